From an optimization exercise on the open Yosys and OpenROAD flow, aimed at small area, a short achievable clock period and few clock cycles per item; shortcuts taken in it are not production practice. At most, simulation tests tie the RTL to the original design; equivalence was not proved. Runs are listed by start time; runs that overlapped did not see each other's results, and the first one shown may already differ from the original design. Some runs may be left out. An edit can pass the tests and still lose a function that they never use. Function not checked in run 1: the RTL went through the layout flow alone.

**design.v**
```verilog
package rcg_pkg;
   localparam int DEF_MAX_WIDTH  = 256;
   localparam int DEF_MAX_HEIGHT = 4096;
   localparam int CSR_WIDTH      = 11;
   localparam logic [CSR_WIDTH-1:0] WIDTH_RESET = 11'd1024;
   localparam int PIX_W  = 8;
   localparam int GRAD_W = 9;
   localparam int ROW_W  = 12;
   localparam int COL_W  = 10;
   localparam int MAG_W  = 13;
   localparam int SQ_W   = 17;
   localparam int RAD_W  = 25;
   typedef enum logic [2:0] {
      ST_IDLE,
      ST_READ,
      ST_DIFF,
      ST_SQUARE,
      ST_SUM,
      ST_ROOT,
      ST_ROUND,
      ST_EMIT
   } state_type;
   typedef struct packed {
      logic load;
      logic read;
      logic diff;
      logic square;
      logic sum;
      logic step;
      logic round;
      logic advance;
   } cmd_type;
   typedef struct packed {
      logic has_result;
      logic root_done;
      logic last_result;
   } status_type;
endpackage
import rcg_pkg::*;
module rcg_ctrl
(
   input  logic       clock,
   input  logic       reset,
   input  logic       req_valid,
   output logic       req_ready,
   output logic       rsp_valid,
   input  logic       rsp_ready,
   input  rcg_pkg::status_type status,
   output rcg_pkg::cmd_type    cmd
);
   rcg_pkg::state_type state_ff, state_in;
   always_ff @(posedge clock) begin
      if (reset) begin
         state_ff <= ST_IDLE;
      end else begin
         state_ff <= state_in;
      end
   end
   always_comb begin
      state_in = state_ff;
      unique case (state_ff)
         ST_IDLE: begin
            if (req_valid) state_in = ST_READ;
         end
         ST_READ:   state_in = ST_DIFF;
         ST_DIFF: begin
            state_in = status.has_result ? ST_SQUARE : ST_IDLE;
         end
         ST_SQUARE: state_in = ST_SUM;
         ST_SUM:    state_in = ST_ROOT;
         ST_ROOT: begin
            if (status.root_done) state_in = ST_ROUND;
         end
         ST_ROUND:  state_in = ST_EMIT;
         ST_EMIT: begin
            if (rsp_ready && status.last_result) state_in = ST_IDLE;
         end
         default:   state_in = ST_IDLE;
      endcase
   end
   always_comb begin
      cmd       = '0;
      req_ready = 1'b0;
      rsp_valid = 1'b0;
      unique case (state_ff)
         ST_IDLE: begin
            req_ready = 1'b1;
            cmd.load  = req_valid;
         end
         ST_READ:   cmd.read   = 1'b1;
         ST_DIFF:   cmd.diff   = 1'b1;
         ST_SQUARE: cmd.square = 1'b1;
         ST_SUM:    cmd.sum    = 1'b1;
         ST_ROOT:   cmd.step   = 1'b1;
         ST_ROUND:  cmd.round  = 1'b1;
         ST_EMIT: begin
            rsp_valid   = 1'b1;
            cmd.advance = rsp_ready;
         end
         default: begin
            cmd = '0;
         end
      endcase
   end
endmodule
import rcg_pkg::*;
module rcg_datapath
#(
   parameter int MAX_WIDTH  = rcg_pkg::DEF_MAX_WIDTH,
   parameter int MAX_HEIGHT = rcg_pkg::DEF_MAX_HEIGHT
)(
   input  logic                     clock,
   input  logic                     reset,
   input  rcg_pkg::cmd_type                  cmd,
   output rcg_pkg::status_type               status,
   input  logic                     csr_wr_en,
   input  logic [rcg_pkg::CSR_WIDTH-1:0]     csr_wr_data,
   input  logic [rcg_pkg::PIX_W-1:0]         req_pixel,
   input  logic                     req_start_of_frame,
   output logic [rcg_pkg::ROW_W-1:0]         rsp_out_row,
   output logic [rcg_pkg::COL_W-1:0]         rsp_out_col,
   output logic signed [rcg_pkg::GRAD_W-1:0] rsp_diag_grad,
   output logic signed [rcg_pkg::GRAD_W-1:0] rsp_anti_grad,
   output logic [rcg_pkg::MAG_W-1:0]         rsp_magnitude,
   output logic                     rsp_last
);
   localparam int CW = (MAX_WIDTH > 1) ? $clog2(MAX_WIDTH) : 1;
   localparam int RW = (MAX_HEIGHT > 1) ? $clog2(MAX_HEIGHT) : 1;
   localparam int WW = (CW + 1 > CSR_WIDTH) ? CW + 1 : CSR_WIDTH;
   localparam int OW = (RW > ROW_W) ? RW : ROW_W;
   localparam int XW = CW + COL_W;
   logic [CSR_WIDTH-1:0]     width_ff;
   logic [CW-1:0]            col_ff, cur_col_ff;
   logic [RW-1:0]            row_ff, cur_row_ff;
   logic [PIX_W-1:0]         pixel_ff, up_ff, left_ff, ul_ff;
   logic [PIX_W-1:0]         line_mem [MAX_WIDTH];
   logic signed [GRAD_W-1:0] x_ff, y_ff;
   logic [SQ_W-1:0]          xx_ff, yy_ff;
   logic [RAD_W-1:0]         rad_ff, res_ff, bit_ff;
   logic [MAG_W-1:0]         mag_ff;
   logic [3:0]               pend_ff;
   logic [WW-1:0]            w_cfg, w_eff, next_col;
   logic                     wrap_start;
   logic [RW-1:0]            row_inc, cur_row_inc;
   logic signed [2*GRAD_W-1:0] x_sq, y_sq;
   logic [RAD_W:0]           trial;
   logic [RW-1:0]            sel_row;
   logic [CW-1:0]            sel_col;
   logic [OW-1:0]            row_ext;
   logic [XW-1:0]            col_ext;
   always_comb begin
      w_cfg = WW'(width_ff);
      if (w_cfg < WW'(2)) begin
         w_eff = WW'(2);
      end else if (w_cfg > WW'(MAX_WIDTH)) begin
         w_eff = WW'(MAX_WIDTH);
      end else begin
         w_eff = w_cfg;
      end
      wrap_start  = WW'(col_ff) >= w_eff;
      next_col    = WW'(cur_col_ff) + WW'(1);
      row_inc     = (row_ff == RW'(MAX_HEIGHT - 1)) ? row_ff : row_ff + RW'(1);
      cur_row_inc = (cur_row_ff == RW'(MAX_HEIGHT - 1)) ? cur_row_ff
                                                        : cur_row_ff + RW'(1);
   end
   always_ff @(posedge clock) begin
      if (reset) begin
         width_ff   <= WIDTH_RESET;
         col_ff     <= '0;
         row_ff     <= '0;
         cur_col_ff <= '0;
         cur_row_ff <= '0;
         left_ff    <= '0;
         ul_ff      <= '0;
         pend_ff    <= '0;
         bit_ff     <= '0;
      end else begin
         if (csr_wr_en) width_ff <= csr_wr_data;
         if (cmd.load) begin
            priority if (req_start_of_frame) begin
               cur_col_ff <= '0;
               cur_row_ff <= '0;
            end else if (wrap_start) begin
               cur_col_ff <= '0;
               cur_row_ff <= row_inc;
            end else begin
               cur_col_ff <= col_ff;
               cur_row_ff <= row_ff;
            end
         end
         if (cmd.diff) begin
            if (next_col >= w_eff) begin
               col_ff <= '0;
               row_ff <= cur_row_inc;
            end else begin
               col_ff <= next_col[CW-1:0];
               row_ff <= cur_row_ff;
            end
            left_ff <= pixel_ff;
            ul_ff   <= up_ff;
            pend_ff <= {1'b1, cur_col_ff == CW'(1), cur_row_ff == RW'(1),
                        (cur_row_ff == RW'(1)) && (cur_col_ff == CW'(1))};
         end
         if (cmd.sum) begin
            bit_ff <= {1'b1, {(RAD_W-1){1'b0}}};
         end
         if (cmd.step) begin
            bit_ff <= bit_ff >> 2;
         end
         if (cmd.advance) begin
            pend_ff <= pend_ff & (pend_ff - 4'd1);
         end
      end
   end
   always_ff @(posedge clock) begin
      if (cmd.load) pixel_ff <= req_pixel;
      if (cmd.read) up_ff <= line_mem[cur_col_ff];
      if (cmd.diff) line_mem[cur_col_ff] <= pixel_ff;
   end
   assign x_sq  = x_ff * x_ff;
   assign y_sq  = y_ff * y_ff;
   assign trial = {1'b0, res_ff} + {1'b0, bit_ff};
   always_ff @(posedge clock) begin
      if (cmd.diff) begin
         x_ff <= $signed({1'b0, ul_ff}) - $signed({1'b0, pixel_ff});
         y_ff <= $signed({1'b0, up_ff}) - $signed({1'b0, left_ff});
      end
      if (cmd.square) begin
         xx_ff <= x_sq[SQ_W-1:0];
         yy_ff <= y_sq[SQ_W-1:0];
      end
      if (cmd.sum) begin
         rad_ff <= {xx_ff + yy_ff, 8'd0};
         res_ff <= '0;
      end
      if (cmd.step) begin
         if ({1'b0, rad_ff} >= trial) begin
            rad_ff <= rad_ff - trial[RAD_W-1:0];
            res_ff <= (res_ff >> 1) + bit_ff;
         end else begin
            res_ff <= res_ff >> 1;
         end
      end
      if (cmd.round) begin
         mag_ff <= res_ff[MAG_W-1:0] + MAG_W'(rad_ff > res_ff);
      end
   end
   always_comb begin
      sel_row       = cur_row_ff;
      sel_col       = cur_col_ff;
      rsp_diag_grad = x_ff;
      rsp_anti_grad = y_ff;
      priority if (pend_ff[0]) begin
         sel_row       = '0;
         sel_col       = '0;
         rsp_diag_grad = -x_ff;
         rsp_anti_grad = -y_ff;
      end else if (pend_ff[1]) begin
         sel_row       = '0;
         rsp_diag_grad = -y_ff;
         rsp_anti_grad = -x_ff;
      end else if (pend_ff[2]) begin
         sel_col       = '0;
         rsp_diag_grad = y_ff;
         rsp_anti_grad = x_ff;
      end else begin
         sel_row       = cur_row_ff;
      end
      row_ext       = OW'(sel_row);
      col_ext       = XW'(sel_col);
      rsp_out_row   = (row_ext > OW'(4095)) ? {ROW_W{1'b1}} : row_ext[ROW_W-1:0];
      rsp_out_col   = col_ext[COL_W-1:0];
      rsp_magnitude = mag_ff;
      rsp_last      = (pend_ff & (pend_ff - 4'd1)) == 4'd0;
   end
   assign status.has_result  = (cur_col_ff != '0) && (cur_row_ff != '0);
   assign status.root_done   = bit_ff[0];
   assign status.last_result = rsp_last;
endmodule
import rcg_pkg::*;
module roberts_cross_gradient
#(
   parameter int MAX_WIDTH  = rcg_pkg::DEF_MAX_WIDTH,
   parameter int MAX_HEIGHT = rcg_pkg::DEF_MAX_HEIGHT
)(
   input  logic                     clock,
   input  logic                     reset,
   input  logic                     csr_wr_en,
   input  logic [rcg_pkg::CSR_WIDTH-1:0]     csr_wr_data,
   input  logic                     req_valid,
   output logic                     req_ready,
   input  logic [rcg_pkg::PIX_W-1:0]         req_pixel,
   input  logic                     req_start_of_frame,
   output logic                     rsp_valid,
   input  logic                     rsp_ready,
   output logic [rcg_pkg::ROW_W-1:0]         rsp_out_row,
   output logic [rcg_pkg::COL_W-1:0]         rsp_out_col,
   output logic signed [rcg_pkg::GRAD_W-1:0] rsp_diag_grad,
   output logic signed [rcg_pkg::GRAD_W-1:0] rsp_anti_grad,
   output logic [rcg_pkg::MAG_W-1:0]         rsp_magnitude,
   output logic                     rsp_last
);
   rcg_pkg::cmd_type    cmd;
   rcg_pkg::status_type status;
   rcg_ctrl u_ctrl (
      .clock     (clock),
      .reset     (reset),
      .req_valid (req_valid),
      .req_ready (req_ready),
      .rsp_valid (rsp_valid),
      .rsp_ready (rsp_ready),
      .status    (status),
      .cmd       (cmd)
   );
   rcg_datapath #(
      .MAX_WIDTH  (MAX_WIDTH),
      .MAX_HEIGHT (MAX_HEIGHT)
   ) u_datapath (
      .clock              (clock),
      .reset              (reset),
      .cmd                (cmd),
      .status             (status),
      .csr_wr_en          (csr_wr_en),
      .csr_wr_data        (csr_wr_data),
      .req_pixel          (req_pixel),
      .req_start_of_frame (req_start_of_frame),
      .rsp_out_row        (rsp_out_row),
      .rsp_out_col        (rsp_out_col),
      .rsp_diag_grad      (rsp_diag_grad),
      .rsp_anti_grad      (rsp_anti_grad),
      .rsp_magnitude      (rsp_magnitude),
      .rsp_last           (rsp_last)
   );
endmodule
```
**run.sh**
```bash
#!/bin/bash
# synth_recipe.tcl (not shown) runs the flow's synth.tcl, then flattens the netlist and writes it again
# the make line also repeats each setting of config.mk as NAME=value (left out here)
make -C /OpenROAD-flow-scripts/flow DESIGN_CONFIG=/design/flow/config.mk WORK_HOME=/design/flow/orfs CLKGATE_MAP_FILE= SYNTH_SCRIPT=/design/flow/synth_recipe.tcl finish
```
**config.mk**
```make
export PLATFORM = sky130hd
export DESIGN_NAME = roberts_cross_gradient
export DESIGN_NICKNAME = roberts_cross_gradient
export VERILOG_FILES = /design/flow/design.v
export SDC_FILE = /design/flow/constraint.sdc
export NUM_CORES = 4
export LEC_CHECK = 0
export CAP_MARGIN = 20
export CORE_MARGIN = 2
export CORE_UTILIZATION = 40
export SLEW_MARGIN = 20
```
**constraint.sdc**
```tcl
create_clock -name core_clock -period 7.0 [get_ports {clock}]
set_input_delay 1.4000 -clock core_clock [delete_from_list [all_inputs] [get_ports {clock}]]
set_output_delay 1.4000 -clock core_clock [all_outputs]
set_load 0.01 [all_outputs]
```
==> impl_metrics.env, run 1 <==
export IMPL_outcome="timing/DRC/antenna clean"
export IMPL_ys_seq_elements=2264
export IMPL_yosysSeqAreaShare_pct=68.1
export IMPL_syn_area_mm2=0.0981
export IMPL_slowest_delay_ps=560
export IMPL_row_count=181
export IMPL_initial_core_util_pct=40.3
export IMPL_ys_async_sr_fraction_pct=0
export IMPL_via_per_inst=5.68
export IMPL_die_h_um=499
export IMPL_grt_pass1_vias=51207
export IMPL_fmax_mhz=177
export IMPL_maxCapViolations=0
export IMPL_fin_tns_setup_ps=0
export IMPL_cts_sinks=2264
export IMPL_crit_type="reg -> reg"
export IMPL_cp_buffers_inverters=3
export IMPL_crit_top_cell="fa_1"
export IMPL_syn_avg_cell_area_um2=17.9
export IMPL_crit_path_end_kind="register"
export IMPL_setup_violations=0
export IMPL_overflow=0
export IMPL_crit_chain="clkinv_1 -> nor2_1 -> fa_1 -> fa_1 -> ha_1 -> inv_1 -> fa_1 -> inv_1 -> ha_1 -> ha_1 -> fa_1 -> a21o_1 -> a21oi_1 -> o21bai_1 -> a21oi_1 -> o21bai_1 -> a21oi_1 -> nor4bb_1 -> or3_1"
export IMPL_clk_pin_slew_ps=60
export IMPL_drc=0
export IMPL_layout_min_cycle_time_ps=5650
export IMPL_root_buffer="clkbuf_16"
export IMPL_drive_gt1_share_pct=19.7
export IMPL_synth_cell_type_count=72
export IMPL_worstSetupStartpointType="register"
export IMPL_die_area_mm2=0.249
export IMPL_fin_nets=5985
export IMPL_grt_pass1_wl_um=363000
export IMPL_cts_path_max_buffers=3
export IMPL_setup_ws_ps=1350
export IMPL_fp_dieW_um=499
export IMPL_min_from="u_datapath.left_ff[7]"
export IMPL_synth_largest_area_cell="edfxtp_1"
export IMPL_ctsHoldBuffers=0
export IMPL_cts_tree="done"
export IMPL_routedWlPerCell_um=27.5
export IMPL_maxSlewViolCount=0
export IMPL_cp_slowest_cell="edfxtp_1"
export IMPL_synth_edf_count=2152
export IMPL_yosys_top_cells_area="edfxtp_1 66%, mux4_2 15%, ha_1 2.7%, fa_1 2.4%, dfxtp_1 2.3%"
export IMPL_dp_hpwl_um=155000
export IMPL_worst_endpoint_arrival_ps=6210
export IMPL_netlist_area_leader_share_pct=65.8
export IMPL_coreArea_mm2=0.244
export IMPL_gp_congestion=0.838
export IMPL_cts_resized=0
export IMPL_crit_start="u_datapath.x_ff[4]"
export IMPL_ios=81
export IMPL_drt_iter0_drc=5786
export IMPL_yosysMostFrequentCell="edfxtp_1"
export IMPL_htreeDepth=4
export IMPL_skew_ps=97.1
export IMPL_place_ws_ps=1400
export IMPL_routed_wl_um=248000
export IMPL_hold_viol_final=0
export IMPL_yosys_top_cells_count="2,152 x edfxtp_1, 648 x mux4_2, 442 x nor2_1, 257 x nand2_1, 234 x inv_1"
export IMPL_vias=51271
export IMPL_track_usage_pct=19.8
export IMPL_r2r_start="u_datapath.x_ff[4]"
export IMPL_worst_pin_slew_ps=1170
export IMPL_cts_setup_buffers=0
export IMPL_cp_max_fo=10
export IMPL_fillers=20643
export IMPL_crit_family="adder cells"
export IMPL_io_buffers=78
export IMPL_relSlewSlack_pct=21.0
export IMPL_hold_ws_ps=454
export IMPL_area_growth_pct=12.6
export IMPL_ys_warnings_count=2
export IMPL_ant_nets=0
export IMPL_rsz0062_at_grt="false"
export IMPL_hp_class="reg -> reg"
export IMPL_dr_pass1_iters=6
export IMPL_antenna_found_initial=6
export IMPL_grt_max_degree=217
export IMPL_clkLatencyLatePin_ps=910
export IMPL_period_share_pct=80.8
export IMPL_synth_cells=5478
export IMPL_ys_flop_type="edfxtp_1"
export IMPL_numCtsBuffers=229
export IMPL_worst_ep_required_time_ps=7550
==> through the flow <==
step | util (%) | instances | area, µm²
2_1_floorplan | - | 5479 | 98100
3_3_place_gp | 42.2 | 8598 | 103000
3_5_place_dp | 42.2 | 8598 | 103000
4_1_cts | 45.3 | 9021 | 110000
5_1_grt | 45.4 | 9024 | 111000
6_report | 45.4 | 9026 | 111000
==> layout by cell type (no fill, tap or decap), types with 18 or more instances in the layout <==
master / n
a211oi_1: 24
a21o_1: 34
a21oi_1: 121
a22oi_1: 26
a31oi_1: 36
and2_1: 41
buf_12: 21
buf_4: 100
bufinv_16: 23
clkbuf_1: 39
clkbuf_16: 230
clkdlybuf4s50_1: 77
clkinv_1: 65
clkinv_2: 39
dfxtp_1: 106
edfxtp_1: 2152
fa_1: 117
ha_1: 213
inv_1: 233
mux2i_1: 34
mux4_2: 648
nand2_1: 242
nand2b_1: 18
nand3_1: 86
nand4_1: 35
nor2_1: 438
nor2b_1: 51
nor3_1: 51
o21ai_0: 100
o21bai_1: 21
xnor2_1: 116
xor2_1: 46
==> worst min-delay path: cells and delay by family (launching register included) <==
kind            cells  cell delay (ps)
compound gates      1               50
flops               1              310
simple gates        1               50
==> per-layer routing <==
metal	GRT usage, %	vias up	wire length (µm)
met5	0	-	15
met4	4.61	4	5640
met3	3.97	324	18800
met2	31.3	1850	118000
met1	28.4	27172	106000
li1	-	21921	-
==> kinds of logic (layout without fill, tap and decap cells) <==
group / Yosys count / count (layout) / share of synthesized area (%)
adders and majority gates: 331 / 331 / 5.11
and+or+nand+nor: 1064 / 1064 / 4.88
other: 1 / 4 / 0.00382
muxes: 689 / 689 / 15.3
AOI/OAI and AO/OA: 446 / 446 / 2.89
buffers and inverters: 521 / 864 / 2.23
DFF: 2264 / 2264 / 68.1
xor gates and xnor gates: 162 / 162 / 1.45
==> path summary, 6_finish.rpt <==
check | to | slack [ps] | cells past startpoint
setup / recovery | u_datapath.xx_ff[15] | 1350 | 19
hold reg to reg | u_datapath.left_ff[7] | 450 | 2
setup reg to reg | u_datapath.xx_ff[15] | 1350 | 19
hold / removal | u_datapath.left_ff[7] | 450 | 2
==> cell type report <==
cell class | count | area (µm²) | share of cell area, %
Sequential cell | 2264 | 66900 | 60.5
Multi-Input combinational cell | 2694 | 29200 | 26.4
Clock buffer | 269 | 5890 | 5.33
Tap cell | 3202 | 4010 | 3.63
Timing Repair Buffer | 203 | 2040 | 1.84
Clock inverter | 154 | 1640 | 1.48
Inverter | 238 | 893 | 0.808
Antenna cell | 2 | 5.00 | 0.00453
==> sequential cells by signal (all words and copies together) (netlist names), 9 cells and up <==
signal                 flops
u_datapath.yy_ff          16
u_datapath.xx_ff          16
u_datapath.cur_row_ff     12
u_datapath.y_ff            9
u_datapath.rad_ff         25
u_datapath.mag_ff         13
u_datapath.res_ff         25
u_datapath.line_mem     2048
u_datapath.x_ff            9
u_datapath.width_ff       11
u_datapath.row_ff         12
u_datapath.bit_ff         13
Power of run 1 is not shown: the default activity estimate is doubtful for this run.
==> inputs of run 2 (changes only) <==
==> design.v (replaced) <==
package rcg_pkg;
   localparam int DEF_MAX_WIDTH  = 256;
   localparam int DEF_MAX_HEIGHT = 4096;
   localparam int CSR_WIDTH      = 11;
   localparam logic [CSR_WIDTH-1:0] WIDTH_RESET = 11'd1024;
   localparam int PIX_W  = 8;
   localparam int GRAD_W = 9;
   localparam int ROW_W  = 12;
   localparam int COL_W  = 10;
   localparam int MAG_W  = 13;
   localparam int SQ_W   = 17;
endpackage
module rcg_sqrt_step
#(
   parameter int J = 1
)(
   input  logic [J-1:0]              rem_in,
   input  logic [(J > 1 ? J-1 : 1)-1:0] root_in,
   input  logic [1:0]                pair,
   output logic [J:0]                rem_out,
   output logic [J-1:0]              root_out
);
   logic [J+1:0] r2, tr;
   logic [J+2:0] d;
   logic         ge;
   assign r2 = {rem_in, pair};
   if (J == 1) begin : g_first
      assign tr       = (J+2)'(1);
      assign root_out = ge;
   end else begin : g_next
      assign tr       = {1'b0, root_in, 2'b01};
      assign root_out = {root_in, ge};
   end
   assign d       = {1'b0, r2} - {1'b0, tr};
   assign ge      = ~d[J+2];
   assign rem_out = ge ? d[J:0] : r2[J:0];
endmodule
import rcg_pkg::*;
module roberts_cross_gradient
#(
   parameter int MAX_WIDTH  = rcg_pkg::DEF_MAX_WIDTH,
   parameter int MAX_HEIGHT = rcg_pkg::DEF_MAX_HEIGHT
)(
   input  logic                     clock,
   input  logic                     reset,
   input  logic                     csr_wr_en,
   input  logic [rcg_pkg::CSR_WIDTH-1:0]     csr_wr_data,
   input  logic                     req_valid,
   output logic                     req_ready,
   input  logic [rcg_pkg::PIX_W-1:0]         req_pixel,
   input  logic                     req_start_of_frame,
   output logic                     rsp_valid,
   input  logic                     rsp_ready,
   output logic [rcg_pkg::ROW_W-1:0]         rsp_out_row,
   output logic [rcg_pkg::COL_W-1:0]         rsp_out_col,
   output logic signed [rcg_pkg::GRAD_W-1:0] rsp_diag_grad,
   output logic signed [rcg_pkg::GRAD_W-1:0] rsp_anti_grad,
   output logic [rcg_pkg::MAG_W-1:0]         rsp_magnitude,
   output logic                     rsp_last
);
   localparam int CW = $clog2(MAX_WIDTH);       
   localparam int RW = $clog2(MAX_HEIGHT);      
   localparam logic [13:0] CUT = 14'b10_1010_1010_1010;
   localparam int NST = 9;    
   logic adv;    
   logic            rdy_ff, sk_v, sk_sof;
   logic [7:0]      sk_p;
   logic            a_v, a_z, a_c0;
   logic [7:0]      a_p;
   logic [CW-1:0]   a_col;
   logic            origin;
   logic [CW:0]     ncol;          
   logic [CW:0]     weff;          
   logic            acc, a_free, src_v, src_sof, ent_z, wrap;
   logic [7:0]      src_p;
   logic [CW-1:0]   ent_col;
   logic [CW:0]     wr_clamp;
   assign req_ready = rdy_ff;
   assign acc     = req_valid & rdy_ff;
   assign a_free  = ~a_v | adv;
   assign src_v   = sk_v | acc;
   assign src_p   = sk_v ? sk_p : req_pixel;
   assign src_sof = sk_v ? sk_sof : req_start_of_frame;
   assign wrap    = ncol >= weff;
   assign ent_z   = src_sof | origin;
   assign ent_col = (ent_z | wrap) ? '0 : ncol[CW-1:0];
   always_comb begin
      if (csr_wr_data < CSR_WIDTH'(2))              wr_clamp = (CW+1)'(2);
      else if (csr_wr_data > CSR_WIDTH'(MAX_WIDTH)) wr_clamp = (CW+1)'(MAX_WIDTH);
      else                                          wr_clamp = csr_wr_data[CW:0];
   end
   always_ff @(posedge clock) begin
      if (reset) begin
         rdy_ff <= 1'b1;
         sk_v   <= 1'b0;
         a_v    <= 1'b0;
         origin <= 1'b1;
         ncol   <= '0;
         weff   <= (CW+1)'(MAX_WIDTH);
      end else begin
         if (csr_wr_en) weff <= wr_clamp;
         if (a_free) begin
            a_v    <= src_v;
            sk_v   <= 1'b0;
            rdy_ff <= 1'b1;
            if (src_v) begin
               origin <= 1'b0;
               ncol   <= (CW+1)'(ent_col) + (CW+1)'(1);
            end
         end else if (acc) begin
            sk_v   <= 1'b1;
            rdy_ff <= 1'b0;
         end
      end
   end
   always_ff @(posedge clock) begin
      if (~a_free & acc) begin
         sk_p   <= req_pixel;
         sk_sof <= req_start_of_frame;
      end
      if (a_free) begin
         a_p   <= src_p;
         a_z   <= ent_z;
         a_col <= ent_col;
         a_c0  <= (ent_col == '0);
      end
   end
   logic [7:0]      line_mem [MAX_WIDTH];
   logic            b_v, b_w, b_z, b_c0;
   logic [7:0]      b_p, u_hold, b_rd;
   logic [CW-1:0]   b_col;
   assign b_rd = line_mem[b_col];
   always_ff @(posedge clock) begin
      if (reset) begin
         b_v <= 1'b0;
         b_w <= 1'b0;
      end else if (adv) begin
         b_v <= a_v;
         b_w <= 1'b0;
      end else begin
         b_w <= b_w | b_v;
      end
   end
   always_ff @(posedge clock) begin
      if (adv) begin
         b_p   <= a_p;
         b_col <= a_col;
         b_z   <= a_z;
         b_c0  <= a_c0;
      end
      if (~b_w) u_hold <= b_rd;
      if (b_v & ~b_w) line_mem[b_col] <= b_p;
   end
   logic            c_v, c_z, c_c0;
   logic [7:0]      c_p, c_u, lp, ulp;
   always_ff @(posedge clock) begin
      if (reset) c_v <= 1'b0;
      else if (adv) c_v <= b_v;
   end
   always_ff @(posedge clock) begin
      if (adv) begin
         c_p  <= b_p;
         c_u  <= b_w ? u_hold : b_rd;
         c_z  <= b_z;
         c_c0 <= b_c0;
      end
      if (adv & c_v) begin
         lp  <= c_p;
         ulp <= c_u;
      end
   end
   logic                     p_v  [NST];
   logic                     p_z  [NST];
   logic                     p_c0 [NST];
   logic signed [GRAD_W-1:0] p_x  [NST];
   logic signed [GRAD_W-1:0] p_y  [NST];
   logic [SQ_W-1:0]          e_s;
   logic signed [2*GRAD_W-1:0] xsq, ysq;
   assign xsq = p_x[0] * p_x[0];
   assign ysq = p_y[0] * p_y[0];
   always_ff @(posedge clock) begin
      if (reset) begin
         for (int k = 0; k < NST; k++) p_v[k] <= 1'b0;
      end else if (adv) begin
         p_v[0] <= c_v;
         for (int k = 1; k < NST; k++) p_v[k] <= p_v[k-1];
      end
   end
   always_ff @(posedge clock) begin
      if (adv) begin
         p_z[0]  <= c_z;
         p_c0[0] <= c_c0;
         p_x[0]  <= $signed({1'b0, ulp}) - $signed({1'b0, c_p});
         p_y[0]  <= $signed({1'b0, c_u}) - $signed({1'b0, lp});
         for (int k = 1; k < NST; k++) begin
            p_z[k]  <= p_z[k-1];
            p_c0[k] <= p_c0[k-1];
            p_x[k]  <= p_x[k-1];
            p_y[k]  <= p_y[k-1];
         end
         e_s <= xsq[SQ_W-1:0] + ysq[SQ_W-1:0];
      end
   end
   logic [15:0] rem_c  [15];
   logic [13:0] root_c [15];
   logic [15:0] rem_q  [15];
   logic [13:0] root_q [15];
   logic [SQ_W-1:0] s_q [15];
   logic [SQ_W-1:0] s_at [15];    
   assign rem_c[0]  = '0;
   assign root_c[0] = '0;
   assign s_at[0]   = e_s;
   for (genvar j = 1; j <= 14; j++) begin : g_step
      logic [15:0] rin;
      logic [13:0] oin;
      logic [SQ_W-1:0] sin;
      logic [1:0]  pair;
      logic [j:0]  rout;
      logic [j-1:0] oout;
      if (j > 1 && CUT[j-2]) begin : g_reg
         assign rin = rem_q[j-1];
         assign oin = root_q[j-1];
         assign sin = s_q[j-1];
      end else begin : g_comb
         assign rin = rem_c[j-1];
         assign oin = root_c[j-1];
         assign sin = s_at[j-1];
      end
      assign s_at[j] = sin;
      if (14 - j >= 5) begin : g_pair
         localparam int LO = 2 * (14 - j - 5);
         if (LO + 1 < SQ_W) begin : g_two
            assign pair = sin[LO+1:LO];
         end else begin : g_one
            assign pair = {1'b0, sin[LO]};
         end
      end else begin : g_zero
         assign pair = 2'b00;
      end
      rcg_sqrt_step #(.J(j)) u_step (
         .rem_in   (rin[j-1:0]),
         .root_in  (oin[(j > 1 ? j-1 : 1)-1:0]),
         .pair     (pair),
         .rem_out  (rout),
         .root_out (oout)
      );
      assign rem_c[j]  = 16'(rout);
      assign root_c[j] = 14'(oout);
      if (CUT[j-1]) begin : g_cut
         always_ff @(posedge clock) begin
            if (adv) begin
               rem_q[j]  <= rem_c[j];
               root_q[j] <= root_c[j];
               s_q[j]    <= sin;
            end
         end
      end
   end
   localparam int LS = NST - 1;
   logic [RW-1:0]   rr;
   logic [CW-1:0]   rc;
   logic [RW-1:0]   pos_r, rr_inc;
   logic [CW-1:0]   pos_c;
   logic            l_v, r1, c1, has_res;
   logic [12:0]     mag;
   assign l_v     = p_v[LS];
   assign rr_inc  = (rr == RW'(MAX_HEIGHT - 1)) ? rr : rr + RW'(1);
   assign pos_r   = p_z[LS] ? '0 : p_c0[LS] ? rr_inc : rr;
   assign pos_c   = (p_z[LS] | p_c0[LS]) ? '0 : rc + CW'(1);
   assign r1      = ~p_z[LS] & (p_c0[LS] ? (rr == '0) : (rr == RW'(1)));
   assign c1      = ~p_z[LS] & ~p_c0[LS] & (rc == '0);
   assign has_res = ~p_z[LS] & ~p_c0[LS] & (rr != '0);
   assign mag     = 13'((15'(root_q[14]) + 15'(1)) >> 1);
   always_ff @(posedge clock) begin
      if (adv & l_v) begin
         rr <= pos_r;
         rc <= pos_c;
      end
   end
   logic            o_v, o_last, o_c1;
   logic [1:0]      o_kind;
   logic [RW-1:0]   o_row;
   logic [CW-1:0]   o_col;
   logic signed [GRAD_W-1:0] o_diag, o_anti;
   logic [12:0]     o_mag;
   logic            o_en, o_more;
   assign o_more = o_v & ~o_last;
   assign o_en   = ~o_v | rsp_ready;
   assign adv    = ~o_v | (rsp_ready & o_last);
   always_ff @(posedge clock) begin
      if (reset) o_v <= 1'b0;
      else if (o_en) o_v <= o_more | (l_v & has_res);
   end
   always_ff @(posedge clock) begin
      if (o_en) begin
         if (o_more) begin
            unique case (o_kind)
               2'd0: begin    
                  o_kind <= 2'd1;
                  o_col  <= CW'(1);
                  o_diag <= o_anti;
                  o_anti <= o_diag;
                  o_last <= 1'b0;
               end
               2'd1: begin    
                  o_kind <= o_c1 ? 2'd2 : 2'd3;
                  o_row  <= RW'(1);
                  if (o_c1) o_col <= '0;
                  o_diag <= o_c1 ? -o_diag : -o_anti;
                  o_anti <= o_c1 ? -o_anti : -o_diag;
                  o_last <= ~o_c1;
               end
               default: begin    
                  o_kind <= 2'd3;
                  o_col  <= CW'(1);
                  o_diag <= o_anti;
                  o_anti <= o_diag;
                  o_last <= 1'b1;
               end
            endcase
         end else begin
            o_c1  <= c1;
            o_mag <= mag;
            o_row <= r1 ? '0 : pos_r;
            o_col <= c1 ? '0 : pos_c;
            if (r1) begin
               o_kind <= c1 ? 2'd0 : 2'd1;
               o_diag <= c1 ? -p_x[LS] : -p_y[LS];
               o_anti <= c1 ? -p_y[LS] : -p_x[LS];
               o_last <= 1'b0;
            end else begin
               o_kind <= c1 ? 2'd2 : 2'd3;
               o_diag <= c1 ? p_y[LS] : p_x[LS];
               o_anti <= c1 ? p_x[LS] : p_y[LS];
               o_last <= ~c1;
            end
         end
      end
   end
   assign rsp_valid     = o_v;
   assign rsp_out_row   = o_row;
   assign rsp_out_col   = COL_W'(o_col);
   assign rsp_diag_grad = o_diag;
   assign rsp_anti_grad = o_anti;
   assign rsp_magnitude = o_mag;
   assign rsp_last      = o_last;
endmodule
--- a/config.mk
+++ b/config.mk
@@ -5,7 +5,9 @@
 export SDC_FILE = /design/flow/constraint.sdc
 export NUM_CORES = 4
 export LEC_CHECK = 0
+export ABC_CLOCK_PERIOD_IN_PS = 2700
 export CAP_MARGIN = 20
 export CORE_MARGIN = 2
 export CORE_UTILIZATION = 40
+export SETUP_SLACK_MARGIN = 4.3
 export SLEW_MARGIN = 20
==> run 2 against run 1 <==
- largest cell class unchanged
- global-route usage fell by 0.53 points
- synthesized cell count is 12% higher
- still clean
- highest routed layer is now met4
- synthesized area increased by 11%
- first-iteration DRC count rose by 7.4%
==> impl_metrics.env, run 2 <==
export IMPL_outcome="timing/DRC/antenna clean"
export IMPL_ys_flop_type="edfxtp_1"
export IMPL_fin_nets=7187
export IMPL_dpl_cell_area_mm2=0.114
export IMPL_ys_seq_elements=2584
export IMPL_vias=58905
export IMPL_maxCapViolations=0
export IMPL_final_cell_area_mm2=0.133
export IMPL_drt_iter0_drc=6214
export IMPL_ctsHoldBuffers=0
export IMPL_yosysMostFrequentCell="edfxtp_1"
export IMPL_synth_cells=6122
export IMPL_worst_pin_slew_ps=1060
export IMPL_syn_area_mm2=0.109
export IMPL_crit_chain="buf_6 -> and2_4 -> fa_2 -> fa_1 -> ha_1 -> fa_1 -> inv_1 -> fa_1 -> fa_1 -> inv_2 -> ha_4 -> ha_4 -> fa_2 -> a21o_1 -> a21oi_2 -> o21bai_1 -> a21oi_2 -> o21ai_2 -> a21o_1 -> a21oi_2 -> xnor2_1"
export IMPL_hold_viol_final=0
export IMPL_holdPathEnd="g_step[5].sin[8]"
export IMPL_clkLatencyLatePin_ps=880
export IMPL_initial_core_util_pct=40.2
export IMPL_ys_warnings_count=12
export IMPL_drc=0
export IMPL_finish_utilization_pct=49.0
export IMPL_overflow=0
export IMPL_final_cell_mix="2,533 x edfxtp_1, 514 x mux4_2, 427 x buf_4"
export IMPL_netlist_area_leader_share_pct=69.8
export IMPL_skew_ps=116
export IMPL_worst_ep_required_time_ps=7530
export IMPL_root_buffer="clkbuf_16"
export IMPL_row_count=191
export IMPL_cts_sinks=2584
export IMPL_numCtsBuffers=281
export IMPL_rrSetupSlack_ps=1200
export IMPL_grt_pass1_wl_um=397000
export IMPL_grt_pass1_vias=58281
export IMPL_hold_ws_ps=366
export IMPL_routed_wl_um=276000
export IMPL_crit_top_cell="fa_1"
export IMPL_yosysSeqAreaShare_pct=70.7
export IMPL_grt_max_degree=225
export IMPL_cp_slowest_cell="fa_2"
export IMPL_hp_class="reg -> reg"
export IMPL_register_area_mm2=0.0771
export IMPL_die_h_um=526
export IMPL_synth_largest_area_cell="edfxtp_1"
export IMPL_routedWlPerCell_um=26.0
export IMPL_r2r_end="e_s[15]"
export IMPL_gp_congestion=0.835
export IMPL_crit_path_end_kind="register"
export IMPL_area_growth_pct=21.9
export IMPL_cts_tree="done"
export IMPL_period_share_pct=82.9
export IMPL_crit_type="reg -> reg"
export IMPL_die_area_mm2=0.277
export IMPL_cts_path_max_buffers=4
export IMPL_track_usage_pct=19.3
export IMPL_fillers=22083
export IMPL_top_register="line_mem"
export IMPL_r2r_start="p_x[0][2]"
export IMPL_reg_top3="line_mem: 2048 flops, p_x: 81 flops, p_y: 81 flops"
export IMPL_min_from="g_step[3].sin[8]"
export IMPL_ys_async_sr_fraction_pct=0
export IMPL_rr_worst_depth=21
export IMPL_holdPathStages=0
export IMPL_worstSetupStartpointType="register"
export IMPL_syn_avg_cell_area_um2=17.8
export IMPL_drive_gt1_share_pct=33.1
export IMPL_layout_commonest_cell="edfxtp_1"
export IMPL_dp_hpwl_um=158000
export IMPL_relSlewSlack_pct=28.9
export IMPL_rsz0062_at_grt="true"
export IMPL_slowest_delay_ps=550
export IMPL_fin_tns_setup_ps=0
export IMPL_ios=81
export IMPL_fmax_mhz=172
export IMPL_ant_nets=0
export IMPL_clk_pin_slew_ps=60
export IMPL_worst_endpoint_arrival_ps=6330
export IMPL_synth_edf_count=2533
export IMPL_largest_register_ffs=2048
export IMPL_htreeDepth=5
export IMPL_dr_pass1_iters=5
export IMPL_fp_dieW_um=526
export IMPL_via_per_inst=5.55
export IMPL_yosys_top_cells_area="edfxtp_1 70%, mux4_2 11%, fa_1 2.6%, ha_1 2.3%, nor2_1 1.5%"
export IMPL_synth_cell_type_count=82
export IMPL_multi_input_area_mm2=0.0339
export IMPL_layout_min_cycle_time_ps=5800
export IMPL_io_buffers=78
export IMPL_antenna_found_initial=3
export IMPL_maxSlewViolCount=0
export IMPL_cp_max_fo=5
export IMPL_setup_violations=0
export IMPL_coreArea_mm2=0.271
export IMPL_yosys_top_cells_count="2,533 x edfxtp_1, 514 x mux4_2, 440 x nor2_1, 317 x inv_1, 266 x nand2_1"
==> run 2: cell count changes after synthesis, sizes merged, moves of 23 or more <==
cell / change
edfxtp: +381
mux2: +55
a21oi: +66
a221oi: +34
o21ai: +74
inv: +84
a31oi: -30
mux4: -134
dfxtp: -61
mux2i: +125
fa: +23
o221ai: +23
==> run 2: area by class of cell <==
class	instances	area share (%)
antenna	4	0.00753
clock buffer	359	5.68
timing repair inverter	3	0.0160
inverter	318	0.931
multi-input combinational	2938	25.5
timing repair buffer	696	5.69
tap	3570	3.36
sequential	2584	58.0
clock inverter	133	0.757
==> run 2: stage by stage <==
step | cells | setup slack, ps
after global placement | 9580 | 789
after floorplan | 6123 | -801
final | 10605 | 1200
after detailed placement | 9581 | 734
after CTS | 10392 | 1180
after global routing | 10602 | 1030
==> run 2: kinds of logic after synthesis <==
| logic type | synth area share, % |
|---|---|
| adder cells (fa/ha/maj) | 4.87 |
| flip-flops | 70.7 |
| AND/OR/NAND/NOR | 4.34 |
| XOR/XNOR | 1.24 |
| buffers and inverters | 2.41 |
| other | 0.00344 |
| multiplexers | 12.7 |
| AO/OA/AOI/OAI | 3.70 |
==> run 2: worst max-delay path: cells and delay by family (launching register included) <==
kind	cells	cell delay, ps
DFF	1	510
adders and majority gates	9	3440
AOI/OAI and AO/OA	7	1030
buffers and inverters	3	280
and+or+nand+nor	1	130
xor gates and xnor gates	1	70
==> run 2: metal layers <==
| metal | vias to the layer above | global-route usage (%) | wire length, µm |
|---|---|---|---|
| met2 | 2188 | 30.3 | 131000 |
| met1 | 30994 | 27.7 | 118000 |
| met4 | 0 | 4.57 | 5900 |
| met3 | 337 | 3.84 | 21600 |
| met5 | - | 0 | 0 |
| li1 | 25386 | - | - |
==> run 2: worst max-delay path by stage <==
| stage | startpoint | to | slack (ps) | cells after the start |
|---|---|---|---|---|
| 3_5_place_dp | p_y[0][8] | e_s[16] | 730 | 17 |
| 3_3_place_gp | p_y[0][8] | e_s[16] | 790 | 17 |
| 6_report | p_x[0][2] | e_s[15] | 1200 | 21 |
| 2_1_floorplan | rsp_ready | b_c0 | -800 | 5 |
| 4_1_cts | p_x[0][2] | e_s[15] | 1180 | 21 |
| 5_1_grt | p_y[0][1] | e_s[15] | 1030 | 22 |
==> run 2: timing repair <==
item,in CTS,in global routing
setup buffers,286,192
endpoints found under the setup margin,2539,1430
pin swaps,158,124
resized for setup,1151,288
cloned,33,14
Testbench counts for the RTL of run 2, summed over its fixed seeds: cycles 20,187, items 17,628.
Power of run 2 is not shown: the default activity estimate is doubtful for this run.
==> inputs of run 3 (changes only) <==
--- a/design.v
+++ b/design.v
@@ -10,6 +10,98 @@
    localparam int MAG_W  = 13;
    localparam int SQ_W   = 17;
 endpackage
+module rcg_sumsq (
+   input  logic [7:0]  a,
+   input  logic [7:0]  b,
+   output logic [16:0] r0,
+   output logic [16:0] r1,
+   output logic [16:0] r2
+);
+   logic t1, t2, t3, t4, t5, t6, t7, t8, t9, t10, t11, t12;
+   logic t13, t14, t15, t16, t17, t18, t19, t20, t21, t22, t23, t24;
+   logic t25, t26, t27, t28, t29, t30, t31, t32, t33, t34, t35, t36;
+   logic t37, t38, t39, t40, t41, t42, t43, t44, t45, t46, t47, t48;
+   logic t49, t50, t51, t52, t53, t54, t55, t56, t57, t58, t59, t60;
+   logic t61, t62, t63, t64, t65, t66, t67, t68, t69, t70, t71, t72;
+   logic t73, t74;
+   assign t1 = (a[0] & a[7]) ^ (a[1] & a[6]);
+   assign t2 = (a[0] & a[7]) & (a[1] & a[6]);
+   assign t3 = (a[0] & a[5]) ^ (a[1] & a[4]) ^ (a[2] & a[3]);
+   assign t4 = ((a[0] & a[5]) & (a[1] & a[4])) | ((a[0] & a[5]) & (a[2] & a[3])) | ((a[1] & a[4]) & (a[2] & a[3]));
+   assign t5 = (a[0] & a[6]) ^ (a[1] & a[5]);
+   assign t6 = (a[0] & a[6]) & (a[1] & a[5]);
+   assign t7 = t1 ^ (a[2] & a[5]) ^ (a[3] & a[4]);
+   assign t8 = (t1 & (a[2] & a[5])) | (t1 & (a[3] & a[4])) | ((a[2] & a[5]) & (a[3] & a[4]));
+   assign t9 = a[4] ^ (b[0] & b[7]) ^ (b[1] & b[6]);
+   assign t10 = (a[4] & (b[0] & b[7])) | (a[4] & (b[1] & b[6])) | ((b[0] & b[7]) & (b[1] & b[6]));
+   assign t11 = t2 ^ (a[1] & a[7]) ^ (a[2] & a[6]);
+   assign t12 = (t2 & (a[1] & a[7])) | (t2 & (a[2] & a[6])) | ((a[1] & a[7]) & (a[2] & a[6]));
+   assign t13 = (a[3] & a[5]) ^ (b[1] & b[7]);
+   assign t14 = (a[3] & a[5]) & (b[1] & b[7]);
+   assign t15 = (a[2] & a[7]) ^ (a[3] & a[6]) ^ (a[4] & a[5]);
+   assign t16 = ((a[2] & a[7]) & (a[3] & a[6])) | ((a[2] & a[7]) & (a[4] & a[5])) | ((a[3] & a[6]) & (a[4] & a[5]));
+   assign t17 = a[5] ^ (b[2] & b[7]) ^ (b[3] & b[6]);
+   assign t18 = (a[5] & (b[2] & b[7])) | (a[5] & (b[3] & b[6])) | ((b[2] & b[7]) & (b[3] & b[6]));
+   assign t19 = (a[0] & a[3]) ^ (a[1] & a[2]) ^ a[2];
+   assign t20 = ((a[0] & a[3]) & (a[1] & a[2])) | ((a[0] & a[3]) & a[2]) | ((a[1] & a[2]) & a[2]);
+   assign t21 = (a[0] & a[4]) ^ (a[1] & a[3]);
+   assign t22 = (a[0] & a[4]) & (a[1] & a[3]);
+   assign t23 = t3 ^ a[3] ^ (b[0] & b[5]);
+   assign t24 = (t3 & a[3]) | (t3 & (b[0] & b[5])) | (a[3] & (b[0] & b[5]));
+   assign t25 = (b[1] & b[4]) ^ (b[2] & b[3]);
+   assign t26 = (b[1] & b[4]) & (b[2] & b[3]);
+   assign t27 = t4 ^ t5 ^ (a[2] & a[4]);
+   assign t28 = (t4 & t5) | (t4 & (a[2] & a[4])) | (t5 & (a[2] & a[4]));
+   assign t29 = (b[0] & b[6]) ^ (b[1] & b[5]) ^ (b[2] & b[4]);
+   assign t30 = ((b[0] & b[6]) & (b[1] & b[5])) | ((b[0] & b[6]) & (b[2] & b[4])) | ((b[1] & b[5]) & (b[2] & b[4]));
+   assign t31 = t6 ^ t7 ^ t9;
+   assign t32 = (t6 & t7) | (t6 & t9) | (t7 & t9);
+   assign t33 = (b[2] & b[5]) ^ (b[3] & b[4]) ^ b[4];
+   assign t34 = ((b[2] & b[5]) & (b[3] & b[4])) | ((b[2] & b[5]) & b[4]) | ((b[3] & b[4]) & b[4]);
+   assign t35 = t8 ^ t10 ^ t11;
+   assign t36 = (t8 & t10) | (t8 & t11) | (t10 & t11);
+   assign t37 = t13 ^ (b[2] & b[6]) ^ (b[3] & b[5]);
+   assign t38 = (t13 & (b[2] & b[6])) | (t13 & (b[3] & b[5])) | ((b[2] & b[6]) & (b[3] & b[5]));
+   assign t39 = t12 ^ t14 ^ t15;
+   assign t40 = (t12 & t14) | (t12 & t15) | (t14 & t15);
+   assign t41 = t17 ^ (b[4] & b[5]) ^ b[5];
+   assign t42 = (t17 & (b[4] & b[5])) | (t17 & b[5]) | ((b[4] & b[5]) & b[5]);
+   assign t43 = t16 ^ t18 ^ (a[3] & a[7]);
+   assign t44 = (t16 & t18) | (t16 & (a[3] & a[7])) | (t18 & (a[3] & a[7]));
+   assign t45 = (a[4] & a[6]) ^ (b[3] & b[7]) ^ (b[4] & b[6]);
+   assign t46 = ((a[4] & a[6]) & (b[3] & b[7])) | ((a[4] & a[6]) & (b[4] & b[6])) | ((b[3] & b[7]) & (b[4] & b[6]));
+   assign t47 = (a[4] & a[7]) ^ (a[5] & a[6]) ^ a[6];
+   assign t48 = ((a[4] & a[7]) & (a[5] & a[6])) | ((a[4] & a[7]) & a[6]) | ((a[5] & a[6]) & a[6]);
+   assign t49 = (b[4] & b[7]) ^ (b[5] & b[6]) ^ b[6];
+   assign t50 = ((b[4] & b[7]) & (b[5] & b[6])) | ((b[4] & b[7]) & b[6]) | ((b[5] & b[6]) & b[6]);
+   assign t51 = (a[0] & a[1]) ^ a[1];
+   assign t52 = (a[0] & a[1]) & a[1];
+   assign t53 = t19 ^ (b[0] & b[3]);
+   assign t54 = t19 & (b[0] & b[3]);
+   assign t55 = t20 ^ t21 ^ (b[0] & b[4]);
+   assign t56 = (t20 & t21) | (t20 & (b[0] & b[4])) | (t21 & (b[0] & b[4]));
+   assign t57 = t22 ^ t23 ^ t25;
+   assign t58 = (t22 & t23) | (t22 & t25) | (t23 & t25);
+   assign t59 = t24 ^ t26 ^ t27;
+   assign t60 = (t24 & t26) | (t24 & t27) | (t26 & t27);
+   assign t61 = t28 ^ t30 ^ t31;
+   assign t62 = (t28 & t30) | (t28 & t31) | (t30 & t31);
+   assign t63 = t32 ^ t34 ^ t35;
+   assign t64 = (t32 & t34) | (t32 & t35) | (t34 & t35);
+   assign t65 = t36 ^ t38 ^ t39;
+   assign t66 = (t36 & t38) | (t36 & t39) | (t38 & t39);
+   assign t67 = t40 ^ t42 ^ t43;
+   assign t68 = (t40 & t42) | (t40 & t43) | (t42 & t43);
+   assign t69 = t44 ^ t46 ^ t47;
+   assign t70 = (t44 & t46) | (t44 & t47) | (t46 & t47);
+   assign t71 = t48 ^ t50 ^ (a[5] & a[7]);
+   assign t72 = (t48 & t50) | (t48 & (a[5] & a[7])) | (t50 & (a[5] & a[7]));
+   assign t73 = (a[6] & a[7]) ^ a[7] ^ (b[6] & b[7]);
+   assign t74 = ((a[6] & a[7]) & a[7]) | ((a[6] & a[7]) & (b[6] & b[7])) | (a[7] & (b[6] & b[7]));
+   assign r0 = {1'b0, t74, t72, t70, t68, t66, t64, t62, t60, t58, t56, t54, t53, t52, t51, 1'b0, a[0]};
+   assign r1 = {1'b0, 1'b0, t73, t71, t69, t67, t65, t63, t61, t59, t57, t55, (b[1] & b[2]), (a[0] & a[2]), (b[0] & b[1]), 1'b0, b[0]};
+   assign r2 = {1'b0, 1'b0, b[7], (b[5] & b[7]), t49, t45, t41, t37, t33, t29, b[3], (b[1] & b[3]), b[2], (b[0] & b[2]), b[1], 1'b0, 1'b0};
+endmodule
 module rcg_sqrt_step
 #(
    parameter int J = 1
@@ -60,8 +152,8 @@
 );
    localparam int CW = $clog2(MAX_WIDTH);       
    localparam int RW = $clog2(MAX_HEIGHT);      
-   localparam logic [13:0] CUT = 14'b10_1010_1010_1010;
-   localparam int NST = 9;    
+   localparam logic [13:0] CUT = 14'b11_1111_1111_1100;
+   localparam int NST = 15;   
    logic adv;    
    logic            rdy_ff, sk_v, sk_sof;
    logic [7:0]      sk_p;
@@ -105,7 +197,7 @@
             rdy_ff <= 1'b1;
             if (src_v) begin
                origin <= 1'b0;
-               ncol   <= (CW+1)'(ent_col) + (CW+1)'(1);
+               ncol   <= (ent_z | wrap) ? (CW+1)'(1) : ncol + (CW+1)'(1);
             end
          end else if (acc) begin
             sk_v   <= 1'b1;
@@ -127,29 +219,46 @@
    end
    logic [7:0]      line_mem [MAX_WIDTH];
    logic            b_v, b_w, b_z, b_c0;
-   logic [7:0]      b_p, u_hold, b_rd;
-   logic [CW-1:0]   b_col;
-   assign b_rd = line_mem[b_col];
+   logic [7:0]      u_hold, b_rd, b_p;
+   logic [7:0]      b_pq [4];
+   logic [15:0]     b_lq [4];
+   logic [3:0]      b_g;
+   logic [7:0]      grp [16];
+   always_comb begin
+      for (int g = 0; g < 16; g++) begin
+         grp[g] = '0;
+         for (int k = 0; k < 16; k++) grp[g] |= line_mem[16*g+k] & {8{b_lq[g/4][k]}};
+      end
+      b_rd = u_hold & {8{b_w}};
+      for (int g = 0; g < 16; g++) b_rd |= grp[g] & {8{b_g[g%4]}};
+      b_p = b_pq[0] | b_pq[1] | b_pq[2] | b_pq[3];
+   end
    always_ff @(posedge clock) begin
       if (reset) begin
          b_v <= 1'b0;
          b_w <= 1'b0;
+         b_g <= '0;
       end else if (adv) begin
          b_v <= a_v;
          b_w <= 1'b0;
+         b_g <= a_v ? 4'(1) << a_col[5:4] : '0;
       end else begin
          b_w <= b_w | b_v;
+         b_g <= '0;
       end
    end
    always_ff @(posedge clock) begin
       if (adv) begin
-         b_p   <= a_p;
-         b_col <= a_col;
-         b_z   <= a_z;
-         b_c0  <= a_c0;
+         for (int q = 0; q < 4; q++) begin
+            b_pq[q] <= (a_col[7:6] == 2'(q)) ? a_p : '0;
+            b_lq[q] <= (a_col[7:6] == 2'(q)) ? 16'(1) << a_col[3:0] : '0;
+         end
+         b_z  <= a_z;
+         b_c0 <= a_c0;
       end
       if (~b_w) u_hold <= b_rd;
-      if (b_v & ~b_w) line_mem[b_col] <= b_p;
+      for (int i = 0; i < MAX_WIDTH; i++)
+         if (b_g[(i/16)%4] & b_lq[i/64][i%16]) line_mem[i] <= b_pq[i/64];
    end
    logic            c_v, c_z, c_c0;
    logic [7:0]      c_p, c_u, lp, ulp;
@@ -160,7 +269,7 @@
    always_ff @(posedge clock) begin
       if (adv) begin
          c_p  <= b_p;
-         c_u  <= b_w ? u_hold : b_rd;
+         c_u  <= b_rd;
          c_z  <= b_z;
          c_c0 <= b_c0;
       end
@@ -174,10 +283,16 @@
    logic                     p_c0 [NST];
    logic signed [GRAD_W-1:0] p_x  [NST];
    logic signed [GRAD_W-1:0] p_y  [NST];
+   logic [7:0]               d_ax, d_ay;
+   logic [16:0]              sq_r0, sq_r1, sq_r2, e_r0, e_r1, e_r2;
    logic [SQ_W-1:0]          e_s;
-   logic signed [2*GRAD_W-1:0] xsq, ysq;
-   assign xsq = p_x[0] * p_x[0];
-   assign ysq = p_y[0] * p_y[0];
+   rcg_sumsq u_sumsq (
+      .a  (d_ax),
+      .b  (d_ay),
+      .r0 (sq_r0),
+      .r1 (sq_r1),
+      .r2 (sq_r2)
+   );
    always_ff @(posedge clock) begin
       if (reset) begin
          for (int k = 0; k < NST; k++) p_v[k] <= 1'b0;
@@ -198,7 +313,12 @@
             p_x[k]  <= p_x[k-1];
             p_y[k]  <= p_y[k-1];
          end
-         e_s <= xsq[SQ_W-1:0] + ysq[SQ_W-1:0];
+         d_ax <= (ulp >= c_p) ? ulp - c_p : c_p - ulp;
+         d_ay <= (c_u >= lp) ? c_u - lp : lp - c_u;
+         e_r0 <= sq_r0;
+         e_r1 <= sq_r1;
+         e_r2 <= sq_r2;
+         e_s  <= SQ_W'(e_r0 + e_r1 + e_r2);
       end
    end
    logic [15:0] rem_c  [15];
--- a/config.mk
+++ b/config.mk
@@ -8,6 +8,6 @@
 export ABC_CLOCK_PERIOD_IN_PS = 2700
 export CAP_MARGIN = 20
 export CORE_MARGIN = 2
-export CORE_UTILIZATION = 40
-export SETUP_SLACK_MARGIN = 4.3
+export CORE_UTILIZATION = 60
+export SETUP_SLACK_MARGIN = 4.0
 export SLEW_MARGIN = 20
==> run 3 against run 2 <==
- synthesized cell count is 8.0% higher
- routed wire length is 48% higher
- core utilization is 20 points higher
- worst hold slack better by 29 ps
- first-iteration DRC count is 130% higher
- global-route usage is 22 points higher
==> impl_metrics.env, run 3 <==
export IMPL_fp_dieW_um=440
export IMPL_fillers=12405
export IMPL_htreeDepth=5
export IMPL_hp_class="reg -> reg"
export IMPL_via_per_inst=7.32
export IMPL_numCtsBuffers=307
export IMPL_hold_viol_final=0
export IMPL_fin_nets=7255
export IMPL_ant_nets=0
export IMPL_setup_violations=0
export IMPL_crit_type="reg -> reg"
export IMPL_worstSetupStartpointType="register"
export IMPL_drive_gt1_share_pct=14.9
export IMPL_die_area_mm2=0.194
export IMPL_die_h_um=440
export IMPL_rsz0062_at_grt="true"
export IMPL_cp_max_fo=3
export IMPL_synth_largest_area_cell="edfxtp_1"
export IMPL_yosysMostFrequentCell="edfxtp_1"
export IMPL_worst_ep_required_time_ps=7650
export IMPL_clkLatencyLatePin_ps=970
export IMPL_period_share_pct=46.6
export IMPL_ios=81
export IMPL_grt_max_degree=185
export IMPL_cts_tree="done"
export IMPL_maxCapViolations=0
export IMPL_ys_async_sr_fraction_pct=0
export IMPL_routedWlPerCell_um=41.8
export IMPL_cts_path_max_buffers=4
export IMPL_skew_ps=53.3
export IMPL_layout_commonest_cell="edfxtp_1"
export IMPL_fmax_mhz=306
export IMPL_track_usage_pct=41.4
export IMPL_worst_endpoint_arrival_ps=3910
export IMPL_maxSlewViolCount=0
export IMPL_reg_top3="line_mem: 2048 flops, p_x: 133 flops, p_y: 133 flops"
export IMPL_root_buffer="clkbuf_16"
export IMPL_relSlewSlack_pct=18.0
export IMPL_grt_pass1_vias=65753
export IMPL_routed_wl_um=408000
export IMPL_antenna_found_initial=25
export IMPL_grt_pass1_wl_um=539000
export IMPL_dp_hpwl_um=233000
export IMPL_ys_flop_type="edfxtp_1"
export IMPL_top_register="line_mem"
export IMPL_largest_register_ffs=2048
export IMPL_cts_sinks=2945
export IMPL_ys_warnings_count=16
export IMPL_synth_cell_type_count=81
export IMPL_layout_min_cycle_time_ps=3260
export IMPL_clk_pin_slew_ps=60
export IMPL_outcome="timing/DRC/antenna clean"
export IMPL_worst_pin_slew_ps=1230
export IMPL_gp_congestion=0.948
export IMPL_drc=0
export IMPL_synth_edf_count=2900
export IMPL_final_cell_mix="2,900 x edfxtp_1, 374 x a22o_1, 333 x and2_1"
export IMPL_yosys_top_cells_count="2,900 x edfxtp_1, 377 x a22o_1, 356 x a221oi_1, 333 x and2_1, 280 x a22oi_1"
export IMPL_netlist_area_leader_share_pct=76.4
export IMPL_drt_iter0_drc=14106
export IMPL_synth_cells=6614
export IMPL_yosysSeqAreaShare_pct=77.2
export IMPL_syn_avg_cell_area_um2=17.2
export IMPL_coreArea_mm2=0.190
export IMPL_ys_seq_elements=2945
export IMPL_dr_pass1_iters=8
export IMPL_io_buffers=78
export IMPL_rrSetupSlack_ps=3740
export IMPL_fin_tns_setup_ps=0
export IMPL_overflow=0
export IMPL_vias=71427
export IMPL_yosys_top_cells_area="edfxtp_1 76%, a22o_1 2.9%, a221oi_1 2.7%, ha_1 1.9%, a22oi_1 1.8%"
export IMPL_syn_area_mm2=0.114
export IMPL_area_growth_pct=14.6
export IMPL_initial_core_util_pct=60.1
export IMPL_crit_path_end_kind="register"
export IMPL_row_count=160
==> run 3: cell count changes after synthesis, sizes merged, moves of 94 or more <==
cell    change
nand4     +114
o21ai     -106
nor2      -217
fa         -94
a22o      +377
mux4      -514
mux2i     -132
a22oi     +271
a221oi    +347
nand2     -105
edfxtp    +367
and2      +289
==> run 3: cell families (layout without fill, tap and decap cells) <==
family | Yosys count | in the layout | share of synthesized area (%)
fa+ha+maj | 218 | 218 | 2.70
xor+xnor | 152 | 152 | 1.17
other cells | 1 | 29 | 0.00329
simple gates | 1201 | 1201 | 5.72
compound gates | 1413 | 1413 | 9.93
mux | 94 | 94 | 0.899
flops | 2945 | 2945 | 77.2
buf+inv | 590 | 1196 | 2.42
==> run 3: worst max-delay path, cell delays in order (launching register included) <==
cell and delay [ps]:
edfxtp_1 400, buf_6 170, buf_4 160, a22o_1 220, a221oi_2 250, nand4_1 380
or4_4 670, a22oi_2 480, nand4_1 200
==> run 3: stage by stage <==
step | area, µm² | std cells | util (%) | setup WS, ps | hold WS, ps
2_1_floorplan | 114000 | 6615 | - | -6090 | 400
3_3_place_gp | 118000 | 9038 | 62.1 | 2570 | 401
3_5_place_dp | 118000 | 9041 | 62.2 | 2520 | 405
4_1_cts | 129000 | 9638 | 68.0 | 3970 | 401
5_1_grt | 131000 | 9733 | 68.9 | 3800 | 407
6_report | 131000 | 9759 | 68.9 | 3740 | 396
==> run 3: cell type report <==
| cell class | instances | area (µm²) | share of cell area (%) |
|---|---|---|---|
| sequential | 2945 | 88000 | 67.3 |
| multi-input combinational | 3080 | 24700 | 18.9 |
| clock buffer | 390 | 8090 | 6.19 |
| timing repair buffer | 444 | 4780 | 3.65 |
| tap | 2511 | 3140 | 2.40 |
| clock inverter | 128 | 1050 | 0.805 |
| inverter | 234 | 892 | 0.683 |
| antenna | 27 | 67.6 | 0.0517 |
==> run 3: final timing paths <==
path              startpoint   endpoint  cells after the start
hold reg to reg    p_x[0][1]  p_x[1][1]                      0
hold / removal     p_x[0][1]  p_x[1][1]                      0
setup reg to reg  b_lq[0][1]     c_u[0]                      8
setup / recovery  b_lq[0][1]     c_u[0]                      8
==> run 3: repair_timing <==
item	in CTS	in global routing
gates resized for setup	388	145
setup endpoints to repair	795	504
hold endpoints to repair	0	0
hold buffers	0	0
setup buffers	75	84
pin swaps	42	67
cloned	4	9
==> run 3: routing by layer <==
layer  share of wire, %  global-route usage (%)  routed length [µm]
met5              0.049                   0.546                 201
met4                6.7                    21.9               27200
met3                 18                    17.1               74800
met2                 42                    58.6              170000
met1                 33                    54.8              136000
Testbench counts for the RTL of run 3, summed over its fixed seeds: cycles 20,283, items 17,628.
Power of run 3 is not shown: the default activity estimate is doubtful for this run.
==> inputs of run 4 (changes only) <==
--- a/config.mk
+++ b/config.mk
@@ -8,6 +8,6 @@
 export ABC_CLOCK_PERIOD_IN_PS = 2700
 export CAP_MARGIN = 20
 export CORE_MARGIN = 2
-export CORE_UTILIZATION = 60
+export CORE_UTILIZATION = 40
 export SETUP_SLACK_MARGIN = 4.0
 export SLEW_MARGIN = 20
==> run 4 against run 3 <==
- synthesized area unchanged
- critical path type unchanged
- critical endpoint is now c_u[3]
- global-route usage down 13 points
- die area is 49% higher
- still clean
- first-iteration DRC count grew 9.8%
==> impl_metrics.env, run 4 <==
export IMPL_cp_max_fo=17
export IMPL_synth_cell_type_count=81
export IMPL_area_growth_pct=17.4
export IMPL_layout_commonest_cell="edfxtp_1"
export IMPL_largest_register_ffs=2048
export IMPL_crit_path_end_kind="register"
export IMPL_fmax_mhz=293
export IMPL_worstSetupStartpointType="register"
export IMPL_synth_compound_area_share_pct=9.93
export IMPL_synth_comb_area_leader="compound AO/OA/AOI/OAI gates"
export IMPL_hold_viol_final=0
export IMPL_die_area_mm2=0.289
export IMPL_synth_cells=6614
export IMPL_yosys_top_cells_area="edfxtp_1 76%, a22o_1 2.9%, a221oi_1 2.7%, ha_1 1.9%, a22oi_1 1.8%"
export IMPL_yosysSeqAreaShare_pct=77.2
export IMPL_setup_ws_ps=3590
export IMPL_vias=73106
export IMPL_dr_pass1_iters=6
export IMPL_via_per_inst=6.59
export IMPL_finish_utilization_pct=47.1
export IMPL_fp_dieW_um=538
export IMPL_drc=0
export IMPL_worst_endpoint_arrival_ps=3930
export IMPL_syn_area_mm2=0.114
export IMPL_setup_violations=0
export IMPL_final_cell_mix="2,900 x edfxtp_1, 376 x a22o_1, 332 x and2_1"
export IMPL_synth_largest_area_cell="edfxtp_1"
export IMPL_reg_top3="line_mem: 2048 flops, p_x: 133 flops, p_y: 133 flops"
export IMPL_io_buffers=78
export IMPL_ys_warnings_count=16
export IMPL_gp_congestion=0.971
export IMPL_rsz0062_at_grt="true"
export IMPL_maxCapViolations=0
export IMPL_root_buffer="clkbuf_16"
export IMPL_htreeDepth=5
export IMPL_clk_pin_slew_ps=60
export IMPL_hp_class="reg -> reg"
export IMPL_grt_pass1_vias=68045
export IMPL_antenna_found_initial=55
export IMPL_cts_path_max_buffers=4
export IMPL_min_from="p_x[5][4]"
export IMPL_initial_core_util_pct=40.1
export IMPL_outcome="timing/DRC/antenna clean"
export IMPL_clkLatencyLatePin_ps=930
export IMPL_worst_ep_required_time_ps=7520
export IMPL_place_ws_ps=2480
export IMPL_ctsHoldBuffers=0
export IMPL_ys_flop_type="edfxtp_1"
export IMPL_routedWlPerCell_um=38.8
export IMPL_synth_fa_ha_area_share_pct=2.70
export IMPL_dp_hpwl_um=237000
export IMPL_grt_max_degree=185
export IMPL_overflow=0
export IMPL_crit_start="b_lq[2][7]"
export IMPL_cts_sinks=2945
export IMPL_drive_gt1_share_pct=16.1
export IMPL_yosys_area_share_xor_xnor_pct=1.17
export IMPL_maxSlewViolCount=0
export IMPL_coreArea_mm2=0.284
export IMPL_syn_avg_cell_area_um2=17.2
export IMPL_fillers=23639
export IMPL_ant_nets=0
export IMPL_synth_edf_count=2900
export IMPL_r2r_start="b_lq[2][7]"
export IMPL_muxShareOfSynthArea_pct=0.899
export IMPL_synth_simple_area_share_pct=5.72
export IMPL_relSlewSlack_pct=16.7
export IMPL_ys_seq_elements=2945
export IMPL_netlist_area_leader_share_pct=76.4
export IMPL_crit_type="reg -> reg"
export IMPL_drt_iter0_drc=15491
export IMPL_worst_pin_slew_ps=1250
export IMPL_fin_nets=7293
export IMPL_cts_tree="done"
export IMPL_grt_pass1_wl_um=568000
export IMPL_track_usage_pct=28.7
export IMPL_numCtsBuffers=310
export IMPL_ys_async_sr_fraction_pct=0
export IMPL_routed_wl_um=431000
export IMPL_skew_ps=161
export IMPL_ios=81
export IMPL_yosysMostFrequentCell="edfxtp_1"
export IMPL_layout_min_cycle_time_ps=3410
export IMPL_die_h_um=538
export IMPL_period_share_pct=48.8
export IMPL_row_count=196
export IMPL_top_register="line_mem"
export IMPL_yosys_top_cells_count="2,900 x edfxtp_1, 377 x a22o_1, 356 x a221oi_1, 333 x and2_1, 280 x a22oi_1"
run 4: cell types whose count changed in the layout (fill, tap and decap cells not counted), moves of 13 or more:
cell	delta
diode_2	+13
dlygate4sd2_1	+25
clkdlybuf4s15_1	-18
buf_4	+15
clkinv_2	+33
bufinv_16	+14
buf_16	+15
clkbuf_1	-20
run 4: final timing paths:
path               endpoint  slack [ps]  cells past startpoint
hold / removal    p_x[6][4]         380                      0
setup / recovery     c_u[3]        3590                      7
hold reg to reg   p_x[6][4]         380                      0
setup reg to reg     c_u[3]        3590                      7
run 4: worst max-delay path: stages, from the launching register on:
cell and delay (ps):
edfxtp_1 420, buf_4 290, a22o_1 300, a221oi_4 390, nand4_1 360, or4_1 520
a22oi_2 510, nand4_1 220
run 4: cell type report:
cell class,count,area (µm²),share of cell area (%)
Sequential cell,2945,88000,65.7
Multi-Input combinational cell,3081,24700,18.4
Clock buffer,379,8240,6.15
Timing Repair Buffer,477,5560,4.15
Tap cell,3762,4710,3.52
Clock inverter,176,1700,1.27
Inverter,234,890,0.665
Antenna cell,40,100,0.0748
Timing Repair inverter,1,5.00,0.00374
run 4: cell families after synthesis:
group	Yosys count
other cells	1
compound gates	1413
simple gates	1201
buf+inv	590
mux	94
xor+xnor	152
flops	2945
fa+ha+maj	218
run 4: through the flow:
step / instances / instance area (µm²) / hold slack, ps / TNS [ps]
floorplan: 6615 / 114000 / 400 / -4418180
global placement: 10289 / 119000 / 401 / 0
detailed placement: 10289 / 119000 / 405 / 0
CTS: 10984 / 133000 / 382 / 0
global route: 11057 / 134000 / 384 / 0
finish: 11095 / 134000 / 383 / 0
run 4: metal layers:
metal / wire [µm] / vias to the layer above / GRT usage, % / share of wire (%)
met1: 143000 / 36318 / 36.1 / 33
li1: - / 27461 / - / -
met4: 34600 / 22 / 18.7 / 8.0
met5: 150 / - / 0 / 0.035
met2: 178000 / 7511 / 40.9 / 41
met3: 75000 / 1794 / 11.5 / 17
run 4: what timing repair did:
item                       CTS  global route
setup endpoints to repair  827           164
gates cloned                18             8
gates resized for setup    481            96
setup buffers              122            63
pin swaps                   79            56
Power of run 4 is not shown: the default activity estimate is doubtful for this run.
==> inputs of run 5 (changes only) <==
--- a/design.v
+++ b/design.v
@@ -218,33 +218,31 @@
       end
    end
    logic [7:0]      line_mem [MAX_WIDTH];
-   logic            b_v, b_w, b_z, b_c0;
-   logic [7:0]      u_hold, b_rd, b_p;
+   logic            b_v, b_z, b_c0;
+   logic [7:0]      b_p;
    logic [7:0]      b_pq [4];
    logic [15:0]     b_lq [4];
    logic [3:0]      b_g;
    logic [7:0]      grp [16];
+   logic [7:0]      b_rq [4];
    always_comb begin
       for (int g = 0; g < 16; g++) begin
          grp[g] = '0;
          for (int k = 0; k < 16; k++) grp[g] |= line_mem[16*g+k] & {8{b_lq[g/4][k]}};
       end
-      b_rd = u_hold & {8{b_w}};
-      for (int g = 0; g < 16; g++) b_rd |= grp[g] & {8{b_g[g%4]}};
+      for (int q = 0; q < 4; q++) begin
+         b_rq[q] = '0;
+         for (int g = 4*q; g < 4*q+4; g++) b_rq[q] |= grp[g] & {8{b_g[g%4]}};
+      end
       b_p = b_pq[0] | b_pq[1] | b_pq[2] | b_pq[3];
    end
    always_ff @(posedge clock) begin
       if (reset) begin
          b_v <= 1'b0;
-         b_w <= 1'b0;
          b_g <= '0;
       end else if (adv) begin
          b_v <= a_v;
-         b_w <= 1'b0;
          b_g <= a_v ? 4'(1) << a_col[5:4] : '0;
-      end else begin
-         b_w <= b_w | b_v;
-         b_g <= '0;
       end
    end
    always_ff @(posedge clock) begin
@@ -256,12 +254,13 @@
          b_z  <= a_z;
          b_c0 <= a_c0;
       end
-      if (~b_w) u_hold <= b_rd;
       for (int i = 0; i < MAX_WIDTH; i++)
-         if (b_g[(i/16)%4] & b_lq[i/64][i%16]) line_mem[i] <= b_pq[i/64];
+         if (adv & b_g[(i/16)%4] & b_lq[i/64][i%16]) line_mem[i] <= b_pq[i/64];
    end
    logic            c_v, c_z, c_c0;
    logic [7:0]      c_p, c_u, lp, ulp;
+   logic [7:0]      c_uq [4];
+   assign c_u = c_uq[0] | c_uq[1] | c_uq[2] | c_uq[3];
    always_ff @(posedge clock) begin
       if (reset) c_v <= 1'b0;
       else if (adv) c_v <= b_v;
@@ -269,7 +268,7 @@
    always_ff @(posedge clock) begin
       if (adv) begin
          c_p  <= b_p;
-         c_u  <= b_rd;
+         for (int q = 0; q < 4; q++) c_uq[q] <= b_rq[q];
          c_z  <= b_z;
          c_c0 <= b_c0;
       end
@@ -403,13 +402,61 @@
    logic [CW-1:0]   o_col;
    logic signed [GRAD_W-1:0] o_diag, o_anti;
    logic [12:0]     o_mag;
-   logic            o_en, o_more;
+   logic            o_en, o_more, o_take, l_res, adv_ff;
+   logic            k_v, f_last, f_c1, k_last, k_c1;
+   logic [1:0]      f_kind, k_kind;
+   logic [RW-1:0]   f_row, k_row;
+   logic [CW-1:0]   f_col, k_col;
+   logic signed [GRAD_W-1:0] f_diag, f_anti, k_diag, k_anti;
+   logic [12:0]     k_mag;
+   assign adv    = adv_ff;
+   assign l_res  = adv & l_v & has_res;
    assign o_more = o_v & ~o_last;
    assign o_en   = ~o_v | rsp_ready;
-   assign adv    = ~o_v | (rsp_ready & o_last);
+   assign o_take = o_en & ~o_more;           
+   always_comb begin
+      f_c1  = c1;
+      f_row = r1 ? '0 : pos_r;
+      f_col = c1 ? '0 : pos_c;
+      if (r1) begin
+         f_kind = c1 ? 2'd0 : 2'd1;
+         f_diag = c1 ? -p_x[LS] : -p_y[LS];
+         f_anti = c1 ? -p_y[LS] : -p_x[LS];
+         f_last = 1'b0;
+      end else begin
+         f_kind = c1 ? 2'd2 : 2'd3;
+         f_diag = c1 ? p_y[LS] : p_x[LS];
+         f_anti = c1 ? p_x[LS] : p_y[LS];
+         f_last = ~c1;
+      end
+   end
+   always_ff @(posedge clock) begin
+      if (reset) begin
+         o_v    <= 1'b0;
+         k_v    <= 1'b0;
+         adv_ff <= 1'b1;
+      end else begin
+         if (o_en) o_v <= o_more | k_v | l_res;
+         if (k_v) begin
+            k_v    <= ~o_take;
+            adv_ff <= o_take;
+         end else begin
+            k_v    <= l_res & ~o_take;
+            adv_ff <= ~(l_res & ~o_take);
+         end
+      end
+   end
    always_ff @(posedge clock) begin
-      if (reset) o_v <= 1'b0;
-      else if (o_en) o_v <= o_more | (l_v & has_res);
+      if (~k_v & l_res & ~o_take) begin
+         k_kind <= f_kind;
+         k_c1   <= f_c1;
+         k_row  <= f_row;
+         k_col  <= f_col;
+         k_diag <= f_diag;
+         k_anti <= f_anti;
+         k_mag  <= mag;
+         k_last <= f_last;
+      end
    end
    always_ff @(posedge clock) begin
       if (o_en) begin
@@ -438,22 +485,24 @@
                   o_last <= 1'b1;
                end
             endcase
+         end else if (k_v) begin
+            o_kind <= k_kind;
+            o_c1   <= k_c1;
+            o_row  <= k_row;
+            o_col  <= k_col;
+            o_diag <= k_diag;
+            o_anti <= k_anti;
+            o_mag  <= k_mag;
+            o_last <= k_last;
          end else begin
-            o_c1  <= c1;
-            o_mag <= mag;
-            o_row <= r1 ? '0 : pos_r;
-            o_col <= c1 ? '0 : pos_c;
-            if (r1) begin
-               o_kind <= c1 ? 2'd0 : 2'd1;
-               o_diag <= c1 ? -p_x[LS] : -p_y[LS];
-               o_anti <= c1 ? -p_y[LS] : -p_x[LS];
-               o_last <= 1'b0;
-            end else begin
-               o_kind <= c1 ? 2'd2 : 2'd3;
-               o_diag <= c1 ? p_y[LS] : p_x[LS];
-               o_anti <= c1 ? p_x[LS] : p_y[LS];
-               o_last <= ~c1;
-            end
+            o_kind <= f_kind;
+            o_c1   <= f_c1;
+            o_row  <= f_row;
+            o_col  <= f_col;
+            o_diag <= f_diag;
+            o_anti <= f_anti;
+            o_mag  <= mag;
+            o_last <= f_last;
          end
       end
    end
--- a/config.mk
+++ b/config.mk
@@ -5,9 +5,8 @@
 export SDC_FILE = /design/flow/constraint.sdc
 export NUM_CORES = 4
 export LEC_CHECK = 0
-export ABC_CLOCK_PERIOD_IN_PS = 2700
 export CAP_MARGIN = 20
 export CORE_MARGIN = 2
-export CORE_UTILIZATION = 40
+export CORE_UTILIZATION = 60
 export SETUP_SLACK_MARGIN = 4.0
 export SLEW_MARGIN = 20
==> run 5 against run 4 <==
- first-iteration DRC count shrank 50%
- global-route usage shrank 0.57 points
- non-clock buffer count shrank 240
- flip-flop and latch count grew 72
- synthesized cell count grew 5.3%
- clock-buffer cell count grew 22
- worst hold slack gained 11 ps
==> impl_metrics.env, run 5 <==
export IMPL_fin_nets=7355
export IMPL_synth_largest_area_cell="edfxtp_1"
export IMPL_dp_hpwl_um=161000
export IMPL_skew_ps=57.0
export IMPL_period_share_pct=43.4
export IMPL_slowest_delay_ps=570
export IMPL_top_register="line_mem"
export IMPL_syn_avg_cell_area_um2=16.8
export IMPL_row_count=162
export IMPL_setup_violations=0
export IMPL_numCtsBuffers=315
export IMPL_fin_tns_setup_ps=0
export IMPL_relSlewSlack_pct=21.9
export IMPL_maxSlewViolCount=0
export IMPL_holdPathEnd="g_step[5].sin[9]"
export IMPL_final_cell_mix="2,971 x edfxtp_1, 356 x a22oi_1, 355 x a221oi_1"
export IMPL_ios=81
export IMPL_clk_pin_slew_ps=60
export IMPL_drt_iter0_drc=7747
export IMPL_largest_register_ffs=2048
export IMPL_worst_pin_slew_ps=1170
export IMPL_grt_pass1_vias=63443
export IMPL_hold_viol_final=0
export IMPL_crit_chain="or4_4 -> inv_4 -> ha_4 -> inv_2 -> fa_2 -> a21o_1 -> a21oi_2 -> buf_4 -> buf_6 -> o21bai_1 -> a21oi_1 -> xnor2_1 -> mux2_4"
export IMPL_synth_cells=6967
export IMPL_layout_min_cycle_time_ps=3040
export IMPL_synth_edf_count=2971
export IMPL_ant_nets=0
export IMPL_yosysMostFrequentCell="edfxtp_1"
export IMPL_cp_max_fo=3
export IMPL_rrSetupSlack_ps=3960
export IMPL_cp_buffers_inverters=4
export IMPL_worst_endpoint_arrival_ps=3690
export IMPL_grt_max_degree=150
export IMPL_yosys_top_cells_area="edfxtp_1 76%, a221oi_1 2.7%, a22o_1 2.6%, a22oi_1 2.3%, ha_1 1.8%"
export IMPL_ys_flop_type="edfxtp_1"
export IMPL_root_buffer="clkbuf_16"
export IMPL_drc=0
export IMPL_netlist_area_leader_share_pct=76.3
export IMPL_syn_area_mm2=0.117
export IMPL_antenna_found_initial=4
export IMPL_r2r_start="c_uq[1][0]"
export IMPL_cts_sinks=3017
export IMPL_hp_class="reg -> reg"
export IMPL_synth_cell_type_count=78
export IMPL_track_usage_pct=28.1
export IMPL_drive_gt1_share_pct=10.2
export IMPL_holdPathStages=0
export IMPL_crit_start="c_uq[1][0]"
export IMPL_worstSetupStartpointType="register"
export IMPL_yosys_top_cells_count="2,971 x edfxtp_1, 373 x clkbuf_1, 357 x a221oi_1, 357 x a22oi_1, 353 x a22o_1"
export IMPL_rsz0062_at_grt="true"
export IMPL_fin_cells=9881
export IMPL_dp_cells=9299
export IMPL_yosysSeqAreaShare_pct=77.1
export IMPL_vias=64723
export IMPL_die_area_mm2=0.198
export IMPL_rr_worst_depth=13
export IMPL_overflow=0
export IMPL_initial_core_util_pct=60.2
export IMPL_cts_path_max_buffers=4
export IMPL_via_per_inst=6.55
export IMPL_min_from="g_step[4].sin[9]"
export IMPL_dr_pass1_iters=5
export IMPL_cts_tree="done"
export IMPL_reg_top3="line_mem: 2048 flops, p_x: 133 flops, p_y: 133 flops"
export IMPL_maxCapViolations=0
export IMPL_outcome="timing/DRC/antenna clean"
export IMPL_ctsHoldBuffers=0
export IMPL_setup_ws_ps=3960
export IMPL_routed_wl_um=279000
export IMPL_routedWlPerCell_um=28.3
export IMPL_crit_type="reg -> reg"
export IMPL_io_buffers=78
export IMPL_gp_congestion=0.832
export IMPL_area_growth_pct=11.6
export IMPL_crit_path_end_kind="register"
export IMPL_crit_family="compound AO/OA/AOI/OAI gates"
export IMPL_grt_pass1_wl_um=415000
export IMPL_htreeDepth=5
export IMPL_cp_slowest_cell="or4_4"
export IMPL_clkLatencyLatePin_ps=940
export IMPL_fmax_mhz=329
export IMPL_worst_ep_required_time_ps=7650
export IMPL_ys_async_sr_fraction_pct=0
export IMPL_r2r_end="d_ay[6]"
export IMPL_fp_dieW_um=445
export IMPL_ys_seq_elements=3017
export IMPL_place_ws_ps=3330
export IMPL_ys_warnings_count=18
export IMPL_die_h_um=445
export IMPL_coreArea_mm2=0.194
export IMPL_layout_commonest_cell="edfxtp_1"
## run 5: cell types whose count changed after synthesis, moves of 34 or more
cell      change
buf_2        -69
nand4_1      -34
a22oi_1      +77
clkbuf_1    +191
nand3_1      +76
and3_1      +255
edfxtp_1     +71
and2_1      -247
o21ai_0     +105
buf_6        -50
## run 5: repair_timing
item                                    4_1_cts  5_1_grt
pin swaps                                     8       16
endpoints found under the setup margin      491       55
cloned                                        1        1
setup buffers                                27        8
gates resized for setup                     203       38
hold endpoints to repair                      0        0
## run 5: stage by stage
stage / instance area, µm² / utilization [%] / hold WS [ps]
floorplan: 117000 / - / 400
global placement: 120000 / 62.0 / 400
detailed placement: 120000 / 62.0 / 405
CTS: 130000 / 67.0 / 393
global route: 130000 / 67.1 / 406
finish: 130000 / 67.2 / 394
## run 5: cell type report
cell class	instances	area (µm²)
diodes	6	15.0
clock buffers	401	8370
clock inverters	137	1320
fillers	13157	63800
inverters	232	878
multi-input cells	3309	24600
flip-flops and latches	3017	90200
well taps	2542	3180
repair buffers	237	1900
## run 5: worst max path at each step
stage                      endpoint  slack, ps  cells after the start
final                       d_ay[6]       3960                     13
after global routing        d_ay[2]       3860                     12
after CTS                   d_ay[7]       3930                     11
after detailed placement    ncol[5]       3330                      7
after global placement      ncol[5]       3320                      7
after floorplan           k_anti[0]      -1020                      4
## run 5: cell families after synthesis
| family | Yosys count | synth area share, % |
|---|---|---|
| AO/OA/AOI/OAI | 1562 | 10.2 |
| XOR/XNOR | 137 | 1.03 |
| adder cells (fa/ha/maj) | 218 | 2.63 |
| buffers and inverters | 644 | 2.09 |
| flip-flops | 3017 | 77.1 |
| multiplexers | 122 | 1.12 |
| other | 1 | 0.00321 |
| AND/OR/NAND/NOR | 1266 | 5.82 |
## run 5: layer usage
metal | routed length, µm | up-vias | GRT usage (%)
met5 | 13 | - | 0
met4 | 8300 | 2 | 8.90
met3 | 22400 | 447 | 4.42
met2 | 132000 | 2914 | 43.9
met1 | 117000 | 33096 | 41.2
li1 | - | 28264 | -
Testbench counts for the RTL of run 5, summed over its fixed seeds: cycles 20,259, items 17,628.
Power of run 5 is not shown: the default activity estimate is doubtful for this run.
==> inputs of run 6 (changes only) <==
--- a/config.mk
+++ b/config.mk
@@ -8,5 +8,6 @@
 export CAP_MARGIN = 20
 export CORE_MARGIN = 2
 export CORE_UTILIZATION = 60
+export CTS_BUF_LIST = sky130_fd_sc_hd__clkbuf_8
 export SETUP_SLACK_MARGIN = 4.0
 export SLEW_MARGIN = 20
==> run 6 against run 5 <==
- still clean
- critical path depth down 12
- clock-buffer cell count increased by 91
- via count up 1.2%
- global-route usage is 0.098 points higher
- largest cell class unchanged
==> impl_metrics.env, run 6 <==
export IMPL_yosys_top_cells_count="2,971 x edfxtp_1, 373 x clkbuf_1, 357 x a221oi_1, 357 x a22oi_1, 353 x a22o_1"
export IMPL_fillers=13496
export IMPL_hold_viol_final=0
export IMPL_multi_input_area_mm2=0.0245
export IMPL_drive_gt1_share_pct=12.1
export IMPL_register_area_mm2=0.0902
export IMPL_yosysMostFrequentCell="edfxtp_1"
export IMPL_drc=0
export IMPL_grt_pass1_wl_um=417000
export IMPL_gp_congestion=0.832
export IMPL_numCtsBuffers=479
export IMPL_coreArea_mm2=0.194
export IMPL_track_usage_pct=28.2
export IMPL_setup_violations=0
export IMPL_drt_iter0_drc=6796
export IMPL_ys_flop_type="edfxtp_1"
export IMPL_top_register="line_mem"
export IMPL_dr_pass1_iters=6
export IMPL_final_cell_mix="2,971 x edfxtp_1, 492 x clkbuf_8, 393 x inv_1"
export IMPL_initial_core_util_pct=60.2
export IMPL_clk_pin_slew_ps=60
export IMPL_yosys_top_cells_area="edfxtp_1 76%, a221oi_1 2.7%, a22o_1 2.6%, a22oi_1 2.3%, ha_1 1.8%"
export IMPL_ys_async_sr_fraction_pct=0
export IMPL_fmax_mhz=320
export IMPL_die_area_mm2=0.198
export IMPL_routedWlPerCell_um=27.5
export IMPL_worstSetupStartpointType="register"
export IMPL_crit_family="flip-flops"
export IMPL_ios=81
export IMPL_ant_nets=0
export IMPL_layout_min_cycle_time_ps=3120
export IMPL_dp_hpwl_um=161000
export IMPL_cp_slowest_cell="edfxtp_1"
export IMPL_crit_chain="buf_2"
export IMPL_relSlewSlack_pct=23.3
export IMPL_hp_class="reg -> reg"
export IMPL_cp_buffers_inverters=1
export IMPL_r2r_end="d_ay[7]"
export IMPL_overflow=0
export IMPL_cts_sinks=3017
export IMPL_holdPathEnd="g_step[5].sin[9]"
export IMPL_netlist_area_leader_share_pct=76.3
export IMPL_dpl_cell_area_mm2=0.120
export IMPL_min_from="g_step[4].sin[9]"
export IMPL_via_per_inst=6.42
export IMPL_clkLatencyLatePin_ps=1110
export IMPL_root_buffer="clkbuf_8"
export IMPL_worst_pin_slew_ps=1150
export IMPL_synth_edf_count=2971
export IMPL_row_count=162
export IMPL_area_growth_pct=10.5
export IMPL_rrSetupSlack_ps=3940
export IMPL_skew_ps=60.3
export IMPL_vias=65493
export IMPL_final_cell_area_mm2=0.129
export IMPL_synth_largest_area_cell="edfxtp_1"
export IMPL_syn_avg_cell_area_um2=16.8
export IMPL_crit_path_end_kind="primary output"
export IMPL_grt_pass1_vias=64649
export IMPL_htreeDepth=5
export IMPL_cts_tree="done"
export IMPL_synth_cells=6967
export IMPL_rr_worst_depth=12
export IMPL_ys_seq_elements=3017
export IMPL_holdPathStages=0
export IMPL_synth_cell_type_count=78
export IMPL_largest_register_ffs=2048
export IMPL_r2r_start="c_uq[0][0]"
export IMPL_maxCapViolations=0
export IMPL_period_share_pct=44.6
export IMPL_slowest_delay_ps=460
export IMPL_die_h_um=445
export IMPL_io_buffers=78
export IMPL_worst_endpoint_arrival_ps=1720
export IMPL_cp_max_fo=1
export IMPL_yosysSeqAreaShare_pct=77.1
export IMPL_antenna_found_initial=4
export IMPL_fp_dieW_um=445
export IMPL_ys_warnings_count=18
export IMPL_outcome="timing/DRC/antenna clean"
export IMPL_layout_commonest_cell="edfxtp_1"
export IMPL_rsz0062_at_grt="true"
export IMPL_worst_ep_required_time_ps=5600
export IMPL_syn_area_mm2=0.117
export IMPL_maxSlewViolCount=0
export IMPL_crit_type="reg -> out"
export IMPL_reg_top3="line_mem: 2048 flops, p_x: 133 flops, p_y: 133 flops"
export IMPL_routed_wl_um=281000
export IMPL_fin_nets=7530
export IMPL_grt_max_degree=150
export IMPL_cts_path_max_buffers=4
[run 6: cell counts after synthesis]
Identical to the previous run, type by type.
[run 6: kinds of logic after synthesis]
family	share of synthesized area (%)
fa+ha+maj	2.63
mux	1.12
xor+xnor	1.03
buf+inv	2.09
flops	77.1
simple gates	5.82
compound gates	10.2
other cells	0.00321
[run 6: layout make-up]
| type | count | area share, % |
|---|---|---|
| Antenna cell | 7 | 0.0136 |
| Clock buffer | 492 | 5.24 |
| Clock inverter | 360 | 1.33 |
| Timing Repair Buffer | 248 | 1.47 |
| Multi-Input combinational cell | 3309 | 19.0 |
| Tap cell | 2542 | 2.46 |
| Inverter | 232 | 0.680 |
| Sequential cell | 3017 | 69.8 |
[run 6: through the flow]
step / cells / hold WS (ps) / worst slack, ps / setup TNS (ps) / utilization, %
finish: 10207 / 386 / 3880 / 0 / 66.5
global route: 10201 / 389 / 3810 / 0 / 66.5
CTS: 10179 / 372 / 3780 / 0 / 66.4
detailed placement: 9299 / 405 / 3330 / 0 / 62.0
global placement: 9299 / 400 / 3320 / 0 / 62.0
floorplan: 6968 / 400 / -1020 / -56180 / -
[run 6: worst register-to-register path: stages, from the launching register on]
cell and delay, ps:
edfxtp_1 370, or4_4 570, inv_4 70, ha_4 120, inv_2 40, fa_2 360
a21o_1 180, a21oi_2 170, o21ai_2 80, a21oi_2 170, o21a_2 240, buf_12 130
mux2_4 290
[run 6: metal layers]
layer	share of wire [%]	global-route usage (%)
met1	42	40.8
met2	47	44.4
met5	0.0096	0
met4	2.9	9.11
met3	8.1	4.66
[run 6: worst max path at each step]
stage	startpoint	to	slack [ps]	cells past startpoint
detailed placement	req_start_of_frame	ncol[5]	3330	7
global route	o_mag[0]	rsp_magnitude[0]	3810	1
finish	o_mag[2]	rsp_magnitude[2]	3880	1
floorplan	adv_ff	k_anti[0]	-1020	4
global placement	req_start_of_frame	ncol[5]	3320	7
CTS	o_mag[3]	rsp_magnitude[3]	3780	1
[run 6: what timing repair did]
item                       CTS  global route
hold endpoints to repair     0             0
hold buffers                 0             0
setup buffers               27            19
resized for setup          249            29
cloned                       1             1
setup endpoints to repair  492           101
pin swaps                    9            16
Power of run 6 is not shown: the default activity estimate is doubtful for this run.
==> inputs of run 7 (changes only) <==
--- a/config.mk
+++ b/config.mk
@@ -8,6 +8,6 @@
 export CAP_MARGIN = 20
 export CORE_MARGIN = 2
 export CORE_UTILIZATION = 60
-export CTS_BUF_LIST = sky130_fd_sc_hd__clkbuf_8
+export CTS_BUF_LIST = sky130_fd_sc_hd__clkbuf_4
 export SETUP_SLACK_MARGIN = 4.0
 export SLEW_MARGIN = 20
==> run 7 against run 6 <==
- worst hold slack gained 12 ps
- critical path depth stayed put
- clock skew up 27 ps
- synthesized area unchanged
- via count increased by 2.7%
- sequential share of layout area down 0.42 points
- cell count is 4.3% higher
==> impl_metrics.env, run 7 <==
export IMPL_outcome="timing/DRC/antenna clean"
export IMPL_maxCapViolations=0
export IMPL_antenna_found_initial=7
export IMPL_final_cell_mix="2,971 x edfxtp_1, 1,116 x clkbuf_4, 356 x a22oi_1, 356 x a221oi_1, 353 x a22o_1"
export IMPL_hold_viol_final=0
export IMPL_skew_ps=87.4
export IMPL_routed_wl_um=283000
export IMPL_yosysSeqAreaShare_pct=77.1
export IMPL_ant_nets=0
export IMPL_ios=81
export IMPL_htreeDepth=6
export IMPL_cp_slowest_cell="edfxtp_1"
export IMPL_layout_commonest_cell="edfxtp_1"
export IMPL_cp_buffers_inverters=1
export IMPL_final_cell_area_mm2=0.130
export IMPL_syn_avg_cell_area_um2=16.8
export IMPL_numCtsBuffers=757
export IMPL_cp_max_fo=1
export IMPL_root_buffer="clkbuf_4"
export IMPL_track_usage_pct=28.5
export IMPL_routedWlPerCell_um=26.6
export IMPL_rsz0062_at_grt="true"
export IMPL_coreArea_mm2=0.194
export IMPL_grt_pass1_wl_um=422000
export IMPL_layout_min_cycle_time_ps=3450
export IMPL_synth_cell_type_count=78
export IMPL_row_count=162
export IMPL_dr_pass1_iters=7
export IMPL_relSlewSlack_pct=22.2
export IMPL_netlist_area_leader_share_pct=76.3
export IMPL_fp_dieW_um=445
export IMPL_initial_core_util_pct=60.2
export IMPL_worstSetupStartpointType="register"
export IMPL_via_per_inst=6.32
export IMPL_vias=67282
export IMPL_maxSlewViolCount=0
export IMPL_setup_violations=0
export IMPL_syn_area_mm2=0.117
export IMPL_worst_endpoint_arrival_ps=2050
export IMPL_synth_cells=6967
export IMPL_clkLatencyLatePin_ps=1420
export IMPL_drive_gt1_share_pct=18.7
export IMPL_grt_pass1_vias=67304
export IMPL_clk_pin_slew_ps=60
export IMPL_reg_top3="line_mem: 2048 flops, p_x: 133 flops, p_y: 133 flops"
export IMPL_area_growth_pct=11.2
export IMPL_synth_edf_count=2971
export IMPL_overflow=0
export IMPL_drt_iter0_drc=7162
export IMPL_yosys_top_cells_area="edfxtp_1 76%, a221oi_1 2.7%, a22o_1 2.6%, a22oi_1 2.3%, ha_1 1.8%"
export IMPL_ys_warnings_count=18
export IMPL_top_register="line_mem"
export IMPL_grt_max_degree=150
export IMPL_largest_register_ffs=2048
export IMPL_crit_family="flip-flops"
export IMPL_cts_sinks=3017
export IMPL_crit_path_end_kind="primary output"
export IMPL_ys_flop_type="edfxtp_1"
export IMPL_synth_largest_area_cell="edfxtp_1"
export IMPL_crit_type="reg -> out"
export IMPL_fin_nets=7808
export IMPL_drc=0
export IMPL_period_share_pct=49.3
export IMPL_worst_pin_slew_ps=1170
export IMPL_ys_seq_elements=3017
export IMPL_ys_async_sr_fraction_pct=0
export IMPL_dpl_cell_area_mm2=0.120
export IMPL_cts_tree="done"
export IMPL_dp_hpwl_um=161000
export IMPL_slowest_delay_ps=460
export IMPL_io_buffers=78
export IMPL_die_area_mm2=0.198
export IMPL_ctsHoldBuffers=0
export IMPL_hp_class="reg -> reg"
export IMPL_yosysMostFrequentCell="edfxtp_1"
export IMPL_die_h_um=445
export IMPL_gp_congestion=0.832
export IMPL_fmax_mhz=290
export IMPL_crit_chain="buf_2"
export IMPL_worst_ep_required_time_ps=5600
export IMPL_yosys_top_cells_count="2,971 x edfxtp_1, 373 x clkbuf_1, 357 x a221oi_1, 357 x a22oi_1, 353 x a22o_1"
export IMPL_cts_path_max_buffers=4
run 7: cell type report:
type,instances,area (µm²)
fillers,13649,64200
repair buffers,248,1890
flip-flops and latches,3017,90200
inverters,232,878
well taps,2542,3180
clock inverters,169,863
clock buffers,1116,8380
diodes,11,27.5
multi-input cells,3309,24600
run 7: path summary, 6_finish.rpt:
kind / start / end / slack [ps] / depth (start not counted)
setup / recovery: o_mag[2] / rsp_magnitude[2] / 3550 / 1
hold / removal: g_step[4].sin[9] / g_step[5].sin[9] / 400 / 0
hold reg to reg: g_step[4].sin[9] / g_step[5].sin[9] / 400 / 0
setup reg to reg: c_uq[1][0] / d_ay[6] / 3940 / 12
run 7: metrics by stage:
stage / utilization, % / std cells / hold slack, ps / setup slack [ps] / TNS [ps]
2_1_floorplan: - / 6968 / 400 / -1020 / -56180
3_3_place_gp: 62.0 / 9299 / 400 / 3320 / 0
3_5_place_dp: 62.0 / 9299 / 405 / 3330 / 0
4_1_cts: 66.8 / 10612 / 383 / 3400 / 0
5_1_grt: 66.9 / 10644 / 395 / 3380 / 0
6_report: 66.9 / 10644 / 398 / 3550 / 0
run 7: cells by family (layout without fill, tap and decap cells):
| logic type | count (synthesis) | in the layout | share of synthesized area [%] |
|---|---|---|---|
| simple gates | 1266 | 1268 | 5.82 |
| flops | 3017 | 3017 | 77.1 |
| xor+xnor | 137 | 137 | 1.03 |
| other cells | 1 | 13 | 0.00321 |
| buf+inv | 644 | 1765 | 2.09 |
| mux | 122 | 122 | 1.12 |
| fa+ha+maj | 218 | 218 | 2.63 |
| compound gates | 1562 | 1562 | 10.2 |
run 7: routing by layer:
metal	part of all wire (%)	wire (µm)	global-route usage [%]	up-vias
li1	-	-	-	29688
met1	41	117000	40.5	33890
met2	47	134000	44.7	3234
met3	8.4	23800	5.70	468
met4	2.7	7770	9.51	2
met5	0.0046	13	0	-
run 7: repair_timing:
action / in CTS / in global routing
hold endpoints to repair: 0 / 0
setup endpoints to repair: 505 / 104
cloned: 1 / 1
resized for setup: 249 / 31
pin swaps: 9 / 20
setup buffers: 27 / 19
Power of run 7 is not shown: the default activity estimate is doubtful for this run.
==> inputs of run 8 (changes only) <==
--- a/config.mk
+++ b/config.mk
@@ -7,7 +7,6 @@
 export LEC_CHECK = 0
 export CAP_MARGIN = 20
 export CORE_MARGIN = 2
-export CORE_UTILIZATION = 60
-export CTS_BUF_LIST = sky130_fd_sc_hd__clkbuf_4
+export CORE_UTILIZATION = 70
 export SETUP_SLACK_MARGIN = 4.0
 export SLEW_MARGIN = 20
==> run 8 against run 7 <==
- still clean on timing, DRC and antenna
- sequential share of layout area rose by 0.13 points
- critical path depth did not move
- fmax rose by 15%
- flip-flop and latch count did not move
- global-route usage rose by 3.6 points
- design area fell by 0.19%
- cell count fell by 11%
- worst hold slack got worse by 4.3 ps
- routed wire length fell by 4.0%
- core utilization rose by 12 points
- via count fell by 2.3%
- die area fell by 14%
- critical endpoint is now rsp_magnitude[3]
- largest cell class unchanged
==> impl_metrics.env, run 8 <==
export IMPL_outcome="timing/DRC/antenna clean"
export IMPL_netlist_area_leader_share_pct=76.3
export IMPL_crit_family="flip-flops"
export IMPL_synth_edf_count=2971
export IMPL_setup_violations=0
export IMPL_cp_slowest_cell="edfxtp_1"
export IMPL_ys_async_sr_fraction_pct=0
export IMPL_antenna_found_initial=7
export IMPL_drc=0
export IMPL_syn_avg_cell_area_um2=16.8
export IMPL_root_buffer="clkbuf_16"
export IMPL_initial_core_util_pct=70.7
export IMPL_routed_wl_um=271000
export IMPL_top_register="line_mem"
export IMPL_row_count=149
export IMPL_fillers=8865
export IMPL_yosys_top_cells_area="edfxtp_1 76%, a221oi_1 2.7%, a22o_1 2.6%, a22oi_1 2.3%, ha_1 1.8%"
export IMPL_place_ws_ps=3370
export IMPL_ys_warnings_count=18
export IMPL_largest_register_ffs=2048
export IMPL_yosys_top_cells_count="2,971 x edfxtp_1, 373 x clkbuf_1, 357 x a221oi_1, 357 x a22oi_1, 353 x a22o_1"
export IMPL_ant_nets=0
export IMPL_layout_min_cycle_time_ps=3000
export IMPL_synth_largest_area_cell="edfxtp_1"
export IMPL_dr_pass1_iters=8
export IMPL_routedWlPerCell_um=28.6
export IMPL_ys_seq_elements=3017
export IMPL_yosysMostFrequentCell="edfxtp_1"
export IMPL_skew_ps=43.2
export IMPL_worst_ep_required_time_ps=5600
export IMPL_io_buffers=78
export IMPL_cts_path_max_buffers=4
export IMPL_coreArea_mm2=0.165
export IMPL_cp_buffers_inverters=1
export IMPL_clkLatencyLatePin_ps=940
export IMPL_clk_pin_slew_ps=60
export IMPL_yosysSeqAreaShare_pct=77.1
export IMPL_grt_pass1_wl_um=405000
export IMPL_worst_endpoint_arrival_ps=1600
export IMPL_die_area_mm2=0.170
export IMPL_rsz0062_at_grt="true"
export IMPL_fp_dieW_um=413
export IMPL_slowest_delay_ps=500
export IMPL_hold_viol_final=0
export IMPL_setup_ws_ps=4000
export IMPL_cts_tree="done"
export IMPL_grt_pass1_vias=63420
export IMPL_cts_sinks=3017
export IMPL_crit_type="reg -> out"
export IMPL_area_growth_pct=11.0
export IMPL_synth_cells=6967
export IMPL_cp_max_fo=1
export IMPL_hp_class="reg -> reg"
export IMPL_track_usage_pct=32.1
export IMPL_maxCapViolations=0
export IMPL_fin_nets=7354
export IMPL_ys_flop_type="edfxtp_1"
export IMPL_relSlewSlack_pct=31.7
export IMPL_numCtsBuffers=305
export IMPL_worstSetupStartpointType="register"
export IMPL_dp_hpwl_um=155000
export IMPL_period_share_pct=42.8
export IMPL_drive_gt1_share_pct=9.91
export IMPL_syn_area_mm2=0.117
export IMPL_worst_pin_slew_ps=1020
export IMPL_final_cell_mix="2,971 x edfxtp_1, 357 x a22oi_1, 355 x a221oi_1"
export IMPL_reg_top3="line_mem: 2048 flops, p_x: 133 flops, p_y: 133 flops"
export IMPL_layout_commonest_cell="edfxtp_1"
export IMPL_via_per_inst=6.91
export IMPL_grt_max_degree=171
export IMPL_register_area_mm2=0.0902
export IMPL_crit_chain="buf_2"
export IMPL_fmax_mhz=334
export IMPL_drt_iter0_drc=9089
export IMPL_vias=65719
export IMPL_gp_congestion=0.866
export IMPL_crit_path_end_kind="primary output"
export IMPL_ios=81
export IMPL_synth_cell_type_count=78
export IMPL_overflow=0
export IMPL_die_h_um=413
export IMPL_maxSlewViolCount=0
export IMPL_htreeDepth=5
export IMPL_multi_input_area_mm2=0.0245
[run 8: cell counts after synthesis]
No cell type changed its count.
[run 8: area by class of cell]
| class | count | share of cell area [%] |
|---|---|---|
| flip-flops and latches | 3017 | 69.5 |
| multi-input cells | 3309 | 18.9 |
| clock buffers | 375 | 6.18 |
| well taps | 2189 | 2.11 |
| repair buffers | 246 | 1.57 |
| clock inverters | 135 | 1.03 |
| inverters | 232 | 0.677 |
| diodes | 1 | 0.00193 |
[run 8: per-layer routing]
metal / track usage (%) / routed length, µm
met5: 0 / 25
met4: 9.33 / 7220
met3: 7.06 / 31800
met2: 48.4 / 126000
met1: 48.1 / 107000
[run 8: cell families (layout without fill, tap and decap cells)]
kind of cell	Yosys count	count (layout)	share of synthesized area [%]
flops	3017	3017	77.1
compound gates	1562	1562	10.2
simple gates	1266	1268	5.82
buf+inv	644	988	2.09
fa+ha+maj	218	218	2.63
xor+xnor	137	137	1.03
mux	122	122	1.12
other cells	1	3	0.00321
[run 8: stage by stage]
| step | TNS (ps) | instance area (µm²) | cells | util, % | hold slack [ps] |
|---|---|---|---|---|---|
| 2_1_floorplan | -56180 | 117000 | 6968 | - | 400 |
| 3_3_place_gp | 0 | 120000 | 8941 | 72.5 | 400 |
| 3_5_place_dp | 0 | 120000 | 8941 | 72.5 | 405 |
| 4_1_cts | 0 | 129000 | 9485 | 78.3 | 389 |
| 5_1_grt | 0 | 130000 | 9503 | 78.4 | 398 |
| 6_report | 0 | 130000 | 9504 | 78.4 | 394 |
[run 8: timing repair]
item,in CTS,in global routing
gates cloned,2,0
hold buffers,0,0
gates resized for setup,174,38
setup endpoints to repair,290,1113
pin swaps,11,14
endpoints found under the hold margin,0,0
setup buffers,32,18
[run 8: path summary, 6_finish.rpt]
check                     endpoint  depth (start not counted)  slack [ps]         from
setup reg to reg        c_uq[1][0]                          6        4020  b_lq[1][14]
hold / removal           p_x[8][4]                          0         390    p_x[7][4]
hold reg to reg          p_x[8][4]                          0         390    p_x[7][4]
setup / recovery  rsp_magnitude[3]                          1        4000     o_mag[3]
Power of run 8 is not shown: the default activity estimate is doubtful for this run.
==> inputs of run 9 (changes only) <==
--- a/config.mk
+++ b/config.mk
@@ -7,6 +7,6 @@
 export LEC_CHECK = 0
 export CAP_MARGIN = 20
 export CORE_MARGIN = 2
-export CORE_UTILIZATION = 70
-export SETUP_SLACK_MARGIN = 4.0
+export CORE_UTILIZATION = 60
+export SETUP_SLACK_MARGIN = 4.3
 export SLEW_MARGIN = 20
==> run 9 against run 8 <==
- clock skew rose by 14 ps
- register-to-register slack got worse by 50 ps
- critical path depth rose by 11
- via count fell by 0.82%
- critical path type is now reg -> reg
- largest cell class unchanged
- highest routed layer unchanged
==> impl_metrics.env, run 9 <==
export IMPL_reg_top3="line_mem: 2048 flops, p_x: 133 flops, p_y: 133 flops"
export IMPL_dp_hpwl_um=161000
export IMPL_gp_congestion=0.832
export IMPL_antenna_found_initial=5
export IMPL_crit_chain="or4_4 -> inv_4 -> ha_4 -> inv_2 -> fa_2 -> a21o_1 -> a21oi_2 -> o21ai_1 -> a21oi_2 -> o21a_2 -> buf_12 -> mux2_4"
export IMPL_yosysMostFrequentCell="edfxtp_1"
export IMPL_area_growth_pct=12.4
export IMPL_layout_min_cycle_time_ps=3030
export IMPL_cts_tree="done"
export IMPL_routed_wl_um=282000
export IMPL_hp_class="reg -> reg"
export IMPL_period_share_pct=43.2
export IMPL_yosys_top_cells_count="2,971 x edfxtp_1, 373 x clkbuf_1, 357 x a221oi_1, 357 x a22oi_1, 353 x a22o_1"
export IMPL_syn_area_mm2=0.117
export IMPL_register_area_mm2=0.0902
export IMPL_track_usage_pct=28.3
export IMPL_ys_flop_type="edfxtp_1"
export IMPL_fp_dieW_um=445
export IMPL_clkLatencyLatePin_ps=940
export IMPL_drt_met1_wl_um=117000
export IMPL_grt_max_degree=150
export IMPL_final_cell_mix="2,971 x edfxtp_1, 353 x a22o_1, 346 x a22oi_1"
export IMPL_ant_nets=0
export IMPL_die_area_mm2=0.198
export IMPL_htreeDepth=5
export IMPL_via_per_inst=6.55
export IMPL_numCtsBuffers=315
export IMPL_die_h_um=445
export IMPL_relSlewSlack_pct=25.4
export IMPL_worst_ep_required_time_ps=7650
export IMPL_crit_family="compound AO/OA/AOI/OAI gates"
export IMPL_slowest_delay_ps=570
export IMPL_cts_sinks=3017
export IMPL_drive_gt1_share_pct=12.2
export IMPL_fillers=13058
export IMPL_overflow=0
export IMPL_drc=0
export IMPL_skew_ps=56.8
export IMPL_syn_avg_cell_area_um2=16.8
export IMPL_hold_viol_final=0
export IMPL_maxCapViolations=0
export IMPL_crit_path_end_kind="register"
export IMPL_cp_buffers_inverters=3
export IMPL_grt_pass1_vias=63716
export IMPL_layout_commonest_cell="edfxtp_1"
export IMPL_worst_endpoint_arrival_ps=3680
export IMPL_fin_nets=7426
export IMPL_synth_cells=6967
export IMPL_initial_core_util_pct=60.2
export IMPL_io_buffers=78
export IMPL_hold_ws_ps=393
export IMPL_clk_pin_slew_ps=60
export IMPL_netlist_area_leader_share_pct=76.3
export IMPL_grt_pass1_wl_um=417000
export IMPL_cp_slowest_cell="or4_4"
export IMPL_route_met2_wl_um=133000
export IMPL_ios=81
export IMPL_largest_register_ffs=2048
export IMPL_outcome="timing/DRC/antenna clean"
export IMPL_ys_seq_elements=3017
export IMPL_setup_violations=0
export IMPL_root_buffer="clkbuf_16"
export IMPL_cp_max_fo=4
export IMPL_top_register="line_mem"
export IMPL_synth_largest_area_cell="edfxtp_1"
export IMPL_ys_async_sr_fraction_pct=0
export IMPL_worstSetupStartpointType="register"
export IMPL_yosys_top_cells_area="edfxtp_1 76%, a221oi_1 2.7%, a22o_1 2.6%, a22oi_1 2.3%, ha_1 1.8%"
export IMPL_multi_input_area_mm2=0.0250
export IMPL_wl_met3_um=22900
export IMPL_coreArea_mm2=0.194
export IMPL_synth_cell_type_count=78
export IMPL_vias=65179
export IMPL_worst_pin_slew_ps=1120
export IMPL_synth_edf_count=2971
export IMPL_maxSlewViolCount=0
export IMPL_row_count=162
export IMPL_crit_type="reg -> reg"
export IMPL_routedWlPerCell_um=28.3
export IMPL_fmax_mhz=331
export IMPL_rsz0062_at_grt="true"
export IMPL_yosysSeqAreaShare_pct=77.1
export IMPL_cts_path_max_buffers=4
export IMPL_ys_warnings_count=18
export IMPL_drt_iter0_drc=7666
export IMPL_crit_top_cell="a21oi_2"
export IMPL_dr_pass1_iters=7
export IMPL_highest_layer="met5"
## run 9: logic make-up (layout without fill, tap and decap cells)
group | after synthesis | in the layout | synth area share (%)
compound gates | 1562 | 1563 | 10.2
xor+xnor | 137 | 137 | 1.03
fa+ha+maj | 218 | 218 | 2.63
buf+inv | 644 | 1077 | 2.09
flops | 3017 | 3017 | 77.1
mux | 122 | 122 | 1.12
other cells | 1 | 5 | 0.00321
simple gates | 1266 | 1268 | 5.82
## run 9: final timing paths
| path | start | end | slack (ps) | cells after the start |
|---|---|---|---|---|
| max | c_uq[1][0] | d_ay[6] | 3970 | 12 |
| min | g_step[4].sin[9] | g_step[5].sin[9] | 390 | 0 |
| max reg2reg | c_uq[1][0] | d_ay[6] | 3970 | 12 |
| min reg2reg | g_step[4].sin[9] | g_step[5].sin[9] | 390 | 0 |
## run 9: layout make-up
type	count	area share (%)
diodes	3	0.00571
clock inverters	137	1.00
multi-input cells	3310	19.0
flip-flops and latches	3017	68.6
inverters	232	0.671
well taps	2542	2.42
repair buffers	307	1.88
clock buffers	401	6.37
## run 9: what timing repair did
action	in CTS	in global routing
pin swaps	24	34
hold buffers	0	0
hold endpoints to repair	0	0
setup buffers	68	37
gates cloned	2	2
setup endpoints to repair	853	431
gates resized for setup	305	87
## run 9: per-layer routing
metal  vias to the layer above  global-route usage [%]
met2                      2926                    44.2
met3                       454                    4.55
met5                         -                       0
met1                     33363                    41.4
li1                      28434                       -
met4                         2                    8.90
## run 9: per-stage QoR
stage | setup WS [ps] | area, µm² | TNS [ps] | util [%] | std cells
2_1_floorplan | -1020 | 117000 | -56180 | - | 6968
6_report | 3970 | 131000 | 0 | 67.7 | 9949
3_3_place_gp | 3320 | 120000 | 0 | 62.0 | 9299
5_1_grt | 3910 | 131000 | 0 | 67.6 | 9947
3_5_place_dp | 3330 | 120000 | 0 | 62.0 | 9299
4_1_cts | 3960 | 131000 | 0 | 67.3 | 9907
Power of run 9 is not shown: the default activity estimate is doubtful for this run.
==> inputs of run 10 (changes only) <==
--- a/design.v
+++ b/design.v
@@ -280,9 +280,11 @@
    logic                     p_v  [NST];
    logic                     p_z  [NST];
    logic                     p_c0 [NST];
-   logic signed [GRAD_W-1:0] p_x  [NST];
-   logic signed [GRAD_W-1:0] p_y  [NST];
+   logic [GRAD_W-1:0]        p_x  [NST];
+   logic [GRAD_W-1:0]        p_y  [NST];
    logic [7:0]               d_ax, d_ay;
+   assign d_ax = p_x[0][7:0];
+   assign d_ay = p_y[0][7:0];
    logic [16:0]              sq_r0, sq_r1, sq_r2, e_r0, e_r1, e_r2;
    logic [SQ_W-1:0]          e_s;
    rcg_sumsq u_sumsq (
@@ -304,16 +306,14 @@
       if (adv) begin
          p_z[0]  <= c_z;
          p_c0[0] <= c_c0;
-         p_x[0]  <= $signed({1'b0, ulp}) - $signed({1'b0, c_p});
-         p_y[0]  <= $signed({1'b0, c_u}) - $signed({1'b0, lp});
+         p_x[0]  <= (ulp >= c_p) ? {1'b0, ulp - c_p} : {1'b1, c_p - ulp};
+         p_y[0]  <= (c_u >= lp) ? {1'b0, c_u - lp} : {1'b1, lp - c_u};
          for (int k = 1; k < NST; k++) begin
             p_z[k]  <= p_z[k-1];
             p_c0[k] <= p_c0[k-1];
             p_x[k]  <= p_x[k-1];
             p_y[k]  <= p_y[k-1];
          end
-         d_ax <= (ulp >= c_p) ? ulp - c_p : c_p - ulp;
-         d_ay <= (c_u >= lp) ? c_u - lp : lp - c_u;
          e_r0 <= sq_r0;
          e_r1 <= sq_r1;
          e_r2 <= sq_r2;
@@ -414,19 +414,24 @@
    assign o_more = o_v & ~o_last;
    assign o_en   = ~o_v | rsp_ready;
    assign o_take = o_en & ~o_more;           
+   logic signed [GRAD_W-1:0] lx_pos, lx_neg, ly_pos, ly_neg;
    always_comb begin
+      lx_pos = p_x[LS][8] ? -$signed({1'b0, p_x[LS][7:0]}) : $signed({1'b0, p_x[LS][7:0]});
+      lx_neg = p_x[LS][8] ? $signed({1'b0, p_x[LS][7:0]}) : -$signed({1'b0, p_x[LS][7:0]});
+      ly_pos = p_y[LS][8] ? -$signed({1'b0, p_y[LS][7:0]}) : $signed({1'b0, p_y[LS][7:0]});
+      ly_neg = p_y[LS][8] ? $signed({1'b0, p_y[LS][7:0]}) : -$signed({1'b0, p_y[LS][7:0]});
       f_c1  = c1;
       f_row = r1 ? '0 : pos_r;
       f_col = c1 ? '0 : pos_c;
       if (r1) begin
          f_kind = c1 ? 2'd0 : 2'd1;
-         f_diag = c1 ? -p_x[LS] : -p_y[LS];
-         f_anti = c1 ? -p_y[LS] : -p_x[LS];
+         f_diag = c1 ? lx_neg : ly_neg;
+         f_anti = c1 ? ly_neg : lx_neg;
          f_last = 1'b0;
       end else begin
          f_kind = c1 ? 2'd2 : 2'd3;
-         f_diag = c1 ? p_y[LS] : p_x[LS];
-         f_anti = c1 ? p_x[LS] : p_y[LS];
+         f_diag = c1 ? ly_pos : lx_pos;
+         f_anti = c1 ? lx_pos : ly_pos;
          f_last = ~c1;
       end
    end
--- a/config.mk
+++ b/config.mk
@@ -7,6 +7,6 @@
 export LEC_CHECK = 0
 export CAP_MARGIN = 20
 export CORE_MARGIN = 2
-export CORE_UTILIZATION = 60
-export SETUP_SLACK_MARGIN = 4.3
+export CORE_UTILIZATION = 80
+export SETUP_SLACK_MARGIN = 4.0
 export SLEW_MARGIN = 20
==> run 10 against run 9 <==
- critical path depth up 1
- worst hold slack better by 11 ps
- routed wire length up 1.4%
- first-iteration DRC count up 41%
- synthesized cell count down 1.4%
- clock skew up 10 ps
- register-to-register slack worse by 160 ps
- cell count down 8.2%
- design area down 2.2%
- fmax down 5.0%
- global-route usage up 11 points
- critical path type unchanged
- critical endpoint is now p_y[0][6]
- largest cell class unchanged
- highest routed layer unchanged
==> impl_metrics.env, run 10 <==
export IMPL_row_count=139
export IMPL_finish_utilization_pct=89.4
export IMPL_htreeDepth=5
export IMPL_cp_slowest_cell="or4_4"
export IMPL_yosys_top_cells_area="edfxtp_1 76%, a221oi_1 2.7%, a22o_1 2.7%, a22oi_1 2.3%, ha_1 1.9%"
export IMPL_holdPathStages=0
export IMPL_layout_min_cycle_time_ps=3180
export IMPL_ys_async_sr_fraction_pct=0
export IMPL_yosys_top_cells_count="2,953 x edfxtp_1, 361 x a221oi_1, 356 x a22oi_1, 352 x a22o_1, 348 x clkbuf_1"
export IMPL_hold_ws_ps=404
export IMPL_fin_cells=9135
export IMPL_syn_area_mm2=0.116
export IMPL_ys_warnings_count=18
export IMPL_numCtsBuffers=295
export IMPL_routed_wl_um=286000
export IMPL_overflow=0
export IMPL_crit_type="reg -> reg"
export IMPL_routedWlPerCell_um=31.3
export IMPL_yosysSeqAreaShare_pct=77.2
export IMPL_crit_cells=13
export IMPL_cts_path_max_buffers=4
export IMPL_fmax_mhz=314
export IMPL_cts_tree="done"
export IMPL_worst_ep_required_time_ps=7730
export IMPL_maxCapViolations=0
export IMPL_synth_largest_area_cell="edfxtp_1"
export IMPL_worst_pin_slew_ps=1200
export IMPL_maxSlewViolCount=0
export IMPL_top_register="line_mem"
export IMPL_dp_hpwl_um=152000
export IMPL_rr_worst_depth=13
export IMPL_rsz0062_at_grt="true"
export IMPL_io_buffers=78
export IMPL_area_growth_pct=10.7
export IMPL_crit_path_end_kind="register"
export IMPL_drt_iter0_drc=10794
export IMPL_worstSetupStartpointType="register"
export IMPL_fp_dieW_um=385
export IMPL_outcome="timing/DRC/antenna clean"
export IMPL_antenna_found_initial=9
export IMPL_dr_pass1_iters=7
export IMPL_drive_gt1_share_pct=10.1
export IMPL_ctsHoldBuffers=0
export IMPL_via_per_inst=7.45
export IMPL_ios=81
export IMPL_worst_endpoint_arrival_ps=3910
export IMPL_clkLatencyLatePin_ps=930
export IMPL_drc=0
export IMPL_layout_commonest_cell="edfxtp_1"
export IMPL_die_h_um=385
export IMPL_gp_congestion=0.874
export IMPL_hp_class="reg -> reg"
export IMPL_die_area_mm2=0.148
export IMPL_relSlewSlack_pct=20.1
export IMPL_ys_seq_elements=2999
export IMPL_netlist_area_leader_share_pct=76.4
export IMPL_dp_cells=8572
export IMPL_initial_core_util_pct=80.7
export IMPL_setup_violations=0
export IMPL_crit_chain="or4_4 -> inv_2 -> ha_4 -> inv_2 -> fa_2 -> a21o_1 -> a21oi_4 -> a31oi_4 -> a21oi_4 -> buf_4 -> mux2_2 -> o21ai_2 -> xor2_1"
export IMPL_cp_buffers_inverters=3
export IMPL_hold_viol_final=0
export IMPL_clk_pin_slew_ps=70
export IMPL_ant_nets=0
export IMPL_reg_top3="line_mem: 2048 flops, p_x: 135 flops, p_y: 135 flops"
export IMPL_cts_sinks=2999
export IMPL_root_buffer="clkbuf_16"
export IMPL_coreArea_mm2=0.144
export IMPL_synth_cells=6866
export IMPL_largest_register_ffs=2048
export IMPL_grt_pass1_vias=68354
export IMPL_final_cell_mix="2,953 x edfxtp_1, 359 x a221oi_1, 355 x a22oi_1"
export IMPL_synth_edf_count=2953
export IMPL_period_share_pct=45.5
export IMPL_syn_avg_cell_area_um2=16.9
export IMPL_synth_cell_type_count=77
export IMPL_grt_max_degree=175
export IMPL_grt_pass1_wl_um=423000
export IMPL_slowest_delay_ps=550
export IMPL_ys_flop_type="edfxtp_1"
export IMPL_vias=68032
export IMPL_skew_ps=66.9
export IMPL_yosysMostFrequentCell="edfxtp_1"
export IMPL_crit_family="compound AO/OA/AOI/OAI gates"
export IMPL_cp_max_fo=4
export IMPL_fin_nets=7265
export IMPL_track_usage_pct=38.8
-- run 10: cell types whose count changed after synthesis, sizes merged, moves of 15 or more --
cell and delta:
mux2i +23, nand2 -33, o21ai -42, a21o -15
xnor2 +16, edfxtp -18, clkbuf -25
-- run 10: logic make-up (layout without fill, tap and decap cells) --
| logic type | after synthesis | after routing | synth area share, % |
|---|---|---|---|
| adder cells (fa/ha/maj) | 218 | 218 | 2.65 |
| multiplexers | 156 | 156 | 1.43 |
| AND/OR/NAND/NOR | 1204 | 1204 | 5.57 |
| other | 1 | 4 | 0.00323 |
| flip-flops | 2999 | 2999 | 77.2 |
| XOR/XNOR | 149 | 149 | 1.12 |
| buffers and inverters | 631 | 994 | 2.06 |
| AO/OA/AOI/OAI | 1508 | 1508 | 10.0 |
-- run 10: layout make-up --
type,instances,area [µm²]
diodes,2,5.00
clock buffers,364,7830
clock inverters,141,1170
fillers,5005,15300
inverters,233,881
multi-input cells,3237,24500
flip-flops and latches,2999,89600
well taps,1903,2380
repair buffers,256,2160
-- run 10: timing repair --
| action | CTS | global route |
|---|---|---|
| pin swaps | 5 | 5 |
| gates resized for setup | 98 | 43 |
| setup endpoints to repair | 881 | 91 |
| setup buffers | 35 | 21 |
-- run 10: layer usage --
| metal | part of all wire [%] | wire (µm) | global-route usage, % | vias up |
|---|---|---|---|---|
| li1 | - | - | - | 27854 |
| met1 | 33 | 93700 | 51.6 | 32999 |
| met2 | 49 | 139000 | 62.3 | 6008 |
| met3 | 13 | 38000 | 8.59 | 1159 |
| met4 | 5.3 | 15300 | 18.5 | 12 |
| met5 | 0.024 | 69 | 0 | - |
-- run 10: path summary, 6_finish.rpt --
check / from / end / slack, ps
hold / removal: p_y[6][8] / p_y[7][8] / 400
setup / recovery: c_uq[3][0] / p_y[0][6] / 3820
setup reg to reg: c_uq[3][0] / p_y[0][6] / 3820
hold reg to reg: p_y[6][8] / p_y[7][8] / 400
-- run 10: through the flow --
stage	area, µm²	setup slack, ps	setup TNS (ps)
after global routing	129000	3710	0
final	129000	3820	0
after CTS	128000	3890	0
after floorplan	116000	-895	-49230
after global placement	119000	2350	0
after detailed placement	119000	2270	0
Testbench counts for the RTL of run 10, summed over its fixed seeds: cycles 20,259, items 17,628.
Power of run 10 is not shown: the default activity estimate is doubtful for this run.
==> inputs of run 11 (changes only) <==
--- a/config.mk
+++ b/config.mk
@@ -7,6 +7,6 @@
 export LEC_CHECK = 0
 export CAP_MARGIN = 20
 export CORE_MARGIN = 2
-export CORE_UTILIZATION = 80
+export CORE_UTILIZATION = 70
 export SETUP_SLACK_MARGIN = 4.0
 export SLEW_MARGIN = 20
==> run 11 against run 10 <==
- still clean
- synthesized cell count stayed put
- global-route usage decreased by 7.1 points
- worst hold slack worse by 4.7 ps
- critical path depth unchanged
- flip-flop and latch count unchanged
- routed wire length fell by 6.7%
- worst setup slack improved by 48 ps
- synthesized area is the same
- die area increased by 14%
- highest routed layer unchanged
==> impl_metrics.env, run 11 <==
export IMPL_initial_core_util_pct=70.5
export IMPL_coreArea_mm2=0.165
export IMPL_cp_slowest_cell="or4_4"
export IMPL_hold_viol_final=0
export IMPL_cts_path_max_buffers=4
export IMPL_maxCapViolations=0
export IMPL_final_cell_mix="2,953 x edfxtp_1, 359 x a221oi_1, 356 x a22oi_1"
export IMPL_ant_nets=0
export IMPL_outcome="timing/DRC/antenna clean"
export IMPL_grt_pass1_wl_um=398000
export IMPL_hold_ws_ps=399
export IMPL_synth_cells=6866
export IMPL_yosysSeqAreaShare_pct=77.2
export IMPL_hp_class="reg -> reg"
export IMPL_skew_ps=37.6
export IMPL_antenna_found_initial=8
export IMPL_row_count=149
export IMPL_die_h_um=411
export IMPL_reg_top3="line_mem: 2048 flops, p_x: 135 flops, p_y: 135 flops"
export IMPL_setup_violations=0
export IMPL_cp_buffers_inverters=3
export IMPL_die_area_mm2=0.169
export IMPL_syn_area_mm2=0.116
export IMPL_ys_seq_elements=2999
export IMPL_yosys_top_cells_area="edfxtp_1 76%, a221oi_1 2.7%, a22o_1 2.7%, a22oi_1 2.3%, ha_1 1.9%"
export IMPL_netlist_area_leader_share_pct=76.4
export IMPL_top_register="line_mem"
export IMPL_dp_hpwl_um=153000
export IMPL_drive_gt1_share_pct=10.5
export IMPL_clk_pin_slew_ps=60
export IMPL_synth_largest_area_cell="edfxtp_1"
export IMPL_worst_endpoint_arrival_ps=3790
export IMPL_place_ws_ps=2220
export IMPL_ys_flop_type="edfxtp_1"
export IMPL_maxSlewViolCount=0
export IMPL_setup_ws_ps=3860
export IMPL_dr_pass1_iters=8
export IMPL_crit_family="compound AO/OA/AOI/OAI gates"
export IMPL_slowest_delay_ps=570
export IMPL_crit_top_cell="a21oi_4"
export IMPL_track_usage_pct=31.7
export IMPL_htreeDepth=5
export IMPL_synth_edf_count=2953
export IMPL_yosysMostFrequentCell="edfxtp_1"
export IMPL_fmax_mhz=319
export IMPL_fin_tns_setup_ps=0
export IMPL_crit_chain="or4_4 -> inv_4 -> ha_4 -> inv_2 -> fa_2 -> a21o_1 -> a21oi_4 -> a31oi_4 -> a21oi_4 -> buf_6 -> mux2_4 -> o21ai_2 -> xor2_1"
export IMPL_clkLatencyLatePin_ps=930
export IMPL_routed_wl_um=267000
export IMPL_cts_tree="done"
export IMPL_crit_path_end_kind="register"
export IMPL_numCtsBuffers=307
export IMPL_grt_max_degree=159
export IMPL_worstSetupStartpointType="register"
export IMPL_fin_nets=7277
export IMPL_yosys_top_cells_count="2,953 x edfxtp_1, 361 x a221oi_1, 356 x a22oi_1, 352 x a22o_1, 348 x clkbuf_1"
export IMPL_worst_ep_required_time_ps=7650
export IMPL_root_buffer="clkbuf_16"
export IMPL_period_share_pct=44.8
export IMPL_drt_iter0_drc=8056
export IMPL_relSlewSlack_pct=30.5
export IMPL_synth_cell_type_count=77
export IMPL_drc=0
export IMPL_ys_warnings_count=18
export IMPL_routedWlPerCell_um=28.3
export IMPL_worst_pin_slew_ps=1040
export IMPL_largest_register_ffs=2048
export IMPL_io_buffers=78
export IMPL_cts_sinks=2999
export IMPL_dp_cells=8861
export IMPL_crit_type="reg -> reg"
export IMPL_fin_cells=9437
export IMPL_grt_pass1_vias=63684
export IMPL_layout_min_cycle_time_ps=3140
export IMPL_rrSetupSlack_ps=3860
export IMPL_vias=64494
export IMPL_ctsHoldBuffers=0
export IMPL_layout_commonest_cell="edfxtp_1"
export IMPL_rsz0062_at_grt="true"
export IMPL_fp_dieW_um=411
export IMPL_gp_congestion=0.865
export IMPL_area_growth_pct=11.2
export IMPL_syn_avg_cell_area_um2=16.9
export IMPL_ios=81
export IMPL_via_per_inst=6.83
export IMPL_ys_async_sr_fraction_pct=0
export IMPL_cp_max_fo=4
export IMPL_overflow=0
[run 11: logic make-up after synthesis]
| logic type | after synthesis | synth area share, % |
|---|---|---|
| compound gates | 1508 | 10.0 |
| simple gates | 1204 | 5.57 |
| other cells | 1 | 0.00323 |
| buf+inv | 631 | 2.06 |
| fa+ha+maj | 218 | 2.65 |
| xor+xnor | 149 | 1.12 |
| mux | 156 | 1.43 |
| flops | 2999 | 77.2 |
[run 11: layout make-up]
type	instances	area, µm²
Multi-Input combinational cell	3238	24400
Inverter	233	883
Clock inverter	142	1230
Tap cell	2189	2740
Fill cell	8976	35700
Antenna cell	1	2.50
Timing Repair Buffer	255	2050
Clock buffer	380	8130
Sequential cell	2999	89600
[run 11: metrics by stage]
| step | util [%] | cell area, µm² |
|---|---|---|
| 2_1_floorplan | - | 116000 |
| 3_3_place_gp | 72.3 | 119000 |
| 3_5_place_dp | 72.3 | 119000 |
| 4_1_cts | 78.1 | 129000 |
| 5_1_grt | 78.3 | 129000 |
| 6_report | 78.3 | 129000 |
[run 11: path summary, 6_finish.rpt]
check,start,end,cells past startpoint
worst min-delay path,p_y[1][8],p_y[2][8],0
worst max register to register,c_uq[3][0],p_y[0][6],13
worst max-delay path,c_uq[3][0],p_y[0][6],13
worst min register to register,p_y[1][8],p_y[2][8],0
[run 11: routing by layer]
| metal | wire, µm | global-route usage (%) | vias to the layer above | share of wire [%] |
|---|---|---|---|---|
| met5 | 61 | 0 | - | 0.023 |
| met4 | 11400 | 13.2 | 8 | 4.3 |
| met3 | 24700 | 4.87 | 688 | 9.3 |
| met2 | 130000 | 51.5 | 3628 | 49 |
| met1 | 100000 | 43.7 | 32247 | 38 |
| li1 | - | - | 27923 | - |
[run 11: worst register-to-register path, stage by stage, from the launching register on]
cell and delay [ps]:
edfxtp_1 360, or4_4 570, inv_4 80, ha_4 120
inv_2 40, fa_2 350, a21o_1 190, a21oi_4 160
a31oi_4 130, a21oi_4 210, buf_6 130, mux2_4 310
o21ai_2 160, xor2_1 80
[run 11: timing repair]
| item | 4_1_cts | 5_1_grt |
|---|---|---|
| pin swaps | 5 | 9 |
| resized for setup | 162 | 40 |
| setup endpoints to repair | 682 | 142 |
| setup buffers | 33 | 19 |
| gates cloned | 1 | 0 |
Power of run 11 is not shown: the default activity estimate is doubtful for this run.
==> inputs of run 12 (changes only) <==
==> design.v: back to that of run 5 <==
--- a/config.mk
+++ b/config.mk
@@ -8,5 +8,7 @@
 export CAP_MARGIN = 20
 export CORE_MARGIN = 2
 export CORE_UTILIZATION = 70
+export CTS_CLUSTER_DIAMETER = 80
+export CTS_CLUSTER_SIZE = 25
 export SETUP_SLACK_MARGIN = 4.0
 export SLEW_MARGIN = 20
==> run 12 against run 11 <==
- clock skew fell by 9.3 ps
- die area rose by 0.64%
- flip-flop and latch count rose by 18
- register-to-register slack improved by 70 ps
- still clean on timing, DRC and antenna
- first-iteration DRC count rose by 12%
- global-route usage fell by 0.52 points
- sequential share of layout area rose by 2.9 points
- worst setup slack improved by 74 ps
==> impl_metrics.env, run 12 <==
export IMPL_row_count=149
export IMPL_clkLatencyLatePin_ps=830
export IMPL_worst_pin_slew_ps=1150
export IMPL_vias=64375
export IMPL_netlist_area_leader_share_pct=76.3
export IMPL_fin_tns_setup_ps=0
export IMPL_synth_edf_count=2971
export IMPL_gp_congestion=0.866
export IMPL_yosys_top_cells_area="edfxtp_1 76%, a221oi_1 2.7%, a22o_1 2.6%, a22oi_1 2.3%, ha_1 1.8%"
export IMPL_hold_ws_ps=418
export IMPL_cp_max_fo=9
export IMPL_outcome="timing/DRC/antenna clean"
export IMPL_worst_endpoint_arrival_ps=3640
export IMPL_ys_flop_type="edfxtp_1"
export IMPL_cts_path_max_buffers=3
export IMPL_hp_class="reg -> reg"
export IMPL_layout_commonest_cell="edfxtp_1"
export IMPL_skew_ps=28.3
export IMPL_antenna_found_initial=6
export IMPL_fmax_mhz=327
export IMPL_worst_ep_required_time_ps=7570
export IMPL_dr_pass1_iters=6
export IMPL_numCtsBuffers=145
export IMPL_ctsHoldBuffers=0
export IMPL_ys_seq_elements=3017
export IMPL_crit_path_end_kind="register"
export IMPL_htreeDepth=4
export IMPL_grt_pass1_wl_um=394000
export IMPL_yosysMostFrequentCell="edfxtp_1"
export IMPL_period_share_pct=43.7
export IMPL_cts_tree="done"
export IMPL_top_register="line_mem"
export IMPL_overflow=0
export IMPL_die_h_um=413
export IMPL_routedWlPerCell_um=28.8
export IMPL_hold_viol_final=0
export IMPL_synth_largest_area_cell="edfxtp_1"
export IMPL_syn_area_mm2=0.117
export IMPL_cts_sinks=3017
export IMPL_track_usage_pct=31.2
export IMPL_synth_cell_type_count=78
export IMPL_grt_pass1_vias=61414
export IMPL_ys_async_sr_fraction_pct=0
export IMPL_place_ws_ps=3370
export IMPL_maxSlewViolCount=0
export IMPL_yosysSeqAreaShare_pct=77.1
export IMPL_ios=81
export IMPL_grt_max_degree=171
export IMPL_fp_dieW_um=413
export IMPL_final_cell_mix="2,971 x edfxtp_1, 357 x a22oi_1, 356 x a221oi_1"
export IMPL_drive_gt1_share_pct=7.06
export IMPL_drt_iter0_drc=9010
export IMPL_layout_min_cycle_time_ps=3060
export IMPL_routed_wl_um=264000
export IMPL_rsz0062_at_grt="true"
export IMPL_die_area_mm2=0.170
export IMPL_via_per_inst=7.00
export IMPL_clk_pin_slew_ps=90
export IMPL_setup_ws_ps=3940
export IMPL_worstSetupStartpointType="register"
export IMPL_crit_type="reg -> reg"
export IMPL_ys_warnings_count=18
export IMPL_yosys_top_cells_count="2,971 x edfxtp_1, 373 x clkbuf_1, 357 x a221oi_1, 357 x a22oi_1, 353 x a22o_1"
export IMPL_root_buffer="clkbuf_16"
export IMPL_reg_top3="line_mem: 2048 flops, p_x: 133 flops, p_y: 133 flops"
export IMPL_io_buffers=78
export IMPL_area_growth_pct=6.66
export IMPL_ant_nets=0
export IMPL_drc=0
export IMPL_initial_core_util_pct=70.7
export IMPL_synth_cells=6967
export IMPL_relSlewSlack_pct=23.1
export IMPL_maxCapViolations=0
export IMPL_coreArea_mm2=0.165
export IMPL_fin_nets=7191
export IMPL_syn_avg_cell_area_um2=16.8
export IMPL_setup_violations=0
export IMPL_dp_hpwl_um=155000
export IMPL_largest_register_ffs=2048
==> run 12: metrics by stage <==
step,area [µm²],instances,util [%]
after global placement,120000,8941,72.5
after CTS,124000,9171,75.2
after global routing,125000,9190,75.4
after detailed placement,120000,8941,72.5
after floorplan,117000,6968,-
final,125000,9191,75.4
==> run 12: area by class of cell <==
| cell class | instances | area, µm² |
|---|---|---|
| clock buffers | 172 | 3950 |
| repair buffers | 244 | 2050 |
| multi-input cells | 3308 | 24500 |
| diodes | 1 | 2.50 |
| flip-flops and latches | 3017 | 90200 |
| fillers | 9499 | 40700 |
| well taps | 2189 | 2740 |
| clock inverters | 28 | 359 |
| inverters | 232 | 878 |
==> run 12: worst paths after layout <==
path                   start   endpoint  slack (ps)  depth (start not counted)
setup / recovery  c_uq[1][5]    d_ay[5]        3940                          9
hold / removal     p_x[2][8]  p_x[3][8]         420                          0
setup reg to reg  c_uq[1][5]    d_ay[5]        3940                          9
hold reg to reg    p_x[2][8]  p_x[3][8]         420                          0
==> run 12: cells by family after synthesis <==
kind of cell / after synthesis / share of synthesized area [%]
compound gates: 1562 / 10.2
buf+inv: 644 / 2.09
other cells: 1 / 0.00321
flops: 3017 / 77.1
mux: 122 / 1.12
xor+xnor: 137 / 1.03
simple gates: 1266 / 5.82
fa+ha+maj: 218 / 2.63
==> run 12: routing by layer <==
metal	global-route usage (%)	vias up	wire, µm	share of wire [%]
met1	47.6	32319	105000	40
li1	-	27720	-	-
met4	7.97	4	7020	2.7
met3	5.74	438	29500	11
met2	47.5	3894	122000	46
met5	0	-	27	0.010
==> run 12: worst max-delay path: stages (launching register included) <==
cell and delay, ps:
edfxtp_1 650, or4_4 620, ha_4 280, a21o_1 160, a21oi_1 140, o21ai_1 80
a21oi_1 190, o21a_2 250, buf_12 140, mux2_4 290
==> run 12: what timing repair did <==
action                     in CTS  in global routing
cloned                          1                  0
setup buffers                  29                 19
pin swaps                       8                 16
resized for setup              93                 37
setup endpoints to repair     302               1214
Testbench counts for the RTL of run 12, summed over its fixed seeds: cycles 20,259, items 17,628.
Power of run 12 is not shown: the default activity estimate is doubtful for this run.
==> inputs of run 13 (changes only) <==
--- a/config.mk
+++ b/config.mk
@@ -8,7 +8,7 @@
 export CAP_MARGIN = 20
 export CORE_MARGIN = 2
 export CORE_UTILIZATION = 70
-export CTS_CLUSTER_DIAMETER = 80
-export CTS_CLUSTER_SIZE = 25
+export CTS_CLUSTER_DIAMETER = 70
+export CTS_CLUSTER_SIZE = 20
 export SETUP_SLACK_MARGIN = 4.0
 export SLEW_MARGIN = 20
==> run 13 against run 12 <==
- worst hold slack got worse by 6.9 ps
- cell count increased by 0.36%
- first-iteration DRC count about the same
- critical path type unchanged
- routed wire length increased by 0.69%
- critical path depth decreased by 1
- still clean
- via count increased by 0.50%
==> impl_metrics.env, run 13 <==
export IMPL_drc=0
export IMPL_io_buffers=78
export IMPL_worstSetupStartpointType="register"
export IMPL_fillers=9452
export IMPL_ios=81
export IMPL_area_growth_pct=7.17
export IMPL_yosys_top_cells_count="2,971 x edfxtp_1, 373 x clkbuf_1, 357 x a221oi_1, 357 x a22oi_1, 353 x a22o_1"
export IMPL_cp_slowest_cell="or4_4"
export IMPL_netlist_area_leader_share_pct=76.3
export IMPL_worst_endpoint_arrival_ps=3620
export IMPL_row_count=149
export IMPL_ys_seq_elements=3017
export IMPL_reg_top3="line_mem: 2048 flops, p_x: 133 flops, p_y: 133 flops"
export IMPL_layout_commonest_cell="edfxtp_1"
export IMPL_dp_cells=8941
export IMPL_grt_util_met1_pct=48.0
export IMPL_rsz0062_at_grt="true"
export IMPL_grtUsageMet3_pct=5.59
export IMPL_worst_pin_slew_ps=1040
export IMPL_clk_pin_slew_ps=80
export IMPL_antenna_found_initial=5
export IMPL_layout_min_cycle_time_ps=3030
export IMPL_holdPathStages=0
export IMPL_synth_cells=6967
export IMPL_grt_max_degree=171
export IMPL_rr_worst_depth=8
export IMPL_setup_violations=0
export IMPL_crit_cells=8
export IMPL_numCtsBuffers=174
export IMPL_skew_ps=34.3
export IMPL_syn_area_mm2=0.117
export IMPL_routed_wl_um=266000
export IMPL_outcome="timing/DRC/antenna clean"
export IMPL_root_buffer="clkbuf_16"
export IMPL_hold_viol_final=0
export IMPL_fin_cells=9224
export IMPL_cts_sinks=3017
export IMPL_crit_chain="or4_4 -> ha_1 -> a21oi_1 -> o21ai_1 -> a21oi_1 -> o21a_2 -> buf_12 -> mux2_4"
export IMPL_largest_register_ffs=2048
export IMPL_hp_class="reg -> reg"
export IMPL_fp_dieW_um=413
export IMPL_drt_iter0_drc=9012
export IMPL_maxSlewViolCount=0
export IMPL_initial_core_util_pct=70.7
export IMPL_routedWlPerCell_um=28.9
export IMPL_grt_pass1_vias=61499
export IMPL_die_area_mm2=0.170
export IMPL_met2_usage_pct=48.1
export IMPL_dr_pass1_iters=8
export IMPL_ys_flop_type="edfxtp_1"
export IMPL_coreArea_mm2=0.165
export IMPL_clkLatencyLatePin_ps=850
export IMPL_syn_avg_cell_area_um2=16.8
export IMPL_vias=64696
export IMPL_yosysSeqAreaShare_pct=77.1
export IMPL_overflow=0
export IMPL_ys_warnings_count=18
export IMPL_worst_ep_required_time_ps=7590
export IMPL_cp_max_fo=7
export IMPL_synth_edf_count=2971
export IMPL_ant_nets=0
export IMPL_fmax_mhz=330
export IMPL_grt_busiest_layer="met2"
export IMPL_crit_path_end_kind="register"
export IMPL_final_cell_mix="2,971 x edfxtp_1, 357 x a22oi_1, 355 x a221oi_1"
export IMPL_ys_async_sr_fraction_pct=0
export IMPL_dp_hpwl_um=155000
export IMPL_drive_gt1_share_pct=7.34
export IMPL_fin_nets=7223
export IMPL_top_register="line_mem"
export IMPL_via_per_inst=7.01
export IMPL_cp_buffers_inverters=1
export IMPL_crit_top_cell="a21oi_1"
export IMPL_gp_congestion=0.866
export IMPL_crit_family="compound AO/OA/AOI/OAI gates"
export IMPL_period_share_pct=43.3
export IMPL_relSlewSlack_pct=30.4
export IMPL_track_usage_pct=31.3
export IMPL_yosys_top_cells_area="edfxtp_1 76%, a221oi_1 2.7%, a22o_1 2.6%, a22oi_1 2.3%, ha_1 1.8%"
export IMPL_cts_path_max_buffers=3
export IMPL_htreeDepth=4
export IMPL_yosysMostFrequentCell="edfxtp_1"
export IMPL_die_h_um=413
export IMPL_synth_largest_area_cell="edfxtp_1"
export IMPL_grt_pass1_wl_um=396000
export IMPL_synth_cell_type_count=78
export IMPL_cts_tree="done"
export IMPL_crit_type="reg -> reg"
export IMPL_maxCapViolations=0
export IMPL_slowest_delay_ps=650
[run 13: cell counts after synthesis]
No cell type changed its count.
[run 13: through the flow]
stage | TNS, ps | setup WS (ps) | hold WS [ps] | utilization [%] | instance area, µm²
finish | 0 | 3970 | 411 | 75.7 | 125000
global route | 0 | 3860 | 414 | 75.7 | 125000
CTS | 0 | 3970 | 415 | 75.6 | 125000
detailed placement | 0 | 3370 | 405 | 72.5 | 120000
global placement | 0 | 3370 | 400 | 72.5 | 120000
floorplan | -56180 | -1020 | 400 | - | 117000
[run 13: logic make-up after synthesis]
family	count (synthesis)	synth area share, %
other	1	0.00321
AOI/OAI and AO/OA	1562	10.2
buffers and inverters	644	2.09
xor gates and xnor gates	137	1.03
adders and majority gates	218	2.63
muxes	122	1.12
DFF	3017	77.1
and+or+nand+nor	1266	5.82
[run 13: final timing paths]
check / from / endpoint / slack (ps)
setup / recovery: c_uq[1][6] / d_ay[3] / 3970
hold / removal: p_x[7][4] / p_x[8][4] / 410
setup reg to reg: c_uq[1][6] / d_ay[3] / 3970
hold reg to reg: p_x[7][4] / p_x[8][4] / 410
[run 13: layer usage]
layer	routed length (µm)	up-vias
met5	13	-
met4	6620	2
met3	29500	433
met2	124000	3987
met1	106000	32484
li1	-	27790
[run 13: timing repair]
| action | 4_1_cts | 5_1_grt |
|---|---|---|
| resized for setup | 94 | 31 |
| pin swaps | 10 | 17 |
| hold buffers | 0 | 0 |
| setup buffers | 29 | 21 |
| cloned | 2 | 0 |
| endpoints found under the setup margin | 317 | 1272 |
[run 13: cell type report]
| type | instances | area (µm²) | share of cell area [%] |
|---|---|---|---|
| Clock buffer | 196 | 4510 | 3.60 |
| Antenna cell | 2 | 5.00 | 0.00400 |
| Clock inverter | 33 | 372 | 0.297 |
| Sequential cell | 3017 | 90200 | 72.0 |
| Timing Repair Buffer | 246 | 2080 | 1.66 |
| Multi-Input combinational cell | 3309 | 24500 | 19.6 |
| Tap cell | 2189 | 2740 | 2.19 |
| Inverter | 232 | 878 | 0.701 |
[run 13: worst reg2reg max path: cells and delay by family (launching register included)]
family	cells	cell delay, ps
simple gates	1	660
buf+inv	1	140
flops	1	580
fa+ha+maj	1	420
compound gates	4	700
mux	1	290
Power of run 13 is not shown: the default activity estimate is doubtful for this run.
==> inputs of run 14 (changes only) <==
--- a/config.mk
+++ b/config.mk
@@ -8,7 +8,7 @@
 export CAP_MARGIN = 20
 export CORE_MARGIN = 2
 export CORE_UTILIZATION = 70
-export CTS_CLUSTER_DIAMETER = 70
-export CTS_CLUSTER_SIZE = 20
+export CTS_CLUSTER_DIAMETER = 85
+export CTS_CLUSTER_SIZE = 32
 export SETUP_SLACK_MARGIN = 4.0
 export SLEW_MARGIN = 20
==> run 14 against run 13 <==
- synthesized area unchanged
- synthesized cell count is the same
- clock-buffer cell count shrank 57
- non-clock buffer count is 7 lower
- design area fell by 0.87%
- worst setup slack improved by 27 ps
- cell count down 0.52%
- still clean
==> impl_metrics.env, run 14 <==
export IMPL_fin_nets=7158
export IMPL_cts_sinks=3017
export IMPL_worst_pin_slew_ps=1030
export IMPL_drt_iter0_drc=9134
export IMPL_fp_dieW_um=413
export IMPL_coreArea_mm2=0.165
export IMPL_fin_tns_setup_ps=0
export IMPL_dpl_cell_area_mm2=0.120
export IMPL_dr_pass1_iters=6
export IMPL_worst_endpoint_arrival_ps=3550
export IMPL_crit_path_end_kind="register"
export IMPL_final_cell_area_mm2=0.124
export IMPL_antenna_found_initial=4
export IMPL_syn_area_mm2=0.117
export IMPL_clk_pin_slew_ps=120
export IMPL_rsz0062_at_grt="true"
export IMPL_drc=0
export IMPL_grt_pass1_vias=61013
export IMPL_relSlewSlack_pct=31.0
export IMPL_ys_seq_elements=3017
export IMPL_hp_class="reg -> reg"
export IMPL_layout_min_cycle_time_ps=3010
export IMPL_yosys_top_cells_area="edfxtp_1 76%, a221oi_1 2.7%, a22o_1 2.6%, a22oi_1 2.3%, ha_1 1.8%"
export IMPL_skew_ps=45.6
export IMPL_ys_async_sr_fraction_pct=0
export IMPL_fmax_mhz=333
export IMPL_routedWlPerCell_um=28.7
export IMPL_layout_commonest_cell="edfxtp_1"
export IMPL_cts_tree="done"
export IMPL_row_count=149
export IMPL_maxCapViolations=0
export IMPL_ctsHoldBuffers=0
export IMPL_worstSetupStartpointType="register"
export IMPL_fillers=9572
export IMPL_yosysSeqAreaShare_pct=77.1
export IMPL_yosys_top_cells_count="2,971 x edfxtp_1, 373 x clkbuf_1, 357 x a221oi_1, 357 x a22oi_1, 353 x a22o_1"
export IMPL_initial_core_util_pct=70.7
export IMPL_outcome="timing/DRC/antenna clean"
export IMPL_rrSetupSlack_ps=3990
export IMPL_drive_gt1_share_pct=6.66
export IMPL_hold_viol_final=0
export IMPL_synth_largest_area_cell="edfxtp_1"
export IMPL_ys_flop_type="edfxtp_1"
export IMPL_die_h_um=413
export IMPL_worst_ep_required_time_ps=7540
export IMPL_syn_avg_cell_area_um2=16.8
export IMPL_largest_register_ffs=2048
export IMPL_top_register="line_mem"
export IMPL_min_from="p_y[12][7]"
export IMPL_wl_met3_um=29900
export IMPL_r2r_end="d_ay[5]"
export IMPL_cp_max_fo=4
export IMPL_yosysMostFrequentCell="edfxtp_1"
export IMPL_drt_met1_wl_um=105000
export IMPL_clkLatencyLatePin_ps=810
export IMPL_overflow=0
export IMPL_highest_layer="met5"
export IMPL_numCtsBuffers=117
export IMPL_dp_hpwl_um=155000
export IMPL_synth_cell_type_count=78
export IMPL_period_share_pct=43.0
export IMPL_reg_top3="line_mem: 2048 flops, p_x: 133 flops, p_y: 133 flops"
export IMPL_grt_max_degree=171
export IMPL_track_usage_pct=30.9
export IMPL_r2r_start="c_uq[0][0]"
export IMPL_via_per_inst=6.97
export IMPL_holdPathEnd="p_y[13][7]"
export IMPL_n_antenna_cell=0
export IMPL_cts_path_max_buffers=3
export IMPL_grt_pass1_wl_um=392000
export IMPL_htreeDepth=3
export IMPL_netlist_area_leader_share_pct=76.3
export IMPL_ys_warnings_count=18
export IMPL_maxSlewViolCount=0
export IMPL_ant_nets=0
export IMPL_area_growth_pct=6.24
export IMPL_ios=81
export IMPL_die_area_mm2=0.170
export IMPL_vias=63975
export IMPL_rr_worst_depth=12
export IMPL_gp_congestion=0.866
export IMPL_io_buffers=78
export IMPL_synth_edf_count=2971
export IMPL_crit_start="c_uq[0][0]"
export IMPL_synth_cells=6967
export IMPL_crit_type="reg -> reg"
export IMPL_final_cell_mix="2,971 x edfxtp_1, 356 x a22oi_1, 356 x a221oi_1"
export IMPL_route_met2_wl_um=122000
export IMPL_routed_wl_um=263000
export IMPL_holdPathStages=0
export IMPL_setup_violations=0
export IMPL_root_buffer="clkbuf_16"
==> run 14: cell counts after synthesis <==
No cell type changed its count.
==> run 14: cells by family after synthesis <==
kind of cell | after synthesis | share of synthesized area [%]
flops | 3017 | 77.1
fa+ha+maj | 218 | 2.63
other cells | 1 | 0.00321
mux | 122 | 1.12
buf+inv | 644 | 2.09
compound gates | 1562 | 10.2
xor+xnor | 137 | 1.03
simple gates | 1266 | 5.82
==> run 14: cell type report <==
| type | count | area [µm²] | share of cell area (%) |
|---|---|---|---|
| clock inverter | 52 | 723 | 0.582 |
| clock buffer | 139 | 3130 | 2.52 |
| sequential | 3017 | 90200 | 72.6 |
| multi-input combinational | 3308 | 24500 | 19.7 |
| tap | 2189 | 2740 | 2.21 |
| timing repair buffer | 239 | 2030 | 1.64 |
| inverter | 232 | 878 | 0.707 |
==> run 14: metrics by stage <==
stage	worst slack [ps]	hold WS [ps]	util (%)	cells
2_1_floorplan	-1020	400	-	6968
3_3_place_gp	3370	400	72.5	8941
3_5_place_dp	3370	405	72.5	8941
4_1_cts	3960	420	75.0	9162
5_1_grt	3850	427	75.1	9176
6_report	3990	416	75.1	9176
==> run 14: worst max-delay path by stage <==
stage / endpoint / depth (start not counted)
6_report: d_ay[5] / 12
5_1_grt: d_ay[5] / 12
4_1_cts: d_ay[1] / 11
3_5_place_dp: ncol[5] / 7
3_3_place_gp: weff[0] / 7
2_1_floorplan: k_anti[0] / 4
==> run 14: repair_timing <==
item,4_1_cts,5_1_grt
gates cloned,1,0
pin swaps,8,15
endpoints found under the setup margin,244,1260
setup buffers,29,14
gates resized for setup,89,19
==> run 14: critical path: stages (launching register included) <==
cell	delay [ps]
edfxtp_1	380
or4_4	550
inv_2	80
ha_4	130
inv_4	40
fa_2	350
a21o_1	170
a21oi_2	150
o21ai_1	70
a21oi_1	180
o21a_2	250
buf_12	140
mux2_4	290
==> run 14: layer usage <==
layer | track usage [%] | vias up
li1 | - | 27654
met1 | 47.6 | 32122
met2 | 47.3 | 3821
met3 | 5.29 | 376
met4 | 7.36 | 2
met5 | 0 | -
Power of run 14 is not shown: the default activity estimate is doubtful for this run.
==> inputs of run 15 (changes only) <==
--- a/design.v
+++ b/design.v
@@ -260,7 +260,11 @@
    logic            c_v, c_z, c_c0;
    logic [7:0]      c_p, c_u, lp, ulp;
    logic [7:0]      c_uq [4];
-   assign c_u = c_uq[0] | c_uq[1] | c_uq[2] | c_uq[3];
+   logic [3:0]      c_qs;          
+   logic            c_ge;          
+   assign c_u  = c_uq[0] | c_uq[1] | c_uq[2] | c_uq[3];
+   assign c_ge = (c_qs[0] & (c_uq[0] >= lp)) | (c_qs[1] & (c_uq[1] >= lp)) |
+                 (c_qs[2] & (c_uq[2] >= lp)) | (c_qs[3] & (c_uq[3] >= lp));
    always_ff @(posedge clock) begin
       if (reset) c_v <= 1'b0;
       else if (adv) c_v <= b_v;
@@ -268,7 +272,10 @@
    always_ff @(posedge clock) begin
       if (adv) begin
          c_p  <= b_p;
-         for (int q = 0; q < 4; q++) c_uq[q] <= b_rq[q];
+         for (int q = 0; q < 4; q++) begin
+            c_uq[q] <= b_rq[q];
+            c_qs[q] <= |b_lq[q];
+         end
          c_z  <= b_z;
          c_c0 <= b_c0;
       end
@@ -313,7 +320,7 @@
             p_y[k]  <= p_y[k-1];
          end
          d_ax <= (ulp >= c_p) ? ulp - c_p : c_p - ulp;
-         d_ay <= (c_u >= lp) ? c_u - lp : lp - c_u;
+         d_ay <= c_ge ? c_u - lp : lp - c_u;
          e_r0 <= sq_r0;
          e_r1 <= sq_r1;
          e_r2 <= sq_r2;
--- a/config.mk
+++ b/config.mk
@@ -8,7 +8,7 @@
 export CAP_MARGIN = 20
 export CORE_MARGIN = 2
 export CORE_UTILIZATION = 70
-export CTS_CLUSTER_DIAMETER = 85
-export CTS_CLUSTER_SIZE = 32
+export CTS_CLUSTER_DIAMETER = 80
+export CTS_CLUSTER_SIZE = 25
 export SETUP_SLACK_MARGIN = 4.0
 export SLEW_MARGIN = 20
==> run 15 against run 14 <==
- routed wire length down 1.1%
- core utilization down 0.094 points
- global-route usage down 0.71 points
- flip-flop and latch count up 4
- critical path type unchanged
- critical endpoint is now c_uq[1][1]
- highest routed layer unchanged
==> impl_metrics.env, run 15 <==
export IMPL_crit_chain="buf_4 -> a22o_1 -> a221oi_1 -> nand4_1 -> a22oi_1 -> nand3_1"
export IMPL_overflow=0
export IMPL_largest_register_ffs=2048
export IMPL_synth_largest_area_cell="edfxtp_1"
export IMPL_ys_seq_elements=3021
export IMPL_io_buffers=78
export IMPL_antenna_found_initial=7
export IMPL_synth_cell_type_count=91
export IMPL_grt_max_degree=184
export IMPL_fp_dieW_um=414
export IMPL_initial_core_util_pct=70.5
export IMPL_vias=64119
export IMPL_worstSetupStartpointType="register"
export IMPL_grt_util_met1_pct=42.4
export IMPL_coreArea_mm2=0.167
export IMPL_synth_cells=7015
export IMPL_cp_buffers_inverters=1
export IMPL_root_buffer="clkbuf_16"
export IMPL_crit_family="compound AO/OA/AOI/OAI gates"
export IMPL_r2r_end="c_uq[1][1]"
export IMPL_holdPathStages=0
export IMPL_maxCapViolations=0
export IMPL_ant_nets=0
export IMPL_cp_slowest_cell="edfxtp_1"
export IMPL_maxSlewViolCount=0
export IMPL_area_growth_pct=6.41
export IMPL_hp_class="reg -> reg"
export IMPL_numCtsBuffers=144
export IMPL_cts_sinks=3021
export IMPL_fin_nets=7266
export IMPL_ctsHoldBuffers=0
export IMPL_ys_flop_type="edfxtp_1"
export IMPL_routedWlPerCell_um=28.1
export IMPL_holdPathEnd="g_step[4].sin[11]"
export IMPL_place_ws_ps=3160
export IMPL_hold_ws_ps=410
export IMPL_slowest_delay_ps=770
export IMPL_cp_max_fo=19
export IMPL_dp_cells=9010
export IMPL_grtUsageMet3_pct=3.99
export IMPL_grt_pass1_wl_um=391000
export IMPL_worst_endpoint_arrival_ps=3540
export IMPL_rr_worst_depth=6
export IMPL_period_share_pct=43.4
export IMPL_row_count=150
export IMPL_n_antenna_cell=0
export IMPL_ys_warnings_count=18
export IMPL_fin_cells=9253
export IMPL_fillers=9843
export IMPL_netlist_area_leader_share_pct=75.9
export IMPL_r2r_start="b_lq[1][10]"
export IMPL_yosys_top_cells_count="2,975 x edfxtp_1, 369 x a22oi_1, 355 x a221oi_1, 354 x a22o_1, 334 x clkbuf_1"
export IMPL_yosysMostFrequentCell="edfxtp_1"
export IMPL_cts_path_max_buffers=3
export IMPL_dp_hpwl_um=154000
export IMPL_die_h_um=414
export IMPL_layout_min_cycle_time_ps=3040
export IMPL_setup_violations=0
export IMPL_top_register="line_mem"
export IMPL_clk_pin_slew_ps=100
export IMPL_worst_ep_required_time_ps=7500
export IMPL_skew_ps=36.4
export IMPL_ios=81
export IMPL_dpl_cell_area_mm2=0.121
export IMPL_yosys_top_cells_area="edfxtp_1 76%, a221oi_1 2.6%, a22o_1 2.6%, a22oi_1 2.4%, ha_1 2.2%"
export IMPL_setup_ws_ps=3960
export IMPL_rrSetupSlack_ps=3960
export IMPL_min_from="e_s[11]"
export IMPL_syn_area_mm2=0.118
export IMPL_crit_start="b_lq[1][10]"
export IMPL_worst_pin_slew_ps=1100
export IMPL_final_cell_area_mm2=0.125
export IMPL_rsz0062_at_grt="true"
export IMPL_outcome="timing/DRC/antenna clean"
export IMPL_routed_wl_um=260000
export IMPL_synth_edf_count=2975
export IMPL_drive_gt1_share_pct=6.99
export IMPL_grt_busiest_layer="met2"
export IMPL_clkLatencyLatePin_ps=850
export IMPL_grt_pass1_vias=62744
export IMPL_via_per_inst=6.93
export IMPL_cts_tree="done"
export IMPL_ys_async_sr_fraction_pct=0
export IMPL_hold_viol_final=0
export IMPL_reg_top3="line_mem: 2048 flops, p_x: 133 flops, p_y: 133 flops"
export IMPL_gp_congestion=0.860
export IMPL_final_cell_mix="2,975 x edfxtp_1, 369 x a22oi_1, 354 x a221oi_1, 354 x a22o_1, 273 x and3_1"
export IMPL_drt_iter0_drc=7894
export IMPL_die_area_mm2=0.171
export IMPL_crit_type="reg -> reg"
export IMPL_fmax_mhz=329
export IMPL_drc=0
export IMPL_met2_usage_pct=49.8
export IMPL_dr_pass1_iters=9
export IMPL_layout_commonest_cell="edfxtp_1"
export IMPL_track_usage_pct=30.2
export IMPL_yosysSeqAreaShare_pct=76.7
export IMPL_syn_avg_cell_area_um2=16.8
export IMPL_htreeDepth=4
export IMPL_crit_path_end_kind="register"
export IMPL_relSlewSlack_pct=26.9
run 15: changes by cell type in the layout (fill, tap and decap cells not counted), sizes merged, moves of 18 or more:
| cell | previous run | this run |
|---|---|---|
| a21oi | 129 | 154 |
| clkbuf | 139 | 179 |
| ha | 172 | 204 |
| nand2 | 145 | 117 |
| nor2 | 250 | 268 |
| o21ai | 172 | 146 |
run 15: worst register-to-register path: stages (launching register included):
cell and delay [ps]:
edfxtp_1 770, buf_4 410, a22o_1 240, a221oi_1 330
nand4_1 200, a22oi_1 440, nand3_1 320
run 15: cell type report:
class / count / area [µm²] / area share [%]
Clock inverter: 26 / 288 / 0.230
Clock buffer: 178 / 3900 / 3.11
Sequential cell: 3021 / 90300 / 72.1
Multi-Input combinational cell: 3365 / 25300 / 20.2
Inverter: 228 / 861 / 0.687
Timing Repair Buffer: 231 / 1930 / 1.54
Tap cell: 2204 / 2760 / 2.20
run 15: kinds of logic after synthesis:
kind of cell	share of synthesized area, %
AO/OA/AOI/OAI	10.2
XOR/XNOR	1.01
adder cells (fa/ha/maj)	2.95
buffers and inverters	2.07
flip-flops	76.7
multiplexers	1.26
other	0.00319
AND/OR/NAND/NOR	5.81
run 15: what timing repair did:
item	CTS	global route
gates resized for setup	82	34
cloned	1	3
setup endpoints to repair	646	100
setup buffers	24	11
pin swaps	2	11
run 15: metrics by stage:
step | TNS, ps | utilization [%]
3_5_place_dp | 0 | 72.2
2_1_floorplan | -57450 | -
3_3_place_gp | 0 | 72.2
6_report | 0 | 75.0
4_1_cts | 0 | 74.9
5_1_grt | 0 | 75.0
run 15: per-layer routing:
metal / wire length (µm) / part of all wire (%)
met4: 9120 / 3.5
met5: 80 / 0.031
met3: 22700 / 8.7
met2: 129000 / 50
met1: 99100 / 38
run 15: worst max path at each step:
stage / to / slack [ps] / cells past startpoint
after floorplan: k_anti[0] / -1040 / 5
after global placement: o_anti[3] / 3200 / 8
after detailed placement: o_anti[4] / 3160 / 8
after CTS: rem_q[11][10] / 4000 / 8
after global routing: e_s[15] / 3990 / 11
final: c_uq[1][1] / 3960 / 6
Testbench counts for the RTL of run 15, summed over its fixed seeds: cycles 20,259, items 17,628.
Power of run 15 is not shown: the default activity estimate is doubtful for this run.
==> inputs of run 16 (changes only) <==
--- a/design.v
+++ b/design.v
@@ -155,6 +155,7 @@
    localparam logic [13:0] CUT = 14'b11_1111_1111_1100;
    localparam int NST = 15;   
    logic adv;    
+   logic adv_d;  
    logic            rdy_ff, sk_v, sk_sof;
    logic [7:0]      sk_p;
    logic            a_v, a_z, a_c0;
@@ -236,6 +237,11 @@
       end
       b_p = b_pq[0] | b_pq[1] | b_pq[2] | b_pq[3];
    end
+   logic            wr_ff;
+   always_ff @(posedge clock) begin
+      if (reset) wr_ff <= 1'b0;
+      else       wr_ff <= adv_d & (adv ? a_v : b_v);
+   end
    always_ff @(posedge clock) begin
       if (reset) begin
          b_v <= 1'b0;
@@ -255,7 +261,7 @@
          b_c0 <= a_c0;
       end
       for (int i = 0; i < MAX_WIDTH; i++)
-         if (adv & b_g[(i/16)%4] & b_lq[i/64][i%16]) line_mem[i] <= b_pq[i/64];
+         if (wr_ff & b_g[(i/16)%4] & b_lq[i/64][i%16]) line_mem[i] <= b_pq[i/64];
    end
    logic            c_v, c_z, c_c0;
    logic [7:0]      c_p, c_u, lp, ulp;
@@ -421,6 +427,7 @@
    assign o_more = o_v & ~o_last;
    assign o_en   = ~o_v | rsp_ready;
    assign o_take = o_en & ~o_more;           
+   assign adv_d  = k_v ? o_take : ~(l_res & ~o_take);
    always_comb begin
       f_c1  = c1;
       f_row = r1 ? '0 : pos_r;
@@ -444,13 +451,8 @@
          adv_ff <= 1'b1;
       end else begin
          if (o_en) o_v <= o_more | k_v | l_res;
-         if (k_v) begin
-            k_v    <= ~o_take;
-            adv_ff <= o_take;
-         end else begin
-            k_v    <= l_res & ~o_take;
-            adv_ff <= ~(l_res & ~o_take);
-         end
+         k_v    <= ~adv_d;
+         adv_ff <= adv_d;
       end
    end
    always_ff @(posedge clock) begin
--- a/config.mk
+++ b/config.mk
@@ -9,6 +9,6 @@
 export CORE_MARGIN = 2
 export CORE_UTILIZATION = 70
 export CTS_CLUSTER_DIAMETER = 80
-export CTS_CLUSTER_SIZE = 25
+export CTS_CLUSTER_SIZE = 28
 export SETUP_SLACK_MARGIN = 4.0
 export SLEW_MARGIN = 20
==> run 16 against run 15 <==
- design area barely moved
- core utilization is 0.064 points higher
- critical path depth shrank 4
- routed wire length up 2.1%
- first-iteration DRC count increased by 6.2%
- worst hold slack improved by 6.6 ps
- via count up 1.2%
==> impl_metrics.env, run 16 <==
export IMPL_root_buffer="clkbuf_16"
export IMPL_worstSetupStartpointType="register"
export IMPL_cts_sinks=3022
export IMPL_relSlewSlack_pct=16.9
export IMPL_multi_input_area_mm2=0.0252
export IMPL_maxCapViolations=0
export IMPL_cp_max_fo=191
export IMPL_rrSetupSlack_ps=4020
export IMPL_drt_iter0_drc=8385
export IMPL_period_share_pct=42.6
export IMPL_dp_hpwl_um=157000
export IMPL_holdPathEnd="p_c0[3]"
export IMPL_ant_nets=0
export IMPL_r2r_end="line_mem[168][6]"
export IMPL_largest_register_ffs=2048
export IMPL_setup_violations=0
export IMPL_cts_path_max_buffers=3
export IMPL_yosysMostFrequentCell="edfxtp_1"
export IMPL_maxSlewViolCount=0
export IMPL_routedWlPerCell_um=28.6
export IMPL_drc=0
export IMPL_initial_core_util_pct=70.4
export IMPL_grt_pass1_wl_um=394000
export IMPL_area_growth_pct=6.59
export IMPL_clkLatencyLatePin_ps=830
export IMPL_synth_cells=7049
export IMPL_drive_gt1_share_pct=7.02
export IMPL_final_cell_mix="2,975 x edfxtp_1, 359 x a22oi_1, 358 x a22o_1"
export IMPL_netlist_area_leader_share_pct=76.0
export IMPL_fillers=9771
export IMPL_grt_pass1_vias=62592
export IMPL_ys_async_sr_fraction_pct=0
export IMPL_n_antenna_cell=0
export IMPL_fin_nets=7303
export IMPL_overflow=0
export IMPL_outcome="timing/DRC/antenna clean"
export IMPL_gp_congestion=0.864
export IMPL_syn_avg_cell_area_um2=16.7
export IMPL_syn_area_mm2=0.118
export IMPL_numCtsBuffers=135
export IMPL_ys_warnings_count=18
export IMPL_register_area_mm2=0.0903
export IMPL_ys_flop_type="edfxtp_1"
export IMPL_synth_edf_count=2975
export IMPL_hold_viol_final=0
export IMPL_fin_tns_setup_ps=0
export IMPL_htreeDepth=4
export IMPL_yosysSeqAreaShare_pct=76.8
export IMPL_reg_top3="line_mem: 2048 flops, p_x: 133 flops, p_y: 133 flops"
export IMPL_worst_ep_required_time_ps=7460
export IMPL_r2r_start="wr_ff"
export IMPL_synth_largest_area_cell="edfxtp_1"
export IMPL_min_from="p_c0[2]"
export IMPL_die_h_um=414
export IMPL_skew_ps=33.6
export IMPL_dr_pass1_iters=6
export IMPL_crit_type="reg -> reg"
export IMPL_antenna_found_initial=4
export IMPL_yosys_top_cells_count="2,975 x edfxtp_1, 360 x a221oi_1, 359 x a22oi_1, 358 x a22o_1, 339 x clkbuf_1"
export IMPL_fp_dieW_um=414
export IMPL_layout_commonest_cell="edfxtp_1"
export IMPL_row_count=150
export IMPL_worst_endpoint_arrival_ps=3440
export IMPL_routed_wl_um=266000
export IMPL_ys_seq_elements=3022
export IMPL_yosys_top_cells_area="edfxtp_1 76%, a221oi_1 2.7%, a22o_1 2.7%, a22oi_1 2.3%, ha_1 2.2%"
export IMPL_layout_min_cycle_time_ps=2980
export IMPL_cts_tree="done"
export IMPL_hp_class="reg -> reg"
export IMPL_vias=64911
export IMPL_fmax_mhz=336
export IMPL_via_per_inst=6.98
export IMPL_top_register="line_mem"
export IMPL_ios=81
export IMPL_grt_max_degree=192
export IMPL_clk_pin_slew_ps=110
export IMPL_rr_worst_depth=2
export IMPL_worst_pin_slew_ps=1250
export IMPL_track_usage_pct=31.0
export IMPL_holdPathStages=0
export IMPL_io_buffers=78
export IMPL_rsz0062_at_grt="true"
export IMPL_coreArea_mm2=0.167
export IMPL_die_area_mm2=0.171
export IMPL_crit_path_end_kind="register"
export IMPL_synth_cell_type_count=80
-- run 16: worst max-delay path by stage --
stage                          from               end
after floorplan              adv_ff         k_anti[0]
after global placement    rsp_ready          k_col[3]
after detailed placement  rsp_ready          k_col[3]
after CTS                 o_anti[6]  rsp_anti_grad[6]
after global routing          rr[2]         o_anti[2]
final                         wr_ff  line_mem[168][6]
-- run 16: through the flow --
stage	hold slack [ps]	instance area, µm²	std cells	util (%)	setup WS, ps
CTS	413	125000	9284	74.9	4000
detailed placement	405	121000	9048	72.2	2580
global placement	401	121000	9048	72.2	2670
floorplan	400	118000	7050	-	-1480
global route	419	125000	9298	75.1	3970
finish	416	125000	9298	75.1	4020
-- run 16: kinds of logic (layout without fill, tap and decap cells) --
| group | count (synthesis) | in the layout | synth area share (%) |
|---|---|---|---|
| adder cells (fa/ha/maj) | 250 | 250 | 2.95 |
| flip-flops | 3022 | 3022 | 76.8 |
| AO/OA/AOI/OAI | 1576 | 1577 | 10.2 |
| other | 1 | 2 | 0.00319 |
| buffers and inverters | 635 | 677 | 2.04 |
| XOR/XNOR | 130 | 130 | 0.968 |
| multiplexers | 116 | 116 | 1.06 |
| AND/OR/NAND/NOR | 1319 | 1320 | 6.02 |
-- run 16: critical path, cell delays in order, from the launching register on --
cell and delay, ps:
dfxtp_4 870, buf_12 550, and3_1 690
-- run 16: timing repair --
| item | 4_1_cts | 5_1_grt |
|---|---|---|
| setup buffers | 29 | 14 |
| hold buffers | 0 | 0 |
| gates cloned | 4 | 0 |
| setup endpoints to repair | 419 | 82 |
| resized for setup | 96 | 32 |
| pin swaps | 4 | 6 |
-- run 16: routing by layer --
layer | GRT usage [%] | share of wire, %
met2 | 50.4 | 49
met4 | 9.02 | 3.1
met1 | 44.4 | 38
met3 | 4.82 | 9.8
met5 | 0 | 0.020
-- run 16: layout make-up --
type	instances	area share, %
inverter	232	0.703
multi-input combinational	3395	20.1
tap	2204	2.20
clock inverter	49	0.449
sequential	3022	72.0
timing repair buffer	242	1.66
clock buffer	154	2.85
Testbench counts for the RTL of run 16, summed over its fixed seeds: cycles 20,259, items 17,628.
Power of run 16 is not shown: the default activity estimate is doubtful for this run.
==> inputs of run 17 (changes only) <==
--- a/config.mk
+++ b/config.mk
@@ -9,6 +9,6 @@
 export CORE_MARGIN = 2
 export CORE_UTILIZATION = 70
 export CTS_CLUSTER_DIAMETER = 80
-export CTS_CLUSTER_SIZE = 28
+export CTS_CLUSTER_SIZE = 25
 export SETUP_SLACK_MARGIN = 4.0
 export SLEW_MARGIN = 20
==> run 17 against run 16 <==
- still clean on timing, DRC and antenna
- non-clock buffer count grew 3
- sequential share of layout area barely moved
- worst setup slack worse by 20 ps
- global-route usage is 0.077 points higher
- synthesized cell count is the same
- largest cell class unchanged
==> impl_metrics.env, run 17 <==
export IMPL_worst_endpoint_arrival_ps=3540
export IMPL_relSlewSlack_pct=17.2
export IMPL_layout_commonest_cell="edfxtp_1"
export IMPL_rrSetupSlack_ps=4000
export IMPL_cp_max_fo=32
export IMPL_syn_avg_cell_area_um2=16.7
export IMPL_yosysSeqAreaShare_pct=76.8
export IMPL_syn_area_mm2=0.118
export IMPL_final_cell_mix="2,975 x edfxtp_1, 359 x a22oi_1, 358 x a22o_1"
export IMPL_period_share_pct=42.9
export IMPL_routedWlPerCell_um=28.6
export IMPL_io_buffers=78
export IMPL_synth_cell_type_count=80
export IMPL_outcome="timing/DRC/antenna clean"
export IMPL_row_count=150
export IMPL_yosysMostFrequentCell="edfxtp_1"
export IMPL_clkLatencyLatePin_ps=840
export IMPL_netlist_area_leader_share_pct=76.0
export IMPL_rsz0062_at_grt="false"
export IMPL_ys_warnings_count=18
export IMPL_cts_sinks=3022
export IMPL_hold_ws_ps=397
export IMPL_overflow=0
export IMPL_fp_dieW_um=414
export IMPL_drc=0
export IMPL_die_area_mm2=0.171
export IMPL_dpl_cell_area_mm2=0.121
export IMPL_grt_pass1_vias=62757
export IMPL_fmax_mhz=333
export IMPL_maxCapViolations=0
export IMPL_maxSlewViolCount=0
export IMPL_layout_min_cycle_time_ps=3000
export IMPL_htreeDepth=4
export IMPL_crit_path_end_kind="register"
export IMPL_holdPathEnd="p_c0[3]"
export IMPL_r2r_end="c_uq[0][2]"
export IMPL_crit_type="reg -> reg"
export IMPL_fin_nets=7316
export IMPL_fin_tns_setup_ps=0
export IMPL_dr_pass1_iters=6
export IMPL_dp_cells=9048
export IMPL_worst_ep_required_time_ps=7540
export IMPL_synth_largest_area_cell="edfxtp_1"
export IMPL_drive_gt1_share_pct=6.90
export IMPL_setup_violations=0
export IMPL_die_h_um=414
export IMPL_top_register="line_mem"
export IMPL_yosys_top_cells_area="edfxtp_1 76%, a221oi_1 2.7%, a22o_1 2.7%, a22oi_1 2.3%, ha_1 2.2%"
export IMPL_hp_class="reg -> reg"
export IMPL_grt_max_degree=192
export IMPL_ys_async_sr_fraction_pct=0
export IMPL_drt_iter0_drc=8443
export IMPL_yosys_top_cells_count="2,975 x edfxtp_1, 360 x a221oi_1, 359 x a22oi_1, 358 x a22o_1, 339 x clkbuf_1"
export IMPL_final_cell_area_mm2=0.125
export IMPL_hold_viol_final=0
export IMPL_cts_tree="done"
export IMPL_root_buffer="clkbuf_16"
export IMPL_coreArea_mm2=0.167
export IMPL_holdPathStages=0
export IMPL_largest_register_ffs=2048
export IMPL_numCtsBuffers=145
export IMPL_fillers=9750
export IMPL_gp_congestion=0.864
export IMPL_clk_pin_slew_ps=100
export IMPL_worstSetupStartpointType="register"
export IMPL_ys_flop_type="edfxtp_1"
export IMPL_r2r_start="b_lq[0][5]"
export IMPL_ios=81
export IMPL_routed_wl_um=266000
export IMPL_synth_edf_count=2975
export IMPL_ant_nets=0
export IMPL_initial_core_util_pct=70.4
export IMPL_via_per_inst=6.98
export IMPL_area_growth_pct=6.63
export IMPL_fin_cells=9296
export IMPL_min_from="p_c0[2]"
export IMPL_cts_path_max_buffers=3
export IMPL_synth_cells=7049
export IMPL_antenna_found_initial=4
export IMPL_reg_top3="line_mem: 2048 flops, p_x: 133 flops, p_y: 133 flops"
export IMPL_dp_hpwl_um=157000
export IMPL_vias=64912
export IMPL_worst_pin_slew_ps=1240
export IMPL_ys_seq_elements=3022
export IMPL_rr_worst_depth=5
export IMPL_ctsHoldBuffers=0
export IMPL_track_usage_pct=31.1
export IMPL_grt_pass1_wl_um=395000
export IMPL_skew_ps=34.8
==> run 17: cell counts after synthesis <==
Identical to the previous run, type by type.
==> run 17: routing by layer <==
metal / wire (µm) / vias up / track usage [%]
li1: - / 28134 / -
met1: 102000 / 32672 / 44.5
met2: 129000 / 3624 / 50.3
met3: 26000 / 474 / 4.89
met4: 8170 / 8 / 9.40
met5: 50 / - / 0
==> run 17: metrics by stage <==
stage               utilization (%)  setup slack, ps
global placement               72.2             2670
detailed placement             72.2             2580
finish                         75.1             4000
floorplan                         -            -1480
CTS                            74.9             3990
global route                   75.1             3980
==> run 17: worst max-delay path by stage <==
stage / start / endpoint / slack [ps] / cells past startpoint
after floorplan: adv_ff / k_anti[0] / -1480 / 4
after global placement: rsp_ready / k_col[3] / 2670 / 5
after detailed placement: rsp_ready / k_col[3] / 2580 / 5
after CTS: rem_q[9][0] / rem_q[10][3] / 3990 / 9
after global routing: rem_q[9][0] / rem_q[10][9] / 3980 / 9
final: b_lq[0][5] / c_uq[0][2] / 4000 / 5
==> run 17: final cells by class <==
cell class | instances | area, µm² | share of cell area (%)
antenna | 3 | 7.51 | 0.00599
clock buffer | 165 | 3840 | 3.06
clock inverter | 30 | 335 | 0.267
inverter | 232 | 881 | 0.702
multi-input combinational | 3395 | 25200 | 20.1
sequential | 3022 | 90300 | 72.0
tap | 2204 | 2760 | 2.20
timing repair buffer | 245 | 2090 | 1.66
==> run 17: what timing repair did <==
| item | CTS | global route |
|---|---|---|
| cloned | 3 | 1 |
| gates resized for setup | 100 | 31 |
| pin swaps | 4 | 6 |
| setup endpoints to repair | 420 | 89 |
| setup buffers | 31 | 15 |
==> run 17: worst max-delay path, stage by stage (launching register included) <==
cell,delay [ps]
edfxtp_1,540
buf_4,340
a221oi_1,630
nand4_1,280
a22oi_1,630
nand3_1,240
==> run 17: kinds of logic after synthesis <==
kind of cell | after synthesis | share of synthesized area (%)
AO/OA/AOI/OAI | 1576 | 10.2
XOR/XNOR | 130 | 0.968
adder cells (fa/ha/maj) | 250 | 2.95
buffers and inverters | 635 | 2.04
flip-flops | 3022 | 76.8
multiplexers | 116 | 1.06
other | 1 | 0.00319
AND/OR/NAND/NOR | 1319 | 6.02
Power of run 17 is not shown: the default activity estimate is doubtful for this run.
==> inputs of run 18 (changes only) <==
--- a/design.v
+++ b/design.v
@@ -221,7 +221,7 @@
    logic [7:0]      line_mem [MAX_WIDTH];
    logic            b_v, b_z, b_c0;
    logic [7:0]      b_p;
-   logic [7:0]      b_pq [4];
+   logic [7:0]      b_pq [2];
    logic [15:0]     b_lq [4];
    logic [3:0]      b_g;
    logic [7:0]      grp [16];
@@ -235,7 +235,7 @@
          b_rq[q] = '0;
          for (int g = 4*q; g < 4*q+4; g++) b_rq[q] |= grp[g] & {8{b_g[g%4]}};
       end
-      b_p = b_pq[0] | b_pq[1] | b_pq[2] | b_pq[3];
+      b_p = b_pq[0] | b_pq[1];
    end
    logic            wr_ff;
    always_ff @(posedge clock) begin
@@ -254,14 +254,14 @@
    always_ff @(posedge clock) begin
       if (adv) begin
          for (int q = 0; q < 4; q++) begin
-            b_pq[q] <= (a_col[7:6] == 2'(q)) ? a_p : '0;
             b_lq[q] <= (a_col[7:6] == 2'(q)) ? 16'(1) << a_col[3:0] : '0;
          end
+         for (int h = 0; h < 2; h++) b_pq[h] <= (a_col[7] == 1'(h)) ? a_p : '0;
          b_z  <= a_z;
          b_c0 <= a_c0;
       end
       for (int i = 0; i < MAX_WIDTH; i++)
-         if (wr_ff & b_g[(i/16)%4] & b_lq[i/64][i%16]) line_mem[i] <= b_pq[i/64];
+         if (wr_ff & b_g[(i/16)%4] & b_lq[i/64][i%16]) line_mem[i] <= b_pq[i/128];
    end
    logic            c_v, c_z, c_c0;
    logic [7:0]      c_p, c_u, lp, ulp;
==> run 18 against run 17 <==
- register-to-register slack better by 50 ps
- core utilization down 0.30 points
- highest routed layer unchanged
- via count down 1.6%
- first-iteration DRC count down 6.5%
- fmax up 1.6%
- global-route usage down 0.70 points
- routed wire length down 2.2%
- cell count down 0.63%
- critical endpoint is now e_s[15]
- worst setup slack better by 49 ps
- design area down 0.63%
- clock-buffer cell count up 3
==> impl_metrics.env, run 18 <==
export IMPL_ys_flop_type="edfxtp_1"
export IMPL_min_from="p_x[10][1]"
export IMPL_drive_gt1_share_pct=7.18
export IMPL_holdPathStages=0
export IMPL_initial_core_util_pct=70.3
export IMPL_row_count=150
export IMPL_fillers=9826
export IMPL_rr_worst_depth=11
export IMPL_setup_violations=0
export IMPL_r2r_start="e_r2[3]"
export IMPL_yosys_area_share_xor_xnor_pct=1.02
export IMPL_io_buffers=78
export IMPL_cts_path_max_buffers=3
export IMPL_worstSetupStartpointType="register"
export IMPL_ys_async_sr_fraction_pct=0
export IMPL_r2r_end="e_s[15]"
export IMPL_yosys_top_cells_count="2,959 x edfxtp_1, 372 x a22oi_1, 351 x a221oi_1, 347 x a22o_1, 325 x clkbuf_1"
export IMPL_largest_register_ffs=2048
export IMPL_worst_ep_required_time_ps=7570
export IMPL_setup_ws_ps=4050
export IMPL_worst_endpoint_arrival_ps=3520
export IMPL_ys_warnings_count=18
export IMPL_cp_max_fo=2
export IMPL_syn_area_mm2=0.117
export IMPL_multi_input_area_mm2=0.0251
export IMPL_final_cell_area_mm2=0.125
export IMPL_final_cell_mix="2,959 x edfxtp_1, 372 x a22oi_1, 351 x a221oi_1"
export IMPL_hp_class="reg -> reg"
export IMPL_htreeDepth=4
export IMPL_coreArea_mm2=0.167
export IMPL_holdPathEnd="p_x[11][1]"
export IMPL_synth_largest_area_cell="edfxtp_1"
export IMPL_register_area_mm2=0.0898
export IMPL_maxSlewViolCount=0
export IMPL_fmax_mhz=339
export IMPL_ctsHoldBuffers=0
export IMPL_layout_commonest_cell="edfxtp_1"
export IMPL_fin_nets=7256
export IMPL_crit_type="reg -> reg"
export IMPL_skew_ps=28.8
export IMPL_muxShareOfSynthArea_pct=1.10
export IMPL_ys_seq_elements=3006
export IMPL_grt_max_degree=196
export IMPL_drt_iter0_drc=7891
export IMPL_maxCapViolations=0
export IMPL_synth_comb_area_leader="compound AO/OA/AOI/OAI gates"
export IMPL_crit_path_end_kind="register"
export IMPL_worst_pin_slew_ps=1240
export IMPL_dp_hpwl_um=152000
export IMPL_synth_simple_area_share_pct=5.84
export IMPL_synth_compound_area_share_pct=10.3
export IMPL_ios=81
export IMPL_grt_pass1_wl_um=386000
export IMPL_via_per_inst=6.91
export IMPL_top_register="line_mem"
export IMPL_period_share_pct=42.2
export IMPL_routed_wl_um=260000
export IMPL_synth_cells=7004
export IMPL_track_usage_pct=30.4
export IMPL_cts_tree="done"
export IMPL_hold_viol_final=0
export IMPL_place_ws_ps=3130
export IMPL_reg_top3="line_mem: 2048 flops, p_x: 133 flops, p_y: 133 flops"
export IMPL_drc=0
export IMPL_rrSetupSlack_ps=4050
export IMPL_numCtsBuffers=144
export IMPL_root_buffer="clkbuf_16"
export IMPL_die_h_um=413
export IMPL_outcome="timing/DRC/antenna clean"
export IMPL_yosysMostFrequentCell="edfxtp_1"
export IMPL_syn_avg_cell_area_um2=16.7
export IMPL_clk_pin_slew_ps=100
export IMPL_ant_nets=0
export IMPL_antenna_found_initial=4
export IMPL_synth_cell_type_count=84
export IMPL_netlist_area_leader_share_pct=75.9
export IMPL_synth_edf_count=2959
export IMPL_synth_fa_ha_area_share_pct=2.97
export IMPL_cts_sinks=3006
export IMPL_die_area_mm2=0.171
export IMPL_overflow=0
export IMPL_yosys_top_cells_area="edfxtp_1 76%, a221oi_1 2.6%, a22o_1 2.6%, a22oi_1 2.4%, ha_1 2.2%"
export IMPL_clkLatencyLatePin_ps=840
export IMPL_area_growth_pct=6.45
export IMPL_routedWlPerCell_um=28.1
export IMPL_grt_pass1_vias=61462
export IMPL_dr_pass1_iters=6
export IMPL_gp_congestion=0.870
export IMPL_yosysSeqAreaShare_pct=76.7
export IMPL_rsz0062_at_grt="true"
export IMPL_relSlewSlack_pct=17.4
export IMPL_vias=63844
export IMPL_layout_min_cycle_time_ps=2950
export IMPL_dpl_cell_area_mm2=0.120
export IMPL_fp_dieW_um=413
## run 18: cell types whose count changed after synthesis, moves of 9 or more
cell | previous run | this run
mux2_2 | 62 | 77
and3_1 | 281 | 266
a22oi_1 | 359 | 372
a221oi_1 | 360 | 351
or2_2 | 11 | 21
mux2i_1 | 53 | 37
clkbuf_1 | 339 | 325
xnor2_1 | 74 | 84
a21oi_1 | 157 | 145
a22o_1 | 358 | 347
nor3_1 | 62 | 53
edfxtp_1 | 2975 | 2959
## run 18: repair_timing
item                       CTS  global route
setup buffers               20            15
pin swaps                    2            11
setup endpoints to repair  150           207
cloned                       0             2
gates resized for setup     83            31
## run 18: worst max path at each step
stage | startpoint | end | slack [ps]
finish | e_r2[3] | e_s[15] | 4050
global route | e_r2[3] | e_s[15] | 3940
CTS | o_diag[6] | rsp_diag_grad[6] | 3980
detailed placement | rsp_ready | k_diag[7] | 3130
global placement | rsp_ready | k_diag[8] | 3230
floorplan | adv_ff | k_anti[0] | -1360
## run 18: layout make-up
cell class                      count  area share (%)
Inverter                          234           0.707
Antenna cell                        1         0.00201
Clock inverter                     29           0.252
Timing Repair Buffer              234            1.57
Multi-Input combinational cell   3361            20.1
Sequential cell                  3006            72.1
Tap cell                         2204            2.21
Clock buffer                      168            3.07
## run 18: kinds of logic after synthesis
logic type      count (synthesis)
simple gates                 1286
compound gates               1569
flops                        3006
mux                           117
buf+inv                       639
fa+ha+maj                     250
other cells                     1
xor+xnor                      136
## run 18: critical path, stage by stage (launching register included)
cell and delay (ps):
edfxtp_1 410, fa_1 490, ha_2 210, inv_2 50, fa_2 200, nand2b_4 150
a21oi_4 70, o211a_1 230, o21a_1 210, o21a_1 190, o41a_1 330, xor2_1 150
## run 18: routing by layer
metal	share of wire [%]	track usage, %	vias up
met4	3.1	9.33	4
li1	-	-	27883
met2	49	49.3	3239
met3	8.7	4.16	465
met5	0.0085	0	-
met1	39	43.8	32253
## run 18: stage by stage
step / setup TNS [ps] / util (%) / hold WS [ps] / cells
2_1_floorplan: -96680 / - / 400 / 7005
5_1_grt: 0 / 74.8 / 420 / 9236
6_report: 0 / 74.8 / 415 / 9237
3_5_place_dp: 0 / 72.1 / 405 / 9000
4_1_cts: 0 / 74.6 / 412 / 9217
3_3_place_gp: 0 / 72.1 / 400 / 8999
Testbench counts for the RTL of run 18, summed over its fixed seeds: cycles 20,259, items 17,628.
Power of run 18 is not shown: the default activity estimate is doubtful for this run.
==> inputs of run 19 (changes only) <==
--- a/design.v
+++ b/design.v
@@ -237,10 +237,11 @@
       end
       b_p = b_pq[0] | b_pq[1];
    end
-   logic            wr_ff;
+   logic [3:0]      b_gw;
    always_ff @(posedge clock) begin
-      if (reset) wr_ff <= 1'b0;
-      else       wr_ff <= adv_d & (adv ? a_v : b_v);
+      if (reset)     b_gw <= '0;
+      else if (adv)  b_gw <= (adv_d & a_v) ? 4'(1) << a_col[5:4] : '0;
+      else           b_gw <= adv_d ? b_g : '0;
    end
    always_ff @(posedge clock) begin
       if (reset) begin
@@ -261,7 +262,7 @@
          b_c0 <= a_c0;
       end
       for (int i = 0; i < MAX_WIDTH; i++)
-         if (wr_ff & b_g[(i/16)%4] & b_lq[i/64][i%16]) line_mem[i] <= b_pq[i/128];
+         if (b_gw[(i/16)%4] & b_lq[i/64][i%16]) line_mem[i] <= b_pq[i/128];
    end
    logic            c_v, c_z, c_c0;
    logic [7:0]      c_p, c_u, lp, ulp;
==> run 19 against run 18 <==
- still clean on timing, DRC and antenna
- synthesized cell count shrank 0.19%
- clock skew grew 9.1 ps
- clock-buffer cell count grew 14
- routed wire length grew 0.42%
- non-clock buffer count shrank 2
- core utilization is essentially flat
- fmax grew 0.44%
- design area is essentially flat
- first-iteration DRC count shrank 0.22%
- worst hold slack gained 4.0 ps
- cell count grew 0.19%
==> impl_metrics.env, run 19 <==
export IMPL_syn_area_mm2=0.117
export IMPL_layout_commonest_cell="edfxtp_1"
export IMPL_drt_iter0_drc=7874
export IMPL_ant_nets=0
export IMPL_numCtsBuffers=142
export IMPL_die_h_um=413
export IMPL_routed_wl_um=261000
export IMPL_synth_largest_area_cell="edfxtp_1"
export IMPL_fin_nets=7263
export IMPL_synth_cell_type_count=79
export IMPL_hp_class="reg -> reg"
export IMPL_relSlewSlack_pct=23.1
export IMPL_worst_ep_required_time_ps=5600
export IMPL_overflow=0
export IMPL_dp_hpwl_um=155000
export IMPL_row_count=150
export IMPL_ys_async_sr_fraction_pct=0
export IMPL_drc=0
export IMPL_yosysMostFrequentCell="edfxtp_1"
export IMPL_routedWlPerCell_um=28.2
export IMPL_io_buffers=78
export IMPL_area_growth_pct=6.48
export IMPL_cp_max_fo=2
export IMPL_yosys_top_cells_count="2,959 x edfxtp_1, 383 x a22oi_1, 349 x a221oi_1, 348 x a22o_1, 329 x and2_1"
export IMPL_yosys_top_cells_area="edfxtp_1 76%, a221oi_1 2.6%, a22o_1 2.6%, a22oi_1 2.5%, ha_1 2.2%"
export IMPL_outcome="timing/DRC/antenna clean"
export IMPL_crit_chain="dlygate4sd2_1"
export IMPL_clkLatencyLatePin_ps=850
export IMPL_root_buffer="clkbuf_16"
export IMPL_top_register="line_mem"
export IMPL_yosysSeqAreaShare_pct=76.7
export IMPL_clk_pin_slew_ps=100
export IMPL_worstSetupStartpointType="register"
export IMPL_worst_endpoint_arrival_ps=1540
export IMPL_cts_sinks=3009
export IMPL_antenna_found_initial=7
export IMPL_cts_tree="done"
export IMPL_ys_flop_type="edfxtp_1"
export IMPL_maxCapViolations=0
export IMPL_dr_pass1_iters=9
export IMPL_period_share_pct=42.0
export IMPL_synth_cells=6991
export IMPL_grt_max_degree=174
export IMPL_largest_register_ffs=2048
export IMPL_drive_gt1_share_pct=6.86
export IMPL_ys_warnings_count=18
export IMPL_hold_viol_final=0
export IMPL_via_per_inst=6.88
export IMPL_layout_min_cycle_time_ps=2940
export IMPL_cts_path_max_buffers=3
export IMPL_fin_cells=9255
export IMPL_gp_congestion=0.869
export IMPL_crit_type="reg -> out"
export IMPL_netlist_area_leader_share_pct=75.9
export IMPL_grt_pass1_wl_um=388000
export IMPL_fillers=9821
export IMPL_ys_seq_elements=3009
export IMPL_rsz0062_at_grt="true"
export IMPL_ios=81
export IMPL_cp_slowest_cell="edfxtp_1"
export IMPL_finish_utilization_pct=74.8
export IMPL_dp_cells=9012
export IMPL_die_area_mm2=0.171
export IMPL_coreArea_mm2=0.167
export IMPL_skew_ps=37.9
export IMPL_n_antenna_cell=0
export IMPL_fp_dieW_um=413
export IMPL_syn_avg_cell_area_um2=16.8
export IMPL_setup_violations=0
export IMPL_final_cell_mix="2,959 x edfxtp_1, 383 x a22oi_1, 349 x a221oi_1"
export IMPL_fin_tns_setup_ps=0
export IMPL_initial_core_util_pct=70.3
export IMPL_hold_ws_ps=419
export IMPL_reg_top3="line_mem: 2048 flops, p_x: 133 flops, p_y: 133 flops"
export IMPL_vias=63645
export IMPL_fmax_mhz=340
export IMPL_crit_family="flip-flops"
export IMPL_grt_pass1_vias=61633
export IMPL_htreeDepth=4
export IMPL_worst_pin_slew_ps=1150
export IMPL_cp_buffers_inverters=1
export IMPL_maxSlewViolCount=0
export IMPL_crit_path_end_kind="primary output"
export IMPL_slowest_delay_ps=410
export IMPL_synth_edf_count=2959
export IMPL_track_usage_pct=30.7
## run 19: final cells by class
type,instances,area [µm²],area share [%]
Clock buffer,182,3870,3.11
Clock inverter,25,229,0.184
Inverter,238,896,0.718
Multi-Input combinational cell,3365,25100,20.1
Sequential cell,3009,89900,72.1
Tap cell,2204,2760,2.21
Timing Repair Buffer,232,1970,1.58
## run 19: path summary, 6_finish.rpt
kind / depth (start not counted) / start / end / slack [ps]
max: 1 / o_diag[3] / rsp_diag_grad[3] / 4060
min: 0 / p_x[6][7] / p_x[7][7] / 420
max reg2reg: 6 / b_lq[2][15] / c_uq[2][1] / 4070
min reg2reg: 0 / p_x[6][7] / p_x[7][7] / 420
## run 19: logic make-up (layout without fill, tap and decap cells)
logic type / after synthesis / count (layout) / share of synthesized area [%]
mux: 136 / 136 / 1.24
flops: 3009 / 3009 / 76.7
xor+xnor: 136 / 136 / 1.02
fa+ha+maj: 250 / 250 / 2.97
compound gates: 1578 / 1578 / 10.3
other cells: 1 / 2 / 0.00320
simple gates: 1262 / 1263 / 5.73
buf+inv: 619 / 677 / 2.02
## run 19: what timing repair did
item	in CTS	in global routing
endpoints found under the setup margin	236	166
resized for setup	71	30
pin swaps	5	4
hold buffers	0	0
cloned	1	1
setup buffers	25	8
## run 19: stage by stage
stage,setup slack [ps],area (µm²)
2_1_floorplan,-1360,117000
3_3_place_gp,2670,120000
3_5_place_dp,2550,120000
4_1_cts,3990,124000
5_1_grt,3970,125000
6_report,4060,125000
## run 19: routing by layer
layer  wire length, µm  vias up  track usage [%]
met4              7970        6             9.25
met3             22800      462             4.61
met2            128000     3156             50.4
met1            102000    32312             43.3
met5                41        -                0
li1                  -    27709                -
## run 19: worst reg2reg max path, stage by stage (launching register included)
cell      delay (ps)
edfxtp_1         770
buf_4            420
a22o_1           250
a221oi_1         600
nand4_1          250
a22oi_1          310
nand3_1          110
Testbench counts for the RTL of run 19, summed over its fixed seeds: cycles 20,259, items 17,628.
Power of run 19 is not shown: the default activity estimate is doubtful for this run.
==> inputs of run 20 (changes only) <==
--- a/design.v
+++ b/design.v
@@ -237,11 +237,10 @@
       end
       b_p = b_pq[0] | b_pq[1];
    end
-   logic [3:0]      b_gw;
+   logic            wr_ff;
    always_ff @(posedge clock) begin
-      if (reset)     b_gw <= '0;
-      else if (adv)  b_gw <= (adv_d & a_v) ? 4'(1) << a_col[5:4] : '0;
-      else           b_gw <= adv_d ? b_g : '0;
+      if (reset) wr_ff <= 1'b0;
+      else       wr_ff <= adv_d & (adv ? a_v : b_v);
    end
    always_ff @(posedge clock) begin
       if (reset) begin
@@ -262,7 +261,7 @@
          b_c0 <= a_c0;
       end
       for (int i = 0; i < MAX_WIDTH; i++)
-         if (b_gw[(i/16)%4] & b_lq[i/64][i%16]) line_mem[i] <= b_pq[i/128];
+         if (wr_ff & b_g[(i/16)%4] & b_lq[i/64][i%16]) line_mem[i] <= b_pq[i/128];
    end
    logic            c_v, c_z, c_c0;
    logic [7:0]      c_p, c_u, lp, ulp;
--- a/config.mk
+++ b/config.mk
@@ -7,7 +7,7 @@
 export LEC_CHECK = 0
 export CAP_MARGIN = 20
 export CORE_MARGIN = 2
-export CORE_UTILIZATION = 70
+export CORE_UTILIZATION = 75
 export CTS_CLUSTER_DIAMETER = 80
 export CTS_CLUSTER_SIZE = 25
 export SETUP_SLACK_MARGIN = 4.0
==> run 20 against run 19 <==
- still clean on timing, DRC and antenna
- critical path depth up 5
- first-iteration DRC count up 6.0%
- cell count shrank 2.0%
- synthesized area is essentially flat
- clock skew up 2.3 ps
- fmax is 2.8% lower
- non-clock buffer count decreased by 2
- worst hold slack worse by 11 ps
- design area fell by 0.24%
- register-to-register slack worse by 90 ps
- clock-buffer cell count decreased by 20
- worst setup slack got worse by 86 ps
- critical endpoint is now c_uq[2][0]
- largest cell class unchanged
- highest routed layer unchanged
==> impl_metrics.env, run 20 <==
export IMPL_outcome="timing/DRC/antenna clean"
export IMPL_fillers=8052
export IMPL_maxSlewViolCount=0
export IMPL_grt_pass1_vias=63008
export IMPL_layout_min_cycle_time_ps=3020
export IMPL_synth_largest_area_cell="edfxtp_1"
export IMPL_worst_endpoint_arrival_ps=3540
export IMPL_syn_avg_cell_area_um2=16.7
export IMPL_worst_ep_required_time_ps=7520
export IMPL_crit_chain="buf_4 -> a22o_1 -> a221oi_1 -> nand4_1 -> a22oi_1 -> nand3_1"
export IMPL_ys_seq_elements=3006
export IMPL_slowest_delay_ps=760
export IMPL_largest_register_ffs=2048
export IMPL_netlist_area_leader_share_pct=75.9
export IMPL_yosys_area_share_xor_xnor_pct=1.02
export IMPL_ys_async_sr_fraction_pct=0
export IMPL_yosys_top_cells_area="edfxtp_1 76%, a221oi_1 2.6%, a22o_1 2.6%, a22oi_1 2.4%, ha_1 2.2%"
export IMPL_via_per_inst=7.11
export IMPL_reg_top3="line_mem: 2048 flops, p_x: 133 flops, p_y: 133 flops"
export IMPL_synth_simple_area_share_pct=5.84
export IMPL_clk_pin_slew_ps=100
export IMPL_routedWlPerCell_um=28.6
export IMPL_yosysSeqAreaShare_pct=76.7
export IMPL_rsz0062_at_grt="false"
export IMPL_muxShareOfSynthArea_pct=1.10
export IMPL_antenna_found_initial=6
export IMPL_final_cell_area_mm2=0.124
export IMPL_worstSetupStartpointType="register"
export IMPL_drt_iter0_drc=8343
export IMPL_coreArea_mm2=0.155
export IMPL_ant_nets=0
export IMPL_synth_compound_area_share_pct=10.3
export IMPL_finish_utilization_pct=80.5
export IMPL_die_h_um=399
export IMPL_cp_buffers_inverters=1
export IMPL_cts_path_max_buffers=3
export IMPL_relSlewSlack_pct=24.5
export IMPL_cp_max_fo=19
export IMPL_drive_gt1_share_pct=7.11
export IMPL_place_ws_ps=3060
export IMPL_grt_max_degree=189
export IMPL_fp_dieW_um=399
export IMPL_cts_sinks=3006
export IMPL_grt_pass1_wl_um=387000
export IMPL_ios=81
export IMPL_die_area_mm2=0.159
export IMPL_clkLatencyLatePin_ps=830
export IMPL_cts_tree="done"
export IMPL_fmax_mhz=331
export IMPL_dr_pass1_iters=8
export IMPL_synth_edf_count=2959
export IMPL_skew_ps=40.2
export IMPL_routed_wl_um=259000
export IMPL_yosys_top_cells_count="2,959 x edfxtp_1, 372 x a22oi_1, 351 x a221oi_1, 347 x a22o_1, 325 x clkbuf_1"
export IMPL_track_usage_pct=32.6
export IMPL_area_growth_pct=6.23
export IMPL_cp_slowest_cell="edfxtp_1"
export IMPL_hp_class="reg -> reg"
export IMPL_crit_type="reg -> reg"
export IMPL_worst_pin_slew_ps=1130
export IMPL_synth_fa_ha_area_share_pct=2.97
export IMPL_yosysMostFrequentCell="edfxtp_1"
export IMPL_hold_viol_final=0
export IMPL_dpl_cell_area_mm2=0.120
export IMPL_drc=0
export IMPL_maxCapViolations=0
export IMPL_crit_family="compound AO/OA/AOI/OAI gates"
export IMPL_ys_warnings_count=18
export IMPL_final_cell_mix="2,959 x edfxtp_1, 372 x a22oi_1, 351 x a221oi_1"
export IMPL_setup_ws_ps=3980
export IMPL_synth_comb_area_leader="compound AO/OA/AOI/OAI gates"
export IMPL_gp_congestion=0.894
export IMPL_root_buffer="clkbuf_16"
export IMPL_synth_cells=7004
export IMPL_vias=64485
export IMPL_row_count=144
export IMPL_overflow=0
export IMPL_setup_violations=0
export IMPL_synth_cell_type_count=84
export IMPL_fin_nets=7251
export IMPL_ys_flop_type="edfxtp_1"
export IMPL_top_register="line_mem"
export IMPL_htreeDepth=4
export IMPL_syn_area_mm2=0.117
export IMPL_period_share_pct=43.2
export IMPL_crit_path_end_kind="register"
export IMPL_initial_core_util_pct=75.7
export IMPL_dp_hpwl_um=151000
export IMPL_io_buffers=78
export IMPL_numCtsBuffers=142
export IMPL_layout_commonest_cell="edfxtp_1"
-- run 20: cell types whose count changed after synthesis, sizes merged, moves of 11 or more --
cell	change
and3	+253
and2	-252
clkbuf	+30
mux2i	-25
nand3	+12
a22oi	-11
nor3	-11
-- run 20: cell families (layout without fill, tap and decap cells) --
group                    after synthesis  after routing
multiplexers                         117            117
flip-flops                          3006           3006
other                                  1              3
AO/OA/AOI/OAI                       1569           1570
AND/OR/NAND/NOR                     1286           1287
XOR/XNOR                             136            136
adder cells (fa/ha/maj)              250            250
buffers and inverters                639            655
-- run 20: worst paths after layout --
check	start	end	slack (ps)	depth (start not counted)
max	b_lq[2][12]	c_uq[2][0]	3980	6
min reg2reg	p_x[8][1]	p_x[9][1]	410	0
min	p_x[8][1]	p_x[9][1]	410	0
max reg2reg	b_lq[2][12]	c_uq[2][0]	3980	6
-- run 20: worst reg2reg max path, delay by kind of cell, from the launching register on --
family,cells,cell delay (ps)
flops,1,760
buf+inv,1,410
simple gates,2,440
compound gates,3,1140
-- run 20: layer usage --
layer	routed length [µm]	GRT usage, %	share of wire, %
met1	97600	46.3	38
met2	127000	53.0	49
met3	26100	5.18	10
met4	8780	10.7	3.4
met5	63	0	0.024
-- run 20: final cells by class --
type,instances,area [µm²],area share [%]
well taps,2044,2560,2.06
diodes,1,2.50,0.00201
repair buffers,230,1950,1.57
clock inverters,29,384,0.309
clock buffers,162,3720,2.99
inverters,234,881,0.708
flip-flops and latches,3006,89800,72.2
multi-input cells,3362,25100,20.1
-- run 20: through the flow --
stage	hold WS, ps	setup TNS (ps)	instances
floorplan	400	-96680	7005
global placement	400	0	8839
detailed placement	405	0	8839
CTS	416	0	9052
global route	425	0	9067
finish	408	0	9068
-- run 20: what timing repair did --
action / 4_1_cts / 5_1_grt
setup endpoints to repair: 474 / 344
hold buffers: 0 / 0
gates cloned: 1 / 2
setup buffers: 21 / 11
pin swaps: 1 / 8
resized for setup: 64 / 29
Testbench counts for the RTL of run 20, summed over its fixed seeds: cycles 20,259, items 17,628.
Power of run 20 is not shown: the default activity estimate is doubtful for this run.
==> inputs of run 21 (changes only) <==
--- a/config.mk
+++ b/config.mk
@@ -7,8 +7,8 @@
 export LEC_CHECK = 0
 export CAP_MARGIN = 20
 export CORE_MARGIN = 2
-export CORE_UTILIZATION = 75
+export CORE_UTILIZATION = 70
 export CTS_CLUSTER_DIAMETER = 80
 export CTS_CLUSTER_SIZE = 25
-export SETUP_SLACK_MARGIN = 4.0
+export SETUP_SLACK_MARGIN = 4.3
 export SLEW_MARGIN = 20
==> run 21 against run 20 <==
- critical path depth increased by 5
- routed wire length increased by 1.9%
- largest cell class unchanged
- still clean on timing, DRC and antenna
- clock skew fell by 1.3 ps
==> impl_metrics.env, run 21 <==
export IMPL_via_per_inst=6.94
export IMPL_initial_core_util_pct=70.3
export IMPL_ys_flop_type="edfxtp_1"
export IMPL_antenna_found_initial=3
export IMPL_fin_cells=9308
export IMPL_skew_ps=38.8
export IMPL_grt_max_degree=177
export IMPL_dp_hpwl_um=151000
export IMPL_highest_layer="met5"
export IMPL_period_share_pct=42.0
export IMPL_root_buffer="clkbuf_16"
export IMPL_worst_ep_required_time_ps=7590
export IMPL_grt_pass1_vias=62027
export IMPL_routed_wl_um=264000
export IMPL_maxCapViolations=0
export IMPL_ant_nets=0
export IMPL_dp_cells=8996
export IMPL_fmax_mhz=340
export IMPL_synth_largest_area_cell="edfxtp_1"
export IMPL_cts_tree="done"
export IMPL_cp_buffers_inverters=1
export IMPL_layout_min_cycle_time_ps=2940
export IMPL_layout_commonest_cell="edfxtp_1"
export IMPL_htreeDepth=4
export IMPL_ys_async_sr_fraction_pct=0
export IMPL_area_growth_pct=7.44
export IMPL_routedWlPerCell_um=28.4
export IMPL_vias=64568
export IMPL_drt_iter0_drc=7889
export IMPL_synth_edf_count=2959
export IMPL_track_usage_pct=30.8
export IMPL_clk_pin_slew_ps=100
export IMPL_cp_slowest_cell="fa_1"
export IMPL_ctsHoldBuffers=0
export IMPL_hold_viol_final=0
export IMPL_place_ws_ps=3140
export IMPL_hp_class="reg -> reg"
export IMPL_syn_area_mm2=0.117
export IMPL_io_buffers=78
export IMPL_drive_gt1_share_pct=10.2
export IMPL_setup_violations=0
export IMPL_ys_warnings_count=18
export IMPL_syn_avg_cell_area_um2=16.7
export IMPL_outcome="timing/DRC/antenna clean"
export IMPL_largest_register_ffs=2048
export IMPL_overflow=0
export IMPL_maxSlewViolCount=0
export IMPL_die_area_mm2=0.171
export IMPL_reg_top3="line_mem: 2048 flops, p_x: 133 flops, p_y: 133 flops"
export IMPL_crit_type="reg -> reg"
export IMPL_drt_met1_wl_um=102000
export IMPL_worstSetupStartpointType="register"
export IMPL_synth_cell_type_count=84
export IMPL_crit_chain="fa_1 -> ha_2 -> inv_2 -> fa_2 -> nand2b_4 -> a21oi_4 -> o211a_1 -> o21a_1 -> o21a_1 -> o41a_1 -> xor2_1"
export IMPL_row_count=150
export IMPL_crit_cells=11
export IMPL_rr_worst_depth=11
export IMPL_cts_path_max_buffers=3
export IMPL_die_h_um=413
export IMPL_clkLatencyLatePin_ps=850
export IMPL_worst_endpoint_arrival_ps=3530
export IMPL_crit_top_cell="o21a_1"
export IMPL_slowest_delay_ps=490
export IMPL_route_met2_wl_um=129000
export IMPL_worst_pin_slew_ps=1120
export IMPL_fin_nets=7332
export IMPL_gp_congestion=0.867
export IMPL_synth_cells=7004
export IMPL_n_antenna_cell=0
export IMPL_final_cell_mix="2,959 x edfxtp_1, 371 x a22oi_1, 347 x a221oi_1, 347 x a22o_1"
export IMPL_yosysSeqAreaShare_pct=76.7
export IMPL_ys_seq_elements=3006
export IMPL_setup_ws_ps=4060
export IMPL_cp_max_fo=3
export IMPL_wl_met3_um=25200
export IMPL_ios=81
export IMPL_drc=0
export IMPL_crit_family="compound AO/OA/AOI/OAI gates"
export IMPL_relSlewSlack_pct=25.2
export IMPL_fillers=9642
export IMPL_netlist_area_leader_share_pct=75.9
export IMPL_crit_path_end_kind="register"
export IMPL_numCtsBuffers=142
export IMPL_rsz0062_at_grt="true"
export IMPL_top_register="line_mem"
export IMPL_yosys_top_cells_area="edfxtp_1 76%, a221oi_1 2.6%, a22o_1 2.6%, a22oi_1 2.4%, ha_1 2.2%"
export IMPL_coreArea_mm2=0.167
export IMPL_cts_sinks=3006
export IMPL_dr_pass1_iters=6
export IMPL_yosysMostFrequentCell="edfxtp_1"
export IMPL_yosys_top_cells_count="2,959 x edfxtp_1, 372 x a22oi_1, 351 x a221oi_1, 347 x a22o_1, 325 x clkbuf_1"
export IMPL_fp_dieW_um=413
export IMPL_grt_pass1_wl_um=390000
export IMPL_holdPathStages=0
[run 21: cell families (layout without fill, tap and decap cells)]
logic type                 after synthesis  in the layout  share of synthesized area [%]
DFF                                   3006           3006                           76.7
AOI/OAI and AO/OA                     1569           1572                           10.3
and+or+nand+nor                       1286           1288                           5.84
buffers and inverters                  639            733                           2.09
adders and majority gates              250            250                           2.97
xor gates and xnor gates               136            136                           1.02
muxes                                  117            117                           1.10
other                                    1              2                        0.00320
[run 21: routing by layer]
metal / track usage (%) / up-vias
li1: - / 28058
met1: 43.9 / 32582
met2: 50.4 / 3463
met3: 4.67 / 461
met4: 9.05 / 4
met5: 0 / -
[run 21: final timing paths]
path              startpoint          to  slack, ps
setup reg to reg     e_r0[3]     e_s[15]       4060
hold / removal    p_x[13][7]  p_x[14][7]        410
hold reg to reg   p_x[13][7]  p_x[14][7]        410
setup / recovery     e_r0[3]     e_s[15]       4060
[run 21: final cells by class]
| type | count | area (µm²) | area share (%) |
|---|---|---|---|
| inverters | 234 | 890 | 0.707 |
| flip-flops and latches | 3006 | 89800 | 71.4 |
| multi-input cells | 3365 | 25700 | 20.4 |
| clock inverters | 19 | 209 | 0.166 |
| well taps | 2204 | 2760 | 2.19 |
| repair buffers | 308 | 2500 | 1.99 |
| clock buffers | 172 | 3950 | 3.14 |
[run 21: what timing repair did]
item                       CTS  global route
gates cloned                 5             3
pin swaps                   37            54
setup endpoints to repair  583           590
gates resized for setup    282            99
setup buffers               71            42
[run 21: stage by stage]
stage,setup TNS (ps),hold WS (ps),utilization (%),instance area [µm²]
floorplan,-96680,400,-,117000
global placement,0,400,72.1,120000
detailed placement,0,405,72.1,120000
CTS,0,414,75.0,125000
global route,0,423,75.5,126000
finish,0,410,75.5,126000
Power of run 21 is not shown: the default activity estimate is doubtful for this run.
==> inputs of run 22 (changes only) <==
--- a/config.mk
+++ b/config.mk
@@ -8,7 +8,7 @@
 export CAP_MARGIN = 20
 export CORE_MARGIN = 2
 export CORE_UTILIZATION = 70
-export CTS_CLUSTER_DIAMETER = 80
+export CTS_CLUSTER_DIAMETER = 100
 export CTS_CLUSTER_SIZE = 25
-export SETUP_SLACK_MARGIN = 4.3
+export SETUP_SLACK_MARGIN = 4.0
 export SLEW_MARGIN = 20
==> run 22 against run 21 <==
- synthesized area unchanged
- fmax decreased by 0.43%
- cell count decreased by 0.98%
- worst setup slack got worse by 13 ps
- flip-flop and latch count did not move
- via count is 1.1% lower
- first-iteration DRC count fell by 1.0%
- sequential share of layout area rose by 0.88 points
- core utilization down 0.92 points
- largest cell class unchanged
==> impl_metrics.env, run 22 <==
export IMPL_via_per_inst=6.93
export IMPL_yosys_top_cells_count="2,959 x edfxtp_1, 372 x a22oi_1, 351 x a221oi_1, 347 x a22o_1, 325 x clkbuf_1"
export IMPL_slowest_delay_ps=430
export IMPL_routedWlPerCell_um=28.1
export IMPL_cts_tree="done"
export IMPL_routed_wl_um=259000
export IMPL_fp_dieW_um=413
export IMPL_vias=63837
export IMPL_ys_async_sr_fraction_pct=0
export IMPL_drc=0
export IMPL_layout_commonest_cell="edfxtp_1"
export IMPL_outcome="timing/DRC/antenna clean"
export IMPL_worst_ep_required_time_ps=5600
export IMPL_grt_max_degree=196
export IMPL_grt_pass1_vias=61268
export IMPL_maxCapViolations=0
export IMPL_synth_cell_type_count=84
export IMPL_r2r_end="c_uq[1][3]"
export IMPL_cp_max_fo=2
export IMPL_row_count=150
export IMPL_top_register="line_mem"
export IMPL_dpl_cell_area_mm2=0.120
export IMPL_final_cell_area_mm2=0.124
export IMPL_worst_endpoint_arrival_ps=1550
export IMPL_reg_top3="line_mem: 2048 flops, p_x: 133 flops, p_y: 133 flops"
export IMPL_drive_gt1_share_pct=7.00
export IMPL_cts_sinks=3006
export IMPL_overflow=0
export IMPL_synth_cells=7004
export IMPL_ios=81
export IMPL_route_met2_wl_um=127000
export IMPL_crit_family="flip-flops"
export IMPL_syn_avg_cell_area_um2=16.7
export IMPL_hold_viol_final=0
export IMPL_maxSlewViolCount=0
export IMPL_gp_congestion=0.870
export IMPL_highest_layer="met5"
export IMPL_root_buffer="clkbuf_16"
export IMPL_dp_hpwl_um=152000
export IMPL_synth_largest_area_cell="edfxtp_1"
export IMPL_netlist_area_leader_share_pct=75.9
export IMPL_ys_warnings_count=18
export IMPL_numCtsBuffers=138
export IMPL_dr_pass1_iters=8
export IMPL_rr_worst_depth=5
export IMPL_io_buffers=78
export IMPL_track_usage_pct=30.4
export IMPL_hp_class="reg -> reg"
export IMPL_crit_type="reg -> out"
export IMPL_htreeDepth=4
export IMPL_coreArea_mm2=0.167
export IMPL_fmax_mhz=338
export IMPL_finish_utilization_pct=74.6
export IMPL_final_cell_mix="2,959 x edfxtp_1, 372 x a22oi_1, 351 x a221oi_1"
export IMPL_crit_chain="dlygate4sd2_1"
export IMPL_layout_min_cycle_time_ps=2950
export IMPL_largest_register_ffs=2048
export IMPL_setup_violations=0
export IMPL_ys_seq_elements=3006
export IMPL_ctsHoldBuffers=0
export IMPL_holdPathStages=0
export IMPL_yosysSeqAreaShare_pct=76.7
export IMPL_clkLatencyLatePin_ps=840
export IMPL_antenna_found_initial=3
export IMPL_worst_pin_slew_ps=1160
export IMPL_wl_met3_um=22200
export IMPL_cp_buffers_inverters=1
export IMPL_crit_path_end_kind="primary output"
export IMPL_r2r_start="b_lq[1][8]"
export IMPL_yosysMostFrequentCell="edfxtp_1"
export IMPL_period_share_pct=42.2
export IMPL_holdPathEnd="p_c0[14]"
export IMPL_cp_slowest_cell="edfxtp_1"
export IMPL_cts_path_max_buffers=3
export IMPL_worstSetupStartpointType="register"
export IMPL_drt_iter0_drc=7808
export IMPL_syn_area_mm2=0.117
export IMPL_die_area_mm2=0.171
export IMPL_synth_edf_count=2959
export IMPL_skew_ps=37.1
export IMPL_yosys_top_cells_area="edfxtp_1 76%, a221oi_1 2.6%, a22o_1 2.6%, a22oi_1 2.4%, ha_1 2.2%"
export IMPL_grt_pass1_wl_um=385000
export IMPL_initial_core_util_pct=70.3
export IMPL_min_from="p_c0[13]"
export IMPL_relSlewSlack_pct=22.7
export IMPL_area_growth_pct=6.13
export IMPL_clk_pin_slew_ps=100
export IMPL_die_h_um=413
export IMPL_rrSetupSlack_ps=4080
export IMPL_rsz0062_at_grt="true"
export IMPL_ant_nets=0
export IMPL_drt_met1_wl_um=102000
export IMPL_fin_nets=7254
export IMPL_ys_flop_type="edfxtp_1"
==> run 22: cell types whose count changed in the layout (fill, tap and decap cells not counted), moves of 14 or more <==
| cell | delta |
|---|---|
| buf_4 | -57 |
| buf_2 | -45 |
| dlygate4sd2_1 | +31 |
| a21oi_1 | +15 |
| clkbuf_16 | -14 |
| clkdlybuf4s15_1 | +16 |
==> run 22: layer usage <==
layer | track usage (%) | vias to the layer above
li1 | - | 27848
met5 | 0 | -
met4 | 8.98 | 2
met3 | 4.14 | 465
met2 | 49.4 | 3162
met1 | 43.8 | 32360
==> run 22: worst max-delay path by stage <==
stage,from,cells past startpoint,slack (ps),to
after detailed placement,rsp_ready,5,3130,k_diag[7]
after global routing,o_diag[4],1,3990,rsp_diag_grad[4]
after CTS,o_diag[6],1,3970,rsp_diag_grad[6]
after floorplan,adv_ff,4,-1360,k_anti[0]
after global placement,rsp_ready,5,3230,k_diag[8]
final,o_diag[4],1,4050,rsp_diag_grad[4]
==> run 22: what timing repair did <==
item / in CTS / in global routing
setup buffers: 21 / 18
resized for setup: 91 / 28
cloned: 1 / 1
pin swaps: 2 / 11
setup endpoints to repair: 153 / 214
==> run 22: kinds of logic after synthesis <==
kind of cell | after synthesis | share of synthesized area, %
flip-flops | 3006 | 76.7
AO/OA/AOI/OAI | 1569 | 10.3
AND/OR/NAND/NOR | 1286 | 5.84
buffers and inverters | 639 | 2.09
adder cells (fa/ha/maj) | 250 | 2.97
XOR/XNOR | 136 | 1.02
multiplexers | 117 | 1.10
other | 1 | 0.00320
==> run 22: area by class of cell <==
class	instances	area (µm²)
diodes	3	7.51
clock buffers	159	3620
clock inverters	12	134
fillers	9900	42400
inverters	234	881
multi-input cells	3362	25100
flip-flops and latches	3006	89800
well taps	2204	2760
repair buffers	237	1990
==> run 22: through the flow <==
stage	setup TNS, ps	cells	worst slack, ps	hold slack [ps]
after floorplan	-96680	7005	-1360	400
final	0	9217	4050	412
after CTS	0	9193	3970	414
after global routing	0	9214	3990	423
after global placement	0	8999	3230	400
after detailed placement	0	9000	3130	405
Power of run 22 is not shown: the default activity estimate is doubtful for this run.
==> inputs of run 23 (changes only) <==
--- a/config.mk
+++ b/config.mk
@@ -8,7 +8,7 @@
 export CAP_MARGIN = 20
 export CORE_MARGIN = 2
 export CORE_UTILIZATION = 70
-export CTS_CLUSTER_DIAMETER = 100
-export CTS_CLUSTER_SIZE = 25
+export CTS_CLUSTER_DIAMETER = 60
+export CTS_CLUSTER_SIZE = 22
 export SETUP_SLACK_MARGIN = 4.0
 export SLEW_MARGIN = 20
==> run 23 against run 22 <==
- still clean
- first-iteration DRC count grew 3.8%
- worst hold slack gained 2.8 ps
- cell count grew 1.3%
- routed wire length grew 0.95%
- die area is the same
- clock skew shrank 6.1 ps
- design area grew 1.6%
- via count grew 0.60%
- worst setup slack gained 15 ps
- global-route usage grew 0.25 points
==> impl_metrics.env, run 23 <==
export IMPL_fmax_mhz=340
export IMPL_layout_min_cycle_time_ps=2940
export IMPL_yosysSeqAreaShare_pct=76.7
export IMPL_skew_ps=30.9
export IMPL_crit_chain="clkdlybuf4s15_1"
export IMPL_top_register="line_mem"
export IMPL_outcome="timing/DRC/antenna clean"
export IMPL_track_usage_pct=30.6
export IMPL_crit_type="reg -> out"
export IMPL_rsz0062_at_grt="true"
export IMPL_holdPathEnd="p_z[14]"
export IMPL_cp_buffers_inverters=1
export IMPL_place_ws_ps=3130
export IMPL_r2r_start="e_r2[3]"
export IMPL_netlist_area_leader_share_pct=75.9
export IMPL_fillers=9631
export IMPL_cp_slowest_cell="edfxtp_1"
export IMPL_crit_path_end_kind="primary output"
export IMPL_coreArea_mm2=0.167
export IMPL_relSlewSlack_pct=19.3
export IMPL_maxSlewViolCount=0
export IMPL_ant_nets=0
export IMPL_hp_class="reg -> reg"
export IMPL_routedWlPerCell_um=28.0
export IMPL_ys_seq_elements=3006
export IMPL_synth_cells=7004
export IMPL_cts_tree="done"
export IMPL_die_area_mm2=0.171
export IMPL_routed_wl_um=262000
export IMPL_vias=64218
export IMPL_root_buffer="clkbuf_16"
export IMPL_die_h_um=413
export IMPL_antenna_found_initial=5
export IMPL_crit_family="flip-flops"
export IMPL_dp_hpwl_um=152000
export IMPL_cts_sinks=3006
export IMPL_setup_ws_ps=4060
export IMPL_fp_dieW_um=413
export IMPL_drc=0
export IMPL_syn_area_mm2=0.117
export IMPL_ys_flop_type="edfxtp_1"
export IMPL_reg_top3="line_mem: 2048 flops, p_x: 133 flops, p_y: 133 flops"
export IMPL_holdPathStages=0
export IMPL_clkLatencyLatePin_ps=870
export IMPL_worst_pin_slew_ps=1210
export IMPL_dr_pass1_iters=8
export IMPL_ys_warnings_count=18
export IMPL_yosysMostFrequentCell="edfxtp_1"
export IMPL_setup_violations=0
export IMPL_initial_core_util_pct=70.3
export IMPL_period_share_pct=42.0
export IMPL_grt_pass1_vias=61874
export IMPL_layout_commonest_cell="edfxtp_1"
export IMPL_grt_max_degree=196
export IMPL_ios=81
export IMPL_maxCapViolations=0
export IMPL_slowest_delay_ps=430
export IMPL_io_buffers=78
export IMPL_cp_max_fo=2
export IMPL_grt_pass1_wl_um=389000
export IMPL_hold_viol_final=0
export IMPL_drive_gt1_share_pct=8.36
export IMPL_largest_register_ffs=2048
export IMPL_via_per_inst=6.88
export IMPL_overflow=0
export IMPL_fin_nets=7287
export IMPL_synth_edf_count=2959
export IMPL_final_cell_mix="2,959 x edfxtp_1, 372 x a22oi_1, 351 x a221oi_1"
export IMPL_row_count=150
export IMPL_worst_ep_required_time_ps=5600
export IMPL_area_growth_pct=7.78
export IMPL_min_from="p_z[13]"
export IMPL_worst_endpoint_arrival_ps=1540
export IMPL_synth_largest_area_cell="edfxtp_1"
export IMPL_ys_async_sr_fraction_pct=0
export IMPL_syn_avg_cell_area_um2=16.7
export IMPL_worstSetupStartpointType="register"
export IMPL_drt_iter0_drc=8106
export IMPL_synth_cell_type_count=84
export IMPL_rr_worst_depth=11
export IMPL_r2r_end="e_s[15]"
export IMPL_clk_pin_slew_ps=80
export IMPL_rrSetupSlack_ps=4080
export IMPL_numCtsBuffers=178
export IMPL_gp_congestion=0.870
export IMPL_cts_path_max_buffers=3
export IMPL_yosys_top_cells_count="2,959 x edfxtp_1, 372 x a22oi_1, 351 x a221oi_1, 347 x a22o_1, 325 x clkbuf_1"
export IMPL_yosys_top_cells_area="edfxtp_1 76%, a221oi_1 2.6%, a22o_1 2.6%, a22oi_1 2.4%, ha_1 2.2%"
export IMPL_htreeDepth=4
## run 23: final cells by class
| class | instances | area, µm² | area share [%] |
|---|---|---|---|
| clock inverter | 97 | 1220 | 0.971 |
| clock buffer | 200 | 4540 | 3.60 |
| inverter | 234 | 881 | 0.698 |
| tap | 2204 | 2760 | 2.19 |
| timing repair buffer | 230 | 1920 | 1.52 |
| antenna | 3 | 7.51 | 0.00595 |
| multi-input combinational | 3362 | 25100 | 19.9 |
| sequential | 3006 | 89800 | 71.2 |
## run 23: cell families (layout without fill, tap and decap cells)
family / Yosys count / after routing / share of synthesized area [%]
AND/OR/NAND/NOR: 1286 / 1287 / 5.84
XOR/XNOR: 136 / 136 / 1.02
adder cells (fa/ha/maj): 250 / 250 / 2.97
multiplexers: 117 / 117 / 1.10
AO/OA/AOI/OAI: 1569 / 1570 / 10.3
other: 1 / 5 / 0.00320
flip-flops: 3006 / 3006 / 76.7
buffers and inverters: 639 / 761 / 2.09
## run 23: worst max path at each step
stage,startpoint,to,slack [ps],cells after the start
2_1_floorplan,adv_ff,k_anti[0],-1360,4
3_3_place_gp,rsp_ready,k_diag[8],3230,5
3_5_place_dp,rsp_ready,k_diag[7],3130,5
4_1_cts,o_diag[6],rsp_diag_grad[6],3940,1
5_1_grt,rem_q[9][0],rem_q[10][3],3980,9
6_report,o_anti[5],rsp_anti_grad[5],4060,1
## run 23: what timing repair did
item | CTS | global route
endpoints found under the setup margin | 155 | 205
gates resized for setup | 115 | 23
setup buffers | 21 | 11
pin swaps | 2 | 9
hold buffers | 0 | 0
cloned | 1 | 1
## run 23: routing by layer
metal	share of wire [%]	vias up	track usage, %	wire (µm)
met5	0.0084	-	0	22
met4	3.2	4	9.59	8320
met3	8.7	498	4.27	22800
met2	49	3280	49.6	128000
met1	39	32402	44.0	103000
li1	-	28034	-	-
## run 23: stage by stage
step / TNS (ps) / utilization, % / instances / area (µm²) / hold slack (ps)
detailed placement: 0 / 72.1 / 9000 / 120000 / 405
global route: 0 / 75.7 / 9333 / 126000 / 418
floorplan: -96680 / - / 7005 / 117000 / 400
finish: 0 / 75.7 / 9336 / 126000 / 415
CTS: 0 / 75.6 / 9319 / 126000 / 423
global placement: 0 / 72.1 / 8999 / 120000 / 400
Power of run 23 is not shown: the default activity estimate is doubtful for this run.
==> inputs of run 24 (changes only) <==
--- a/design.v
+++ b/design.v
@@ -293,9 +293,11 @@
    logic                     p_v  [NST];
    logic                     p_z  [NST];
    logic                     p_c0 [NST];
-   logic signed [GRAD_W-1:0] p_x  [NST];
-   logic signed [GRAD_W-1:0] p_y  [NST];
+   logic [GRAD_W-1:0]        p_x  [NST];
+   logic [GRAD_W-1:0]        p_y  [NST];
    logic [7:0]               d_ax, d_ay;
+   assign d_ax = p_x[0][7:0];
+   assign d_ay = p_y[0][7:0];
    logic [16:0]              sq_r0, sq_r1, sq_r2, e_r0, e_r1, e_r2;
    logic [SQ_W-1:0]          e_s;
    rcg_sumsq u_sumsq (
@@ -317,16 +319,14 @@
       if (adv) begin
          p_z[0]  <= c_z;
          p_c0[0] <= c_c0;
-         p_x[0]  <= $signed({1'b0, ulp}) - $signed({1'b0, c_p});
-         p_y[0]  <= $signed({1'b0, c_u}) - $signed({1'b0, lp});
+         p_x[0]  <= (ulp >= c_p) ? {1'b0, ulp - c_p} : {1'b1, c_p - ulp};
+         p_y[0]  <= c_ge ? {1'b0, c_u - lp} : {1'b1, lp - c_u};
          for (int k = 1; k < NST; k++) begin
             p_z[k]  <= p_z[k-1];
             p_c0[k] <= p_c0[k-1];
             p_x[k]  <= p_x[k-1];
             p_y[k]  <= p_y[k-1];
          end
-         d_ax <= (ulp >= c_p) ? ulp - c_p : c_p - ulp;
-         d_ay <= c_ge ? c_u - lp : lp - c_u;
          e_r0 <= sq_r0;
          e_r1 <= sq_r1;
          e_r2 <= sq_r2;
@@ -428,19 +428,24 @@
    assign o_en   = ~o_v | rsp_ready;
    assign o_take = o_en & ~o_more;           
    assign adv_d  = k_v ? o_take : ~(l_res & ~o_take);
+   logic signed [GRAD_W-1:0] lx_pos, lx_neg, ly_pos, ly_neg;
    always_comb begin
+      lx_pos = p_x[LS][8] ? -$signed({1'b0, p_x[LS][7:0]}) : $signed({1'b0, p_x[LS][7:0]});
+      lx_neg = p_x[LS][8] ? $signed({1'b0, p_x[LS][7:0]}) : -$signed({1'b0, p_x[LS][7:0]});
+      ly_pos = p_y[LS][8] ? -$signed({1'b0, p_y[LS][7:0]}) : $signed({1'b0, p_y[LS][7:0]});
+      ly_neg = p_y[LS][8] ? $signed({1'b0, p_y[LS][7:0]}) : -$signed({1'b0, p_y[LS][7:0]});
       f_c1  = c1;
       f_row = r1 ? '0 : pos_r;
       f_col = c1 ? '0 : pos_c;
       if (r1) begin
          f_kind = c1 ? 2'd0 : 2'd1;
-         f_diag = c1 ? -p_x[LS] : -p_y[LS];
-         f_anti = c1 ? -p_y[LS] : -p_x[LS];
+         f_diag = c1 ? lx_neg : ly_neg;
+         f_anti = c1 ? ly_neg : lx_neg;
          f_last = 1'b0;
       end else begin
          f_kind = c1 ? 2'd2 : 2'd3;
-         f_diag = c1 ? p_y[LS] : p_x[LS];
-         f_anti = c1 ? p_x[LS] : p_y[LS];
+         f_diag = c1 ? ly_pos : lx_pos;
+         f_anti = c1 ? lx_pos : ly_pos;
          f_last = ~c1;
       end
    end
--- a/config.mk
+++ b/config.mk
@@ -8,7 +8,7 @@
 export CAP_MARGIN = 20
 export CORE_MARGIN = 2
 export CORE_UTILIZATION = 70
-export CTS_CLUSTER_DIAMETER = 60
-export CTS_CLUSTER_SIZE = 22
+export CTS_CLUSTER_DIAMETER = 80
+export CTS_CLUSTER_SIZE = 25
 export SETUP_SLACK_MARGIN = 4.0
 export SLEW_MARGIN = 20
==> run 24 against run 23 <==
- core utilization fell by 0.58 points
- clock-buffer cell count decreased by 17
- clock skew is 0.96 ps higher
- global-route usage up 0.097 points
- sequential share of layout area up 0.76 points
- routed wire length is 0.63% lower
- largest cell class unchanged
==> impl_metrics.env, run 24 <==
export IMPL_yosys_top_cells_count="2,941 x edfxtp_1, 358 x a22oi_1, 356 x a221oi_1, 352 x a22o_1, 333 x clkbuf_1"
export IMPL_grt_pass1_wl_um=388000
export IMPL_ys_warnings_count=18
export IMPL_rsz0062_at_grt="true"
export IMPL_crit_type="reg -> out"
export IMPL_ys_seq_elements=2988
export IMPL_setup_violations=0
export IMPL_maxSlewViolCount=0
export IMPL_synth_largest_area_cell="edfxtp_1"
export IMPL_via_per_inst=6.94
export IMPL_grt_pass1_vias=61828
export IMPL_drive_gt1_share_pct=6.87
export IMPL_top_register="line_mem"
export IMPL_synth_edf_count=2941
export IMPL_routed_wl_um=260000
export IMPL_initial_core_util_pct=70.5
export IMPL_cts_tree="done"
export IMPL_outcome="timing/DRC/antenna clean"
export IMPL_track_usage_pct=30.7
export IMPL_dp_hpwl_um=152000
export IMPL_routedWlPerCell_um=28.3
export IMPL_maxCapViolations=0
export IMPL_layout_min_cycle_time_ps=2940
export IMPL_ys_flop_type="edfxtp_1"
export IMPL_ant_nets=0
export IMPL_crit_path_end_kind="primary output"
export IMPL_crit_cells=1
export IMPL_clk_pin_slew_ps=100
export IMPL_synth_cells=6959
export IMPL_layout_commonest_cell="edfxtp_1"
export IMPL_relSlewSlack_pct=27.4
export IMPL_period_share_pct=42.0
export IMPL_cp_max_fo=2
export IMPL_hp_class="reg -> reg"
export IMPL_grt_max_degree=190
export IMPL_worst_endpoint_arrival_ps=1540
export IMPL_worstSetupStartpointType="register"
export IMPL_fin_nets=7216
export IMPL_fillers=9744
export IMPL_ctsHoldBuffers=0
export IMPL_holdPathStages=0
export IMPL_largest_register_ffs=2048
export IMPL_synth_cell_type_count=85
export IMPL_numCtsBuffers=140
export IMPL_syn_area_mm2=0.117
export IMPL_yosysSeqAreaShare_pct=76.6
export IMPL_gp_congestion=0.844
export IMPL_slowest_delay_ps=410
export IMPL_rr_worst_depth=6
export IMPL_crit_family="flip-flops"
export IMPL_crit_chain="dlygate4sd2_1"
export IMPL_hold_viol_final=0
export IMPL_drc=0
export IMPL_drt_iter0_drc=7909
export IMPL_n_antenna_cell=0
export IMPL_ys_async_sr_fraction_pct=0
export IMPL_dr_pass1_iters=6
export IMPL_cts_path_max_buffers=3
export IMPL_cp_slowest_cell="edfxtp_1"
export IMPL_ios=81
export IMPL_antenna_found_initial=5
export IMPL_htreeDepth=4
export IMPL_rrSetupSlack_ps=4070
export IMPL_finish_utilization_pct=75.1
export IMPL_cts_sinks=2988
export IMPL_skew_ps=31.9
export IMPL_yosysMostFrequentCell="edfxtp_1"
export IMPL_area_growth_pct=6.50
export IMPL_reg_top3="line_mem: 2048 flops, p_x: 135 flops, p_y: 135 flops"
export IMPL_coreArea_mm2=0.165
export IMPL_overflow=0
export IMPL_netlist_area_leader_share_pct=75.8
export IMPL_fmax_mhz=340
export IMPL_clkLatencyLatePin_ps=830
export IMPL_die_h_um=412
export IMPL_worst_pin_slew_ps=1090
export IMPL_root_buffer="clkbuf_16"
export IMPL_yosys_top_cells_area="edfxtp_1 76%, a221oi_1 2.7%, a22o_1 2.6%, a22oi_1 2.3%, ha_1 2.2%"
export IMPL_io_buffers=78
export IMPL_row_count=149
export IMPL_die_area_mm2=0.170
export IMPL_final_cell_mix="2,941 x edfxtp_1, 358 x a22oi_1, 354 x a221oi_1"
export IMPL_vias=63763
export IMPL_fp_dieW_um=412
export IMPL_syn_avg_cell_area_um2=16.7
export IMPL_cp_buffers_inverters=1
export IMPL_worst_ep_required_time_ps=5600
==> run 24: what timing repair did <==
action | 4_1_cts | 5_1_grt
gates cloned | 0 | 1
resized for setup | 80 | 34
endpoints found under the setup margin | 80 | 45
pin swaps | 4 | 18
setup buffers | 29 | 13
endpoints found under the hold margin | 0 | 0
==> run 24: layout make-up <==
cell class | instances | area (µm²) | share of cell area, %
sequential | 2988 | 89300 | 71.9
multi-input combinational | 3332 | 25100 | 20.2
clock buffer | 183 | 3820 | 3.08
tap | 2189 | 2740 | 2.21
timing repair buffer | 245 | 2100 | 1.69
inverter | 235 | 888 | 0.716
clock inverter | 19 | 173 | 0.139
==> run 24: layer usage <==
| metal | up-vias | global-route usage [%] | wire (µm) |
|---|---|---|---|
| met5 | - | 0 | 13 |
| met4 | 2 | 9.02 | 7580 |
| met3 | 450 | 4.67 | 23600 |
| met2 | 3289 | 49.7 | 127000 |
| met1 | 32328 | 44.2 | 102000 |
| li1 | 27694 | - | - |
==> run 24: metrics by stage <==
stage	hold slack [ps]	instance area [µm²]	TNS (ps)	instances	setup slack (ps)
6_report	412	124000	0	9191	4060
2_1_floorplan	400	117000	-80720	6960	-1230
3_5_place_dp	405	120000	0	8942	3280
3_3_place_gp	401	120000	0	8941	3320
5_1_grt	428	124000	0	9191	3930
4_1_cts	421	124000	0	9173	4000
==> run 24: final timing paths <==
path / from / to
worst max-delay path: o_last / rsp_last
worst min-delay path: g_step[6].sin[0] / g_step[7].sin[0]
worst max register to register: b_lq[0][8] / c_uq[0][1]
worst min register to register: g_step[6].sin[0] / g_step[7].sin[0]
==> run 24: worst reg2reg max path: cells and delay by family, from the launching register on <==
kind            cells  cell delay [ps]
buf+inv             1              420
flops               1              710
simple gates        2              480
compound gates      3             1020
==> run 24: cells by family (layout without fill, tap and decap cells) <==
| family | Yosys count | after routing | share of synthesized area, % |
|---|---|---|---|
| simple gates | 1260 | 1260 | 5.82 |
| mux | 149 | 149 | 1.36 |
| flops | 2988 | 2988 | 76.6 |
| fa+ha+maj | 249 | 249 | 2.97 |
| xor+xnor | 147 | 147 | 1.12 |
| compound gates | 1525 | 1525 | 10.0 |
| other cells | 1 | 2 | 0.00322 |
| buf+inv | 640 | 682 | 2.11 |
Testbench counts for the RTL of run 24, summed over its fixed seeds: cycles 20,259, items 17,628.
Power of run 24 is not shown: the default activity estimate is doubtful for this run.
==> inputs of run 25 (changes only) <==
--- a/config.mk
+++ b/config.mk
@@ -8,7 +8,7 @@
 export CAP_MARGIN = 20
 export CORE_MARGIN = 2
 export CORE_UTILIZATION = 70
-export CTS_CLUSTER_DIAMETER = 80
+export CTS_CLUSTER_DIAMETER = 100
 export CTS_CLUSTER_SIZE = 25
 export SETUP_SLACK_MARGIN = 4.0
 export SLEW_MARGIN = 20
==> run 25 against run 24 <==
- routed wire length is essentially flat
- critical path type unchanged
- first-iteration DRC count increased by 0.80%
- core utilization decreased by 0.12 points
- still clean
- largest cell class unchanged
==> impl_metrics.env, run 25 <==
export IMPL_outcome="timing/DRC/antenna clean"
export IMPL_finish_utilization_pct=75.0
export IMPL_synth_edf_count=2941
export IMPL_syn_area_mm2=0.117
export IMPL_coreArea_mm2=0.165
export IMPL_syn_avg_cell_area_um2=16.7
export IMPL_maxSlewViolCount=0
export IMPL_routed_wl_um=260000
export IMPL_top_register="line_mem"
export IMPL_ys_flop_type="edfxtp_1"
export IMPL_fmax_mhz=341
export IMPL_dp_hpwl_um=152000
export IMPL_ant_nets=0
export IMPL_cp_slowest_cell="edfxtp_1"
export IMPL_grtUsageMet3_pct=4.52
export IMPL_ys_warnings_count=18
export IMPL_cts_path_max_buffers=3
export IMPL_vias=63680
export IMPL_synth_cells=6959
export IMPL_drt_iter0_drc=7972
export IMPL_worst_endpoint_arrival_ps=1540
export IMPL_fillers=9770
export IMPL_rrSetupSlack_ps=4090
export IMPL_hold_ws_ps=417
export IMPL_cp_max_fo=2
export IMPL_worstSetupStartpointType="register"
export IMPL_area_growth_pct=6.33
export IMPL_final_cell_mix="2,941 x edfxtp_1, 358 x a22oi_1, 354 x a221oi_1"
export IMPL_ios=81
export IMPL_fin_nets=7214
export IMPL_cts_tree="done"
export IMPL_ys_async_sr_fraction_pct=0
export IMPL_antenna_found_initial=8
export IMPL_r2r_start="c_uq[0][1]"
export IMPL_skew_ps=30.6
export IMPL_relSlewSlack_pct=27.7
export IMPL_n_antenna_cell=0
export IMPL_initial_core_util_pct=70.5
export IMPL_netlist_area_leader_share_pct=75.8
export IMPL_clk_pin_slew_ps=100
export IMPL_synth_cell_type_count=85
export IMPL_crit_family="flip-flops"
export IMPL_layout_commonest_cell="edfxtp_1"
export IMPL_yosys_top_cells_area="edfxtp_1 76%, a221oi_1 2.7%, a22o_1 2.6%, a22oi_1 2.3%, ha_1 2.2%"
export IMPL_clkLatencyLatePin_ps=830
export IMPL_grt_util_met1_pct=44.2
export IMPL_track_usage_pct=30.6
export IMPL_rr_worst_depth=8
export IMPL_layout_min_cycle_time_ps=2940
export IMPL_drc=0
export IMPL_crit_path_end="rsp_anti_grad[6]"
export IMPL_cts_sinks=2988
export IMPL_place_ws_ps=3280
export IMPL_grt_pass1_vias=61816
export IMPL_fp_dieW_um=412
export IMPL_yosysSeqAreaShare_pct=76.6
export IMPL_dr_pass1_iters=6
export IMPL_routedWlPerCell_um=28.3
export IMPL_grt_max_degree=190
export IMPL_slowest_delay_ps=450
export IMPL_rsz0062_at_grt="true"
export IMPL_via_per_inst=6.93
export IMPL_row_count=149
export IMPL_synth_largest_area_cell="edfxtp_1"
export IMPL_drive_gt1_share_pct=6.73
export IMPL_grt_pass1_wl_um=388000
export IMPL_die_h_um=412
export IMPL_setup_violations=0
export IMPL_crit_cells=1
export IMPL_crit_start="o_anti[6]"
export IMPL_maxCapViolations=0
export IMPL_worst_ep_required_time_ps=5600
export IMPL_yosysMostFrequentCell="edfxtp_1"
export IMPL_dp_cells=8942
export IMPL_die_area_mm2=0.170
export IMPL_yosys_top_cells_count="2,941 x edfxtp_1, 358 x a22oi_1, 356 x a221oi_1, 352 x a22o_1, 333 x clkbuf_1"
export IMPL_hold_viol_final=0
export IMPL_fin_cells=9186
export IMPL_ys_seq_elements=2988
export IMPL_r2r_end="p_y[0][7]"
export IMPL_gp_congestion=0.844
export IMPL_setup_ws_ps=4060
export IMPL_numCtsBuffers=137
export IMPL_root_buffer="clkbuf_16"
export IMPL_largest_register_ffs=2048
export IMPL_ctsHoldBuffers=0
export IMPL_overflow=0
export IMPL_grt_busiest_layer="met2"
export IMPL_period_share_pct=41.9
export IMPL_io_buffers=78
export IMPL_worst_pin_slew_ps=1080
export IMPL_reg_top3="line_mem: 2048 flops, p_x: 135 flops, p_y: 135 flops"
export IMPL_hp_class="reg -> reg"
export IMPL_cp_buffers_inverters=1
export IMPL_crit_type="reg -> out"
export IMPL_crit_chain="clkdlybuf4s15_1"
export IMPL_crit_path_end_kind="primary output"
export IMPL_htreeDepth=4
export IMPL_met2_usage_pct=49.6
[run 25: cell counts after synthesis]
Identical to the previous run, type by type.
[run 25: stage by stage]
step | setup TNS [ps] | cell area [µm²]
finish | 0 | 124000
global placement | 0 | 120000
CTS | 0 | 124000
global route | 0 | 124000
floorplan | -80720 | 117000
detailed placement | 0 | 120000
[run 25: logic make-up (layout without fill, tap and decap cells)]
logic type | Yosys count | after routing | share of synthesized area (%)
DFF | 2988 | 2988 | 76.6
AOI/OAI and AO/OA | 1525 | 1525 | 10.0
and+or+nand+nor | 1260 | 1260 | 5.82
buffers and inverters | 640 | 677 | 2.11
adders and majority gates | 249 | 249 | 2.97
muxes | 149 | 149 | 1.36
xor gates and xnor gates | 147 | 147 | 1.12
other | 1 | 2 | 0.00322
[run 25: per-layer routing]
metal	up-vias	share of wire, %
met4	2	2.9
met2	3310	49
met1	32234	40
met5	-	0.020
met3	446	8.9
li1	27688	-
[run 25: final cells by class]
type                    count  area, µm²  area share [%]
flip-flops and latches   2988      89300            72.0
multi-input cells        3332      25100            20.2
clock buffers             186       3700            2.98
well taps                2189       2740            2.21
repair buffers            246       2110            1.71
inverters                 235        888           0.717
clock inverters            10        110          0.0889
[run 25: worst min-delay path by stage]
stage / from / endpoint / slack (ps) / cells after the start
final: p_x[13][3] / p_x[14][3] / 420 / 0
after global routing: p_y[4][8] / p_y[5][8] / 430 / 0
after CTS: p_y[6][8] / p_y[7][8] / 420 / 0
after detailed placement: e_s[7] / g_step[4].sin[7] / 400 / 0
after global placement: p_x[9][4] / p_x[10][4] / 400 / 0
after floorplan: a_c0 / b_c0 / 400 / 0
[run 25: timing repair]
item | CTS | global route
setup buffers | 30 | 13
cloned | 0 | 1
setup endpoints to repair | 81 | 46
resized for setup | 81 | 28
pin swaps | 4 | 16
Power of run 25 is not shown: the default activity estimate is doubtful for this run.

static timing again, ports no longer ideal:
In the flow no input, the clock included, has a driving cell. The finished layouts below were timed again as built, in two steps.
Step 1 (the two cells are an assumption about what drives the block):
set clk [get_ports {clock}]
set_driving_cell -lib_cell sky130_fd_sc_hd__clkbuf_16 $clk
set_driving_cell -lib_cell sky130_fd_sc_hd__buf_2 [delete_from_list [all_inputs] $clk]
Step 2, shift: input delay + t, output delay - t, t = (earliest + latest rising clock arrival at the registers) / 2. This alone moves slack from input paths to output paths.
Three values: ideal, step 1, step 2; two values: the first two.
run	shift t [ns]	setup WS [ns]	worst setup path at the end	clock arrival spread, ns	worst register clock-pin slew, ns
run 1	0.951	1.347 / 1.347 / 1.347	register to register	0.108 / 0.108	0.07 / 0.07
run 2	0.916	1.200 / 1.200 / 1.200	register to register	0.121 / 0.122	0.07 / 0.07
run 3	1.038	3.736 / 3.736 / 2.949	input to register	0.054 / 0.055	0.07 / 0.07
run 4	0.943	3.586 / 3.586 / 3.203	input to register	0.162 / 0.162	0.07 / 0.07
run 5	1.006	3.962 / 3.924 / 3.300	input to register	0.073 / 0.072	0.07 / 0.07
run 6	1.174	3.879 / 3.794 / 3.340	input to register	0.089 / 0.088	0.07 / 0.07
run 7	1.472	3.552 / 3.469 / 3.313	input to register	0.113 / 0.114	0.08 / 0.08
run 8	1.003	4.003 / 3.915 / 3.301	input to register	0.055 / 0.055	0.07 / 0.07
run 9	1.008	3.974 / 3.923 / 3.466	input to register	0.077 / 0.077	0.07 / 0.07
run 10	0.987	3.817 / 3.817 / 3.132	input to register	0.076 / 0.076	0.07 / 0.07
run 11	0.993	3.864 / 3.864 / 3.289	input to register	0.046 / 0.046	0.07 / 0.07
run 12	0.899	3.939 / 3.939 / 3.332	input to register	0.038 / 0.039	0.10 / 0.10
run 13	0.918	3.967 / 3.955 / 3.328	input to register	0.040 / 0.041	0.09 / 0.09
run 14	0.872	3.993 / 3.965 / 3.344	input to register	0.054 / 0.054	0.12 / 0.12
run 15	0.921	3.963 / 3.954 / 3.296	input to register	0.044 / 0.044	0.10 / 0.10
run 16	0.903	4.020 / 3.962 / 3.347	input to register	0.041 / 0.041	0.11 / 0.11
run 17	0.914	4.000 / 3.968 / 3.339	input to register	0.045 / 0.044	0.10 / 0.10
run 18	0.909	4.048 / 3.972 / 3.304	input to register	0.045 / 0.045	0.10 / 0.10
run 19	0.913	4.061 / 3.972 / 3.295	input to register	0.048 / 0.048	0.10 / 0.10
run 20	0.893	3.976 / 3.963 / 3.278	input to register	0.049 / 0.049	0.10 / 0.10
run 21	0.918	4.058 / 3.974 / 3.540	input to register	0.045 / 0.045	0.10 / 0.10
run 22	0.920	4.045 / 3.947 / 3.309	input to register	0.041 / 0.041	0.10 / 0.10
run 23	0.955	4.060 / 3.964 / 3.288	input to register	0.040 / 0.041	0.09 / 0.09
run 24	0.909	4.060 / 3.970 / 3.287	input to register	0.033 / 0.033	0.10 / 0.10
run 25	0.908	4.064 / 3.972 / 3.285	input to register	0.030 / 0.030	0.10 / 0.10
After both steps setup and hold are still met in every run listed. The setup slack of run 3, which loses most, moves by 0.000 ns with the drivers and by -0.787 ns with both steps.
